This design comes from an exercise in tuning for small area, a short achievable clock period and few clock cycles per item on the open sky130 flow, not from production work. Only simulation tests tie the RTL to the original design; equivalence was not proved. Order is by start time. A run may have started before the one above it ended, and the first run may already hold edits. Not every run is shown, and edits may drop behaviour that the tests do not exercise. No activity file was given, so power comes from the tool's default toggle rates.

===== config.mk =====
export PLATFORM = sky130hd
export DESIGN_NAME = keypad_press_autorepeat
export DESIGN_NICKNAME = keypad_press_autorepeat
export VERILOG_FILES = /design/flow/design.v
export SDC_FILE = /design/flow/constraint.sdc
export NUM_CORES = 4
export LEC_CHECK = 0
export CAP_MARGIN = 20
export CORE_MARGIN = 2
export CORE_UTILIZATION = 40
export SLEW_MARGIN = 20

===== constraint.sdc =====
create_clock -name core_clock -period 10.0 [get_ports {clk}]
set_input_delay 2.0000 -clock core_clock [delete_from_list [all_inputs] [get_ports {clk}]]
set_output_delay 2.0000 -clock core_clock [all_outputs]
set_load 0.01 [all_outputs]

===== design.v =====
package kpa_pkg;
    localparam int KEY_VEC_W = 64;
    localparam int KEY_IDX_W = 6;
    localparam int KEY_MAX   = 64;
    localparam int ROW_W     = 3;
    localparam int COL_W     = 3;
    localparam int TICK_W    = 32;
    localparam int DELAY_W   = 31;
    localparam int S_TDATA_W = 104;
    localparam int M_TDATA_W = 8;
    localparam int            CFG_IDX_W           = 2;
    localparam logic [1:0]    CFG_INITIAL_DELAY   = 2'd0;
    localparam logic [1:0]    CFG_REPEAT_INTERVAL = 2'd1;
    localparam logic [1:0]    CFG_REPEAT_KEY_MASK = 2'd2;
    localparam logic [DELAY_W-1:0]   RST_INITIAL_DELAY   = 31'd500;
    localparam logic [DELAY_W-1:0]   RST_REPEAT_INTERVAL = 31'd100;
    localparam logic [KEY_VEC_W-1:0] RST_REPEAT_KEY_MASK = 64'h0000_0000_0018_1800;
    typedef enum logic [1:0] {
        REQ_UI_SCAN    = 2'd0,
        REQ_GAME_SCAN  = 2'd1,
        REQ_CLR_UI     = 2'd2,
        REQ_CLR_GAME   = 2'd3
    } kpa_req_t;
    typedef struct packed {
        kpa_req_t               req;
        logic [KEY_VEC_W-1:0]   matrix;
        logic                   modifier_on;
        logic [TICK_W-1:0]      tick_now;
    } kpa_item_t;
    typedef struct packed {
        logic [DELAY_W-1:0]     initial_delay;
        logic [DELAY_W-1:0]     repeat_interval;
        logic [KEY_VEC_W-1:0]   repeat_key_mask;
    } kpa_cfg_t;
endpackage
import kpa_pkg::*;
module kpa_front #(
    parameter int NUM_KEYS = 64
) (
    input  logic                          clk,
    input  logic                          rst_n,
    input  logic                          s_tvalid,
    output logic                          s_tready,
    input  logic [kpa_pkg::S_TDATA_W-1:0] s_tdata,
    input  logic [1:0]                    s_tuser,
    output logic                          q_valid,
    input  logic                          q_ready,
    output kpa_pkg::kpa_item_t            q_item
);
    localparam logic [KEY_VEC_W-1:0] KEY_SPACE =
        (NUM_KEYS >= KEY_MAX) ? {KEY_VEC_W{1'b1}}
                              : ((KEY_VEC_W'(1) << NUM_KEYS) - KEY_VEC_W'(1));
    kpa_pkg::kpa_item_t   q_mem0_reg, q_mem1_reg;
    logic        wr_ptr_reg, wr_ptr_next;
    logic        rd_ptr_reg, rd_ptr_next;
    logic [1:0]  count_reg, count_next;
    logic        push, pop;
    kpa_pkg::kpa_item_t   in_item;
    always_comb
    begin
        in_item.req         = kpa_pkg::kpa_req_t'(s_tuser);
        in_item.matrix      = s_tdata[63:0] & KEY_SPACE;
        in_item.modifier_on = s_tdata[64];
        in_item.tick_now    = s_tdata[96:65];
    end
    assign s_tready = (count_reg != 2'd2);
    assign q_valid  = (count_reg != 2'd0);
    assign q_item   = rd_ptr_reg ? q_mem1_reg : q_mem0_reg;
    assign push     = s_tvalid && s_tready;
    assign pop      = q_valid && q_ready;
    always_comb
    begin
        wr_ptr_next = push ? ~wr_ptr_reg : wr_ptr_reg;
        rd_ptr_next = pop  ? ~rd_ptr_reg : rd_ptr_reg;
        count_next  = count_reg;
        if (push && !pop)
        begin
            count_next = count_reg + 2'd1;
        end
        else if (pop && !push)
        begin
            count_next = count_reg - 2'd1;
        end
    end
    always_ff @(posedge clk or negedge rst_n)
    begin
        if (!rst_n)
        begin
            wr_ptr_reg <= 1'b0;
            rd_ptr_reg <= 1'b0;
            count_reg  <= 2'd0;
        end
        else
        begin
            wr_ptr_reg <= wr_ptr_next;
            rd_ptr_reg <= rd_ptr_next;
            count_reg  <= count_next;
        end
    end
    always_ff @(posedge clk)
    begin
        if (push && !wr_ptr_reg)
        begin
            q_mem0_reg <= in_item;
        end
        if (push && wr_ptr_reg)
        begin
            q_mem1_reg <= in_item;
        end
    end
endmodule
import kpa_pkg::*;
module kpa_back #(
    parameter int ROWS = 8,
    parameter int COLS = 8
) (
    input  logic                          clk,
    input  logic                          rst_n,
    input  kpa_pkg::kpa_cfg_t             cfg,
    input  logic                          q_valid,
    output logic                          q_ready,
    input  kpa_pkg::kpa_item_t            q_item,
    output logic                          m_tvalid,
    input  logic                          m_tready,
    output logic [kpa_pkg::M_TDATA_W-1:0] m_tdata,
    output logic                          m_tuser,
    output logic                          m_tlast
);
    localparam logic [ROW_W-1:0] LAST_ROW = ROW_W'(ROWS - 1);
    localparam logic [COL_W-1:0] LAST_COL = COL_W'(COLS - 1);
    typedef enum logic [1:0] {
        ST_IDLE,
        ST_RUN,
        ST_FLUSH
    } state_t;
    state_t                 state_reg, state_next;
    logic [KEY_VEC_W-1:0]   ui_held_reg, ui_held_next;
    logic [KEY_VEC_W-1:0]   game_held_reg, game_held_next;
    logic [KEY_VEC_W-1:0]   armed_reg, armed_next;
    logic [KEY_VEC_W-1:0]   dvalid_reg, dvalid_next;
    kpa_pkg::kpa_item_t              item_reg, item_next;
    logic                   any_reg, any_next;
    logic [KEY_IDX_W-1:0]   rd_idx_reg, rd_idx_next;
    logic [ROW_W-1:0]       rd_row_reg, rd_row_next;
    logic [COL_W-1:0]       rd_col_reg, rd_col_next;
    logic                   rd_more_reg, rd_more_next;
    logic                   ev_valid_reg, ev_valid_next;
    logic [KEY_IDX_W-1:0]   ev_idx_reg, ev_idx_next;
    logic [ROW_W-1:0]       ev_row_reg, ev_row_next;
    logic [COL_W-1:0]       ev_col_reg, ev_col_next;
    logic                   pend_valid_reg, pend_valid_next;
    logic [ROW_W-1:0]       pend_row_reg, pend_row_next;
    logic [COL_W-1:0]       pend_col_reg, pend_col_next;
    logic                   out_valid_reg, out_valid_next;
    logic                   out_press_reg, out_press_next;
    logic [ROW_W-1:0]       out_row_reg, out_row_next;
    logic [COL_W-1:0]       out_col_reg, out_col_next;
    logic                   out_last_reg, out_last_next;
    logic                   out_any_reg, out_any_next;
    logic [TICK_W-1:0]      dl_mem [KEY_MAX];
    logic [TICK_W-1:0]      rdata_reg;
    logic                   mem_re, mem_we;
    logic [TICK_W-1:0]      mem_wdata;
    logic                   adv;
    logic                   k_down, k_held, k_armed, k_mask;
    logic [TICK_W-1:0]      k_deadline, k_diff;
    logic                   k_emit, k_write, k_arm_set, k_arm_clr;
    assign adv      = !(out_valid_reg && !m_tready);
    assign q_ready  = (state_reg == ST_IDLE);
    assign m_tvalid = out_valid_reg;
    assign m_tuser  = out_press_reg;
    assign m_tlast  = out_last_reg;
    assign m_tdata  = {1'b0, out_any_reg, out_col_reg, out_row_reg};
    always_comb
    begin
        k_down     = item_reg.matrix[ev_idx_reg];
        k_held     = ui_held_reg[ev_idx_reg];
        k_armed    = armed_reg[ev_idx_reg];
        k_mask     = cfg.repeat_key_mask[ev_idx_reg];
        k_deadline = dvalid_reg[ev_idx_reg] ? rdata_reg : '0;
        k_diff     = item_reg.tick_now - k_deadline;
        k_emit     = 1'b0;
        k_write    = 1'b0;
        k_arm_set  = 1'b0;
        k_arm_clr  = 1'b0;
        mem_wdata  = item_reg.tick_now + {1'b0, cfg.initial_delay};
        if (item_reg.req == REQ_GAME_SCAN)
        begin
            k_emit = k_down && !game_held_reg[ev_idx_reg];
        end
        else if (k_down && !k_held)
        begin
            k_arm_set = k_mask && !item_reg.modifier_on;
            k_arm_clr = !k_arm_set;
            k_write   = 1'b1;
            k_emit    = 1'b1;
        end
        else if (k_down && k_armed)
        begin
            if (item_reg.modifier_on)
            begin
                k_arm_clr = 1'b1;
            end
            else if (!k_diff[TICK_W-1])
            begin
                k_emit    = 1'b1;
                k_write   = 1'b1;
                mem_wdata = item_reg.tick_now + {1'b0, cfg.repeat_interval};
            end
        end
        else if (!k_down)
        begin
            k_arm_clr = 1'b1;
        end
    end
    assign mem_re = (state_reg == ST_RUN) && adv && rd_more_reg;
    assign mem_we = (state_reg == ST_RUN) && adv && ev_valid_reg && k_write;
    always_comb
    begin
        state_next      = state_reg;
        ui_held_next    = ui_held_reg;
        game_held_next  = game_held_reg;
        armed_next      = armed_reg;
        dvalid_next     = dvalid_reg;
        item_next       = item_reg;
        any_next        = any_reg;
        rd_idx_next     = rd_idx_reg;
        rd_row_next     = rd_row_reg;
        rd_col_next     = rd_col_reg;
        rd_more_next    = rd_more_reg;
        ev_valid_next   = ev_valid_reg;
        ev_idx_next     = ev_idx_reg;
        ev_row_next     = ev_row_reg;
        ev_col_next     = ev_col_reg;
        pend_valid_next = pend_valid_reg;
        pend_row_next   = pend_row_reg;
        pend_col_next   = pend_col_reg;
        out_valid_next  = out_valid_reg && !m_tready;
        out_press_next  = out_press_reg;
        out_row_next    = out_row_reg;
        out_col_next    = out_col_reg;
        out_last_next   = out_last_reg;
        out_any_next    = out_any_reg;
        case (state_reg)
            ST_IDLE:
            begin
                if (q_valid)
                begin
                    item_next       = q_item;
                    pend_valid_next = 1'b0;
                    rd_idx_next     = '0;
                    rd_row_next     = '0;
                    rd_col_next     = '0;
                    rd_more_next    = 1'b1;
                    ev_valid_next   = 1'b0;
                    case (q_item.req)
                        REQ_UI_SCAN:
                        begin
                            any_next   = |q_item.matrix;
                            state_next = ST_RUN;
                        end
                        REQ_GAME_SCAN:
                        begin
                            any_next   = |ui_held_reg;
                            state_next = ST_RUN;
                        end
                        REQ_CLR_UI:
                        begin
                            ui_held_next = '0;
                            armed_next   = '0;
                            dvalid_next  = '0;
                            any_next     = 1'b0;
                            state_next   = ST_FLUSH;
                        end
                        default:
                        begin
                            game_held_next = '0;
                            any_next       = |ui_held_reg;
                            state_next     = ST_FLUSH;
                        end
                    endcase
                end
            end
            ST_RUN:
            begin
                if (adv)
                begin
                    if (rd_more_reg)
                    begin
                        ev_valid_next = 1'b1;
                        ev_idx_next   = rd_idx_reg;
                        ev_row_next   = rd_row_reg;
                        ev_col_next   = rd_col_reg;
                        rd_idx_next   = rd_idx_reg + KEY_IDX_W'(1);
                        if (rd_col_reg == LAST_COL)
                        begin
                            rd_col_next = '0;
                            if (rd_row_reg == LAST_ROW)
                            begin
                                rd_more_next = 1'b0;
                            end
                            else
                            begin
                                rd_row_next = rd_row_reg + ROW_W'(1);
                            end
                        end
                        else
                        begin
                            rd_col_next = rd_col_reg + COL_W'(1);
                        end
                    end
                    else
                    begin
                        ev_valid_next = 1'b0;
                    end
                    if (ev_valid_reg)
                    begin
                        if (k_arm_set)
                        begin
                            armed_next[ev_idx_reg] = 1'b1;
                        end
                        if (k_arm_clr)
                        begin
                            armed_next[ev_idx_reg] = 1'b0;
                        end
                        if (k_write)
                        begin
                            dvalid_next[ev_idx_reg] = 1'b1;
                        end
                        if (k_emit)
                        begin
                            if (pend_valid_reg)
                            begin
                                out_valid_next = 1'b1;
                                out_press_next = 1'b1;
                                out_row_next   = pend_row_reg;
                                out_col_next   = pend_col_reg;
                                out_last_next  = 1'b0;
                                out_any_next   = any_reg;
                            end
                            pend_valid_next = 1'b1;
                            pend_row_next   = ev_row_reg;
                            pend_col_next   = ev_col_reg;
                        end
                        if (!rd_more_reg)
                        begin
                            state_next = ST_FLUSH;
                        end
                    end
                end
            end
            ST_FLUSH:
            begin
                if (adv)
                begin
                    out_valid_next = 1'b1;
                    out_press_next = pend_valid_reg;
                    out_row_next   = pend_valid_reg ? pend_row_reg : '0;
                    out_col_next   = pend_valid_reg ? pend_col_reg : '0;
                    out_last_next  = 1'b1;
                    out_any_next   = any_reg;
                    if (item_reg.req == REQ_UI_SCAN)
                    begin
                        ui_held_next = item_reg.matrix;
                    end
                    else if (item_reg.req == REQ_GAME_SCAN)
                    begin
                        game_held_next = item_reg.matrix;
                    end
                    state_next = ST_IDLE;
                end
            end
            default:
            begin
                state_next = ST_IDLE;
            end
        endcase
    end
    always_ff @(posedge clk or negedge rst_n)
    begin
        if (!rst_n)
        begin
            state_reg      <= ST_IDLE;
            ui_held_reg    <= '0;
            game_held_reg  <= '0;
            armed_reg      <= '0;
            dvalid_reg     <= '0;
            rd_more_reg    <= 1'b0;
            ev_valid_reg   <= 1'b0;
            pend_valid_reg <= 1'b0;
            out_valid_reg  <= 1'b0;
        end
        else
        begin
            state_reg      <= state_next;
            ui_held_reg    <= ui_held_next;
            game_held_reg  <= game_held_next;
            armed_reg      <= armed_next;
            dvalid_reg     <= dvalid_next;
            rd_more_reg    <= rd_more_next;
            ev_valid_reg   <= ev_valid_next;
            pend_valid_reg <= pend_valid_next;
            out_valid_reg  <= out_valid_next;
        end
    end
    always_ff @(posedge clk)
    begin
        item_reg      <= item_next;
        any_reg       <= any_next;
        rd_idx_reg    <= rd_idx_next;
        rd_row_reg    <= rd_row_next;
        rd_col_reg    <= rd_col_next;
        ev_idx_reg    <= ev_idx_next;
        ev_row_reg    <= ev_row_next;
        ev_col_reg    <= ev_col_next;
        pend_row_reg  <= pend_row_next;
        pend_col_reg  <= pend_col_next;
        out_press_reg <= out_press_next;
        out_row_reg   <= out_row_next;
        out_col_reg   <= out_col_next;
        out_last_reg  <= out_last_next;
        out_any_reg   <= out_any_next;
    end
    always_ff @(posedge clk)
    begin
        if (mem_we)
        begin
            dl_mem[ev_idx_reg] <= mem_wdata;
        end
        if (mem_re)
        begin
            rdata_reg <= dl_mem[rd_idx_reg];
        end
    end
endmodule
import kpa_pkg::*;
module keypad_press_autorepeat #(
    parameter int ROWS = 8,
    parameter int COLS = 8
) (
    input  logic                          clk,
    input  logic                          rst_n,
    input  logic                          s_tvalid,
    output logic                          s_tready,
    input  logic [kpa_pkg::S_TDATA_W-1:0] s_tdata,
    input  logic [1:0]                    s_tuser,
    output logic                          m_tvalid,
    input  logic                          m_tready,
    output logic [kpa_pkg::M_TDATA_W-1:0] m_tdata,
    output logic                          m_tuser,
    output logic                          m_tlast,
    input  logic                          cfg_valid,
    output logic                          cfg_ready,
    input  logic [kpa_pkg::CFG_IDX_W-1:0] cfg_index,
    input  logic [kpa_pkg::KEY_VEC_W-1:0] cfg_data
);
    kpa_pkg::kpa_cfg_t   cfg_reg;
    logic       q_valid, q_ready;
    kpa_pkg::kpa_item_t  q_item;
    assign cfg_ready = 1'b1;
    always_ff @(posedge clk or negedge rst_n)
    begin
        if (!rst_n)
        begin
            cfg_reg.initial_delay   <= RST_INITIAL_DELAY;
            cfg_reg.repeat_interval <= RST_REPEAT_INTERVAL;
            cfg_reg.repeat_key_mask <= RST_REPEAT_KEY_MASK;
        end
        else if (cfg_valid && cfg_ready)
        begin
            case (cfg_index)
                CFG_INITIAL_DELAY:   cfg_reg.initial_delay   <= cfg_data[DELAY_W-1:0];
                CFG_REPEAT_INTERVAL: cfg_reg.repeat_interval <= cfg_data[DELAY_W-1:0];
                CFG_REPEAT_KEY_MASK: cfg_reg.repeat_key_mask <= cfg_data;
                default:
                begin
                end
            endcase
        end
    end
    kpa_front #(
        .NUM_KEYS (ROWS * COLS)
    ) u_front (
        .clk      (clk),
        .rst_n    (rst_n),
        .s_tvalid (s_tvalid),
        .s_tready (s_tready),
        .s_tdata  (s_tdata),
        .s_tuser  (s_tuser),
        .q_valid  (q_valid),
        .q_ready  (q_ready),
        .q_item   (q_item)
    );
    kpa_back #(
        .ROWS (ROWS),
        .COLS (COLS)
    ) u_back (
        .clk      (clk),
        .rst_n    (rst_n),
        .cfg      (cfg_reg),
        .q_valid  (q_valid),
        .q_ready  (q_ready),
        .q_item   (q_item),
        .m_tvalid (m_tvalid),
        .m_tready (m_tready),
        .m_tdata  (m_tdata),
        .m_tuser  (m_tuser),
        .m_tlast  (m_tlast)
    );
endmodule

===== run.sh =====
#!/bin/bash
# synth_recipe.tcl (not shown) runs the flow's synth.tcl, then flattens the netlist and writes it again
# the make line also repeats each setting of config.mk as NAME=value (left out here)
make -C /OpenROAD-flow-scripts/flow DESIGN_CONFIG=/design/flow/config.mk WORK_HOME=/design/flow/orfs CLKGATE_MAP_FILE= SYNTH_SCRIPT=/design/flow/synth_recipe.tcl finish

==> metrics.log, run 1 <==
INFO  metric syn_avg_cell_area = 19.4 µm²
INFO  metric kind_of_end_point_of_the_critical_path = flip-flop
INFO  metric post_drt_via_cell_ratio = 5.78
INFO  metric clkLatencyLatePin = 920 ps
INFO  metric worst_min_path_class = reg -> reg
INFO  metric drt_wl_total = 288,000 µm
INFO  metric netlist_top_cells_area = edfxtp_1, mux4_2, dfrtp_1
INFO  metric worst_ep_required_time = 10,490 ps
INFO  metric tritoncts.num_buffers = roughly 300
INFO  metric yosysUniqueCellTypes = 82
INFO  metric post-route-drc-count = 0
INFO  metric status = no timing/DRC/antenna violations
INFO  metric routedWlPerCell = 28.3 µm
INFO  metric timing.critical_path.fanout_max = 26
INFO  metric worst_pin_slew = between 1000 and 1500 ps
INFO  metric placed_cells = 9,621
INFO  metric skew = between 80 and 90 ps
INFO  metric setup.worst_path.start = u_back.ev_idx_reg[2]
INFO  metric slew_headroom = 0.201
INFO  metric largest_register_ffs = a little over 2,000
INFO  metric synth-seq-area-share = 0.728
INFO  metric synth_async_sr_flop_share = 0.140
INFO  metric clock_pin_slew_of_the_registers_on_the_worst_case_setup_and_hold_paths = ~60 ps
INFO  metric post-synth-top-area-cell = edfxtp_1
INFO  metric syn_to_final_growth = 15.7%
INFO  metric ios = 190
INFO  metric clockBufferDepth = 4
INFO  metric die-area = between 200,000 and 300,000 µm²
INFO  metric hpwlAfterDp = ~180,000 µm
INFO  metric initial_core_util = 0.402
INFO  metric tritoncts = done
INFO  metric max_cap_viol_count = 0
INFO  metric cp-endpoint = u_back.dl_mem[12][20]
INFO  metric grt_first_pass_wirelength = approximately 420,000 µm
INFO  metric vdd_drop_max = 0.470 mV
INFO  metric critPathKind = reg -> reg
INFO  metric die_y = 536 µm
INFO  metric pwr_density_cell = 334 nW/µm²
INFO  metric reg2regPathDepth = 19
INFO  metric post_cts_resize_count = 0
INFO  metric synth-edff-count = 2,417
INFO  metric htree_num_levels = 5
INFO  metric power.static_leakage = approximately 0.043 µW
INFO  metric detail_route.first_pass.iterations = 6
INFO  metric rsz0062_at_grt = no
INFO  metric finalCritPeriodShare = 0.821
INFO  metric instances_no_fill = 10,180
INFO  metric remaining_antenna_violation_count_after_routing = 0
INFO  metric synthesis.area = 113,000 µm²
INFO  metric postSynthNetCount = 6,107
INFO  metric grt_pass1_vias = between 50,000 and 60,000
INFO  metric dieWidth = between 500 and 600 µm
INFO  metric synth.top_cell.area_share = 0.641
INFO  metric timing.final.setup_violations = 0
INFO  metric final_period_minus_worst_setup_slack = 8210 ps
INFO  metric timing.rr.end = u_back.dl_mem[12][20]
INFO  metric yosysMostFrequentCell = edfxtp_1
INFO  metric grt_max_degree = 182
INFO  metric max_freq = 0.122 GHz
INFO  metric drt_iter0_drcs = roughly 6,700
INFO  metric ys_warn_count = 3
INFO  metric hold_buffers = 0
INFO  metric finalSetupTns = 0 ps
INFO  metric worst-r2r-setup-slack = ~1800 ps
INFO  metric regToRegStartpoint = u_back.ev_idx_reg[2]
INFO  metric design_power_total = 43,800 µW
INFO  metric clock_sink_count = 2,809
INFO  metric synthTopCellsByCount = edfxtp_1, mux4_2, nand2_1
INFO  metric arrival = 8700 ps
INFO  metric grt_use_total = 0.198
INFO  metric rows = 195
INFO  metric hold_viol = 0
INFO  metric post-cts-setup-buffers = 0
INFO  metric timing.final.max_slew_violations = 0
INFO  metric startpoint_type = flip-flop
INFO  metric port_buffers = 180
INFO  metric gp_congestion = 0.866
INFO  metric via_count = ~59,000
INFO  metric globalRoute.totalOverflow = 0
INFO  metric syn_inst = 5,823
INFO  metric clock-root-buffer = clkbuf_16
INFO  metric ys.flop_type = edfxtp_1
INFO  metric drive_gt1_frac = 0.272
INFO  metric fp.coreArea = 282,000 µm²
INFO  metric grt_antenna_before_repair = 23
INFO  metric design.final.nets = about 6,500
INFO  metric ys_seq_elements = 2,809
## metrics by stage
stage,utilization,hold slack (ps),cell area (µm²),setup WS [ps]
3_5_place_dp,0.429,405,121000,1910
4_1_cts,0.464,419,131000,1880
5_1_grt,0.465,421,131000,1470
3_3_place_gp,0.429,405,121000,2020
2_1_floorplan,-,400,113000,2410
6_report,0.465,418,131000,1790
## cell families (layout without fill, tap and decap cells)
logic type,Yosys count,count (layout),synth area share
adder cells (fa/ha/maj),107,107,0.0120
flip-flops,2809,2809,0.728
AND/OR/NAND/NOR,807,807,0.0314
AO/OA/AOI/OAI,684,684,0.0426
XOR/XNOR,65,65,0.00510
buffers and inverters,359,963,0.0131
other,2,12,0.0000663
multiplexers,990,990,0.168
## report_power, final
| part | leakage, µW | switching [µW] | total (µW) | internal, µW |
|---|---|---|---|---|
| registers | 0.0270 | 760 | 18200 | 17400 |
| clock network | 0.00483 | 4630 | 11200 | 6530 |
| logic | 0.0110 | 9640 | 14500 | 4830 |
| total | 0.0428 | 15000 | 43800 | 28800 |
## area by class of cell
class                      instances  area (µm²)
antenna                           10        25.0
clock buffer                     357        7900
clock inverter                   184        2000
fill                           23402      151000
inverter                          35         134
multi-input combinational       2655       30200
sequential                      2809       82400
tap                             3743        4680
timing repair buffer             387        3620
## cells in the final DEF (no fill, tap or decap), types with 23 or more instances in the layout
cell,count
a21o_1,42
a21oi_1,79
a221oi_1,46
a22o_1,68
a22oi_1,44
a32o_1,65
buf_4,185
bufinv_16,33
clkbuf_1,44
clkbuf_16,304
clkdlybuf4s50_1,179
clkinv_1,61
clkinv_2,51
dfrtp_1,378
edfxtp_1,2417
ha_1,104
inv_1,32
mux2_2,260
mux2i_1,23
mux4_2,699
nand2_1,385
nand3_1,43
nor2_1,139
nor2_4,65
nor4_1,37
o21ai_0,177
xnor2_1,33
xor2_1,30
## layer usage
metal | track usage | routed length [µm]
met1 | 0.294 | 128000
met2 | 0.306 | 134000
met3 | 0.0315 | 19700
met4 | 0.0525 | 6910
met5 | 0 | 0
## critical path, stage by stage, from the launching register on
cell and delay [ps]:
edfxtp_1 720, inv_1 610, a221oi_1 390, o22ai_1 170, a311oi_2 450, nand4_1 590, buf_4 450, nand2_1 110
ha_1 240, a21o_1 160, a21o_1 160, a21o_1 190, a2111oi_0 370, nor4bb_1 350, a211oi_2 240, xnor2_2 250
o21ai_4 410, nand3_1 740, nor2_4 580, buf_4 560
## worst min-delay path by stage
stage / slack [ps] / from / cells after the start / end
floorplan: 400 / u_back.any_reg / 0 / u_back.out_any_reg
global placement: 410 / u_back.ev_row_reg[0] / 0 / u_back.pend_row_reg[0]
detailed placement: 400 / u_back.ev_col_reg[0] / 0 / u_back.pend_col_reg[0]
CTS: 420 / u_back.ev_col_reg[0] / 0 / u_back.pend_col_reg[0]
global route: 420 / u_back.ev_col_reg[0] / 0 / u_back.pend_col_reg[0]
finish: 420 / u_back.ev_col_reg[0] / 0 / u_back.pend_col_reg[0]
Testbench counts, summed over its fixed seeds: cycles 206,811, requests 3,200.
==> run 2, diff against run 1 <==
==> design.v (replaced) <==
package kpa_pkg;
    localparam int KEY_VEC_W = 64;
    localparam int KEY_IDX_W = 6;
    localparam int TICK_W    = 32;
    localparam int DELAY_W   = 31;
    localparam int S_TDATA_W = 104;
    localparam int M_TDATA_W = 8;
    localparam int CFG_IDX_W = 2;
    localparam logic [DELAY_W-1:0]   RST_INITIAL_DELAY   = 31'd500;
    localparam logic [DELAY_W-1:0]   RST_REPEAT_INTERVAL = 31'd100;
    localparam logic [KEY_VEC_W-1:0] RST_REPEAT_KEY_MASK = 64'h0000_0000_0018_1800;
    localparam int ITEM_W = 2 + 1 + TICK_W + KEY_VEC_W;
endpackage
module kpa_front (
    input  logic                     clk,
    input  logic                     rst_n,
    input  logic                     s_tvalid,
    output logic                     s_tready,
    input  logic [kpa_pkg::ITEM_W-1:0] in_item,
    output logic                     q_valid,
    input  logic                     q_pop,
    output logic [kpa_pkg::ITEM_W-1:0] q_item
);
    logic [kpa_pkg::ITEM_W-1:0] mem0_reg, mem1_reg;
    logic       wr_ptr_reg, rd_ptr_reg;
    logic [1:0] count_reg;
    logic       push;
    assign s_tready = (count_reg != 2'd2);
    assign q_valid  = (count_reg != 2'd0);
    assign q_item   = rd_ptr_reg ? mem1_reg : mem0_reg;
    assign push     = s_tvalid && s_tready;
    always_ff @(posedge clk or negedge rst_n)
    begin
        if (!rst_n)
        begin
            wr_ptr_reg <= 1'b0;
            rd_ptr_reg <= 1'b0;
            count_reg  <= 2'd0;
        end
        else
        begin
            if (push)
                wr_ptr_reg <= ~wr_ptr_reg;
            if (q_pop)
                rd_ptr_reg <= ~rd_ptr_reg;
            if (push && !q_pop)
                count_reg <= count_reg + 2'd1;
            else if (q_pop && !push)
                count_reg <= count_reg - 2'd1;
        end
    end
    always_ff @(posedge clk)
    begin
        if (s_tready && !wr_ptr_reg)
            mem0_reg <= in_item;
        if (s_tready && wr_ptr_reg)
            mem1_reg <= in_item;
    end
endmodule
module kpa_back (
    input  logic                          clk,
    input  logic                          rst_n,
    input  logic [kpa_pkg::DELAY_W-1:0]   cfg_initial_delay,
    input  logic [kpa_pkg::DELAY_W-1:0]   cfg_repeat_interval,
    input  logic [kpa_pkg::KEY_VEC_W-1:0] cfg_repeat_key_mask,
    input  logic                          q_valid,
    output logic                          q_pop,
    input  logic [kpa_pkg::ITEM_W-1:0]    q_item,
    output logic                          m_tvalid,
    input  logic                          m_tready,
    output logic [kpa_pkg::M_TDATA_W-1:0] m_tdata,
    output logic                          m_tuser,
    output logic                          m_tlast
);
    localparam int NK = kpa_pkg::KEY_VEC_W;
    localparam int TW = kpa_pkg::TICK_W;
    logic [NK-1:0] q_m;
    logic          q_mod;
    logic [TW-1:0] q_t;
    logic [1:0]    q_req;
    assign q_m   = q_item[NK-1:0];
    assign q_t   = q_item[NK+TW-1:NK];
    assign q_mod = q_item[NK+TW];
    assign q_req = q_item[NK+TW+2:NK+TW+1];
    logic [NK-1:0] ui_held_reg, game_held_reg, armed_reg;
    logic          adv;
    logic          skid_v_reg;
    logic [8:0]    skid_reg;
    logic          out_v_reg;
    logic [8:0]    out_reg;        
    logic          emit_v;
    logic [8:0]    emit_beat;
    assign adv = !skid_v_reg;
    logic          r_v_reg, r_first_reg, r_ui_reg, r_any_reg;
    logic [NK-1:0] r_rem_reg, r_cand_reg;
    logic [TW-1:0] r_t_reg;
    logic [NK-1:0] r_h, r_rem_next;
    logic [5:0]    r_idx;
    logic          r_last, load;
    assign r_h        = r_rem_reg & (~r_rem_reg + 64'd1);
    assign r_rem_next = r_rem_reg & ~r_h;
    assign r_last     = (r_rem_next == '0);
    always_comb
    begin
        r_idx = '0;
        for (int k = 0; k < NK; k++)
            if (r_h[k])
                r_idx = r_idx | 6'(k);
    end
    assign load  = adv && q_valid && (!r_v_reg || r_last);
    assign q_pop = load;
    logic          d_ui, d_game, d_clr_ui, d_clr_game, d_any;
    logic [NK-1:0] d_walk, d_cand;
    always_comb
    begin
        d_ui       = (q_req == 2'd0);
        d_game     = (q_req == 2'd1);
        d_clr_ui   = (q_req == 2'd2);
        d_clr_game = (q_req == 2'd3);
        d_cand     = d_ui ? (q_m & armed_reg & {NK{!q_mod}}) : '0;
        if (d_ui)
            d_walk = q_m & (~ui_held_reg | d_cand);
        else if (d_game)
            d_walk = q_m & ~game_held_reg;
        else
            d_walk = '0;
        if (d_ui)
            d_any = |q_m;
        else if (d_clr_ui)
            d_any = 1'b0;
        else
            d_any = |ui_held_reg;
    end
    always_ff @(posedge clk or negedge rst_n)
    begin
        if (!rst_n)
        begin
            r_v_reg       <= 1'b0;
            ui_held_reg   <= '0;
            game_held_reg <= '0;
            armed_reg     <= '0;
        end
        else if (adv)
        begin
            if (load)
            begin
                r_v_reg <= 1'b1;
                if (d_ui)
                begin
                    ui_held_reg <= q_m;
                    armed_reg   <= q_m & {NK{!q_mod}} &
                                   ((ui_held_reg & armed_reg) | (~ui_held_reg & cfg_repeat_key_mask));
                end
                if (d_clr_ui)
                begin
                    ui_held_reg <= '0;
                    armed_reg   <= '0;
                end
                if (d_game)
                    game_held_reg <= q_m;
                if (d_clr_game)
                    game_held_reg <= '0;
            end
            else if (r_last)
            begin
                r_v_reg <= 1'b0;
            end
        end
    end
    always_ff @(posedge clk)
    begin
        if (adv)
        begin
            if (load)
            begin
                r_first_reg <= 1'b1;
                r_rem_reg   <= d_walk;
                r_cand_reg  <= d_cand;
                r_t_reg     <= q_t;
                r_ui_reg    <= d_ui;
                r_any_reg   <= d_any;
            end
            else
            begin
                r_first_reg <= 1'b0;
                r_rem_reg   <= r_rem_next;
            end
        end
    end
    logic          s_v_reg, s_first_reg, s_last_reg, s_key_reg, s_cand_reg;
    logic          s_ui_reg, s_any_reg;
    logic [NK-1:0] s_h_reg;
    logic [5:0]    s_idx_reg;
    logic [TW-1:0] s_t_reg;
    always_ff @(posedge clk or negedge rst_n)
    begin
        if (!rst_n)
            s_v_reg <= 1'b0;
        else if (adv)
            s_v_reg <= r_v_reg;
    end
    always_ff @(posedge clk)
    begin
        if (adv)
        begin
            s_first_reg <= r_first_reg;
            s_last_reg  <= r_last;
            s_key_reg   <= (r_rem_reg != '0);
            s_cand_reg  <= |(r_h & r_cand_reg);
            s_ui_reg    <= r_ui_reg;
            s_any_reg   <= r_any_reg;
            s_h_reg     <= r_h;
            s_idx_reg   <= r_idx;
            s_t_reg     <= r_t_reg;
        end
    end
    logic [TW-1:0] dl_reg [NK];
    logic [TW-1:0] rdata, diff, wdata;
    logic          fire, we;
    always_comb
    begin
        rdata = '0;
        for (int k = 0; k < NK; k++)
            rdata = rdata | (dl_reg[k] & {TW{s_h_reg[k]}});
    end
    assign diff  = s_t_reg - rdata;
    assign fire  = s_v_reg && s_key_reg && (!s_cand_reg || !diff[TW-1]);
    assign we    = adv && fire && s_ui_reg;
    assign wdata = s_t_reg + {1'b0, (s_cand_reg ? cfg_repeat_interval : cfg_initial_delay)};
    always_ff @(posedge clk)
    begin
        for (int k = 0; k < NK; k++)
            if (we && s_h_reg[k])
                dl_reg[k] <= wdata;
    end
    logic       open_reg, done_reg, pend_v_reg, open_any_reg;
    logic [5:0] pend_idx_reg;
    always_comb
    begin
        emit_v    = 1'b0;
        emit_beat = {1'b1, 1'b0, open_any_reg, pend_idx_reg[2:0], pend_idx_reg[5:3]};
        if (s_v_reg && s_first_reg)
        begin
            if (open_reg)
            begin
                emit_v    = 1'b1;
                emit_beat = pend_v_reg ?
                            {1'b1, 1'b1, open_any_reg, pend_idx_reg[2:0], pend_idx_reg[5:3]} :
                            {1'b0, 1'b1, open_any_reg, 6'd0};
            end
        end
        else if (s_v_reg)
        begin
            emit_v    = fire && pend_v_reg;
            emit_beat = {1'b1, 1'b0, open_any_reg, pend_idx_reg[2:0], pend_idx_reg[5:3]};
        end
        else if (open_reg && done_reg)
        begin
            emit_v    = 1'b1;
            emit_beat = pend_v_reg ?
                        {1'b1, 1'b1, open_any_reg, pend_idx_reg[2:0], pend_idx_reg[5:3]} :
                        {1'b0, 1'b1, open_any_reg, 6'd0};
        end
    end
    always_ff @(posedge clk or negedge rst_n)
    begin
        if (!rst_n)
        begin
            open_reg   <= 1'b0;
            done_reg   <= 1'b0;
            pend_v_reg <= 1'b0;
        end
        else if (adv)
        begin
            if (s_v_reg)
            begin
                open_reg <= 1'b1;
                done_reg <= s_last_reg;
                if (s_first_reg)
                    pend_v_reg <= fire;
                else if (fire)
                    pend_v_reg <= 1'b1;
            end
            else if (open_reg && done_reg)
            begin
                open_reg   <= 1'b0;
                pend_v_reg <= 1'b0;
            end
        end
    end
    always_ff @(posedge clk)
    begin
        if (adv && s_v_reg)
        begin
            if (s_first_reg)
                open_any_reg <= s_any_reg;
            if (fire)
                pend_idx_reg <= s_idx_reg;
        end
    end
    logic out_load;
    assign out_load = !out_v_reg || m_tready;
    always_ff @(posedge clk or negedge rst_n)
    begin
        if (!rst_n)
        begin
            out_v_reg  <= 1'b0;
            skid_v_reg <= 1'b0;
        end
        else
        begin
            if (out_load)
            begin
                out_v_reg  <= skid_v_reg || (adv && emit_v);
                skid_v_reg <= 1'b0;
            end
            else if (adv && emit_v)
            begin
                skid_v_reg <= 1'b1;
            end
        end
    end
    always_ff @(posedge clk)
    begin
        if (out_load)
            out_reg <= skid_v_reg ? skid_reg : emit_beat;
        if (!out_load && adv)
            skid_reg <= emit_beat;
    end
    assign m_tvalid = out_v_reg;
    assign m_tuser  = out_reg[8];
    assign m_tlast  = out_reg[7];
    assign m_tdata  = {1'b0, out_reg[6:0]};
endmodule
module keypad_press_autorepeat #(
    parameter int ROWS = 8,
    parameter int COLS = 8
) (
    input  logic                          clk,
    input  logic                          rst_n,
    input  logic                          s_tvalid,
    output logic                          s_tready,
    input  logic [kpa_pkg::S_TDATA_W-1:0] s_tdata,
    input  logic [1:0]                    s_tuser,
    output logic                          m_tvalid,
    input  logic                          m_tready,
    output logic [kpa_pkg::M_TDATA_W-1:0] m_tdata,
    output logic                          m_tuser,
    output logic                          m_tlast,
    input  logic                          cfg_valid,
    output logic                          cfg_ready,
    input  logic [kpa_pkg::CFG_IDX_W-1:0] cfg_index,
    input  logic [kpa_pkg::KEY_VEC_W-1:0] cfg_data
);
    logic [kpa_pkg::DELAY_W-1:0]   cfg_initial_delay_reg;
    logic [kpa_pkg::DELAY_W-1:0]   cfg_repeat_interval_reg;
    logic [kpa_pkg::KEY_VEC_W-1:0] cfg_repeat_key_mask_reg;
    logic                          q_valid, q_pop;
    logic [kpa_pkg::ITEM_W-1:0]    q_item;
    assign cfg_ready = 1'b1;
    always_ff @(posedge clk or negedge rst_n)
    begin
        if (!rst_n)
        begin
            cfg_initial_delay_reg   <= kpa_pkg::RST_INITIAL_DELAY;
            cfg_repeat_interval_reg <= kpa_pkg::RST_REPEAT_INTERVAL;
            cfg_repeat_key_mask_reg <= kpa_pkg::RST_REPEAT_KEY_MASK;
        end
        else if (cfg_valid)
        begin
            case (cfg_index)
                2'd0:    cfg_initial_delay_reg   <= cfg_data[kpa_pkg::DELAY_W-1:0];
                2'd1:    cfg_repeat_interval_reg <= cfg_data[kpa_pkg::DELAY_W-1:0];
                2'd2:    cfg_repeat_key_mask_reg <= cfg_data;
                default: ;
            endcase
        end
    end
    kpa_front u_front (
        .clk      (clk),
        .rst_n    (rst_n),
        .s_tvalid (s_tvalid),
        .s_tready (s_tready),
        .in_item  ({s_tuser, s_tdata[64], s_tdata[96:65], s_tdata[63:0]}),
        .q_valid  (q_valid),
        .q_pop    (q_pop),
        .q_item   (q_item)
    );
    kpa_back u_back (
        .clk                 (clk),
        .rst_n               (rst_n),
        .cfg_initial_delay   (cfg_initial_delay_reg),
        .cfg_repeat_interval (cfg_repeat_interval_reg),
        .cfg_repeat_key_mask (cfg_repeat_key_mask_reg),
        .q_valid             (q_valid),
        .q_pop               (q_pop),
        .q_item              (q_item),
        .m_tvalid            (m_tvalid),
        .m_tready            (m_tready),
        .m_tdata             (m_tdata),
        .m_tuser             (m_tuser),
        .m_tlast             (m_tlast)
    );
endmodule
==> metrics.log, run 2 <==
INFO  metric tritoncts.num_buffers = 298 (+0.34%)
INFO  metric clock_pin_slew_of_the_registers_on_the_worst_case_setup_and_hold_paths = 60 ps (about the same)
INFO  metric post-route-drc-count = 0 (unchanged)
INFO  metric drt_wl_total = 430,000 µm (+49%)
INFO  metric cpMaxStageDelayCell = and3_2
INFO  metric yosysMostFrequentCell = edfxtp_1
INFO  metric largest_register_ffs = 2,048 (unchanged)
INFO  metric drt_iter0_drcs = 13,720 (+110%)
INFO  metric rsz0062_at_grt = no
INFO  metric detail_route.first_pass.iterations = 6 (unchanged)
INFO  metric design.final.nets = 7,097 (+9.7%)
INFO  metric critPathKind = reg -> reg
INFO  metric ys_warn_count = 4 (+1)
INFO  metric initial_core_util = 0.401 (-0.000569)
INFO  metric grt_antenna_before_repair = 26 (+13%)
INFO  metric post-synth-top-area-cell = edfxtp_1
INFO  metric timing.final.setup_violations = 0 (unchanged)
INFO  metric tritoncts = done
INFO  metric vdd_drop_max = 0.488 mV (+3.9%)
INFO  metric syn_inst = 6,489 (+11%)
INFO  metric placed_cells = 10,262 (+6.7%)
INFO  metric ys_seq_elements = 2,871 (+2.2%)
INFO  metric hold_viol = 0 (unchanged)
INFO  metric worstPathCellList = buf_4 -> buf_4 -> a22o_1 -> a221oi_1 -> nand4_1 -> nor4_1 -> buf_4 -> ha_1 -> o21ai_0 -> o21ai_0 -> a221oi_1 -> nand2b_1 -> o41ai_1 -> xnor2_1 -> o211a_1 -> buf_12 -> and3_2 -> buf_4
INFO  metric post_drt_via_cell_ratio = 6.76 (+17%)
INFO  metric netlist_top_cells_area = edfxtp_1, dfrtp_1, a22o_1
INFO  metric top_library_cells_by_usage_in_the_layout_fill_and_taps_aside = edfxtp_1, a22o_1, a221oi_1
INFO  metric final_period_minus_worst_setup_slack = 8580 ps (+375 ps)
INFO  metric hold_buffers = 0 (unchanged)
INFO  metric status = no timing/DRC/antenna violations
INFO  metric critical-path-top-delay-family = compound AO/OA/AOI/OAI gates
INFO  metric clock_sink_count = 2,871 (+2.2%)
INFO  metric synth-edff-count = 2,542 (+5.2%)
INFO  metric timing.final.max_slew_violations = 0 (unchanged)
INFO  metric synthesis.area = 111,000 µm² (-2.3%)
INFO  metric startpoint_type = flip-flop
INFO  metric rows = 193 (-1.0%)
INFO  metric ios = 190 (unchanged)
INFO  metric routedWlPerCell = 39.8 µm (+40%)
INFO  metric worst_pin_slew = 1280 ps (+77.4 ps)
INFO  metric critical_path_buf_inv_count = 5 (+2)
INFO  metric port_buffers = 180 (unchanged)
INFO  metric timing.critical_path.fanout_max = 71 (+170%)
INFO  metric kind_of_end_point_of_the_critical_path = flip-flop
INFO  metric instances_no_fill = 10,798 (+6.1%)
INFO  metric grt_use_total = 0.298 (+0.0999)
INFO  metric arrival = 9090 ps (+390 ps)
INFO  metric max_freq = 0.116 GHz (-4.4%)
INFO  metric grt_first_pass_wirelength = 576,000 µm (+38%)
INFO  metric layout_commonest_cell = edfxtp_1
INFO  metric remaining_antenna_violation_count_after_routing = 0 (unchanged)
INFO  metric synth_async_sr_flop_share = 0.115 (-0.0250)
INFO  metric postSynthNetCount = 6,729 (+10%)
INFO  metric fp.coreArea = 276,000 µm² (-2.1%)
INFO  metric clockBufferDepth = 4 (unchanged)
INFO  metric power.static_leakage = 0.0437 µW (+2.1%)
INFO  metric finalSetupTns = 0 ps (unchanged)
INFO  metric postLayoutCellArea = 128,000 µm² (-2.0%)
INFO  metric worst_ep_required_time = 10,510 ps (+20 ps)
INFO  metric max_cap_viol_count = 0 (unchanged)
INFO  metric hpwlAfterDp = 249,000 µm (+40%)
INFO  metric synth-seq-area-share = 0.765 (+0.0367)
INFO  metric slew_headroom = 0.143 (-0.0582)
INFO  metric worst_path_most_repeated_cell = buf_4
INFO  metric htree_num_levels = 5 (unchanged)
INFO  metric synthTopCellsByCount = edfxtp_1, a22o_1, a221oi_1
INFO  metric post_cts_resize_count = 0 (unchanged)
INFO  metric via_count = 72,977 (+24%)
INFO  metric dieWidth = 530 µm (-1.1%)
INFO  metric post-cts-setup-buffers = 0 (unchanged)
INFO  metric clkLatencyLatePin = 930 ps (about the same)
INFO  metric syn_to_final_growth = 16.1%
INFO  metric ys.flop_type = edfxtp_1
INFO  metric synth.top_cell.area_share = 0.690 (+0.0489)
INFO  metric pwr_density_cell = 356 nW/µm² (+6.5%)
INFO  metric cp_slowest_stage_delay = 1040 ps (+300 ps)
INFO  metric placement.cell_area = 119,000 µm² (-1.5%)
INFO  metric yosysUniqueCellTypes = 80 (-2.4%)
INFO  metric globalRoute.totalOverflow = 0 (unchanged)
INFO  metric grt_max_degree = 166 (-8.8%)
INFO  metric syn_avg_cell_area = 17.0 µm² (-12%)
INFO  metric grt_pass1_vias = 67,670 (+14%)
INFO  metric skew = 121 ps (+35.2 ps)
INFO  metric gp_congestion = 0.899 (+3.7%)
INFO  metric clock-root-buffer = clkbuf_16
INFO  metric die-area = 281,000 µm² (-2.3%)
INFO  metric die_y = 530 µm (-1.1%)
INFO  metric finalCritPeriodShare = 0.858 (+0.0375)
INFO  metric worst_min_path_class = reg -> reg
INFO  metric drive_gt1_frac = 0.162 (-0.110)
-- run 2: cell types whose count changed after synthesis, sizes merged, moves of 151 or more --
cell / before / now
a221oi: 46 / 519
a22o: 68 / 577
and3: 9 / 227
clkbuf: 198 / 353
mux4: 699 / 0
nand2: 387 / 210
nand4: 16 / 167
-- run 2: worst paths after layout --
kind | startpoint | endpoint | slack, ps | cells past startpoint
setup / recovery | u_back.s_h_reg[48] | u_back.dl_reg[9][24] | 1420 | 18
hold / removal | u_back.r_t_reg[2] | u_back.s_t_reg[2] | 410 | 0
setup reg to reg | u_back.s_h_reg[48] | u_back.dl_reg[9][24] | 1420 | 18
hold reg to reg | u_back.r_t_reg[2] | u_back.s_t_reg[2] | 410 | 0
max in group asynchronous | rst_n | cfg_repeat_interval_reg[9] | 7280 | 2
min in group asynchronous | rst_n | cfg_repeat_key_mask_reg[46] | 1200 | 1
-- run 2: where the power goes --
part / internal [µW] / switching (µW) / total [µW] / leakage (µW)
combinational: 3160 / 10900 / 14100 / 0.0114
clock: 6100 / 4700 / 10800 / 0.00455
sequential: 19600 / 1280 / 20900 / 0.0277
-- run 2: area by class of cell --
cell class | count | area, µm²
fill | 23410 | 147000
multi-input combinational | 3150 | 24800
clock inverter | 149 | 1200
tap | 3705 | 4640
sequential | 2871 | 84600
clock buffer | 374 | 8060
inverter | 58 | 228
antenna | 13 | 32.5
timing repair buffer | 478 | 4860
-- run 2: per-stage QoR --
stage | hold WS [ps] | setup slack (ps) | power, µW | utilization
final | 408 | 1420 | 45700 | 0.466
after global routing | 425 | 1480 | 46500 | 0.466
after CTS | 411 | 1700 | 45000 | 0.465
after detailed placement | 405 | 1700 | 34400 | 0.432
after global placement | 403 | 1630 | 34000 | 0.432
after floorplan | 400 | 3470 | 27200 | -
-- run 2: metal layers --
metal / vias up / part of all wire / track usage
li1: 27806 / - / -
met1: 37239 / 0.36 / 0.401
met2: 6603 / 0.43 / 0.441
met3: 1315 / 0.15 / 0.0926
met4: 14 / 0.059 / 0.140
met5: - / 0.00023 / 0
-- run 2: cells by family after synthesis --
group,Yosys count,synth area share
DFF,2871,0.765
AOI/OAI and AO/OA,1684,0.122
muxes,347,0.0344
adders and majority gates,64,0.00728
and+or+nand+nor,1022,0.0530
xor gates and xnor gates,31,0.00245
other,2,0.0000679
buffers and inverters,468,0.0166
-- run 2: worst register-to-register path: stages, from the launching register on --
cell and delay (ps):
edfxtp_1 630, buf_4 420, buf_4 380, a22o_1 230
a221oi_1 510, nand4_1 290, nor4_1 1020, buf_4 280
ha_1 240, o21ai_0 150, o21ai_0 90, a221oi_1 470
nand2b_1 110, o41ai_1 750, xnor2_1 550, o211a_1 290
buf_12 300, and3_2 1120, buf_4 450
Testbench counts for the RTL of run 2, summed over its fixed seeds: cycles 5,789, requests 3,200.
==> run 3, diff against run 2 <==
--- a/design.v
+++ b/design.v
@@ -14,9 +14,9 @@
 module kpa_front (
-    input  logic                     clk,
-    input  logic                     rst_n,
-    input  logic                     s_tvalid,
-    output logic                     s_tready,
+    input  logic                       clk,
+    input  logic                       rst_n,
+    input  logic                       s_tvalid,
+    output logic                       s_tready,
     input  logic [kpa_pkg::ITEM_W-1:0] in_item,
-    output logic                     q_valid,
-    input  logic                     q_pop,
+    output logic                       q_valid,
+    input  logic                       q_pop,
     output logic [kpa_pkg::ITEM_W-1:0] q_item
@@ -25,8 +25,17 @@
     logic       wr_ptr_reg, rd_ptr_reg;
-    logic [1:0] count_reg;
+    logic [1:0] count_reg, count_next;
+    logic       ready_reg;
     logic       push;
-    assign s_tready = (count_reg != 2'd2);
+    assign s_tready = ready_reg;
     assign q_valid  = (count_reg != 2'd0);
     assign q_item   = rd_ptr_reg ? mem1_reg : mem0_reg;
-    assign push     = s_tvalid && s_tready;
+    assign push     = s_tvalid && ready_reg;
+    always_comb
+    begin
+        count_next = count_reg;
+        if (push && !q_pop)
+            count_next = count_reg + 2'd1;
+        else if (q_pop && !push)
+            count_next = count_reg - 2'd1;
+    end
     always_ff @(posedge clk or negedge rst_n)
@@ -38,2 +47,3 @@
             count_reg  <= 2'd0;
+            ready_reg  <= 1'b1;
         end
@@ -45,6 +55,4 @@
                 rd_ptr_reg <= ~rd_ptr_reg;
-            if (push && !q_pop)
-                count_reg <= count_reg + 2'd1;
-            else if (q_pop && !push)
-                count_reg <= count_reg - 2'd1;
+            count_reg <= count_next;
+            ready_reg <= (count_next != 2'd2);
         end
@@ -53,5 +61,5 @@
     begin
-        if (s_tready && !wr_ptr_reg)
+        if (ready_reg && !wr_ptr_reg)
             mem0_reg <= in_item;
-        if (s_tready && wr_ptr_reg)
+        if (ready_reg && wr_ptr_reg)
             mem1_reg <= in_item;
@@ -76,2 +84,5 @@
     localparam int TW = kpa_pkg::TICK_W;
+    function automatic logic at_most_one(input logic [NK-1:0] v);
+        at_most_one = ((v & (v - 64'd1)) == '0);
+    endfunction
     logic [NK-1:0] q_m;
@@ -93,3 +104,3 @@
     assign adv = !skid_v_reg;
-    logic          r_v_reg, r_first_reg, r_ui_reg, r_any_reg;
+    logic          r_v_reg, r_first_reg, r_last_reg, r_ui_reg, r_any_reg;
     logic [NK-1:0] r_rem_reg, r_cand_reg;
@@ -98,6 +109,5 @@
     logic [5:0]    r_idx;
-    logic          r_last, load;
+    logic          load;
     assign r_h        = r_rem_reg & (~r_rem_reg + 64'd1);
     assign r_rem_next = r_rem_reg & ~r_h;
-    assign r_last     = (r_rem_next == '0);
     always_comb
@@ -109,3 +119,3 @@
     end
-    assign load  = adv && q_valid && (!r_v_reg || r_last);
+    assign load  = adv && q_valid && (!r_v_reg || r_last_reg);
     assign q_pop = load;
@@ -163,3 +173,3 @@
             end
-            else if (r_last)
+            else if (r_last_reg)
             begin
@@ -176,2 +186,3 @@
                 r_first_reg <= 1'b1;
+                r_last_reg  <= at_most_one(d_walk);
                 r_rem_reg   <= d_walk;
@@ -185,2 +196,3 @@
                 r_first_reg <= 1'b0;
+                r_last_reg  <= at_most_one(r_rem_next);
                 r_rem_reg   <= r_rem_next;
@@ -189,7 +201,6 @@
     end
-    logic          s_v_reg, s_first_reg, s_last_reg, s_key_reg, s_cand_reg;
-    logic          s_ui_reg, s_any_reg;
-    logic [NK-1:0] s_h_reg;
-    logic [5:0]    s_idx_reg;
-    logic [TW-1:0] s_t_reg;
+    logic          a_v_reg, a_first_reg, a_last_reg, a_key_reg, a_cand_reg;
+    logic          a_ui_reg, a_any_reg;
+    logic [5:0]    a_idx_reg;
+    logic [TW-1:0] a_t_reg;
     always_ff @(posedge clk or negedge rst_n)
@@ -197,5 +208,5 @@
         if (!rst_n)
-            s_v_reg <= 1'b0;
+            a_v_reg <= 1'b0;
         else if (adv)
-            s_v_reg <= r_v_reg;
+            a_v_reg <= r_v_reg;
     end
@@ -205,11 +216,10 @@
         begin
-            s_first_reg <= r_first_reg;
-            s_last_reg  <= r_last;
-            s_key_reg   <= (r_rem_reg != '0);
-            s_cand_reg  <= |(r_h & r_cand_reg);
-            s_ui_reg    <= r_ui_reg;
-            s_any_reg   <= r_any_reg;
-            s_h_reg     <= r_h;
-            s_idx_reg   <= r_idx;
-            s_t_reg     <= r_t_reg;
+            a_first_reg <= r_first_reg;
+            a_last_reg  <= r_last_reg;
+            a_key_reg   <= (r_rem_reg != '0);
+            a_cand_reg  <= |(r_h & r_cand_reg);
+            a_ui_reg    <= r_ui_reg;
+            a_any_reg   <= r_any_reg;
+            a_idx_reg   <= r_idx;
+            a_t_reg     <= r_t_reg;
         end
@@ -217,14 +227,69 @@
     logic [TW-1:0] dl_reg [NK];
-    logic [TW-1:0] rdata, diff, wdata;
-    logic          fire, we;
+    logic [TW-1:0] a_rdata, a_rd;
+    logic          b_v_reg, b_first_reg, b_last_reg, b_key_reg, b_cand_reg;
+    logic          b_ui_reg, b_any_reg;
+    logic [5:0]    b_idx_reg;
+    logic [TW-1:0] b_t_reg, b_rd_reg;
+    logic [TW-1:0] b_diff, b_wdata;
+    logic          b_fire, b_we;
+    logic          wb_v_reg;
+    logic [5:0]    wb_idx_reg;
+    logic [TW-1:0] wb_data_reg;
     always_comb
     begin
-        rdata = '0;
+        a_rdata = '0;
         for (int k = 0; k < NK; k++)
-            rdata = rdata | (dl_reg[k] & {TW{s_h_reg[k]}});
+            if (a_idx_reg == 6'(k))
+                a_rdata = dl_reg[k];
+    end
+    always_comb
+    begin
+        if (b_we && (b_idx_reg == a_idx_reg))
+            a_rd = b_wdata;
+        else if (wb_v_reg && (wb_idx_reg == a_idx_reg))
+            a_rd = wb_data_reg;
+        else
+            a_rd = a_rdata;
+    end
+    always_ff @(posedge clk or negedge rst_n)
+    begin
+        if (!rst_n)
+            b_v_reg <= 1'b0;
+        else if (adv)
+            b_v_reg <= a_v_reg;
+    end
+    always_ff @(posedge clk)
+    begin
+        if (adv)
+        begin
+            b_first_reg <= a_first_reg;
+            b_last_reg  <= a_last_reg;
+            b_key_reg   <= a_key_reg;
+            b_cand_reg  <= a_cand_reg;
+            b_ui_reg    <= a_ui_reg;
+            b_any_reg   <= a_any_reg;
+            b_idx_reg   <= a_idx_reg;
+            b_t_reg     <= a_t_reg;
+            b_rd_reg    <= a_rd;
+        end
+    end
+    assign b_diff  = b_t_reg - b_rd_reg;
+    assign b_fire  = b_v_reg && b_key_reg && (!b_cand_reg || !b_diff[TW-1]);
+    assign b_we    = b_fire && b_ui_reg;
+    assign b_wdata = b_t_reg + {1'b0, (b_cand_reg ? cfg_repeat_interval : cfg_initial_delay)};
+    always_ff @(posedge clk or negedge rst_n)
+    begin
+        if (!rst_n)
+            wb_v_reg <= 1'b0;
+        else if (adv)
+            wb_v_reg <= b_we;
+    end
+    always_ff @(posedge clk)
+    begin
+        if (adv)
+        begin
+            wb_idx_reg  <= b_idx_reg;
+            wb_data_reg <= b_wdata;
+        end
     end
-    assign diff  = s_t_reg - rdata;
-    assign fire  = s_v_reg && s_key_reg && (!s_cand_reg || !diff[TW-1]);
-    assign we    = adv && fire && s_ui_reg;
-    assign wdata = s_t_reg + {1'b0, (s_cand_reg ? cfg_repeat_interval : cfg_initial_delay)};
     always_ff @(posedge clk)
@@ -232,4 +297,4 @@
         for (int k = 0; k < NK; k++)
-            if (we && s_h_reg[k])
-                dl_reg[k] <= wdata;
+            if (wb_v_reg && (wb_idx_reg == 6'(k)))
+                dl_reg[k] <= wb_data_reg;
     end
@@ -241,3 +306,3 @@
         emit_beat = {1'b1, 1'b0, open_any_reg, pend_idx_reg[2:0], pend_idx_reg[5:3]};
-        if (s_v_reg && s_first_reg)
+        if (b_v_reg && b_first_reg)
         begin
@@ -251,5 +316,5 @@
         end
-        else if (s_v_reg)
+        else if (b_v_reg)
         begin
-            emit_v    = fire && pend_v_reg;
+            emit_v    = b_fire && pend_v_reg;
             emit_beat = {1'b1, 1'b0, open_any_reg, pend_idx_reg[2:0], pend_idx_reg[5:3]};
@@ -274,9 +339,9 @@
         begin
-            if (s_v_reg)
+            if (b_v_reg)
             begin
                 open_reg <= 1'b1;
-                done_reg <= s_last_reg;
-                if (s_first_reg)
-                    pend_v_reg <= fire;
-                else if (fire)
+                done_reg <= b_last_reg;
+                if (b_first_reg)
+                    pend_v_reg <= b_fire;
+                else if (b_fire)
                     pend_v_reg <= 1'b1;
@@ -292,8 +357,8 @@
     begin
-        if (adv && s_v_reg)
+        if (adv && b_v_reg)
         begin
-            if (s_first_reg)
-                open_any_reg <= s_any_reg;
-            if (fire)
-                pend_idx_reg <= s_idx_reg;
+            if (b_first_reg)
+                open_any_reg <= b_any_reg;
+            if (b_fire)
+                pend_idx_reg <= b_idx_reg;
         end
--- a/config.mk
+++ b/config.mk
@@ -7,2 +7,3 @@
 export LEC_CHECK = 0
+export ABC_CLOCK_PERIOD_IN_PS = 3000
 export CAP_MARGIN = 20
@@ -10,2 +11,3 @@
 export CORE_UTILIZATION = 40
+export SETUP_SLACK_MARGIN = 5
 export SLEW_MARGIN = 20
==> metrics.log, run 3 <==
INFO  metric clkLatencyLatePin = 880 ps (-50 ps)
INFO  metric timing.rr.end = u_back.b_rd_reg[0]
INFO  metric clock_sink_count = 2,925 (+1.9%)
INFO  metric grt_pass1_vias = 77,582 (+15%)
INFO  metric final_period_minus_worst_setup_slack = 5200 ps (-3390 ps)
INFO  metric die-area = 303,000 µm² (+7.9%)
INFO  metric cp_slowest_stage_delay = 730 ps (-310 ps)
INFO  metric hpwlAfterDp = 251,000 µm (+0.59%)
INFO  metric syn_avg_cell_area = 14.1 µm² (-17%)
INFO  metric max_freq = 0.192 GHz (+65%)
INFO  metric synthTopCellsByCount = edfxtp_1, nand2_1, o21ai_0
INFO  metric port_buffers = 180 (unchanged)
INFO  metric slew_headroom = 0.224 (+0.0813)
INFO  metric power.static_leakage = 0.0470 µW (+7.6%)
INFO  metric ios = 190 (unchanged)
INFO  metric grt_antenna_before_repair = 22 (-15%)
INFO  metric clockBufferDepth = 4 (unchanged)
INFO  metric worst_pin_slew = 1160 ps (-112 ps)
INFO  metric finalCritPeriodShare = 0.520 (-0.339)
INFO  metric rows = 200 (+3.6%)
INFO  metric remaining_antenna_violation_count_after_routing = 0 (unchanged)
INFO  metric htree_num_levels = 5 (unchanged)
INFO  metric reg2regPathDepth = 13 (-5)
INFO  metric post_drt_via_cell_ratio = 6.20 (-8.3%)
INFO  metric ys_seq_elements = 2,925 (+1.9%)
INFO  metric skew = 59.0 ps (-62.5 ps)
INFO  metric via_count = 80,739 (+11%)
INFO  metric post-route-drc-count = 0 (unchanged)
INFO  metric num-fill-cells = 25,806 (+10%)
INFO  metric regToRegStartpoint = u_back.a_idx_reg[1]
INFO  metric initial_core_util = 0.402 (+0.00112)
INFO  metric gp_congestion = 0.905 (+0.75%)
INFO  metric grt_first_pass_wirelength = 573,000 µm (-0.47%)
INFO  metric fin_worst_hold_slack = 387 ps (-20.6 ps)
INFO  metric rsz0062_at_grt = yes
INFO  metric clock_pin_slew_of_the_registers_on_the_worst_case_setup_and_hold_paths = 70 ps (about the same)
INFO  metric syn_inst = 8,469 (+31%)
INFO  metric hold_buffers = 0 (unchanged)
INFO  metric synth-edff-count = 2,593 (+2.0%)
INFO  metric critPathKind = reg -> reg
INFO  metric drive_gt1_frac = 0.155 (-0.00685)
INFO  metric synth-seq-area-share = 0.722 (-0.0426)
INFO  metric yosysUniqueCellTypes = 97 (+21%)
INFO  metric hold_viol = 0 (unchanged)
INFO  metric drt_wl_total = 407,000 µm (-5.2%)
INFO  metric max_cap_viol_count = 0 (unchanged)
INFO  metric worstPathCellList = buf_4 -> buf_12 -> nor2b_4 -> buf_4 -> nand2_2 -> o22ai_1 -> a21oi_1 -> nor3_1 -> o2111ai_2 -> o221ai_1 -> a21oi_2 -> o21ai_0 -> a31oi_2
INFO  metric syn_to_final_growth = 16.4%
INFO  metric worst_path_most_repeated_cell = buf_4
INFO  metric pwr_density_cell = 320 nW/µm² (-10%)
INFO  metric detail_route.first_pass.iterations = 9 (+3)
INFO  metric tritoncts.num_buffers = 307 (+3.0%)
INFO  metric kind_of_end_point_of_the_critical_path = flip-flop
INFO  metric hold-path-cell-count = 0 (unchanged)
INFO  metric synth.top_cell.area_share = 0.652 (-0.0378)
INFO  metric setup.worst_path.start = u_back.a_idx_reg[1]
INFO  metric design.final.nets = 9,082 (+28%)
INFO  metric die_y = 550 µm (+3.9%)
INFO  metric status = no timing/DRC/antenna violations
INFO  metric routedWlPerCell = 31.3 µm (-21%)
INFO  metric ys.flop_type = edfxtp_1
INFO  metric netlist_top_cells_area = edfxtp_1, dfrtp_1, mux2_2
INFO  metric timing.final.setup_violations = 0 (unchanged)
INFO  metric grt_use_total = 0.262 (-0.0361)
INFO  metric critical-path-top-delay-family = compound AO/OA/AOI/OAI gates
INFO  metric dieWidth = 550 µm (+3.9%)
INFO  metric timing.final.max_slew_violations = 0 (unchanged)
INFO  metric ys_warn_count = 4 (unchanged)
INFO  metric worst_ep_required_time = 10,570 ps (+60 ps)
INFO  metric largest_register_ffs = 2,048 (unchanged)
INFO  metric worst-r2r-setup-slack = 4800 ps (+3390 ps)
INFO  metric layout_commonest_cell = edfxtp_1
INFO  metric tritoncts = done
INFO  metric clock-root-buffer = clkbuf_16
INFO  metric finalCoreUtilization = 0.468 (+0.00240)
INFO  metric yosysMostFrequentCell = edfxtp_1
INFO  metric critical_path_buf_inv_count = 3 (-2)
INFO  metric postSynthNetCount = 8,709 (+29%)
INFO  metric cpMaxStageDelayCell = nor3_1
INFO  metric top_library_cells_by_usage_in_the_layout_fill_and_taps_aside = edfxtp_1, nand2_1, o21ai_0
INFO  metric grt_max_degree = 160 (-3.6%)
INFO  metric worst_min_path_class = reg -> reg
INFO  metric hold_start = u_back.a_t_reg[12]
INFO  metric vdd_drop_max = 0.294 mV (-40%)
INFO  metric arrival = 5770 ps (-3320 ps)
INFO  metric globalRoute.totalOverflow = 0 (unchanged)
INFO  metric post-synth-top-area-cell = edfxtp_1
INFO  metric finalSetupTns = 0 ps (unchanged)
INFO  metric synth_async_sr_flop_share = 0.114 (-0.00109)
INFO  metric synthesis.area = 119,000 µm² (+7.9%)
INFO  metric startpoint_type = flip-flop
INFO  metric timing.critical_path.fanout_max = 39 (-45%)
INFO  metric fp.coreArea = 297,000 µm² (+7.6%)
INFO  metric drt_iter0_drcs = 12,133 (-12%)
INFO  metric hold_path_end = u_back.b_t_reg[12]
[run 3: cell types whose count changed after synthesis, sizes merged, moves of 81 or more]
cell,before,now
nand4,167,72
nor3,40,132
a22oi,11,269
nand2,210,806
a221oi,519,95
nor2,80,552
o22ai,14,236
a21oi,44,354
and3,227,146
o21ai,209,599
o31ai,137,18
a22o,577,33
nand3,22,191
[run 3: worst max path at each step]
| stage | cells after the start | to | slack (ps) |
|---|---|---|---|
| floorplan | 18 | u_back.b_rd_reg[30] | 5520 |
| global placement | 14 | u_back.b_rd_reg[14] | 3030 |
| detailed placement | 15 | u_back.b_rd_reg[1] | 3060 |
| CTS | 14 | u_back.b_rd_reg[20] | 4930 |
| global route | 16 | u_back.b_rd_reg[29] | 4810 |
| finish | 13 | u_back.b_rd_reg[0] | 4800 |
[run 3: worst reg2reg max path, delay by kind of cell, from the launching register on]
kind	cells	cell delay, ps
and+or+nand+nor	3	1430
buffers and inverters	3	980
DFF	1	370
AOI/OAI and AO/OA	7	2100
[run 3: layout make-up]
| type | instances | area [µm²] | share of cell area |
|---|---|---|---|
| diodes | 1 | 2.50 | 0.0000180 |
| clock buffers | 381 | 8150 | 0.0586 |
| clock inverters | 169 | 1500 | 0.0108 |
| inverters | 112 | 430 | 0.00310 |
| multi-input cells | 4956 | 32800 | 0.236 |
| flip-flops and latches | 2925 | 86200 | 0.620 |
| well taps | 3939 | 4930 | 0.0355 |
| repair buffers | 540 | 4890 | 0.0352 |
[run 3: cell families after synthesis]
kind of cell | count (synthesis) | share of synthesized area
flops | 2925 | 0.722
simple gates | 2250 | 0.0886
compound gates | 2193 | 0.122
buf+inv | 592 | 0.0193
mux | 383 | 0.0370
fa+ha+maj | 82 | 0.00826
xor+xnor | 42 | 0.00308
other cells | 2 | 0.0000629
[run 3: timing repair]
item / 4_1_cts / 5_1_grt
setup buffers: 30 / 7
cloned: 9 / 0
endpoints found under the hold margin: 0 / 0
resized for setup: 218 / 62
endpoints found under the setup margin: 40 / 34
pin swaps: 24 / 18
[run 3: metal layers]
metal,vias up,global-route usage,part of all wire,routed length [µm]
met5,-,0,0.00025,103
met4,16,0.144,0.063,25500
met3,953,0.0494,0.10,41900
met2,5081,0.411,0.46,187000
met1,40613,0.345,0.38,153000
li1,34076,-,-,-
[run 3: through the flow]
step	setup WS [ps]	power [µW]	area (µm²)	instances
final	4800	44400	139000	13023
after detailed placement	3060	32100	127000	12426
after global routing	4810	45700	139000	13022
after global placement	3030	31800	127000	12423
after CTS	4930	44000	139000	13015
after floorplan	5520	25100	119000	8469
[run 3: report_power, final]
group | internal (µW) | switching, µW
logic | 4330 | 11100
clock network | 6370 | 4770
registers | 16700 | 1120
Testbench counts for the RTL of run 3, summed over its fixed seeds: cycles 5,797, requests 3,200.
==> run 4, diff against run 3 <==
==> flow/run.sh (new file) <==
#!/bin/bash
set -o pipefail
export SETUP_SLACK_MARGIN=6.5
bash standard.sh > standard.log 2>&1
==> standard.sh (new file) <==
#!/bin/bash
# synth_recipe.tcl (not shown) runs the flow's synth.tcl, then flattens the netlist and writes it again
# the make line also repeats each setting of config.mk as NAME=value (left out here)
make -C /OpenROAD-flow-scripts/flow DESIGN_CONFIG=/design/flow/config.mk WORK_HOME=/design/flow/orfs CLKGATE_MAP_FILE= SYNTH_SCRIPT=/design/flow/synth_recipe.tcl "${@:-finish}"
--- a/config.mk
+++ b/config.mk
@@ -11,3 +11,2 @@
 export CORE_UTILIZATION = 40
-export SETUP_SLACK_MARGIN = 5
 export SLEW_MARGIN = 20
removed: run.sh
==> metrics.log, run 4 <==
INFO  metric status = no timing/DRC/antenna violations
INFO  metric synthesis.area = 119,000 µm² (unchanged)
INFO  metric synth_async_sr_flop_share = 0.114 (unchanged)
INFO  metric grt_max_degree = 159 (-0.63%)
INFO  metric setup.worst_path.start = u_front.rd_ptr_reg
INFO  metric post_synthesis_xor_xnor_area_fraction = 0.00308 (unchanged)
INFO  metric dieWidth = 550 µm (unchanged)
INFO  metric clock_pin_slew_of_the_registers_on_the_worst_case_setup_and_hold_paths = 60 ps (about the same)
INFO  metric clock-root-buffer = clkbuf_16
INFO  metric max_freq = 0.214 GHz (+11%)
INFO  metric drt_iter0_drcs = 13,742 (+13%)
INFO  metric globalRoute.totalOverflow = 0 (unchanged)
INFO  metric synth_compound_area_frac = 0.122 (unchanged)
INFO  metric netlist_top_cells_area = edfxtp_1, dfrtp_1, mux2_2
INFO  metric worst_ep_required_time = 10,680 ps (+110 ps)
INFO  metric gp_congestion = 0.915 (+1.0%)
INFO  metric startpoint_type = flip-flop
INFO  metric rows = 200 (unchanged)
INFO  metric postSynthNetCount = 8,709 (unchanged)
INFO  metric htree_num_levels = 5 (unchanged)
INFO  metric hold_start = u_back.a_t_reg[1]
INFO  metric yosysUniqueCellTypes = 97 (unchanged)
INFO  metric routedWlPerCell = 32.4 µm (+3.5%)
INFO  metric ios = 190 (unchanged)
INFO  metric rsz0062_at_grt = yes
INFO  metric synth-adder-area-share = 0.00826 (unchanged)
INFO  metric post_drt_via_cell_ratio = 6.27 (+1.1%)
INFO  metric syn_inst = 8,469 (unchanged)
INFO  metric grt_pass1_vias = 80,333 (+3.5%)
INFO  metric tritoncts.num_buffers = 306 (-0.33%)
INFO  metric final_period_minus_worst_setup_slack = 4670 ps (-526 ps)
INFO  metric yosysMostFrequentCell = edfxtp_1
INFO  metric syn_to_final_growth = 23.9%
INFO  metric post-synth-top-area-cell = edfxtp_1
INFO  metric hold_viol = 0 (unchanged)
INFO  metric skew = 53.6 ps (-5.42 ps)
INFO  metric synth_mux_area_frac = 0.0370 (unchanged)
INFO  metric grt_antenna_before_repair = 16 (-27%)
INFO  metric ys_warn_count = 4 (unchanged)
INFO  metric finalCritPeriodShare = 0.467 (-0.0526)
INFO  metric critPathKind = reg -> reg
INFO  metric remaining_antenna_violation_count_after_routing = 0 (unchanged)
INFO  metric fin_worst_hold_slack = 393 ps (+6.14 ps)
INFO  metric design.final.nets = 9,564 (+5.3%)
INFO  metric via_count = 84,521 (+4.7%)
INFO  metric layout_commonest_cell = edfxtp_1
INFO  metric synth-seq-area-share = 0.722 (unchanged)
INFO  metric vdd_drop_max = 0.448 mV (+53%)
INFO  metric synth.top_cell.area_share = 0.652 (unchanged)
INFO  metric worst_pin_slew = 1180 ps (+19.7 ps)
INFO  metric power.static_leakage = 0.0509 µW (+8.4%)
INFO  metric post-route-drc-count = 0 (unchanged)
INFO  metric grt_first_pass_wirelength = 604,000 µm (+5.5%)
INFO  metric hold_buffers = 0 (unchanged)
INFO  metric num-fill-cells = 24,916 (-3.4%)
INFO  metric die_y = 550 µm (unchanged)
INFO  metric tritoncts = done
INFO  metric clockBufferDepth = 4 (unchanged)
INFO  metric synthTopCellsByCount = edfxtp_1, nand2_1, o21ai_0
INFO  metric grt_use_total = 0.279 (+0.0167)
INFO  metric placement.cell_area = 128,000 µm² (about the same)
INFO  metric drive_gt1_frac = 0.236 (+0.0814)
INFO  metric timing.final.max_slew_violations = 0 (unchanged)
INFO  metric ys.flop_type = edfxtp_1
INFO  metric worst_min_path_class = reg -> reg
INFO  metric drt_wl_total = 436,000 µm (+7.1%)
INFO  metric placed_cells = 12,420 (-0.048%)
INFO  metric top_library_cells_by_usage_in_the_layout_fill_and_taps_aside = edfxtp_1, nand2_1, buf_4
INFO  metric postLayoutCellArea = 148,000 µm² (+6.4%)
INFO  metric synth_comb_area_leader = compound AO/OA/AOI/OAI gates
INFO  metric port_buffers = 180 (unchanged)
INFO  metric die-area = 303,000 µm² (unchanged)
INFO  metric arrival = 5350 ps (-420 ps)
INFO  metric yosys.area_share.simple = 0.0886 (unchanged)
INFO  metric clkLatencyLatePin = 900 ps (+20 ps)
INFO  metric ys_seq_elements = 2,925 (unchanged)
INFO  metric synth-edff-count = 2,593 (unchanged)
INFO  metric largest_register_ffs = 2,048 (unchanged)
INFO  metric detail_route.first_pass.iterations = 9 (unchanged)
INFO  metric instances_no_fill = 13,483 (+3.5%)
INFO  metric fp.coreArea = 297,000 µm² (unchanged)
INFO  metric kind_of_end_point_of_the_critical_path = flip-flop
INFO  metric hpwlAfterDp = 250,000 µm (-0.26%)
INFO  metric initial_core_util = 0.402 (unchanged)
INFO  metric timing.critical_path.fanout_max = 23 (-41%)
INFO  metric regToRegStartpoint = u_front.rd_ptr_reg
INFO  metric slew_headroom = 0.206 (-0.0184)
INFO  metric finalSetupTns = 0 ps (unchanged)
INFO  metric clock_sink_count = 2,925 (unchanged)
INFO  metric syn_avg_cell_area = 14.1 µm² (unchanged)
INFO  metric pwr_density_cell = 326 nW/µm² (+1.8%)
INFO  metric timing.final.setup_violations = 0 (unchanged)
INFO  metric max_cap_viol_count = 0 (unchanged)
==> run 4: through the flow <==
step / utilization / total power [µW] / setup slack (ps)
4_1_cts: 0.490 / 47000 / 5220
5_1_grt: 0.498 / 49400 / 5140
2_1_floorplan: - / 25200 / 6080
6_report: 0.498 / 48200 / 5330
3_3_place_gp: 0.430 / 32000 / 3200
3_5_place_dp: 0.430 / 32300 / 3190
==> run 4: path summary, 6_finish.rpt <==
| check | to | slack [ps] | cells past startpoint |
|---|---|---|---|
| setup / recovery | u_back.r_last_reg | 5330 | 15 |
| hold / removal | u_back.b_t_reg[1] | 390 | 0 |
| setup reg to reg | u_back.r_last_reg | 5330 | 15 |
| hold reg to reg | u_back.b_t_reg[1] | 390 | 0 |
| max in group asynchronous | u_back.game_held_reg[60] | 7190 | 2 |
| min in group asynchronous | cfg_repeat_key_mask_reg[29] | 1200 | 1 |
==> run 4: layer usage <==
metal	routed length (µm)	GRT usage
met1	158000	0.360
met2	197000	0.432
met3	49700	0.0592
met4	31500	0.169
met5	77	0
==> run 4: layout make-up <==
| cell class | instances | area (µm²) | area share |
|---|---|---|---|
| clock buffer | 388 | 8250 | 0.0558 |
| multi-input combinational | 4958 | 36200 | 0.245 |
| antenna | 4 | 10.0 | 0.0000677 |
| timing repair buffer | 1020 | 10600 | 0.0717 |
| timing repair inverter | 1 | 5.00 | 0.0000338 |
| clock inverter | 136 | 1200 | 0.00811 |
| tap | 3939 | 4930 | 0.0333 |
| sequential | 2925 | 86200 | 0.583 |
| inverter | 112 | 447 | 0.00302 |
==> run 4: report_power, final <==
part	switching [µW]	leakage, µW	internal [µW]	total [µW]
sequential	1040	0.0280	16700	17800
combinational	12800	0.0183	6550	19400
clock	4730	0.00461	6290	11000
==> run 4: critical path: stages, from the launching register on <==
cell and delay, ps:
dfrtp_4 550, buf_12 180, nor3_4 70, o21a_4 290, buf_12 180, a32o_1 230, a222oi_1 430, or4b_4 550
or4_4 440, nor4_4 210, buf_4 190, o21a_1 140, a31oi_2 90, nor4_4 440, nand4_1 220, o41ai_2 250
==> run 4: cell families after synthesis <==
logic type                 after synthesis
muxes                                  383
buffers and inverters                  592
adders and majority gates               82
other                                    2
xor gates and xnor gates                42
AOI/OAI and AO/OA                     2193
DFF                                   2925
and+or+nand+nor                       2250
==> run 4: what timing repair did <==
item,in CTS,in global routing
endpoints found under the setup margin,389,130
gates cloned,37,7
pin swaps,284,224
gates resized for setup,1006,234
setup buffers,367,124
==> run 5, diff against run 4 <==
--- a/design.v
+++ b/design.v
@@ -23,4 +23,3 @@
 );
-    logic [kpa_pkg::ITEM_W-1:0] mem0_reg, mem1_reg;
-    logic       wr_ptr_reg, rd_ptr_reg;
+    logic [kpa_pkg::ITEM_W-1:0] head_reg, tail_reg;
     logic [1:0] count_reg, count_next;
@@ -30,3 +29,3 @@
     assign q_valid  = (count_reg != 2'd0);
-    assign q_item   = rd_ptr_reg ? mem1_reg : mem0_reg;
+    assign q_item   = head_reg;
     assign push     = s_tvalid && ready_reg;
@@ -44,6 +43,4 @@
         begin
-            wr_ptr_reg <= 1'b0;
-            rd_ptr_reg <= 1'b0;
-            count_reg  <= 2'd0;
-            ready_reg  <= 1'b1;
+            count_reg <= 2'd0;
+            ready_reg <= 1'b1;
         end
@@ -51,6 +48,2 @@
         begin
-            if (push)
-                wr_ptr_reg <= ~wr_ptr_reg;
-            if (q_pop)
-                rd_ptr_reg <= ~rd_ptr_reg;
             count_reg <= count_next;
@@ -61,6 +54,6 @@
     begin
-        if (ready_reg && !wr_ptr_reg)
-            mem0_reg <= in_item;
-        if (ready_reg && wr_ptr_reg)
-            mem1_reg <= in_item;
+        if ((count_reg == 2'd0) || q_pop)
+            head_reg <= (count_reg == 2'd2) ? tail_reg : in_item;
+        if ((count_reg == 2'd1) && !q_pop)
+            tail_reg <= in_item;
     end
@@ -85,3 +78,30 @@
     function automatic logic at_most_one(input logic [NK-1:0] v);
-        at_most_one = ((v & (v - 64'd1)) == '0);
+        logic [NK-1:0] a, b;
+        a = v;
+        b = '0;
+        for (int w = 1; w < NK; w = w * 2)
+        begin
+            for (int i = 0; i < NK; i = i + 2 * w)
+            begin
+                b[i] = b[i] | b[i+w] | (a[i] & a[i+w]);
+                a[i] = a[i] | a[i+w];
+            end
+        end
+        at_most_one = !b[0];
+    endfunction
+    function automatic logic at_most_two(input logic [NK-1:0] v);
+        logic [NK-1:0] a, b, c;
+        a = v;
+        b = '0;
+        c = '0;
+        for (int w = 1; w < NK; w = w * 2)
+        begin
+            for (int i = 0; i < NK; i = i + 2 * w)
+            begin
+                c[i] = c[i] | c[i+w] | (b[i] & a[i+w]) | (a[i] & b[i+w]);
+                b[i] = b[i] | b[i+w] | (a[i] & a[i+w]);
+                a[i] = a[i] | a[i+w];
+            end
+        end
+        at_most_two = !c[0];
     endfunction
@@ -97,4 +117,4 @@
     logic          adv;
-    logic          skid_v_reg;
-    logic [8:0]    skid_reg;
+    logic [1:0]    skid_n_reg;
+    logic [8:0]    skid_reg [3];
     logic          out_v_reg;
@@ -103,3 +123,3 @@
     logic [8:0]    emit_beat;
-    assign adv = !skid_v_reg;
+    assign adv = (skid_n_reg == 2'd0);
     logic          r_v_reg, r_first_reg, r_last_reg, r_ui_reg, r_any_reg;
@@ -196,3 +216,3 @@
                 r_first_reg <= 1'b0;
-                r_last_reg  <= at_most_one(r_rem_next);
+                r_last_reg  <= at_most_two(r_rem_reg);
                 r_rem_reg   <= r_rem_next;
@@ -204,2 +224,3 @@
     logic [5:0]    a_idx_reg;
+    logic [NK-1:0] a_h_reg;
     logic [TW-1:0] a_t_reg;
@@ -209,4 +230,4 @@
             a_v_reg <= 1'b0;
-        else if (adv)
-            a_v_reg <= r_v_reg;
+        else
+            a_v_reg <= r_v_reg && adv;
     end
@@ -214,3 +235,2 @@
     begin
-        if (adv)
         begin
@@ -223,2 +243,3 @@
             a_idx_reg   <= r_idx;
+            a_h_reg     <= r_h;
             a_t_reg     <= r_t_reg;
@@ -231,3 +252,4 @@
     logic [5:0]    b_idx_reg;
-    logic [TW-1:0] b_t_reg, b_rd_reg;
+    logic [TW-1:0] b_t_reg, b_rd_reg, b_rd, b_wdata_reg;
+    logic          b_same_reg;
     logic [TW-1:0] b_diff, b_wdata;
@@ -241,4 +263,3 @@
         for (int k = 0; k < NK; k++)
-            if (a_idx_reg == 6'(k))
-                a_rdata = dl_reg[k];
+            a_rdata = a_rdata | (dl_reg[k] & {TW{a_h_reg[k]}});
     end
@@ -246,5 +267,3 @@
     begin
-        if (b_we && (b_idx_reg == a_idx_reg))
-            a_rd = b_wdata;
-        else if (wb_v_reg && (wb_idx_reg == a_idx_reg))
+        if (wb_v_reg && (wb_idx_reg == a_idx_reg))
             a_rd = wb_data_reg;
@@ -257,3 +276,3 @@
             b_v_reg <= 1'b0;
-        else if (adv)
+        else
             b_v_reg <= a_v_reg;
@@ -262,3 +281,2 @@
     begin
-        if (adv)
         begin
@@ -273,8 +291,11 @@
             b_rd_reg    <= a_rd;
+            b_wdata_reg <= a_t_reg + {1'b0, (a_cand_reg ? cfg_repeat_interval : cfg_initial_delay)};
+            b_same_reg  <= b_v_reg && b_ui_reg && (b_idx_reg == a_idx_reg);
         end
     end
-    assign b_diff  = b_t_reg - b_rd_reg;
+    assign b_rd    = (b_same_reg && wb_v_reg) ? wb_data_reg : b_rd_reg;
+    assign b_diff  = b_t_reg - b_rd;
     assign b_fire  = b_v_reg && b_key_reg && (!b_cand_reg || !b_diff[TW-1]);
     assign b_we    = b_fire && b_ui_reg;
-    assign b_wdata = b_t_reg + {1'b0, (b_cand_reg ? cfg_repeat_interval : cfg_initial_delay)};
+    assign b_wdata = b_wdata_reg;
     always_ff @(posedge clk or negedge rst_n)
@@ -283,3 +304,3 @@
             wb_v_reg <= 1'b0;
-        else if (adv)
+        else
             wb_v_reg <= b_we;
@@ -288,3 +309,2 @@
     begin
-        if (adv)
         begin
@@ -321,3 +341,3 @@
         end
-        else if (open_reg && done_reg)
+        else if (open_reg && done_reg && adv)
         begin
@@ -337,3 +357,3 @@
         end
-        else if (adv)
+        else
         begin
@@ -348,3 +368,3 @@
             end
-            else if (open_reg && done_reg)
+            else if (open_reg && done_reg && adv)
             begin
@@ -357,3 +377,3 @@
     begin
-        if (adv && b_v_reg)
+        if (b_v_reg)
         begin
@@ -372,3 +392,3 @@
             out_v_reg  <= 1'b0;
-            skid_v_reg <= 1'b0;
+            skid_n_reg <= 2'd0;
         end
@@ -378,8 +398,9 @@
             begin
-                out_v_reg  <= skid_v_reg || (adv && emit_v);
-                skid_v_reg <= 1'b0;
+                out_v_reg <= (skid_n_reg != 2'd0) || emit_v;
+                if ((skid_n_reg != 2'd0) && !emit_v)
+                    skid_n_reg <= skid_n_reg - 2'd1;
             end
-            else if (adv && emit_v)
+            else if (emit_v)
             begin
-                skid_v_reg <= 1'b1;
+                skid_n_reg <= skid_n_reg + 2'd1;
             end
@@ -390,5 +411,17 @@
         if (out_load)
-            out_reg <= skid_v_reg ? skid_reg : emit_beat;
-        if (!out_load && adv)
-            skid_reg <= emit_beat;
+        begin
+            out_reg <= (skid_n_reg != 2'd0) ? skid_reg[0] : emit_beat;
+            skid_reg[0] <= (skid_n_reg == 2'd1) ? emit_beat : skid_reg[1];
+            skid_reg[1] <= (skid_n_reg == 2'd2) ? emit_beat : skid_reg[2];
+            skid_reg[2] <= emit_beat;
+        end
+        else
+        begin
+            if (skid_n_reg == 2'd0)
+                skid_reg[0] <= emit_beat;
+            if (skid_n_reg == 2'd1)
+                skid_reg[1] <= emit_beat;
+            if (skid_n_reg == 2'd2)
+                skid_reg[2] <= emit_beat;
+        end
     end
==> flow/run.sh (replaced) <==
#!/bin/bash
set -o pipefail
export SETUP_SLACK_MARGIN=7
export BUFFER_PORTS_ARGS="-buffer_cell sky130_fd_sc_hd__buf_4"
bash standard.sh > standard.log 2>&1
==> metrics.log, run 5 <==
INFO  metric dieWidth = 540 µm (-1.9%)
INFO  metric grt_use_total = 0.301 (+0.0221)
INFO  metric post-synth-top-area-cell = edfxtp_1
INFO  metric hold_buffers = 0 (unchanged)
INFO  metric grt_max_degree = 161 (+1.3%)
INFO  metric ios = 190 (unchanged)
INFO  metric yosysUniqueCellTypes = 86 (-11%)
INFO  metric tritoncts = done
INFO  metric startpoint_type = flip-flop
INFO  metric post_drt_via_cell_ratio = 6.72 (+7.2%)
INFO  metric routedWlPerCell = 38.9 µm (+20%)
INFO  metric worst_pin_slew = 1310 ps (+129 ps)
INFO  metric drt_iter0_drcs = 15,350 (+12%)
INFO  metric ys_warn_count = 5 (+1)
INFO  metric rows = 196 (-2.0%)
INFO  metric synth-edff-count = 2,435 (-6.1%)
INFO  metric initial_core_util = 0.402 (about the same)
INFO  metric status = no timing/DRC/antenna violations
INFO  metric max_cap_viol_count = 0 (unchanged)
INFO  metric regArea = 87,100 µm² (+1.1%)
INFO  metric tritoncts.num_buffers = 317 (+3.6%)
INFO  metric pwr_density_cell = 283 nW/µm² (-13%)
INFO  metric arrival = 4660 ps (-690 ps)
INFO  metric grt_first_pass_wirelength = 606,000 µm (+0.32%)
INFO  metric largest_register_ffs = 2,048 (unchanged)
INFO  metric worst-r2r-setup-slack = 6080 ps (+750 ps)
INFO  metric skew = 113 ps (+59.6 ps)
INFO  metric vdd_drop_max = 0.316 mV (-29%)
INFO  metric synth.top_cell.area_share = 0.636 (-0.0158)
INFO  metric ys_seq_elements = 3,039 (+3.9%)
INFO  metric htree_num_levels = 5 (unchanged)
INFO  metric power.static_leakage = 0.0471 µW (-7.5%)
INFO  metric cp-endpoint = u_back.skid_n_reg[1]
INFO  metric num-fill-cells = 23,905 (-4.1%)
INFO  metric synthesis.area = 115,000 µm² (-3.8%)
INFO  metric area_of_combinational_cells_with_multiple_inputs = 29,000 µm² (-20%)
INFO  metric clockBufferDepth = 4 (unchanged)
INFO  metric max_freq = 0.255 GHz (+19%)
INFO  metric worst_min_path_class = reg -> reg
INFO  metric final_period_minus_worst_setup_slack = 3920 ps (-754 ps)
INFO  metric synthTopCellsByCount = edfxtp_1, a22o_1, a221oi_1
INFO  metric design.final.nets = 7,866 (-18%)
INFO  metric layout_commonest_cell = edfxtp_1
INFO  metric yosysMostFrequentCell = edfxtp_1
INFO  metric post-route-drc-count = 0 (unchanged)
INFO  metric clock_pin_slew_of_the_registers_on_the_worst_case_setup_and_hold_paths = 60 ps (about the same)
INFO  metric syn_avg_cell_area = 16.4 µm² (+16%)
INFO  metric ys.flop_type = edfxtp_1
INFO  metric regToRegStartpoint = u_back.wb_v_reg
INFO  metric fp.coreArea = 285,000 µm² (-3.8%)
INFO  metric grt_pass1_vias = 71,911 (-10%)
INFO  metric clock-root-buffer = clkbuf_16
INFO  metric finalCoreUtilization = 0.482 (-0.0166)
INFO  metric globalRoute.totalOverflow = 0 (unchanged)
INFO  metric drive_gt1_frac = 0.244 (+0.00715)
INFO  metric synth_async_sr_flop_share = 0.109 (-0.00459)
INFO  metric gp_congestion = 0.922 (+0.86%)
INFO  metric die-area = 292,000 µm² (-3.7%)
INFO  metric clkLatencyLatePin = 920 ps (+20 ps)
INFO  metric top_library_cells_by_usage_in_the_layout_fill_and_taps_aside = edfxtp_1, a22o_1, buf_4
INFO  metric hold_viol = 0 (unchanged)
INFO  metric port_buffers = 180 (unchanged)
INFO  metric kind_of_end_point_of_the_critical_path = flip-flop
INFO  metric postSynthNetCount = 7,269 (-17%)
INFO  metric setup.worst_path.start = u_back.wb_v_reg
INFO  metric fin_worst_hold_slack = 324 ps (-69.8 ps)
INFO  metric critPathKind = reg -> reg
INFO  metric detail_route.first_pass.iterations = 8 (-1)
INFO  metric synth-seq-area-share = 0.756 (+0.0343)
INFO  metric post_route_setup_slack = 6080 ps (+754 ps)
INFO  metric clock_sink_count = 3,039 (+3.9%)
INFO  metric hpwlAfterDp = 239,000 µm (-4.4%)
INFO  metric grt_antenna_before_repair = 26 (+10)
INFO  metric drt_wl_total = 454,000 µm (+4.0%)
INFO  metric remaining_antenna_violation_count_after_routing = 0 (unchanged)
INFO  metric slew_headroom = 0.125 (-0.0807)
INFO  metric worst_ep_required_time = 10,740 ps (+60 ps)
INFO  metric post-place-ws = 5070 ps (+1880 ps)
INFO  metric timing.final.setup_violations = 0 (unchanged)
INFO  metric die_y = 540 µm (-1.9%)
INFO  metric timing.final.max_slew_violations = 0 (unchanged)
INFO  metric via_count = 78,494 (-7.1%)
INFO  metric timing.rr.end = u_back.skid_n_reg[1]
INFO  metric reg2regPathDepth = 14 (-1)
INFO  metric syn_to_final_growth = 19.7%
INFO  metric finalCritPeriodShare = 0.392 (-0.0754)
INFO  metric finalSetupTns = 0 ps (unchanged)
INFO  metric timing.critical_path.fanout_max = 4 (-83%)
INFO  metric syn_inst = 7,024 (-17%)
INFO  metric rsz0062_at_grt = yes
INFO  metric netlist_top_cells_area = edfxtp_1, dfrtp_1, dfxtp_1
==> run 5: worst min path at each step <==
| stage | cells after the start | startpoint | to | slack [ps] |
|---|---|---|---|---|
| 2_1_floorplan | 0 | u_back.b_wdata_reg[10] | u_back.wb_data_reg[10] | 310 |
| 3_3_place_gp | 0 | u_back.a_key_reg | u_back.b_key_reg | 310 |
| 3_5_place_dp | 0 | u_back.b_wdata_reg[10] | u_back.wb_data_reg[10] | 310 |
| 4_1_cts | 0 | u_back.b_wdata_reg[9] | u_back.wb_data_reg[9] | 320 |
| 5_1_grt | 0 | u_back.b_wdata_reg[9] | u_back.wb_data_reg[9] | 320 |
| 6_report | 0 | u_back.b_wdata_reg[17] | u_back.wb_data_reg[17] | 320 |
==> run 5: metal layers <==
layer / vias up / track usage / part of all wire
met5: - / 0 / 0.00054
met4: 6 / 0.164 / 0.065
met3: 1595 / 0.102 / 0.15
met2: 7256 / 0.446 / 0.43
met1: 39667 / 0.389 / 0.35
li1: 29970 / - / -
==> run 5: power breakdown <==
| part | switching (µW) | internal, µW |
|---|---|---|
| Clock | 4980 | 6800 |
| Sequential | 2530 | 16800 |
| Combinational | 4550 | 3310 |
| Total | 12100 | 26900 |
==> run 5: worst max-delay path: stages (launching register included) <==
cell and delay, ps:
dfrtp_4 560, nand2_8 140, buf_12 160, buf_4 140
mux2i_4 490, ha_1 230, nand4_1 120, a21oi_2 170
o22ai_2 120, or4b_1 170, o211ai_1 100, or4_4 700
o21ai_4 230, mux2i_4 270, mux2i_1 220
==> run 5: cell type report <==
type	count	area share
timing repair buffer	664	0.0445
tap	3762	0.0342
clock buffer	417	0.0637
antenna	50	0.000910
clock inverter	153	0.0107
sequential	3039	0.634
multi-input combinational	3542	0.211
inverter	57	0.00161
==> run 5: timing repair <==
item	in CTS	in global routing
pin swaps	134	50
setup buffers	213	75
setup endpoints to repair	1251	280
gates resized for setup	404	130
cloned	19	0
==> run 5: cell families (layout without fill, tap and decap cells) <==
kind of cell,count (synthesis),in the layout,share of synthesized area
buffers and inverters,446,1291,0.0149
adder cells (fa/ha/maj),84,84,0.00886
multiplexers,353,353,0.0342
AO/OA/AOI/OAI,1741,1741,0.119
AND/OR/NAND/NOR,1317,1320,0.0631
other,2,52,0.0000654
XOR/XNOR,42,42,0.00320
flip-flops,3039,3039,0.756
==> run 5: metrics by stage <==
stage	cells	power, µW	area (µm²)
after floorplan	7024	22200	115000
after global placement	10751	25000	122000
after detailed placement	10757	25200	122000
after CTS	11559	38300	136000
after global routing	11636	40100	137000
final	11684	39000	137000
Testbench counts for the RTL of run 5, summed over its fixed seeds: cycles 5,797, requests 3,200.
==> run 6, diff against run 5 <==
--- a/design.v
+++ b/design.v
@@ -21,20 +21,14 @@
     input  logic                       q_pop,
+    input  logic                       q_pop_next,
     output logic [kpa_pkg::ITEM_W-1:0] q_item
 );
-    logic [kpa_pkg::ITEM_W-1:0] head_reg, tail_reg;
-    logic [1:0] count_reg, count_next;
+    logic [kpa_pkg::ITEM_W-1:0] head_reg;
+    logic       head_v_reg, head_v_next;
     logic       ready_reg;
     logic       push;
-    assign s_tready = ready_reg;
-    assign q_valid  = (count_reg != 2'd0);
-    assign q_item   = head_reg;
-    assign push     = s_tvalid && ready_reg;
-    always_comb
-    begin
-        count_next = count_reg;
-        if (push && !q_pop)
-            count_next = count_reg + 2'd1;
-        else if (q_pop && !push)
-            count_next = count_reg - 2'd1;
-    end
+    assign s_tready    = ready_reg;
+    assign q_valid     = head_v_reg;
+    assign q_item      = head_reg;
+    assign push        = s_tvalid && ready_reg;
+    assign head_v_next = push || (head_v_reg && !q_pop);
     always_ff @(posedge clk or negedge rst_n)
@@ -43,4 +37,4 @@
         begin
-            count_reg <= 2'd0;
-            ready_reg <= 1'b1;
+            head_v_reg <= 1'b0;
+            ready_reg  <= 1'b0;
         end
@@ -48,4 +42,4 @@
         begin
-            count_reg <= count_next;
-            ready_reg <= (count_next != 2'd2);
+            head_v_reg <= head_v_next;
+            ready_reg  <= !head_v_next || q_pop_next;
         end
@@ -54,6 +48,4 @@
     begin
-        if ((count_reg == 2'd0) || q_pop)
-            head_reg <= (count_reg == 2'd2) ? tail_reg : in_item;
-        if ((count_reg == 2'd1) && !q_pop)
-            tail_reg <= in_item;
+        if (ready_reg)
+            head_reg <= in_item;
     end
@@ -68,2 +60,3 @@
     output logic                          q_pop,
+    output logic                          q_pop_next,
     input  logic [kpa_pkg::ITEM_W-1:0]    q_item,
@@ -117,2 +110,3 @@
     logic          adv;
+    logic          out_load;
     logic [1:0]    skid_n_reg;
@@ -163,2 +157,5 @@
     end
+    assign q_pop_next = (skid_n_reg == 2'd0) && out_load &&
+                        (load ? at_most_one(d_walk)
+                              : (!r_v_reg || r_last_reg || at_most_two(r_rem_reg)));
     always_ff @(posedge clk or negedge rst_n)
@@ -252,5 +249,5 @@
     logic [5:0]    b_idx_reg;
-    logic [TW-1:0] b_t_reg, b_rd_reg, b_rd, b_wdata_reg;
-    logic          b_same_reg;
-    logic [TW-1:0] b_diff, b_wdata;
+    logic [TW-1:0] b_t_reg, b_rd_reg, b_wdata_reg;
+    logic          b_same_reg, b_byp_late_reg, b_late;
+    logic [TW-1:0] b_diff, b_wdata, a_byp_diff;
     logic          b_fire, b_we;
@@ -293,7 +290,9 @@
             b_same_reg  <= b_v_reg && b_ui_reg && (b_idx_reg == a_idx_reg);
+            b_byp_late_reg <= a_byp_diff[TW-1];
         end
     end
-    assign b_rd    = (b_same_reg && wb_v_reg) ? wb_data_reg : b_rd_reg;
-    assign b_diff  = b_t_reg - b_rd;
-    assign b_fire  = b_v_reg && b_key_reg && (!b_cand_reg || !b_diff[TW-1]);
+    assign a_byp_diff = a_t_reg - b_wdata_reg;
+    assign b_diff     = b_t_reg - b_rd_reg;
+    assign b_late     = (b_same_reg && wb_v_reg) ? b_byp_late_reg : b_diff[TW-1];
+    assign b_fire     = b_v_reg && b_key_reg && (!b_cand_reg || !b_late);
     assign b_we    = b_fire && b_ui_reg;
@@ -385,3 +384,2 @@
     end
-    logic out_load;
     assign out_load = !out_v_reg || m_tready;
@@ -455,3 +453,3 @@
     logic [kpa_pkg::KEY_VEC_W-1:0] cfg_repeat_key_mask_reg;
-    logic                          q_valid, q_pop;
+    logic                          q_valid, q_pop, q_pop_next;
     logic [kpa_pkg::ITEM_W-1:0]    q_item;
@@ -484,2 +482,3 @@
         .q_pop    (q_pop),
+        .q_pop_next (q_pop_next),
         .q_item   (q_item)
@@ -494,2 +493,3 @@
         .q_pop               (q_pop),
+        .q_pop_next          (q_pop_next),
         .q_item              (q_item),
--- a/config.mk
+++ b/config.mk
@@ -7,3 +7,2 @@
 export LEC_CHECK = 0
-export ABC_CLOCK_PERIOD_IN_PS = 3000
 export CAP_MARGIN = 20
@@ -11,2 +10,5 @@
 export CORE_UTILIZATION = 40
+export CTS_CLUSTER_DIAMETER = 120
+export CTS_CLUSTER_SIZE = 24
 export SLEW_MARGIN = 20
+export TNS_END_PERCENT = 5
==> metrics.log, run 6 <==
INFO  metric max_cap_viol_count = 0 (unchanged)
INFO  metric reg2regPathDepth = 3 (-11)
INFO  metric synth-seq-area-share = 0.755 (-0.00151)
INFO  metric worst-r2r-setup-slack = 6420 ps (+330 ps)
INFO  metric detail_route.first_pass.iterations = 7 (-1)
INFO  metric wl_met1 = 158,000 µm (-0.97%)
INFO  metric ios = 190 (unchanged)
INFO  metric power.static_leakage = 0.0422 µW (-10%)
INFO  metric timing.final.max_slew_violations = 0 (unchanged)
INFO  metric post_drt_via_cell_ratio = 6.77 (+0.74%)
INFO  metric final_period_minus_worst_setup_slack = 3580 ps (-334 ps)
INFO  metric finalSetupTns = 0 ps (unchanged)
INFO  metric clockBufferDepth = 4 (unchanged)
INFO  metric topRoutingLayerUsed = met5
INFO  metric synth.top_cell.area_share = 0.631 (-0.00546)
INFO  metric slew_headroom = 0.155 (+0.0306)
INFO  metric hold-path-cell-count = 0 (unchanged)
INFO  metric max_freq = 0.279 GHz (+9.3%)
INFO  metric post-synth-top-area-cell = edfxtp_1
INFO  metric worst_pin_slew = 1270 ps (-45.9 ps)
INFO  metric remaining_antenna_violation_count_after_routing = 0 (unchanged)
INFO  metric drt_wl_total = 440,000 µm (-3.1%)
INFO  metric netlist_top_cells_area = edfxtp_1, dfrtp_1, dfxtp_1
INFO  metric hpwlAfterDp = 235,000 µm (-1.7%)
INFO  metric top_library_cells_by_usage_in_the_layout_fill_and_taps_aside = edfxtp_1, a22o_1, a221oi_1
INFO  metric grt_max_degree = 167 (+3.7%)
INFO  metric design.final.nets = 7,341 (-6.7%)
INFO  metric grt_use_total = 0.303 (+0.00178)
INFO  metric syn_to_final_growth = 11.5%
INFO  metric timing.final.setup_violations = 0 (unchanged)
INFO  metric drt_iter0_drcs = 15,503 (+1.0%)
INFO  metric clock_sink_count = 2,940 (-3.3%)
INFO  metric worst_min_path_class = reg -> reg
INFO  metric vdd_drop_max = 0.310 mV (-1.9%)
INFO  metric power_frac_seq = 0.597 (+0.101)
INFO  metric synthTopCellsByCount = edfxtp_1, a22o_1, a221oi_1
INFO  metric setup.worst_path.start = u_back.wb_v_reg
INFO  metric post-place-ws = 5080 ps (+3.81 ps)
INFO  metric p_sw = 9730 µW (-19%)
INFO  metric finalCritPeriodShare = 0.358 (-0.0334)
INFO  metric design_power_total = 30,800 µW (-21%)
INFO  metric hold_viol = 0 (unchanged)
INFO  metric ys.flop_type = edfxtp_1
INFO  metric route.met2.wl = 188,000 µm (-4.4%)
INFO  metric layout_commonest_cell = edfxtp_1
INFO  metric timing.rr.end = u_back.dl_reg[7][7]
INFO  metric tritoncts = done
INFO  metric regToRegStartpoint = u_back.wb_v_reg
INFO  metric clock-root-buffer = clkbuf_16
INFO  metric hold_path_end = u_back.a_t_reg[10]
INFO  metric drive_gt1_frac = 0.168 (-0.0759)
INFO  metric grt_pass1_vias = 68,199 (-5.2%)
INFO  metric hold_start = u_back.r_t_reg[10]
INFO  metric post_route_setup_slack = 6420 ps (+334 ps)
INFO  metric rows = 193 (-1.5%)
INFO  metric ys_warn_count = 5 (unchanged)
INFO  metric die-area = 282,000 µm² (-3.2%)
INFO  metric clock_pin_slew_of_the_registers_on_the_worst_case_setup_and_hold_paths = 100 ps (+40 ps)
INFO  metric timing.critical_path.fanout_max = 18 (+14)
INFO  metric fin_worst_hold_slack = 312 ps (-11.4 ps)
INFO  metric postSynthNetCount = 7,075 (-2.7%)
INFO  metric initial_core_util = 0.402 (-0.000406)
INFO  metric p_sw_frac = 0.316 (+0.00645)
INFO  metric clkLatencyLatePin = 900 ps (-20 ps)
INFO  metric wl_met3 = 65,400 µm (-4.4%)
INFO  metric ys_seq_elements = 2,940 (-3.3%)
INFO  metric synth_async_sr_flop_share = 0.112 (+0.00333)
INFO  metric syn_inst = 6,803 (-3.1%)
INFO  metric dieWidth = 531 µm (-1.6%)
INFO  metric startpoint_type = flip-flop
INFO  metric arrival = 4060 ps (-600 ps)
INFO  metric pwr_density_cell = 248 nW/µm² (-12%)
INFO  metric rsz0062_at_grt = yes
INFO  metric post-route-drc-count = 0 (unchanged)
INFO  metric skew = 90.6 ps (-22.6 ps)
INFO  metric status = no timing/DRC/antenna violations
INFO  metric pwr-share-comb = 0.182 (-0.020)
INFO  metric synth-edff-count = 2,336 (-4.1%)
INFO  metric tritoncts.num_buffers = 148 (-53%)
INFO  metric largest_register_ffs = 2,048 (unchanged)
INFO  metric worst_ep_required_time = 10,480 ps (-260 ps)
INFO  metric globalRoute.totalOverflow = 0 (unchanged)
INFO  metric clock_power_share = 0.221 (-0.081)
INFO  metric yosysMostFrequentCell = edfxtp_1
INFO  metric kind_of_end_point_of_the_critical_path = flip-flop
INFO  metric die_y = 531 µm (-1.6%)
INFO  metric syn_avg_cell_area = 16.3 µm² (about the same)
INFO  metric cellInternalPower = 21,100 µW (-22%)
INFO  metric fp.coreArea = 276,000 µm² (-3.1%)
INFO  metric gp_congestion = 0.906 (-1.8%)
INFO  metric via_count = 73,686 (-6.1%)
INFO  metric grt_antenna_before_repair = 19 (-27%)
INFO  metric routedWlPerCell = 40.4 µm (+3.9%)
INFO  metric critPathKind = reg -> reg
INFO  metric htree_num_levels = 4 (-1)
INFO  metric port_buffers = 180 (unchanged)
INFO  metric grt_first_pass_wirelength = 583,000 µm (-3.9%)
INFO  metric yosysUniqueCellTypes = 86 (unchanged)
INFO  metric synthesis.area = 111,000 µm² (-3.2%)
run 6: cell count changes after synthesis, moves of 23 or more:
cell      before   now
nand2b_1      77    17
a32o_1         1    56
mux2_2       316   253
inv_1         56    88
edfxtp_1    2435  2336
o22ai_1       50    21
mux2i_1       37    65
o21ai_0      236   183
ha_1          67    94
a211oi_1      41     8
and2_1        51    28
nand2_1      279   310
run 6: worst max path at each step:
stage	to	cells after the start
detailed placement	u_front.ready_reg	11
CTS	u_back.dl_reg[2][5]	3
global placement	u_front.ready_reg	11
finish	u_back.dl_reg[7][7]	3
global route	s_tready	1
floorplan	u_back.r_any_reg	6
run 6: cell type report:
class | instances | area [µm²]
fillers | 24003 | 153000
flip-flops and latches | 2940 | 84100
multi-input cells | 3405 | 26600
well taps | 3705 | 4640
clock buffers | 242 | 4150
repair buffers | 485 | 4110
inverters | 89 | 343
clock inverters | 6 | 56.3
diodes | 16 | 40.0
run 6: power by group through the flow:
stage | Combinational [µW] | Sequential, µW | Clock, µW
detailed placement | 4720 | 18700 | 0
floorplan | 3350 | 17400 | 0
global placement | 4630 | 18500 | 0
global route | 5990 | 18500 | 7160
CTS | 5410 | 18300 | 6780
finish | 5600 | 18400 | 6800
run 6: layer usage:
layer,vias to the layer above,track usage
met5,-,0
met3,1347,0.0874
met4,22,0.155
met1,37631,0.406
li1,28231,-
met2,6455,0.448
run 6: per-stage QoR:
step	std cells	util	instance area, µm²
after floorplan	6803	-	111000
after global placement	10491	0.426	118000
after detailed placement	10491	0.426	118000
after CTS	10839	0.447	124000
after global routing	10872	0.448	124000
final	10888	0.448	124000
run 6: cells by family (layout without fill, tap and decap cells):
logic type,after synthesis,after routing,share of synthesized area
flops,2940,2940,0.755
compound gates,1670,1670,0.122
xor+xnor,41,41,0.00323
simple gates,1268,1269,0.0611
buf+inv,459,822,0.0161
mux,318,318,0.0315
other cells,2,18,0.0000676
fa+ha+maj,105,105,0.0117
run 6: repair_timing:
item / in CTS / in global routing
setup buffers: 91 / 31
cloned: 9 / 0
gates resized for setup: 133 / 4
endpoints found under the setup margin: 1059 / 1127
hold buffers: 0 / 0
pin swaps: 40 / 9
endpoints found under the hold margin: 0 / 0
run 6: worst max-delay path: stages, from the launching register on:
cell,delay (ps)
dfrtp_1,540
or3b_2,870
nor2_4,1000
buf_4,680
Testbench counts for the RTL of run 6, summed over its fixed seeds: cycles 5,797, requests 3,200.
==> run 7, diff against run 6 <==
--- a/config.mk
+++ b/config.mk
@@ -10,4 +10,2 @@
 export CORE_UTILIZATION = 40
-export CTS_CLUSTER_DIAMETER = 120
-export CTS_CLUSTER_SIZE = 24
 export SLEW_MARGIN = 20
==> metrics.log, run 7 <==
INFO  metric status = no timing/DRC/antenna violations
INFO  metric reg2regPathDepth = 3 (unchanged)
INFO  metric ios = 190 (unchanged)
INFO  metric dieWidth = 531 µm (unchanged)
INFO  metric htree_num_levels = 5 (+1)
INFO  metric synth-edff-count = 2,336 (unchanged)
INFO  metric final_period_minus_worst_setup_slack = 3620 ps (+31.7 ps)
INFO  metric drt_iter0_drcs = 15,367 (-0.88%)
INFO  metric instances_no_fill = 11,189 (+2.8%)
INFO  metric skew = 89.2 ps (-1.33 ps)
INFO  metric worst_ep_required_time = 10,480 ps (about the same)
INFO  metric hold_buffers = 0 (unchanged)
INFO  metric placed_cells = 10,491 (unchanged)
INFO  metric finalSetupTns = 0 ps (unchanged)
INFO  metric synth_async_sr_flop_share = 0.112 (unchanged)
INFO  metric critical-path-top-delay-family = simple AND/OR/NAND/NOR gates
INFO  metric critPathKind = reg -> reg
INFO  metric clock-root-buffer = clkbuf_16
INFO  metric top_library_cells_by_usage_in_the_layout_fill_and_taps_aside = edfxtp_1, a22o_1, a221oi_1
INFO  metric finalCritPeriodShare = 0.362 (+0.00317)
INFO  metric yosysMostFrequentCell = edfxtp_1
INFO  metric syn_to_final_growth = 16.5%
INFO  metric slew_headroom = 0.141 (-0.0142)
INFO  metric p_sw = 10,700 µW (+9.9%)
INFO  metric clock_power_share = 0.317 (+0.096)
INFO  metric pwr_density_cell = 272 nW/µm² (+9.4%)
INFO  metric hold_viol = 0 (unchanged)
INFO  metric regToRegStartpoint = u_back.wb_v_reg
INFO  metric grt_use_total = 0.306 (+0.00302)
INFO  metric timing.rr.end = u_back.dl_reg[10][8]
INFO  metric globalRoute.totalOverflow = 0 (unchanged)
INFO  metric remaining_antenna_violation_count_after_routing = 0 (unchanged)
INFO  metric synthTopCellsByCount = edfxtp_1, a22o_1, a221oi_1
INFO  metric pwr-share-comb = 0.160 (-0.022)
INFO  metric synth.top_cell.area_share = 0.631 (unchanged)
INFO  metric p_sw_frac = 0.304 (-0.0123)
INFO  metric postSynthNetCount = 7,075 (unchanged)
INFO  metric startpoint_type = flip-flop
INFO  metric routedWlPerCell = 39.7 µm (-1.7%)
INFO  metric tritoncts.num_buffers = 308 (+110%)
INFO  metric timing.critical_path.fanout_max = 22 (+4)
INFO  metric clock_pin_slew_of_the_registers_on_the_worst_case_setup_and_hold_paths = 60 ps (-40 ps)
INFO  metric netlist_top_cells_area = edfxtp_1, dfrtp_1, dfxtp_1
INFO  metric ys_seq_elements = 2,940 (unchanged)
INFO  metric syn_inst = 6,803 (unchanged)
INFO  metric post-place-ws = 5080 ps (unchanged)
INFO  metric synthesis.area = 111,000 µm² (unchanged)
INFO  metric worst_pin_slew = 1290 ps (+21.3 ps)
INFO  metric clkLatencyLatePin = 920 ps (+20 ps)
INFO  metric post-synth-top-area-cell = edfxtp_1
INFO  metric clockBufferDepth = 4 (unchanged)
INFO  metric cp-endpoint = u_back.dl_reg[10][8]
INFO  metric die-area = 282,000 µm² (unchanged)
INFO  metric timing.final.setup_violations = 0 (unchanged)
INFO  metric max_freq = 0.277 GHz (-0.88%)
INFO  metric kind_of_end_point_of_the_critical_path = flip-flop
INFO  metric detail_route.first_pass.iterations = 6 (-1)
INFO  metric drt_wl_total = 444,000 µm (+0.98%)
INFO  metric worstPathCellList = or3b_2 -> nor2_4 -> buf_4
INFO  metric post-route-drc-count = 0 (unchanged)
INFO  metric grt_pass1_vias = 69,658 (+2.1%)
INFO  metric grt_antenna_before_repair = 21 (+2)
INFO  metric power.static_leakage = 0.0449 µW (+6.5%)
INFO  metric vdd_drop_max = 0.319 mV (+2.7%)
INFO  metric syn_avg_cell_area = 16.3 µm² (unchanged)
INFO  metric rows = 193 (unchanged)
INFO  metric worst_min_path_class = reg -> reg
INFO  metric initial_core_util = 0.402 (unchanged)
INFO  metric gp_congestion = 0.906 (unchanged)
INFO  metric layout_commonest_cell = edfxtp_1
INFO  metric port_buffers = 180 (unchanged)
INFO  metric yosysUniqueCellTypes = 86 (unchanged)
INFO  metric drive_gt1_frac = 0.199 (+0.0313)
INFO  metric post_drt_via_cell_ratio = 6.72 (-0.66%)
INFO  metric power_frac_seq = 0.523 (-0.074)
INFO  metric hpwlAfterDp = 235,000 µm (unchanged)
INFO  metric via_count = 75,223 (+2.1%)
INFO  metric largest_register_ffs = 2,048 (unchanged)
INFO  metric grt_first_pass_wirelength = 590,000 µm (+1.2%)
INFO  metric grt_max_degree = 167 (unchanged)
INFO  metric design.final.nets = 7,494 (+2.1%)
INFO  metric cpMaxStageDelayCell = nor2_4
INFO  metric synth-seq-area-share = 0.755 (unchanged)
INFO  metric ys.flop_type = edfxtp_1
INFO  metric fin_worst_hold_slack = 327 ps (+14.8 ps)
INFO  metric critical_path_buf_inv_count = 1 (unchanged)
INFO  metric timing.final.max_slew_violations = 0 (unchanged)
INFO  metric die_y = 531 µm (unchanged)
INFO  metric clock_sink_count = 2,940 (unchanged)
INFO  metric arrival = 4090 ps (+30 ps)
INFO  metric cp_slowest_stage_delay = 910 ps (-90 ps)
INFO  metric cellInternalPower = 24,500 µW (+16%)
INFO  metric timing.critical_path.depth = 3 (unchanged)
INFO  metric rsz0062_at_grt = yes
INFO  metric worst-r2r-setup-slack = 6380 ps (-30 ps)
INFO  metric tritoncts = done
INFO  metric post_route_setup_slack = 6380 ps (-31.7 ps)
INFO  metric ys_warn_count = 5 (unchanged)
INFO  metric num-fill-cells = 23,498 (-2.1%)
INFO  metric max_cap_viol_count = 0 (unchanged)
INFO  metric fp.coreArea = 276,000 µm² (unchanged)
INFO  metric setup.worst_path.start = u_back.wb_v_reg
-- run 7: cell counts after synthesis --
No cell type changed its count.
-- run 7: power by group through the flow --
stage | sequential (µW) | clock, µW | combinational (µW)
2_1_floorplan | 17400 | 0 | 3350
3_3_place_gp | 18500 | 0 | 4630
3_5_place_dp | 18700 | 0 | 4720
4_1_cts | 18300 | 11200 | 5320
5_1_grt | 18500 | 11600 | 6020
6_report | 18400 | 11200 | 5640
-- run 7: cell families after synthesis --
| kind of cell | count (synthesis) | synth area share |
|---|---|---|
| AO/OA/AOI/OAI | 1670 | 0.122 |
| XOR/XNOR | 41 | 0.00323 |
| adder cells (fa/ha/maj) | 105 | 0.0117 |
| buffers and inverters | 459 | 0.0161 |
| flip-flops | 2940 | 0.755 |
| multiplexers | 318 | 0.0315 |
| other | 2 | 0.0000676 |
| AND/OR/NAND/NOR | 1268 | 0.0611 |
-- run 7: worst min path at each step --
stage / start / endpoint / slack, ps / depth (start not counted)
6_report: u_back.a_last_reg / u_back.b_last_reg / 330 / 0
5_1_grt: u_back.a_last_reg / u_back.b_last_reg / 330 / 0
4_1_cts: u_back.a_last_reg / u_back.b_last_reg / 330 / 0
3_5_place_dp: u_back.a_first_reg / u_back.b_first_reg / 310 / 0
3_3_place_gp: u_back.a_last_reg / u_back.b_last_reg / 310 / 0
2_1_floorplan: u_back.a_any_reg / u_back.b_any_reg / 310 / 0
-- run 7: cell type report --
cell class / instances / area [µm²] / share of cell area
Timing Repair Buffer: 479 / 4170 / 0.0322
Multi-Input combinational cell: 3404 / 26600 / 0.206
Clock inverter: 144 / 1280 / 0.00988
Clock buffer: 407 / 8310 / 0.0642
Antenna cell: 21 / 52.6 / 0.000406
Tap cell: 3705 / 4640 / 0.0358
Inverter: 89 / 343 / 0.00265
Sequential cell: 2940 / 84100 / 0.649
-- run 7: through the flow --
stage,cell area [µm²],power [µW],utilization
after CTS,129000,34800,0.466
after floorplan,111000,20700,-
after global routing,129000,36200,0.468
after global placement,118000,23200,0.426
after detailed placement,118000,23400,0.426
final,129000,35200,0.468
-- run 7: metal layers --
metal  vias up  track usage  share of wire
met5         -            0        0.00015
met4        10        0.161          0.062
met3      1425       0.0971           0.15
met2      6665        0.450           0.43
met1     38385        0.404           0.36
li1      28738            -              -
-- run 7: what timing repair did --
action                     4_1_cts  5_1_grt
setup buffers                   70       40
pin swaps                       34       20
cloned                           9        3
resized for setup              132       30
setup endpoints to repair      994     1089
==> run 8, diff against run 7 <==
--- a/design.v
+++ b/design.v
@@ -36,11 +36,9 @@
         if (!rst_n)
-        begin
             head_v_reg <= 1'b0;
-            ready_reg  <= 1'b0;
-        end
         else
-        begin
             head_v_reg <= head_v_next;
-            ready_reg  <= !head_v_next || q_pop_next;
-        end
+    end
+    always_ff @(posedge clk)
+    begin
+        ready_reg <= !head_v_next || q_pop_next;
     end
@@ -113,4 +111,5 @@
     logic [8:0]    skid_reg [3];
-    logic          out_v_reg;
+    logic          out_v_reg, out_empty_reg;
     logic [8:0]    out_reg;        
+    logic [8:0]    out_next;
     logic          emit_v;
@@ -299,8 +298,5 @@
     assign b_wdata = b_wdata_reg;
-    always_ff @(posedge clk or negedge rst_n)
+    always_ff @(posedge clk)
     begin
-        if (!rst_n)
-            wb_v_reg <= 1'b0;
-        else
-            wb_v_reg <= b_we;
+        wb_v_reg <= b_we;
     end
@@ -384,3 +380,3 @@
     end
-    assign out_load = !out_v_reg || m_tready;
+    assign out_load = out_empty_reg || m_tready;
     always_ff @(posedge clk or negedge rst_n)
@@ -389,4 +385,5 @@
         begin
-            out_v_reg  <= 1'b0;
-            skid_n_reg <= 2'd0;
+            out_v_reg     <= 1'b0;
+            out_empty_reg <= 1'b1;
+            skid_n_reg    <= 2'd0;
         end
@@ -396,3 +393,4 @@
             begin
-                out_v_reg <= (skid_n_reg != 2'd0) || emit_v;
+                out_v_reg     <= (skid_n_reg != 2'd0) || emit_v;
+                out_empty_reg <= (skid_n_reg == 2'd0) && !emit_v;
                 if ((skid_n_reg != 2'd0) && !emit_v)
@@ -410,3 +408,3 @@
         begin
-            out_reg <= (skid_n_reg != 2'd0) ? skid_reg[0] : emit_beat;
+            out_reg <= out_next;
             skid_reg[0] <= (skid_n_reg == 2'd1) ? emit_beat : skid_reg[1];
@@ -425,2 +423,3 @@
     end
+    assign out_next = (skid_n_reg != 2'd0) ? skid_reg[0] : emit_beat;
     assign m_tvalid = out_v_reg;
--- a/config.mk
+++ b/config.mk
@@ -10,2 +10,4 @@
 export CORE_UTILIZATION = 40
+export CTS_CLUSTER_DIAMETER = 120
+export CTS_CLUSTER_SIZE = 24
 export SLEW_MARGIN = 20
==> metrics.log, run 8 <==
INFO  metric status = no timing/DRC/antenna violations
INFO  metric post-synth-top-area-cell = edfxtp_1
INFO  metric detail_route.first_pass.iterations = 8 (+2)
INFO  metric routedWlPerCell = 39.9 µm (+0.43%)
INFO  metric globalRoute.totalOverflow = 0 (unchanged)
INFO  metric rows = 193 (unchanged)
INFO  metric drt_wl_total = 439,000 µm (-1.2%)
INFO  metric slew_headroom = 0.142 (+0.000876)
INFO  metric clkLatencyLatePin = 900 ps (-20 ps)
INFO  metric synth-edff-count = 2,336 (unchanged)
INFO  metric synthesis.area = 111,000 µm² (+0.25%)
INFO  metric worst_min_path_class = reg -> reg
INFO  metric yosysMostFrequentCell = edfxtp_1
INFO  metric netlist_top_cells_area = edfxtp_1, dfrtp_1, dfxtp_1
INFO  metric clockBufferDepth = 3 (-1)
INFO  metric worst_ep_required_time = 10,710 ps (+230 ps)
INFO  metric remaining_antenna_violation_count_after_routing = 0 (unchanged)
INFO  metric synthTopCellsByCount = edfxtp_1, a22o_1, a221oi_1
INFO  metric synth_compound_area_frac = 0.124 (+0.00260)
INFO  metric port_buffers = 180 (unchanged)
INFO  metric htree_num_levels = 4 (-1)
INFO  metric clock_pin_slew_of_the_registers_on_the_worst_case_setup_and_hold_paths = 110 ps (+50 ps)
INFO  metric dieWidth = 532 µm (+0.12%)
INFO  metric fp.coreArea = 277,000 µm² (about the same)
INFO  metric initial_core_util = 0.403 (+0.000653)
INFO  metric grt_max_degree = 157 (-6.0%)
INFO  metric grt_pass1_vias = 68,672 (-1.4%)
INFO  metric max_freq = 0.289 GHz (+4.3%)
INFO  metric drt_iter0_drcs = 14,635 (-4.8%)
INFO  metric kind_of_end_point_of_the_critical_path = flip-flop
INFO  metric post-route-drc-count = 0 (unchanged)
INFO  metric placed_cells = 10,526 (+0.33%)
INFO  metric post_drt_via_cell_ratio = 6.80 (+1.1%)
INFO  metric synth_mux_area_frac = 0.0292 (-0.00230)
INFO  metric rsz0062_at_grt = yes
INFO  metric skew = 66.9 ps (-22.4 ps)
INFO  metric timing.final.max_slew_violations = 0 (unchanged)
INFO  metric drive_gt1_frac = 0.189 (-0.0103)
INFO  metric grt_use_total = 0.299 (-0.00729)
INFO  metric instances_no_fill = 11,004 (-1.7%)
INFO  metric postSynthNetCount = 7,115 (+0.57%)
INFO  metric layout_commonest_cell = edfxtp_1
INFO  metric synth-adder-area-share = 0.0121 (+0.000420)
INFO  metric syn_to_final_growth = 13.2%
INFO  metric ys_seq_elements = 2,941 (+0.034%)
INFO  metric hpwlAfterDp = 241,000 µm (+2.6%)
INFO  metric syn_avg_cell_area = 16.3 µm² (-0.34%)
INFO  metric ys.flop_type = edfxtp_1
INFO  metric finalSetupTns = 0 ps (unchanged)
INFO  metric yosys.area_share.simple = 0.0612 (+0.000151)
INFO  metric yosysUniqueCellTypes = 90 (+4.7%)
INFO  metric timing.final.setup_violations = 0 (unchanged)
INFO  metric final_period_minus_worst_setup_slack = 3470 ps (-150 ps)
INFO  metric worst_pin_slew = 1290 ps (-1.31 ps)
INFO  metric pwr_density_cell = 256 nW/µm² (-5.8%)
INFO  metric syn_inst = 6,843 (+0.59%)
INFO  metric ys_warn_count = 5 (unchanged)
INFO  metric finalCoreUtilization = 0.456 (-0.0125)
INFO  metric tritoncts.num_buffers = 142 (-54%)
INFO  metric largest_register_ffs = 2,048 (unchanged)
INFO  metric hold_buffers = 0 (unchanged)
INFO  metric grt_antenna_before_repair = 31 (+48%)
INFO  metric design.final.nets = 7,453 (-0.55%)
INFO  metric ios = 190 (unchanged)
INFO  metric grt_first_pass_wirelength = 582,000 µm (-1.3%)
INFO  metric synth_async_sr_flop_share = 0.112 (-0.000378)
INFO  metric timing.critical_path.fanout_max = 20 (-9.1%)
INFO  metric via_count = 74,796 (-0.57%)
INFO  metric die_y = 532 µm (+0.12%)
INFO  metric power.static_leakage = 0.0428 µW (-4.8%)
INFO  metric die-area = 283,000 µm² (+0.25%)
INFO  metric hold_viol = 0 (unchanged)
INFO  metric postLayoutCellArea = 126,000 µm² (-2.6%)
INFO  metric placement.cell_area = 118,000 µm² (+0.30%)
INFO  metric synth_comb_area_leader = compound AO/OA/AOI/OAI gates
INFO  metric max_cap_viol_count = 0 (unchanged)
INFO  metric synth.top_cell.area_share = 0.629 (-0.00157)
INFO  metric arrival = 4170 ps (+80 ps)
INFO  metric tritoncts = done
INFO  metric startpoint_type = flip-flop
INFO  metric clock_sink_count = 2,941 (+0.034%)
INFO  metric synth-seq-area-share = 0.753 (-0.00174)
INFO  metric clock-root-buffer = clkbuf_16
INFO  metric finalCritPeriodShare = 0.347 (-0.0150)
INFO  metric top_library_cells_by_usage_in_the_layout_fill_and_taps_aside = edfxtp_1, a22o_1, buf_4
INFO  metric post_synthesis_xor_xnor_area_fraction = 0.00346 (+0.000228)
INFO  metric gp_congestion = 0.905 (about the same)
INFO  metric vdd_drop_max = 0.229 mV (-28%)
INFO  metric critPathKind = reg -> reg
## run 8: logic make-up after synthesis
family / count (synthesis)
fa+ha+maj: 110
simple gates: 1244
other cells: 2
compound gates: 1722
mux: 294
buf+inv: 486
flops: 2941
xor+xnor: 44
## run 8: metrics by stage
step | hold slack, ps | worst slack [ps] | power (µW)
floorplan | 310 | 6530 | 21200
global placement | 316 | 4890 | 24000
detailed placement | 315 | 4900 | 24200
CTS | 326 | 6520 | 31400
global route | 340 | 6520 | 33200
finish | 321 | 6530 | 32300
## run 8: worst max-delay path: stages (launching register included)
cell,delay [ps]
dfxtp_2,690
buf_4,530
a22o_1,300
a221oi_1,350
nand4_1,340
or4_1,620
mux2_2,430
## run 8: layout make-up
cell class,instances,area [µm²]
inverter,109,417
antenna,17,42.5
clock buffer,225,3860
tap,3705,4640
clock inverter,20,398
multi-input combinational,3417,27800
sequential,2941,84100
timing repair buffer,570,4930
fill,24032,151000
## run 8: timing repair
item,in CTS,in global routing
endpoints found under the hold margin,0,0
setup endpoints to repair,1093,1064
pin swaps,49,59
resized for setup,186,138
gates cloned,10,1
setup buffers,116,86
## run 8: metal layers
layer	vias up	global-route usage	wire length (µm)
met5	-	0	404
met4	26	0.145	26000
met3	1266	0.0913	66200
met2	6486	0.445	189000
met1	38459	0.397	157000
li1	28559	-	-
## run 8: path summary, 6_finish.rpt
kind | depth (start not counted) | end | start | slack (ps)
hold / removal | 0 | u_back.wb_data_reg[8] | u_back.b_wdata_reg[8] | 320
hold reg to reg | 0 | u_back.wb_data_reg[8] | u_back.b_wdata_reg[8] | 320
setup reg to reg | 6 | u_back.b_rd_reg[25] | u_back.a_h_reg[0] | 6530
setup / recovery | 6 | u_back.b_rd_reg[25] | u_back.a_h_reg[0] | 6530
min in group asynchronous | 1 | cfg_initial_delay_reg[27] | rst_n | 1130
max in group asynchronous | 3 | u_back.game_held_reg[61] | rst_n | 6910
## run 8: power by group
group	switching (µW)	total (µW)	internal [µW]
clock	4020	6780	2760
sequential	2530	18600	16000
combinational	4110	6940	2830
Testbench counts for the RTL of run 8, summed over its fixed seeds: cycles 5,797, requests 3,200.
==> run 9, diff against run 8 <==
--- a/design.v
+++ b/design.v
@@ -254,2 +254,3 @@
     logic [5:0]    wb_idx_reg;
+    logic [NK-1:0] wb_sel_reg;
     logic [TW-1:0] wb_data_reg;
@@ -306,2 +307,4 @@
             wb_idx_reg  <= b_idx_reg;
+            for (int k = 0; k < NK; k++)
+                wb_sel_reg[k] <= (b_idx_reg == 6'(k));
             wb_data_reg <= b_wdata;
@@ -312,3 +315,3 @@
         for (int k = 0; k < NK; k++)
-            if (wb_v_reg && (wb_idx_reg == 6'(k)))
+            if (wb_v_reg && wb_sel_reg[k])
                 dl_reg[k] <= wb_data_reg;
==> metrics.log, run 9 <==
INFO  metric status = no timing/DRC/antenna violations
INFO  metric arrival = 1460 ps (-2710 ps)
INFO  metric ys.flop_type = edfxtp_1
INFO  metric critical-path-top-delay-family = flip-flops
INFO  metric worstPathCellList = buf_6
INFO  metric htree_num_levels = 4 (unchanged)
INFO  metric routedWlPerCell = 40.9 µm (+2.7%)
INFO  metric hold_path_end = u_back.b_any_reg
INFO  metric design.final.nets = 7,498 (+0.60%)
INFO  metric grt_antenna_before_repair = 31 (unchanged)
INFO  metric skew = 99.4 ps (+32.5 ps)
INFO  metric synth_mux_area_frac = 0.0314 (+0.00223)
INFO  metric finalCoreUtilization = 0.448 (-0.00753)
INFO  metric synth.top_cell.area_share = 0.621 (-0.00806)
INFO  metric die_y = 535 µm (+0.64%)
INFO  metric instances_no_fill = 11,093 (+0.81%)
INFO  metric tritoncts.num_buffers = 152 (+7.0%)
INFO  metric pwr_density_cell = 251 nW/µm² (-2.0%)
INFO  metric ys_seq_elements = 3,005 (+2.2%)
INFO  metric post_route_setup_slack = 6540 ps (+4.33 ps)
INFO  metric netlist_top_cells_area = edfxtp_1, dfrtp_1, dfxtp_1
INFO  metric drive_gt1_frac = 0.180 (-0.00875)
INFO  metric kind_of_end_point_of_the_critical_path = output pin
INFO  metric worst_pin_slew = 1310 ps (+26.3 ps)
INFO  metric synth-edff-count = 2,336 (unchanged)
INFO  metric post_drt_via_cell_ratio = 6.79 (about the same)
INFO  metric timing.final.max_slew_violations = 0 (unchanged)
INFO  metric cellInternalPower = 21,600 µW (about the same)
INFO  metric grt_max_degree = 91 (-42%)
INFO  metric clock-root-buffer = clkbuf_16
INFO  metric grt_pass1_vias = 69,149 (+0.69%)
INFO  metric worst_min_path_class = reg -> reg
INFO  metric globalRoute.totalOverflow = 0 (unchanged)
INFO  metric die-area = 287,000 µm² (+1.3%)
INFO  metric detail_route.first_pass.iterations = 7 (-1)
INFO  metric max_cap_viol_count = 0 (unchanged)
INFO  metric hold-path-cell-count = 0 (unchanged)
INFO  metric post_synthesis_xor_xnor_area_fraction = 0.00341 (-0.0000443)
INFO  metric yosysMostFrequentCell = edfxtp_1
INFO  metric finalSetupTns = 0 ps (unchanged)
INFO  metric p_sw = 10,000 µW (-5.9%)
INFO  metric syn_avg_cell_area = 16.3 µm² (+0.19%)
INFO  metric post-synth-top-area-cell = edfxtp_1
INFO  metric ios = 190 (unchanged)
INFO  metric rsz0062_at_grt = yes
INFO  metric syn_inst = 6,919 (+1.1%)
INFO  metric clock_power_share = 0.221 (+0.011)
INFO  metric clkLatencyLatePin = 910 ps (about the same)
INFO  metric top_library_cells_by_usage_in_the_layout_fill_and_taps_aside = edfxtp_1, a22o_1, a221oi_1
INFO  metric post-place-ws = 5300 ps (+397 ps)
INFO  metric hold_buffers = 0 (unchanged)
INFO  metric remaining_antenna_violation_count_after_routing = 0 (unchanged)
INFO  metric largest_register_ffs = 2,048 (unchanged)
INFO  metric critPathKind = reg -> out
INFO  metric timing.final.setup_violations = 0 (unchanged)
INFO  metric critical_path_buf_inv_count = 1 (unchanged)
INFO  metric power_frac_seq = 0.586 (+0.011)
INFO  metric yosys.area_share.simple = 0.0620 (+0.000789)
INFO  metric worst_ep_required_time = 8000 ps (-2710 ps)
INFO  metric clock_pin_slew_of_the_registers_on_the_worst_case_setup_and_hold_paths = 90 ps (-20 ps)
INFO  metric slew_headroom = 0.125 (-0.0175)
INFO  metric placed_cells = 10,640 (+1.1%)
INFO  metric layout_commonest_cell = edfxtp_1
INFO  metric final_period_minus_worst_setup_slack = 3460 ps (-4.33 ps)
INFO  metric tritoncts = done
INFO  metric timing.critical_path.fanout_max = 1 (-95%)
INFO  metric clockBufferDepth = 4 (+1)
INFO  metric worst-r2r-setup-slack = 6700 ps (+170 ps)
INFO  metric post-route-drc-count = 0 (unchanged)
INFO  metric drt_iter0_drcs = 15,672 (+7.1%)
INFO  metric via_count = 75,341 (+0.73%)
INFO  metric postSynthNetCount = 7,191 (+1.1%)
INFO  metric p_sw_frac = 0.317 (-0.0134)
INFO  metric drt_wl_total = 454,000 µm (+3.6%)
INFO  metric yosysUniqueCellTypes = 93 (+3.3%)
INFO  metric synth_async_sr_flop_share = 0.109 (-0.00238)
INFO  metric max_freq = 0.289 GHz (+0.13%)
INFO  metric syn_to_final_growth = 11.8%
INFO  metric initial_core_util = 0.401 (-0.00176)
INFO  metric timing.rr.end = u_back.b_rd_reg[4]
INFO  metric hold_viol = 0 (unchanged)
INFO  metric power.static_leakage = 0.0435 µW (+1.6%)
INFO  metric port_buffers = 180 (unchanged)
INFO  metric synth_comb_area_leader = compound AO/OA/AOI/OAI gates
INFO  metric vdd_drop_max = 0.228 mV (-0.48%)
INFO  metric synth-adder-area-share = 0.0122 (+0.000111)
INFO  metric regToRegStartpoint = u_back.a_h_reg[22]
INFO  metric startpoint_type = flip-flop
INFO  metric grt_first_pass_wirelength = 600,000 µm (+3.0%)
INFO  metric ys_warn_count = 5 (unchanged)
INFO  metric clock_sink_count = 3,005 (+2.2%)
INFO  metric grt_use_total = 0.307 (+0.00841)
INFO  metric hpwlAfterDp = 246,000 µm (+2.0%)
INFO  metric pwr-share-comb = 0.193 (-0.022)
INFO  metric synthesis.area = 113,000 µm² (+1.3%)
INFO  metric gp_congestion = 0.902 (-0.43%)
INFO  metric cpMaxStageDelayCell = edfxtp_1
INFO  metric rows = 195 (+1.0%)
INFO  metric synth_compound_area_frac = 0.119 (-0.00469)
INFO  metric dieWidth = 535 µm (+0.64%)
INFO  metric hold_start = u_back.a_any_reg
INFO  metric fin_worst_hold_slack = 336 ps (+15.1 ps)
INFO  metric fp.coreArea = 282,000 µm² (+1.7%)
INFO  metric finalCritPeriodShare = 0.346 (-0.000433)
INFO  metric synth-seq-area-share = 0.755 (+0.00170)
INFO  metric synthTopCellsByCount = edfxtp_1, a22o_1, a221oi_1
INFO  metric cp_slowest_stage_delay = 440 ps (-250 ps)
INFO  metric reg2regPathDepth = 6 (unchanged)
## run 9: changes by cell type after synthesis, moves of 14 or more
| cell | change |
|---|---|
| a32oi_1 | -22 |
| nand2_1 | +30 |
| nand2b_1 | -29 |
| a32o_1 | +29 |
| mux2i_1 | +17 |
| buf_2 | +19 |
| clkbuf_1 | -33 |
| o22ai_1 | -31 |
| and2_1 | +59 |
| o211ai_1 | -19 |
| dfxtp_1 | +64 |
| nor2b_1 | -14 |
## run 9: worst register-to-register path, cell delays in order (launching register included)
cell,delay (ps)
dfxtp_2,670
buf_4,520
a22o_1,290
a221oi_1,480
nand4_1,190
or4_1,620
mux2_2,390
## run 9: cell families (layout without fill, tap and decap cells)
group,after synthesis,after routing
flops,3005,3005
compound gates,1670,1670
simple gates,1290,1290
buf+inv,473,890
mux,322,322
fa+ha+maj,113,113
xor+xnor,44,44
other cells,2,16
## run 9: stage by stage
step | power, µW | cell area, µm²
3_5_place_dp | 23700 | 119000
2_1_floorplan | 21000 | 113000
6_report | 31700 | 126000
3_3_place_gp | 23500 | 119000
5_1_grt | 32600 | 126000
4_1_cts | 31200 | 126000
## run 9: cell type report
class	count	area, µm²
Fill cell	24624	155000
Sequential cell	3005	85300
Multi-Input combinational cell	3441	26900
Tap cell	3743	4680
Timing Repair Buffer	528	4540
Clock buffer	254	4230
Inverter	98	379
Clock inverter	10	141
Antenna cell	14	35.0
## run 9: how the worst max path moves through the flow
stage                    startpoint  slack (ps)  depth (start not counted)                     to
2_1_floorplan              m_tready        6560                          5  u_back.skid_reg[2][7]
3_3_place_gp   u_front.head_reg[97]        5310                         10      u_front.ready_reg
3_5_place_dp   u_front.head_reg[97]        5300                         10      u_front.ready_reg
4_1_cts           u_back.out_reg[5]        6500                          1             m_tdata[5]
5_1_grt           u_back.out_reg[8]        6500                          1                m_tuser
6_report          u_back.out_reg[5]        6540                          1             m_tdata[5]
## run 9: what timing repair did
| item | 4_1_cts | 5_1_grt |
|---|---|---|
| cloned | 9 | 2 |
| gates resized for setup | 209 | 40 |
| setup endpoints to repair | 307 | 125 |
| setup buffers | 149 | 12 |
| pin swaps | 53 | 21 |
## run 9: layer usage
layer  share of wire  global-route usage  wire length [µm]  up-vias
li1                -                   -                 -    28633
met1            0.36               0.409            164000    38704
met2            0.42               0.449            193000     6626
met3            0.15               0.100             69100     1350
met4           0.061               0.154             27700       28
met5          0.0015                   0               686        -
## run 9: power groups by stage
stage	Sequential [µW]	Clock, µW	Combinational (µW)
6_report	18500	7010	6120
5_1_grt	18700	7390	6510
4_1_cts	18400	6990	5810
3_5_place_dp	18900	0	4800
3_3_place_gp	18700	0	4740
2_1_floorplan	17600	0	3370
Testbench counts for the RTL of run 9, summed over its fixed seeds: cycles 5,797, requests 3,200.
==> run 10, diff against run 9 <==
--- a/design.v
+++ b/design.v
@@ -254,3 +254,2 @@
     logic [5:0]    wb_idx_reg;
-    logic [NK-1:0] wb_sel_reg;
     logic [TW-1:0] wb_data_reg;
@@ -307,4 +306,2 @@
             wb_idx_reg  <= b_idx_reg;
-            for (int k = 0; k < NK; k++)
-                wb_sel_reg[k] <= (b_idx_reg == 6'(k));
             wb_data_reg <= b_wdata;
@@ -315,3 +312,3 @@
         for (int k = 0; k < NK; k++)
-            if (wb_v_reg && wb_sel_reg[k])
+            if (wb_v_reg && (wb_idx_reg == 6'(k)))
                 dl_reg[k] <= wb_data_reg;
--- a/config.mk
+++ b/config.mk
@@ -9,3 +9,3 @@
 export CORE_MARGIN = 2
-export CORE_UTILIZATION = 40
+export CORE_UTILIZATION = 45
 export CTS_CLUSTER_DIAMETER = 120
==> metrics.log, run 10 <==
INFO  metric clock_pin_slew_of_the_registers_on_the_worst_case_setup_and_hold_paths = 100 ps (about the same)
INFO  metric kind_of_end_point_of_the_critical_path = flip-flop
INFO  metric clock_sink_count = 2,941 (-2.1%)
INFO  metric num-fill-cells = 20,232 (-18%)
INFO  metric synth-edff-count = 2,336 (unchanged)
INFO  metric syn_avg_cell_area = 16.3 µm² (-0.18%)
INFO  metric regArea = 84,100 µm² (-1.5%)
INFO  metric startpoint_type = flip-flop
INFO  metric gp_congestion = 0.905 (+0.43%)
INFO  metric grt_first_pass_wirelength = 587,000 µm (-2.2%)
INFO  metric detail_route.first_pass.iterations = 6 (-1)
INFO  metric power_frac_seq = 0.580 (-0.006)
INFO  metric post-synth-top-area-cell = edfxtp_1
INFO  metric vdd_drop_max = 0.248 mV (+8.7%)
INFO  metric skew = 72.1 ps (-27.3 ps)
INFO  metric area_of_combinational_cells_with_multiple_inputs = 27,900 µm² (+3.8%)
INFO  metric hpwlAfterDp = 243,000 µm (-1.3%)
INFO  metric initial_core_util = 0.453 (+0.0518)
INFO  metric cp_slowest_stage_delay = 890 ps (+450 ps)
INFO  metric clkLatencyLatePin = 900 ps (about the same)
INFO  metric ys.flop_type = edfxtp_1
INFO  metric yosysMostFrequentCell = edfxtp_1
INFO  metric grt_antenna_before_repair = 26 (-16%)
INFO  metric clockBufferDepth = 3 (-1)
INFO  metric grt_max_degree = 98 (+7.7%)
INFO  metric p_sw_frac = 0.331 (+0.0145)
INFO  metric top_library_cells_by_usage_in_the_layout_fill_and_taps_aside = edfxtp_1, a22o_1, a221oi_1
INFO  metric max_freq = 0.284 GHz (-1.8%)
INFO  metric via_count = 74,331 (-1.3%)
INFO  metric status = no timing/DRC/antenna violations
INFO  metric syn_to_final_growth = 12.6%
INFO  metric ys_warn_count = 5 (unchanged)
INFO  metric post_drt_via_cell_ratio = 7.02 (+3.3%)
INFO  metric grt_use_total = 0.343 (+0.0358)
INFO  metric tritoncts = done
INFO  metric postSynthNetCount = 7,115 (-1.1%)
INFO  metric worstPathCellList = or3b_2 -> nor2_4 -> buf_4
INFO  metric pwr_density_cell = 257 nW/µm² (+2.3%)
INFO  metric hold_viol = 0 (unchanged)
INFO  metric design.final.nets = 7,432 (-0.88%)
INFO  metric rows = 182 (-6.7%)
INFO  metric layout_commonest_cell = edfxtp_1
INFO  metric worst_pin_slew = 1280 ps (-36.6 ps)
INFO  metric ios = 190 (unchanged)
INFO  metric largest_register_ffs = 2,048 (unchanged)
INFO  metric port_buffers = 180 (unchanged)
INFO  metric cellInternalPower = 21,600 µW (-0.43%)
INFO  metric synth_async_sr_flop_share = 0.112 (+0.00238)
INFO  metric grt_pass1_vias = 68,410 (-1.1%)
INFO  metric postLayoutCellArea = 125,000 µm² (-0.58%)
INFO  metric placed_cells = 10,138 (-4.7%)
INFO  metric post_route_setup_slack = 6480 ps (-61.7 ps)
INFO  metric routedWlPerCell = 41.6 µm (+1.5%)
INFO  metric tritoncts.num_buffers = 140 (-7.9%)
INFO  metric synthTopCellsByCount = edfxtp_1, a22o_1, a221oi_1
INFO  metric drt_iter0_drcs = 14,996 (-4.3%)
INFO  metric pwr-share-comb = 0.211 (+0.018)
INFO  metric post-place-ws = 5190 ps (-107 ps)
INFO  metric final_period_minus_worst_setup_slack = 3520 ps (+61.7 ps)
INFO  metric instances_no_fill = 10,596 (-4.5%)
INFO  metric syn_inst = 6,843 (-1.1%)
INFO  metric post-route-drc-count = 0 (unchanged)
INFO  metric max_cap_viol_count = 0 (unchanged)
INFO  metric remaining_antenna_violation_count_after_routing = 0 (unchanged)
INFO  metric globalRoute.totalOverflow = 0 (unchanged)
INFO  metric p_sw = 10,700 µW (+6.4%)
INFO  metric synthesis.area = 111,000 µm² (-1.3%)
INFO  metric clock_power_share = 0.209 (-0.012)
INFO  metric die_y = 502 µm (-6.3%)
INFO  metric placement.cell_area = 118,000 µm² (-1.2%)
INFO  metric die-area = 252,000 µm² (-12%)
INFO  metric yosysUniqueCellTypes = 90 (-3.2%)
INFO  metric htree_num_levels = 4 (unchanged)
INFO  metric arrival = 4030 ps (+2570 ps)
INFO  metric slew_headroom = 0.149 (+0.0244)
INFO  metric critPathKind = reg -> reg
INFO  metric finalSetupTns = 0 ps (unchanged)
INFO  metric timing.final.setup_violations = 0 (unchanged)
INFO  metric dieWidth = 502 µm (-6.3%)
INFO  metric synth.top_cell.area_share = 0.629 (+0.00806)
INFO  metric worst_min_path_class = reg -> reg
INFO  metric finalCritPeriodShare = 0.352 (+0.00617)
INFO  metric cpMaxStageDelayCell = nor2_4
INFO  metric power.static_leakage = 0.0427 µW (-1.8%)
INFO  metric ys_seq_elements = 2,941 (-2.1%)
INFO  metric synth-seq-area-share = 0.753 (-0.00170)
INFO  metric fp.coreArea = 246,000 µm² (-13%)
INFO  metric drt_wl_total = 441,000 µm (-3.0%)
INFO  metric worst_ep_required_time = 10,510 ps (+2510 ps)
INFO  metric rsz0062_at_grt = yes
INFO  metric timing.critical_path.fanout_max = 20 (+19)
INFO  metric timing.final.max_slew_violations = 0 (unchanged)
INFO  metric clock-root-buffer = clkbuf_16
INFO  metric netlist_top_cells_area = edfxtp_1, dfrtp_1, dfxtp_1
INFO  metric drive_gt1_frac = 0.191 (+0.0114)
INFO  metric fin_worst_hold_slack = 316 ps (-19.3 ps)
## run 10: changes by cell type in the layout (fill, tap and decap cells not counted), moves of 32 or more
cell / before / now
nand2_1: 300 / 267
dfxtp_1: 241 / 172
o22ai_1: 27 / 59
and2_2: 68 / 3
nor2_1: 172 / 97
nor2_4: 2 / 65
## run 10: through the flow
step | total power, µW | util
floorplan | 21200 | -
global placement | 24000 | 0.477
detailed placement | 24200 | 0.478
CTS | 31800 | 0.507
global route | 33200 | 0.510
finish | 32200 | 0.510
## run 10: what timing repair did
action / 4_1_cts / 5_1_grt
endpoints found under the setup margin: 1097 / 947
resized for setup: 284 / 68
hold buffers: 0 / 0
pin swaps: 84 / 30
cloned: 11 / 0
setup buffers: 158 / 23
## run 10: area by class of cell
cell class | instances | area share
inverters | 109 | 0.00336
flip-flops and latches | 2941 | 0.670
repair buffers | 550 | 0.0370
diodes | 19 | 0.000379
well taps | 3312 | 0.0330
clock buffers | 231 | 0.0310
clock inverters | 16 | 0.00284
multi-input cells | 3418 | 0.222
## run 10: power groups by stage
| stage | registers [µW] | logic (µW) | clock network (µW) |
|---|---|---|---|
| after CTS | 18500 | 6520 | 6750 |
| final | 18700 | 6790 | 6740 |
| after global placement | 18800 | 5190 | 0 |
| after floorplan | 17500 | 3700 | 0 |
| after detailed placement | 19000 | 5270 | 0 |
| after global routing | 18800 | 7220 | 7130 |
## run 10: worst paths after layout
kind	start	to	slack, ps	cells after the start
hold / removal	u_back.r_t_reg[18]	u_back.a_t_reg[18]	320	0
hold reg to reg	u_back.r_t_reg[18]	u_back.a_t_reg[18]	320	0
min in group asynchronous	rst_n	cfg_repeat_key_mask_reg[21]	1170	1
setup / recovery	u_back.wb_v_reg	u_back.dl_reg[8][20]	6480	3
setup reg to reg	u_back.wb_v_reg	u_back.dl_reg[8][20]	6480	3
max in group asynchronous	rst_n	u_back.game_held_reg[58]	6810	3
## run 10: layer usage
layer	vias up	GRT usage	wire length [µm]	share of wire
met2	6367	0.514	192000	0.44
met4	8	0.155	25200	0.057
met3	1185	0.102	66100	0.15
met1	38218	0.462	157000	0.36
met5	-	0	68	0.00015
li1	28553	-	-	-
## run 10: worst max-delay path: cells and delay by family (launching register included)
family | cells | cell delay, ps
buffers and inverters | 1 | 790
and+or+nand+nor | 2 | 1750
DFF | 1 | 520
## run 10: cell families (layout without fill, tap and decap cells)
| kind of cell | count (synthesis) | in the layout | share of synthesized area |
|---|---|---|---|
| XOR/XNOR | 44 | 44 | 0.00346 |
| flip-flops | 2941 | 2941 | 0.753 |
| other | 2 | 21 | 0.0000674 |
| multiplexers | 294 | 294 | 0.0292 |
| AO/OA/AOI/OAI | 1722 | 1722 | 0.124 |
| buffers and inverters | 486 | 906 | 0.0168 |
| AND/OR/NAND/NOR | 1244 | 1246 | 0.0612 |
| adder cells (fa/ha/maj) | 110 | 110 | 0.0121 |
Testbench counts for the RTL of run 10, summed over its fixed seeds: cycles 5,797, requests 3,200.
==> run 11, diff against run 10 <==
--- a/design.v
+++ b/design.v
@@ -254,2 +254,3 @@
     logic [5:0]    wb_idx_reg;
+    logic [NK-1:0] wb_sel_reg;
     logic [TW-1:0] wb_data_reg;
@@ -306,2 +307,4 @@
             wb_idx_reg  <= b_idx_reg;
+            for (int k = 0; k < NK; k++)
+                wb_sel_reg[k] <= (b_idx_reg == 6'(k));
             wb_data_reg <= b_wdata;
@@ -312,3 +315,3 @@
         for (int k = 0; k < NK; k++)
-            if (wb_v_reg && (wb_idx_reg == 6'(k)))
+            if (wb_v_reg && wb_sel_reg[k])
                 dl_reg[k] <= wb_data_reg;
==> metrics.log, run 11 <==
INFO  metric reg2regPathDepth = 10 (+7)
INFO  metric max_cap_viol_count = 0 (unchanged)
INFO  metric startpoint_type = flip-flop
INFO  metric ys.flop_type = edfxtp_1
INFO  metric dieWidth = 505 µm (+0.64%)
INFO  metric port_buffers = 180 (unchanged)
INFO  metric detail_route.first_pass.iterations = 6 (unchanged)
INFO  metric netlist_top_cells_area = edfxtp_1, dfrtp_1, dfxtp_1
INFO  metric hold_path_end = u_back.b_last_reg
INFO  metric post_drt_via_cell_ratio = 7.05 (+0.43%)
INFO  metric grt_pass1_vias = 68,637 (+0.33%)
INFO  metric critPathKind = reg -> out
INFO  metric topRoutingLayerUsed = met5
INFO  metric skew = 56.5 ps (-15.6 ps)
INFO  metric postLayoutCellArea = 126,000 µm² (about the same)
INFO  metric critical-path-top-delay-family = flip-flops
INFO  metric status = no timing/DRC/antenna violations
INFO  metric power.static_leakage = 0.0433 µW (+1.4%)
INFO  metric finalCritPeriodShare = 0.339 (-0.0131)
INFO  metric clkLatencyLatePin = 870 ps (-30 ps)
INFO  metric final_period_minus_worst_setup_slack = 3390 ps (-131 ps)
INFO  metric yosys.area_share.simple = 0.0620 (+0.000789)
INFO  metric remaining_antenna_violation_count_after_routing = 0 (unchanged)
INFO  metric postSynthNetCount = 7,191 (+1.1%)
INFO  metric hold_viol = 0 (unchanged)
INFO  metric hold_buffers = 0 (unchanged)
INFO  metric layout_commonest_cell = edfxtp_1
INFO  metric yosysUniqueCellTypes = 93 (+3.3%)
INFO  metric pwr_density_cell = 251 nW/µm² (-2.4%)
INFO  metric top_library_cells_by_usage_in_the_layout_fill_and_taps_aside = edfxtp_1, a22o_1, a221oi_1
INFO  metric clockBufferDepth = 3 (unchanged)
INFO  metric ios = 190 (unchanged)
INFO  metric clock_pin_slew_of_the_registers_on_the_worst_case_setup_and_hold_paths = 90 ps (about the same)
INFO  metric max_freq = 0.295 GHz (+3.9%)
INFO  metric arrival = 1390 ps (-2640 ps)
INFO  metric regToRegStartpoint = u_back.r_rem_reg[2]
INFO  metric synth_compound_area_frac = 0.119 (-0.00469)
INFO  metric timing.final.setup_violations = 0 (unchanged)
INFO  metric ys_warn_count = 5 (unchanged)
INFO  metric synth-edff-count = 2,336 (unchanged)
INFO  metric worst_pin_slew = 1310 ps (+36.3 ps)
INFO  metric rsz0062_at_grt = yes
INFO  metric timing.final.max_slew_violations = 0 (unchanged)
INFO  metric timing.critical_path.depth = 1 (-2)
INFO  metric syn_avg_cell_area = 16.3 µm² (+0.19%)
INFO  metric finalSetupTns = 0 ps (unchanged)
INFO  metric timing.rr.end = u_front.ready_reg
INFO  metric route.met2.wl = 192,000 µm (about the same)
INFO  metric rows = 183 (+0.55%)
INFO  metric clock_sink_count = 3,005 (+2.2%)
INFO  metric vdd_drop_max = 0.206 mV (-17%)
INFO  metric instances_no_fill = 10,643 (+0.44%)
INFO  metric kind_of_end_point_of_the_critical_path = output pin
INFO  metric gp_congestion = 0.903 (-0.25%)
INFO  metric finalCoreUtilization = 0.504 (-0.00598)
INFO  metric synth_async_sr_flop_share = 0.109 (-0.00238)
INFO  metric post-synth-top-area-cell = edfxtp_1
INFO  metric synth-adder-area-share = 0.0122 (+0.000111)
INFO  metric synthesis.area = 113,000 µm² (+1.3%)
INFO  metric design.final.nets = 7,458 (+0.35%)
INFO  metric hold_start = u_back.a_last_reg
INFO  metric drive_gt1_frac = 0.179 (-0.0123)
INFO  metric critical_path_buf_inv_count = 1 (unchanged)
INFO  metric post_synthesis_xor_xnor_area_fraction = 0.00341 (-0.0000443)
INFO  metric cp_slowest_stage_delay = 430 ps (-460 ps)
INFO  metric drt_wl_total = 444,000 µm (+0.70%)
INFO  metric initial_core_util = 0.453 (about the same)
INFO  metric synthTopCellsByCount = edfxtp_1, a22o_1, a221oi_1
INFO  metric wl_met3 = 65,200 µm (-1.3%)
INFO  metric synth.top_cell.area_share = 0.621 (-0.00806)
INFO  metric die_y = 505 µm (+0.64%)
INFO  metric via_count = 74,980 (+0.87%)
INFO  metric routedWlPerCell = 41.7 µm (+0.25%)
INFO  metric ys_seq_elements = 3,005 (+2.2%)
INFO  metric die-area = 255,000 µm² (+1.3%)
INFO  metric wl_met1 = 160,000 µm (+1.9%)
INFO  metric setup.worst_path.start = u_back.out_reg[0]
INFO  metric hpwlAfterDp = 238,000 µm (-2.2%)
INFO  metric htree_num_levels = 4 (unchanged)
INFO  metric worst_ep_required_time = 8000 ps (-2510 ps)
INFO  metric timing.critical_path.fanout_max = 1 (-95%)
INFO  metric synth_comb_area_leader = compound AO/OA/AOI/OAI gates
INFO  metric grt_first_pass_wirelength = 589,000 µm (+0.47%)
INFO  metric synth_mux_area_frac = 0.0314 (+0.00223)
INFO  metric synth-seq-area-share = 0.755 (+0.00170)
INFO  metric worstPathCellList = buf_6
INFO  metric placement.cell_area = 118,000 µm² (+0.70%)
INFO  metric grt_antenna_before_repair = 24 (-7.7%)
INFO  metric drt_iter0_drcs = 15,518 (+3.5%)
INFO  metric syn_to_final_growth = 11.2%
INFO  metric fp.coreArea = 249,000 µm² (+1.2%)
INFO  metric largest_register_ffs = 2,048 (unchanged)
INFO  metric fin_worst_hold_slack = 330 ps (+14.0 ps)
INFO  metric cpMaxStageDelayCell = edfxtp_1
INFO  metric yosysMostFrequentCell = edfxtp_1
INFO  metric tritoncts = done
INFO  metric post-route-drc-count = 0 (unchanged)
INFO  metric worst-r2r-setup-slack = 6710 ps (+230 ps)
INFO  metric grt_max_degree = 135 (+38%)
INFO  metric grt_use_total = 0.337 (-0.00524)
INFO  metric worst_min_path_class = reg -> reg
INFO  metric hold-path-cell-count = 0 (unchanged)
INFO  metric slew_headroom = 0.125 (-0.0242)
INFO  metric syn_inst = 6,919 (+1.1%)
INFO  metric placed_cells = 10,218 (+0.79%)
INFO  metric tritoncts.num_buffers = 144 (+2.9%)
INFO  metric clock-root-buffer = clkbuf_16
INFO  metric globalRoute.totalOverflow = 0 (unchanged)
[run 11: through the flow]
stage | power [µW] | setup WS (ps)
2_1_floorplan | 21000 | 6560
5_1_grt | 32400 | 6550
6_report | 31500 | 6610
3_5_place_dp | 23600 | 5290
3_3_place_gp | 23400 | 5340
4_1_cts | 31000 | 6540
[run 11: power by group]
group | internal (µW) | switching (µW) | leakage (µW)
Sequential | 16200 | 2430 | 0.0281
Clock | 2840 | 4010 | 0.00202
Combinational | 2450 | 3540 | 0.0131
Total | 21500 | 9980 | 0.0433
[run 11: cells by family (layout without fill, tap and decap cells)]
family | Yosys count | after routing
adder cells (fa/ha/maj) | 113 | 113
AND/OR/NAND/NOR | 1290 | 1290
other | 2 | 22
flip-flops | 3005 | 3005
XOR/XNOR | 44 | 44
multiplexers | 322 | 322
AO/OA/AOI/OAI | 1670 | 1670
buffers and inverters | 473 | 847
[run 11: area by class of cell]
class | instances | area (µm²)
sequential | 3005 | 85400
multi-input combinational | 3441 | 27000
inverter | 98 | 393
clock buffer | 238 | 4050
clock inverter | 15 | 205
antenna | 20 | 50.0
fill | 20864 | 124000
timing repair buffer | 496 | 4280
tap | 3330 | 4170
[run 11: worst max-delay path by stage]
stage	to	slack, ps
6_report	m_tdata[0]	6610
5_1_grt	m_tdata[0]	6550
4_1_cts	m_tvalid	6540
3_5_place_dp	u_front.ready_reg	5290
3_3_place_gp	u_front.ready_reg	5340
2_1_floorplan	u_back.skid_reg[2][7]	6560
[run 11: what timing repair did]
| action | CTS | global route |
|---|---|---|
| endpoints found under the hold margin | 0 | 0 |
| setup buffers | 133 | 8 |
| cloned | 10 | 0 |
| pin swaps | 60 | 24 |
| setup endpoints to repair | 407 | 311 |
| gates resized for setup | 221 | 55 |
[run 11: layer usage]
metal,GRT usage,up-vias
li1,-,28554
met1,0.459,38754
met2,0.500,6391
met3,0.0978,1261
met4,0.157,20
met5,0,-
Testbench counts for the RTL of run 11, summed over its fixed seeds: cycles 5,797, requests 3,200.

static timing again, ports no longer ideal:
Ports are ideal in the flow. The routed layouts listed here were re-timed in OpenROAD. Step 1: set_driving_cell puts a clkbuf_16 on clk and a buf_2 on each other input, an assumption about the parent block. Step 2 times the ports against the registers' clock, not the clock port: input delays grow and output delays shrink by t, the midpoint of the rising clock arrivals with the driver on. a / b / c = no drivers / after step 1 / after step 2; a / b = the first two.
run	shift t [ns]	setup WS [ns]	hold slack, ns	worst setup path after step 2	clock arrival spread, ns
run 1	0.961	1.791 / 1.791 / 1.791	0.418 / 0.418 / 0.418	register to register	0.086 / 0.086
run 2	0.963	1.416 / 1.416 / 1.416	0.408 / 0.408 / 0.408	register to register	0.121 / 0.122
run 3	0.958	4.801 / 4.801 / 4.801	0.387 / 0.387 / 0.387	register to register	0.075 / 0.075
run 4	0.972	5.327 / 5.327 / 5.327	0.393 / 0.393 / 0.393	register to register	0.060 / 0.061
run 5	0.968	6.082 / 6.082 / 6.082	0.324 / 0.324 / 0.324	register to register	0.114 / 0.113
run 6	0.960	6.416 / 6.371 / 5.902	0.312 / 0.312 / 0.312	input to register	0.098 / 0.099
run 7	0.971	6.384 / 6.384 / 5.829	0.327 / 0.327 / 0.327	input to register	0.103 / 0.103
run 8	0.970	6.535 / 6.470 / 5.994	0.321 / 0.321 / 0.321	input, reset recovery	0.081 / 0.080
run 9	0.958	6.539 / 6.447 / 6.278	0.336 / 0.336 / 0.336	input to register	0.102 / 0.101
run 10	0.962	6.477 / 6.468 / 5.897	0.316 / 0.316 / 0.316	input, reset recovery	0.085 / 0.084
run 11	0.943	6.608 / 6.510 / 6.283	0.330 / 0.330 / 0.330	input, reset recovery	0.057 / 0.057
After both steps every run listed still meets setup and hold. For run 10, which loses most, drivers alone change the setup slack by -0.009 ns; drivers and shift together by -0.580 ns. Setup slack includes reset recovery checks.
